Background: an optimization exercise with open tools, aiming at small area. Do not read the settings as production practice. RTL that was checked went through simulation tests only; none was proved equivalent to the original. The runs stand in the order in which they began. Some may have run side by side, so a run need not build on the results above it, and the first need not be the original design. The series may have gaps, and a smaller design here may also do less where the tests do not look. No functional check of the RTL was part of run 7. No activity file was given, so power comes from the tool's default toggle rates.

==> flow/design.v <==
module lane_array_serializer #(
   parameter  int LANES      = 16,
   parameter  int WIDTH      = 32,
   parameter  int BEAT_LANES = 4,
   localparam int BEATS      = LANES / BEAT_LANES,
   localparam int BIDX_W     = (BEATS > 1) ? $clog2(BEATS) : 1
) (
   input  logic                        clk,
   input  logic                        rst_n,
   input  logic                        in_valid,
   output logic                        in_ready,
   input  logic [LANES*WIDTH-1:0]      in_data,
   input  logic [LANES-1:0]            in_mask,
   output logic                        out_valid,
   input  logic                        out_ready,
   output logic [BEAT_LANES*WIDTH-1:0] out_data,
   output logic [BEAT_LANES-1:0]       out_mask,
   output logic [BIDX_W-1:0]           out_beat,
   output logic                        out_last,
   output logic                        busy
);
   generate
      if (LANES % BEAT_LANES != 0) begin : g_bad_cfg
         $fatal(1, "lane_array_serializer: LANES must be a multiple of BEAT_LANES");
      end
   endgenerate
   logic                   busy_q;
   logic [BIDX_W-1:0]      beat_q;
   logic [LANES*WIDTH-1:0] held_q;
   logic [LANES-1:0]       hmask_q;
   logic                   last, accept;
   assign last     = (beat_q == BIDX_W'(BEATS - 1));
   assign in_ready = !busy_q || (last && out_ready);
   assign accept   = in_valid && in_ready;
   always_ff @(posedge clk or negedge rst_n) begin
      if (!rst_n) busy_q <= 1'b0;
      else        busy_q <= accept || (busy_q && !(last && out_ready));
   end
   always_ff @(posedge clk) begin
      if (accept)                 beat_q <= '0;
      else if (busy_q && out_ready) beat_q <= beat_q + 1'b1;
   end
   always_ff @(posedge clk) begin
      if (accept) begin
         held_q  <= in_data;
         hmask_q <= in_mask;
      end
   end
   always_comb begin
      out_data = '0;
      out_mask = '0;
      for (int k = 0; k < BEATS; k++) begin
         for (int j = 0; j < BEAT_LANES; j++) begin
            if (beat_q == BIDX_W'(k)) out_mask[j] = hmask_q[k*BEAT_LANES+j];
            if (beat_q == BIDX_W'(k) && hmask_q[k*BEAT_LANES+j])
               out_data[j*WIDTH +: WIDTH] = held_q[(k*BEAT_LANES+j)*WIDTH +: WIDTH];
         end
      end
   end
   assign out_valid = busy_q;
   assign busy      = busy_q;
   assign out_beat  = beat_q;
   assign out_last  = last;
endmodule
==> flow/run.sh <==
#!/bin/bash
# synth_recipe.tcl (not shown) runs the flow's synth.tcl, then flattens the netlist and writes it again
# the make line also repeats each setting of config.mk as NAME=value (left out here)
make -C /OpenROAD-flow-scripts/flow DESIGN_CONFIG=/design/flow/config.mk WORK_HOME=/design/flow/orfs CLKGATE_MAP_FILE= SYNTH_SCRIPT=/design/flow/synth_recipe.tcl finish
==> flow/config.mk <==
export PLATFORM = sky130hd
export DESIGN_NAME = lane_array_serializer
export DESIGN_NICKNAME = lane_array_serializer
export VERILOG_FILES = /design/flow/design.v
export SDC_FILE = /design/flow/constraint.sdc
export NUM_CORES = 4
export LEC_CHECK = 0
export CAP_MARGIN = 20
export CORE_MARGIN = 2
export CORE_UTILIZATION = 40
export SLEW_MARGIN = 20
==> flow/constraint.sdc <==
create_clock -name core_clock -period 4.0 [get_ports {clk}]
set_input_delay 0.8000 -clock core_clock [delete_from_list [all_inputs] [get_ports {clk}]]
set_output_delay 0.8000 -clock core_clock [all_outputs]
set_load 0.01 [all_outputs]
==> run summary, run 1 <==
* IO buf count at approximately 670
* # rows at 83
* CP max FO at 22
* Synthesis Warnings at 1
* Post-synthesis mux area share at 0.000487
* CTS tree: built
* Gate Count Post-Synth at 1,193
* Clk sinks at around 530
* Post-Syn Nets at 1,729
* Clock insertion delay at the later pin of the skew report at 0.60 ns
* Worst VDD drop at 0.000381 V
* Top Ports at 670
* Detailed-route vias per instance at 5.31
* Largest net degree at the start of global routing at 82
* Multi-input gate area at 3680 um2
* Share of post-route cells with drive strength above 1 at 0.127
* Worst Setup SP: beat_q[1]
* Clock Skews at roughly 0.024 ns
* Area delta synth->final at 45.8%
* Data required, critical path at ~3.2 ns
* Unrepaired setup endpoints after global routing: true
* Die Span Y at 231 um
* GRT Residual Overflow at 0
* Yosys reg bits at 531
* Status: complete, no violations
* Placer Congestion at 0.848
* Leakage power at 10.2 nW
* Nets at 2,405
* Fin crit period at between 3 and 4 ns
* Die width at 231 um
* Simple-Gate Fraction of Synth Area at 0.0383
* Tot GR Track Use at 0.243
* First-pass GRT wire length at 94,200 um
* Pwr per Cell Area at ~620 nW/um2
* DP HPWL at between 40,000 and 50,000 um
* Adder-Cell Fraction of Synth Area at 0.00243
* Post-synthesis sequential area ratio at 0.774
* Xor/xnor share of the synthesized area at 0
* Starting Density at 0.403
* CP arrival at 3.09 ns
* F_max at 257 MHz
* Slowest stage delay, CP at 0.53 ns
* Num CTS Buffers at 56
* Synth cell types at 26
* DRT Pass-1 Iters at 5
* Full die area at 53,300 um2
* Worst reg-to-reg setup slack at roughly 1.6 ns
* Worst setup path end: out_data[23]
* Critical Path Sink Type: primary output
* Initial antenna violation count at 36
* Remaining DRCs at 0
* Post-layout util at 0.587
* Setup TNS at 0 ns
* WL/cell at about 26 um
* Largest family of logic cells by synthesized area: compound AO/OA/AOI/OAI gates
* CP Launch Type: register
* Reg2Reg Launch Point: beat_q[1]
* Relative slew slack at 0.537
* Max cap viols at 0
* Total Wirelength at 67,200 um
* Post-synthesis compound-gate area fraction at 0.133
* Starting DRC count in detailed routing at about 1,000
* Clk slew on worst S/H paths at 0.06 ns
* Core Box Area at between 50,000 and 60,000 um2
* Post-Synthesis Cell Area at 20,600 um2
* Max Slew Vio Count at 0
* DR vias at 13,900
* Maximum buffer depth of the clock tree at 3
* Slew @ Worst Pin at slightly below 0.7 ns
* Register area at 15,900 um2
* Number of global-route vias before repair at 14,100
* Antenna Nets Post-Route at 0
* Worst setup path class: register to primary output
* Fillers at roughly 4,000
* CP Cell Sequence: inv_1 -> ha_4 -> and2_4 -> buf_4 -> o311ai_1 -> o221a_1 -> clkdlybuf4s50_1
* Reg2reg end: held_q[54]
* Final Setup Violations at 0
* Final hold viol count at 0
* HP Class: primary input to asynchronous set/reset pin
* Clock root cell: clkbuf_16
* Worst r2r path cells at 5
* CTS H-tree lvls at 2
* CP max-delay cell: clkdlybuf4s50_1
* Synthesized area per cell at ~17 um2
* Tcrit/Tclk final at 0.973
## power breakdown
| group | internal [mW] | leakage (nW) | switching [mW] |
|---|---|---|---|
| clock | 3.02 | 0.890 | 2.14 |
| sequential | 6.84 | 4.83 | 0.185 |
| combinational | 3.25 | 4.50 | 3.18 |
## per-stage QoR
stage	hold slack [ns]	power (mW)	setup slack, ns	area [um2]	cells
global route	0.303	19.3	-0.0144	30000	2612
floorplan	0.493	10.4	-1.04	20600	1193
detailed placement	0.521	13.4	0.472	28000	2486
finish	0.335	18.6	0.109	30000	2617
CTS	0.291	18.8	0.00686	29900	2592
global placement	0.495	13.4	0.513	28000	2486
## critical path: cells and delay by family, from the launching register on
kind	cells	cell delay (ns)
compound gates	2	0.66
fa+ha+maj	1	0.28
buf+inv	3	0.85
flops	1	0.39
simple gates	1	0.30
## Yosys cell counts, drive strengths merged
cell type  instances  area (um2)
nor2b              4        25.0
dfxtp              2        40.0
edfxtp           528       15900
nand2b             1        6.26
buf               54         403
a22oi              4        85.1
mux2i              1        10.0
ha                 4        50.1
inv              131         492
o31ai              4        30.0
o311ai           128        1120
o21a               4        30.0
nand3            133         666
o221a            128        1440
dfrtp              1        25.0
o21ai              2        10.0
clkbuf            42         171
a21oi              4        20.0
and2               5        41.3
nand2             13        48.8
## routing by layer
layer / GRT usage / vias to the layer above / share of wire
met2: 0.416 / 568 / 0.52
met5: 0 / - / 0.0024
met3: 0.0818 / 121 / 0.091
met1: 0.280 / 6914 / 0.36
li1: - / 6278 / -
met4: 0.101 / 24 / 0.028
## final cells by class
| class | count | area share |
|---|---|---|
| Sequential cell | 531 | 0.531 |
| Timing Repair Buffer | 713 | 0.239 |
| Multi-Input combinational cell | 436 | 0.123 |
| Clock buffer | 69 | 0.0498 |
| Tap cell | 680 | 0.0284 |
| Inverter | 131 | 0.0164 |
| Clock inverter | 34 | 0.0107 |
| Antenna cell | 23 | 0.00192 |
## registers in the layout, summed over array words and instances, names as in the netlist
signal	count
busy_q	1
beat_q	2
hmask_q	16
held_q	512
## layout by cell type, fill, tap and decap left out, types with 5 or more instances in the layout
cell type | Yosys | layout
o221a_2 | 100 | 100
clkinv_2 | 0 | 13
clkbuf_1 | 31 | 11
clkbuf_16 | 0 | 58
and2_4 | 4 | 5
nand3_1 | 133 | 133
clkdlybuf4s50_1 | 0 | 669
o311ai_1 | 121 | 119
bufinv_16 | 0 | 6
edfxtp_1 | 528 | 528
buf_4 | 3 | 31
nand2_1 | 13 | 11
o221a_1 | 28 | 28
inv_1 | 131 | 131
o311ai_0 | 7 | 7
clkinv_1 | 0 | 12
buf_12 | 0 | 10
diode_2 | 0 | 23
## worst min-delay path by stage
stage / startpoint / end / slack [ns] / cells after the start
finish: rst_n / busy_q / 0.34 / 1
global placement: beat_q[1] / beat_q[1] / 0.50 / 2
floorplan: beat_q[0] / beat_q[0] / 0.49 / 1
CTS: rst_n / busy_q / 0.29 / 1
global route: rst_n / busy_q / 0.30 / 1
detailed placement: beat_q[0] / beat_q[0] / 0.52 / 1
## logic make-up (layout without fill, tap and decap cells)
kind of cell,after synthesis,in the layout
AO/OA/AOI/OAI,274,275
adder cells (fa/ha/maj),4,4
buffers and inverters,227,947
flip-flops,531,531
multiplexers,1,1
other,0,23
AND/OR/NAND/NOR,156,156
## repair_timing
item | in CTS | in global routing
setup buffers | 2 | 2
cloned | 1 | 0
setup endpoints to repair | 72 | 27
hold buffers | 0 | 0
gates resized for setup | 2 | 4
pin swaps | 2 | 2
==> inputs of run 2 (changes only) <==
--- a/flow/design.v
+++ b/flow/design.v
@@ -47,14 +47,20 @@
       end
    end
+   logic [LANES-1:0] sel;
    always_comb begin
-      out_data = '0;
       out_mask = '0;
       for (int k = 0; k < BEATS; k++) begin
          for (int j = 0; j < BEAT_LANES; j++) begin
+            sel[k*BEAT_LANES+j] = (beat_q == BIDX_W'(k)) && hmask_q[k*BEAT_LANES+j];
             if (beat_q == BIDX_W'(k)) out_mask[j] = hmask_q[k*BEAT_LANES+j];
-            if (beat_q == BIDX_W'(k) && hmask_q[k*BEAT_LANES+j])
-               out_data[j*WIDTH +: WIDTH] = held_q[(k*BEAT_LANES+j)*WIDTH +: WIDTH];
          end
       end
+   end
+   always_comb begin
+      out_data = '0;
+      for (int k = 0; k < BEATS; k++)
+         for (int j = 0; j < BEAT_LANES; j++)
+            out_data[j*WIDTH +: WIDTH] = out_data[j*WIDTH +: WIDTH]
+                                       | ({WIDTH{sel[k*BEAT_LANES+j]}} & held_q[(k*BEAT_LANES+j)*WIDTH +: WIDTH]);
    end
    assign out_valid = busy_q;
==> flow/flow/run.sh (new file) <==
#!/bin/bash
# Standard layout, with the port buffers made from the smallest buffer cell and a leaner clock tree.
set -o pipefail
export BUFFER_PORTS_ARGS="-buffer_cell sky130_fd_sc_hd__buf_1"
export CTS_ARGS="-sink_clustering_enable -repair_clock_nets -dont_use_dummy_load -buf_list {sky130_fd_sc_hd__clkbuf_4 sky130_fd_sc_hd__clkbuf_8} -sink_clustering_size 30 -sink_clustering_max_diameter 100"
bash standard.sh > standard.log 2>&1
==> flow/standard.sh (new file) <==
#!/bin/bash
# synth_recipe.tcl (not shown) runs the flow's synth.tcl, then flattens the netlist and writes it again
# the make line also repeats each setting of config.mk as NAME=value (left out here)
make -C /OpenROAD-flow-scripts/flow DESIGN_CONFIG=/design/flow/config.mk WORK_HOME=/design/flow/orfs CLKGATE_MAP_FILE= SYNTH_SCRIPT=/design/flow/synth_recipe.tcl "${@:-finish}"
--- a/flow/config.mk
+++ b/flow/config.mk
@@ -8,4 +8,4 @@
 export CAP_MARGIN = 20
 export CORE_MARGIN = 2
-export CORE_UTILIZATION = 40
+export CORE_UTILIZATION = 60
 export SLEW_MARGIN = 20
removed: flow/run.sh
==> run 2 against run 1 <==
The run now fails in 3_2_place_iop. Synthesized cell count down 13%. Area after synthesis is 6.7% lower.
==> run summary, run 2 <==
* Async S/R FF share, synth at 0.00188
* Post-synthesis sequential area ratio at 0.829
* Post-Synthesis Cell Area at 19,200 um2
* Post-Syn Nets at 1,569
* Gate Count Post-Synth at slightly above 1,000
* Status: stopped before the end
* Top post-synthesis cells by count: edfxtp_1 (528), a22oi_1 (250), nand2_1 (133)
* Die Span Y at 183 um
* Synthesized area per cell at 18.6 um2
* Primary FF master, synth: edfxtp_1
* EDFF count, synth at 528
* Area contributors post-synth: edfxtp_1 (83%), a22oi_1 (9.8%), nand2_1 (2.6%)
* Synth cell types at 22
* Yosys top cell by area: edfxtp_1
* Yosys reg bits at 531
* Stopped at: 3_2_place_iop
* Err: [ERROR PPL-0024] Number of IO pins (670) exceeds maximum number of available positions (656). Increase the die perimeter from 731.46um to 911.20um.
* # rows at 65
* Most common cell in the netlist: edfxtp_1
* Die width at approximately 180 um
* Synthesis Warnings at 1
* Top cell type's share of synthesized area at 0.826
* Starting Density at 0.608
-- run 2: cell count changes after synthesis, moves of 5 or more --
cell,previous run,this run
clkbuf_1,31,2
inv_1,131,8
nand2_1,13,133
clkbuf_2,11,1
a22oi_1,0,250
o311ai_0,7,0
nand3_1,133,1
and2_1,1,13
a22oi_2,0,6
o311ai_1,121,0
o221a_1,28,0
buf_6,20,25
o221a_2,100,0
-- run 2: cells by family after synthesis --
group           Yosys count  synth area share
compound gates          270             0.107
fa+ha+maj                 4           0.00261
buf+inv                  75            0.0280
flops                   531             0.829
mux                       1          0.000521
simple gates            152            0.0327
==> inputs of run 3 (changes only) <==
==> flow/flow/run.sh (replaced) <==
#!/bin/bash
# Standard layout, with the port buffers made from the smallest buffer cell and a leaner clock tree.
set -o pipefail
export BUFFER_PORTS_ARGS="-buffer_cell sky130_fd_sc_hd__buf_1"
export CTS_ARGS="-sink_clustering_enable -repair_clock_nets -dont_use_dummy_load -buf_list {sky130_fd_sc_hd__clkbuf_8 sky130_fd_sc_hd__clkbuf_16} -sink_clustering_size 24 -sink_clustering_max_diameter 50"
bash standard.sh > standard.log 2>&1
--- a/flow/config.mk
+++ b/flow/config.mk
@@ -8,4 +8,4 @@
 export CAP_MARGIN = 20
 export CORE_MARGIN = 2
-export CORE_UTILIZATION = 60
+export CORE_UTILIZATION = 40
 export SLEW_MARGIN = 20
==> run 3 against run 2 <==
Now clean on timing, DRC and antenna. Area after synthesis did not move. Synthesized cell count did not move.
==> run summary, run 3 <==
* Placer Congestion at 0.884
* Die width at 223 um
* Largest register FFs at 512
* Clock root cell: clkbuf_16
* Top cell type's share of synthesized area at 0.826
* Switching Fraction at 0.294
* WL/cell at 23.3 um
* Detailed-route vias per instance at 5.13
* Psw at ~4.2 mW
* Synth cell types at 22
* CP Launch Type: register
* Max cap viols at 0
* Clock insertion delay at the later pin of the skew report at 0.60 ns
* Pint at 10.1 mW
* GRT Residual Overflow at 0
* Post-layout util at 0.498
* Most frequent cells in the layout: buf_1 (669), edfxtp_1 (528), a22oi_1 (250), nand2_1 (131), clkbuf_16 (51)
* Yosys top cell by area: edfxtp_1
* First-pass GRT wire length at 77,300 um
* Worst VDD drop at roughly 0.00040 V
* CP max-delay cell: ha_1
* Post-CTS Hold Buffers at 1
* Remaining DRCs at 0
* Number of global-route vias before repair at approximately 12,000
* IO buf count at about 670
* Leakage power at a little under 8 nW
* Unrepaired setup endpoints after global routing: false
* Status: complete, no violations
* # rows at 80
* Share of post-route cells with drive strength above 1 at 0.0581
* Postcts setup bufs at 0
* CP max FO at 32
* Tcrit/Tclk final at 0.866
* Top Ports at 670
* Synthesized area per cell at 18.6 um2
* Die Span Y at approximately 220 um
* Total Wirelength at 54,700 um
* DP HPWL at 39,300 um
* Data required, critical path at 3.20 ns
* Clk slew on worst S/H paths at ~0.090 ns
* Clk network pwr share at 0.285
* CTS-repair resized insts at 0
* Register area at 15,900 um2
* Slowest stage delay, CP at 0.55 ns
* CTS H-tree lvls at 2
* Biggest regs: held_q (512), hmask_q (16), beat_q (2)
* Starting Density at 0.404
* Clock Skews at between 0.06 and 0.07 ns
* DR vias at between 10,000 and 15,000
* Critical Path Sink Type: primary output
* Slew @ Worst Pin at 0.697 ns
* CTS tree: built
* Post-Synthesis Cell Area at about 19,000 um2
* Combinational Power Share at 0.224
* DRT Pass-1 Iters at 5
* Hold slack at 0.360 ns
* Antenna Nets Post-Route at 0
* Area delta synth->final at 23.4%
* Fillers at 4,098
* CP arrival at ~2.7 ns
* Fin crit period at approximately 3.5 ns
* Top post-synthesis cells by count: edfxtp_1 (528), a22oi_1 (250), nand2_1 (133)
* Relative slew slack at 0.535
* Initial antenna violation count at 18
* Post-synthesis sequential area ratio at 0.829
* Post-Syn Nets at around 1,600
* EDFF count, synth at 528
* Final hold viol count at 0
* Largest net degree at the start of global routing at 80
* Commonest non-fill, non-tap cell in the layout: buf_1
* Core Box Area at 47,500 um2
* Primary FF master, synth: edfxtp_1
* Full die area at 49,800 um2
* Max Slew Vio Count at 0
* CP Cell Sequence: ha_1 -> and2_1 -> buf_4 -> a22oi_1 -> nand2_1 -> buf_1
* Nets at about 2,300
* Gate Count Post-Synth at around 1,000
* Yosys reg bits at 531
* Starting DRC count in detailed routing at between 900 and 1,000
* Reg with most FFs: held_q
* Final Setup Violations at 0
* HP Class: primary input to register
* Seq pwr share at 0.491
* Async S/R FF share, synth at 0.00188
* Tot GR Track Use at 0.213
* Pwr per Cell Area at 602 nW/um2
* Synthesis Warnings at 1
* Worst setup path class: register to primary output
* Num CTS Buffers at 51
* Clk sinks at 531
* Maximum buffer depth of the clock tree at 3
* Most common cell in the netlist: edfxtp_1
* Multi-input gate area at about 2800 um2
* Area contributors post-synth: edfxtp_1 (83%), a22oi_1 (9.8%), nand2_1 (2.6%)
* F_max at 289 MHz
-- run 3: cell counts after synthesis --
No cell type changed its count.
-- run 3: worst paths after layout --
path / startpoint / end / slack (ns) / cells past startpoint
worst max register to register: beat_q[1] / held_q[8] / 1.64 / 5
max in group asynchronous: rst_n / busy_q / 3.36 / 2
min in group asynchronous: rst_n / busy_q / 0.53 / 2
worst min-delay path: in_data[471] / held_q[471] / 0.36 / 1
worst min register to register: beat_q[0] / beat_q[0] / 0.53 / 2
worst max-delay path: beat_q[1] / out_data[16] / 0.54 / 6
-- run 3: metrics by stage --
stage | TNS, ns | instances | setup slack [ns] | area (um2) | total power, mW
after floorplan | -547.18 | 1033 | -1.04 | 19200 | 9.10
after CTS | 0 | 2336 | 0.501 | 23700 | 14.4
after global placement | 0 | 2284 | 1.15 | 22400 | 10.3
after detailed placement | 0 | 2284 | 1.11 | 22400 | 10.4
after global routing | 0 | 2347 | 0.383 | 23700 | 14.9
final | 0 | 2350 | 0.537 | 23700 | 14.3
-- run 3: cell families (layout without fill, tap and decap cells) --
| group | count (synthesis) | in the layout | share of synthesized area |
|---|---|---|---|
| DFF | 531 | 531 | 0.829 |
| AOI/OAI and AO/OA | 270 | 270 | 0.107 |
| and+or+nand+nor | 152 | 152 | 0.0327 |
| buffers and inverters | 75 | 763 | 0.0280 |
| muxes | 1 | 1 | 0.000521 |
| adders and majority gates | 4 | 4 | 0.00261 |
| other | 0 | 14 | 0 |
-- run 3: layer usage --
layer,wire length (um),up-vias,share of wire,global-route usage
met2,27500,588,0.50,0.355
met5,74,-,0.0014,0
met1,19400,5824,0.36,0.244
met4,1880,10,0.034,0.0968
li1,-,5514,-,-
met3,5810,113,0.11,0.0803
-- run 3: cell type report --
type	count	area share
antenna	14	0.00148
sequential	531	0.672
inverter	8	0.00127
multi-input combinational	427	0.117
clock buffer	51	0.0539
timing repair buffer	704	0.121
tap	615	0.0325
-- run 3: worst max-delay path: cells and delay by family (launching register included) --
family	cells	cell delay [ns]
compound gates	1	0.19
fa+ha+maj	1	0.55
buf+inv	2	0.55
flops	1	0.43
simple gates	2	0.36
-- run 3: power groups by stage --
stage                     clock [mW]  sequential [mW]  combinational (mW)
after floorplan                    0             7.17                1.93
after global placement             0             7.10                3.20
after detailed placement           0             7.12                3.23
after CTS                       4.17             7.01                3.24
after global routing            4.33             7.05                3.49
final                           4.07             7.00                3.20
==> inputs of run 4 (changes only) <==
==> flow/flow/run.sh (replaced) <==
#!/bin/bash
# Standard layout, with the port buffers made from the smallest buffer cell and a leaner clock tree.
set -o pipefail
export BUFFER_PORTS_ARGS="-buffer_cell sky130_fd_sc_hd__buf_1"
export CTS_ARGS="-sink_clustering_enable -repair_clock_nets -dont_use_dummy_load -buf_list {sky130_fd_sc_hd__clkbuf_8} -sink_clustering_size 18 -sink_clustering_max_diameter 60"
bash standard.sh > standard.log 2>&1
==> run 4 against run 3 <==
Still clean on timing, DRC and antenna. Die area did not move. Register-to-register slack got worse by 0.08 ns. Critical path depth is the same.
==> run summary, run 4 <==
* Status: complete, no violations
* Yosys reg bits at between 500 and 600
* Leakage power at 7.37 nW
* Die width at 223 um
* Fin crit period at 3.54 ns
* Clock root cell: clkbuf_8
* Most frequent cells in the layout: buf_1 (669), edfxtp_1 (528), a22oi_1 (250), nand2_1 (131), clkbuf_8 (42)
* Global route hottest layer: met2
* WL/cell at 23.3 um
* CP arrival at roughly 2.7 ns
* Worst VDD drop at about 0.00035 V
* CTS-repair resized insts at 0
* CP Cell Sequence: ha_1 -> and2_1 -> buf_4 -> a22oi_1 -> nand2_1 -> buf_1
* Combinational Power Share at 0.250
* GRT Residual Overflow at 0
* Post-placement cell count at 2,284
* Pint at 8.78 mW
* Async S/R FF share, synth at 0.00188
* Post-Syn Nets at approximately 1,600
* Total Wirelength at about 55,000 um
* Clock Skews at 0.0792 ns
* Worst r2r path cells at 5
* Tcrit/Tclk final at 0.886
* Largest register FFs at between 500 and 600
* Biggest regs: held_q (512), hmask_q (16), beat_q (2)
* Top Ports at 670
* Detailed-route vias per instance at just over 5
* # rows at 80
* Psw at 3.97 mW
* Final hold viol count at 0
* Global-route met2 utilization at 0.359
* Synthesized area per cell at 18.6 um2
* Slew @ Worst Pin at 0.705 ns
* Final Setup Violations at 0
* Worst reg-to-reg setup slack at 1.56 ns
* Commonest non-fill, non-tap cell in the layout: buf_1
* Worst Setup SP: beat_q[1]
* Starting Density at 0.404
* IO buf count at ~670
* DP HPWL at 39,300 um
* Initial antenna violation count at 13
* Remaining DRCs at 0
* Seq pwr share at 0.548
* Primary FF master, synth: edfxtp_1
* Met1 GRT Util at 0.247
* Most common cell in the netlist: edfxtp_1
* Data required, critical path at approximately 3.2 ns
* CP Depth at 6
* Area delta synth->final at 19.7%
* Area contributors post-synth: edfxtp_1 (83%), a22oi_1 (9.8%), nand2_1 (2.6%)
* Largest net degree at the start of global routing at 80
* Number of global-route vias before repair at about 12,000
* F_max at 282 MHz
* Synth cell types at 22
* First-pass GRT wire length at 76,900 um
* WP buf/inv at 2
* CP Launch Type: register
* HP Class: primary input to register
* Gate Count Post-Synth at 1,033
* DR vias at 12,000
* Placer Congestion at 0.884
* Yosys top cell by area: edfxtp_1
* Reg2reg end: held_q[8]
* Reg2Reg Launch Point: beat_q[1]
* Nets at 2,250
* Post-Synthesis Cell Area at 19,200 um2
* Pwr per Cell Area at 555 nW/um2
* Core Box Area at 47,500 um2
* Worst setup path class: register to primary output
* Full die area at 49,800 um2
* CP max-delay cell: ha_1
* GRT met3 Usage at 0.0718
* Reg with most FFs: held_q
* Maximum buffer depth of the clock tree at 3
* CP top delay family: adder cells
* Critical Path Sink Type: primary output
* Max Slew Vio Count at 0
* Final Worst Setup Slack at 0.458 ns
* Fillers at about 4,200
* Synthesis Warnings at 1
* Tot GR Track Use at 0.211
* Post-layout util at 0.483
* Share of post-route cells with drive strength above 1 at 0.0532
* Setup TNS at 0 ns
* CTS H-tree lvls at 2
* Clk sinks at 531
* Starting DRC count in detailed routing at about 840
* CP max FO at 32
* Die Span Y at 223 um
* CTS tree: built
* Slowest stage delay, CP at between 0.5 and 0.6 ns
* Top post-synthesis cells by count: edfxtp_1 (528), a22oi_1 (250), nand2_1 (133)
* Antenna Nets Post-Route at 0
* Max cap viols at 0
* Post-synthesis sequential area ratio at 0.829
* Num CTS Buffers at 42
* Hold slack at 0.318 ns
* Clock insertion delay at the later pin of the skew report at 0.62 ns
* Top cell type's share of synthesized area at 0.826
* Clk network pwr share at 0.201
* Worst setup path end: out_data[16]
* Unrepaired setup endpoints after global routing: false
* Switching Fraction at 0.311
* Post-place setup slack at between 1 and 1.5 ns
* DRT Pass-1 Iters at 5
* Relative slew slack at 0.530
* EDFF count, synth at approximately 530
* Post-Layout Cell Count at 2,339
* Clk slew on worst S/H paths at 0.11 ns
## run 4: cell counts after synthesis
No cell type changed its count.
## run 4: repair_timing
| item | 4_1_cts | 5_1_grt |
|---|---|---|
| hold endpoints to repair | 1 | 0 |
| setup buffers | 0 | 0 |
| hold buffers | 1 | 0 |
## run 4: power groups by stage
stage	Clock, mW	Sequential [mW]	Combinational, mW
3_3_place_gp	0	7.10	3.20
6_report	2.57	6.99	3.19
4_1_cts	2.66	6.99	3.24
2_1_floorplan	0	7.17	1.93
3_5_place_dp	0	7.12	3.23
5_1_grt	2.82	7.04	3.49
## run 4: metal layers
metal | routed length, um | vias to the layer above
met1 | 20000 | 5879
met4 | 1530 | 8
met2 | 27800 | 537
li1 | - | 5478
met5 | 64 | -
met3 | 5200 | 91
## run 4: area by class of cell
class,count,area (um2),share of cell area
Sequential cell,531,15900,0.693
Timing Repair Buffer,704,2880,0.125
Multi-Input combinational cell,427,2780,0.121
Tap cell,615,769,0.0335
Clock buffer,42,578,0.0252
Inverter,8,30.0,0.00131
Antenna cell,12,30.0,0.00131
## run 4: metrics by stage
step	total power, mW	cell area, um2
6_report	12.7	23000
5_1_grt	13.3	23000
4_1_cts	12.9	23000
3_5_place_dp	10.4	22400
3_3_place_gp	10.3	22400
2_1_floorplan	9.10	19200
## run 4: cell families after synthesis
family | after synthesis | synth area share
multiplexers | 1 | 0.000521
adder cells (fa/ha/maj) | 4 | 0.00261
AND/OR/NAND/NOR | 152 | 0.0327
flip-flops | 531 | 0.829
AO/OA/AOI/OAI | 270 | 0.107
buffers and inverters | 75 | 0.0280
## run 4: how the worst min path moves through the flow
stage	startpoint	to	slack [ns]	cells past startpoint
5_1_grt	in_data[213]	held_q[213]	0.27	1
6_report	in_data[364]	held_q[364]	0.32	1
3_5_place_dp	beat_q[0]	beat_q[0]	0.53	2
2_1_floorplan	rst_n	busy_q	0.50	0
4_1_cts	in_data[163]	held_q[163]	0.25	1
3_3_place_gp	beat_q[0]	beat_q[0]	0.50	2
## run 4: worst register-to-register path, stage by stage (launching register included)
cell	delay (ns)
dfxtp_1	0.46
ha_4	0.34
nand2_8	0.07
nand2_4	0.08
and2_4	0.60
buf_12	0.45
==> inputs of run 5 (changes only) <==
==> flow/flow/run.sh (replaced) <==
#!/bin/bash
# Standard layout, with the port buffers made from the smallest buffer cell and a leaner clock tree.
set -o pipefail
export BUFFER_PORTS_ARGS="-buffer_cell sky130_fd_sc_hd__buf_1"
export CTS_ARGS="-sink_clustering_enable -repair_clock_nets -dont_use_dummy_load -buf_list {sky130_fd_sc_hd__clkbuf_4 sky130_fd_sc_hd__clkbuf_8} -sink_clustering_size 12 -sink_clustering_max_diameter 40"
bash standard.sh > standard.log 2>&1
--- a/flow/config.mk
+++ b/flow/config.mk
@@ -6,6 +6,6 @@
 export NUM_CORES = 4
 export LEC_CHECK = 0
-export CAP_MARGIN = 20
+export CAP_MARGIN = 0
 export CORE_MARGIN = 2
 export CORE_UTILIZATION = 40
-export SLEW_MARGIN = 20
+export SLEW_MARGIN = 0
==> run 5 against run 4 <==
Combinational power is essentially flat. Sequential power about the same. Still clean. Global-route usage up 0.45 points. Flip-flop and latch count unchanged.
==> run summary, run 5 <==
* F_max at roughly 280 MHz
* Worst Hold Launch: in_data[22]
* Top Ports at 670
* Top cell type's share of synthesized area at 0.826
* DP HPWL at 39,300 um
* CP arrival at approximately 2.7 ns
* Biggest regs: held_q (512), hmask_q (16), beat_q (2)
* Simple-Gate Fraction of Synth Area at 0.0327
* Total power at 13.7 mW
* Post-synthesis mux area share at 0.000521
* Tcrit/Tclk final at 0.880
* Top post-synthesis cells by count: edfxtp_1 (528), a22oi_1 (250), nand2_1 (133)
* Psw at just over 4 mW
* Yosys reg bits at 531
* Adder-Cell Fraction of Synth Area at 0.00261
* Primary FF master, synth: edfxtp_1
* Area contributors post-synth: edfxtp_1 (83%), a22oi_1 (9.8%), nand2_1 (2.6%)
* Synthesized area per cell at 18.6 um2
* Maximum buffer depth of the clock tree at 3
* Core Box Area at about 48,000 um2
* WL/cell at 23.2 um
* Largest family of logic cells by synthesized area: compound AO/OA/AOI/OAI gates
* Most common cell in the netlist: edfxtp_1
* Final hold viol count at 0
* Most frequent cells in the layout: buf_1 (669), edfxtp_1 (528), a22oi_1 (250), nand2_1 (131), clkbuf_8 (77)
* Starting DRC count in detailed routing at 793
* Antenna Nets Post-Route at 0
* Clk slew on worst S/H paths at 0.08 ns
* Critical Path Sink Type: primary output
* Status: complete, no violations
* Clock insertion delay at the later pin of the skew report at 0.64 ns
* Worst reg-to-reg setup slack at 1.60 ns
* Die Span Y at 223 um
* Slew @ Worst Pin at 0.718 ns
* Worst setup path class: register to primary output
* Async S/R FF share, synth at 0.00188
* Tot GR Track Use at 0.216
* Post-layout util at 0.494
* Unrepaired setup endpoints after global routing: false
* Relative slew slack at 0.521
* Post-synthesis compound-gate area fraction at 0.107
* Xor/xnor share of the synthesized area at 0
* Combinational Power Share at 0.234
* Initial antenna violation count at 15
* Number of global-route vias before repair at 12,600
* Post-Synthesis Cell Area at 19,200 um2
* Pint at 9.55 mW
* Nets at 2,285
* Clock root cell: clkbuf_8
* Worst VDD drop at roughly 0.0004 V
* Hold slack at 0.300 ns
* Pwr per Cell Area at 584 nW/um2
* Detailed-route vias per instance at 5.13
* Placer Congestion at 0.884
* Commonest non-fill, non-tap cell in the layout: buf_1
* Seq pwr share at 0.511
* Gate Count Post-Synth at 1,033
* Max Slew Vio Count at 0
* Reg2reg end: held_q[3]
* Hold path endpoint: held_q[22]
* Full die area at 49,800 um2
* CP Launch Type: register
* Post-synthesis sequential area ratio at 0.829
* Share of post-route cells with drive strength above 1 at 0.0721
* Reg2Reg Launch Point: beat_q[1]
* Clk sinks at between 500 and 600
* Yosys top cell by area: edfxtp_1
* Final Setup Violations at 0
* Reg with most FFs: held_q
* Post-Layout Cell Count at 2,375
* CP max FO at 32
* Largest register FFs at 512
* CTS tree: built
* CTS H-tree lvls at 3
* Worst r2r path cells at 5
* Post-Syn Nets at between 1,500 and 2,000
* Remaining DRCs at 0
* Postcts setup bufs at 0
* Leakage power at 7.62 nW
* Num CTS Buffers at 77
* EDFF count, synth at 528
* IO buf count at 669
* Synth cell types at 22
* HP Class: primary input to register
* Post-placement cell count at 2,284
* Fin crit period at around 3.5 ns
* Starting Density at 0.404
* DRT Pass-1 Iters at 5
* Synthesis Warnings at 1
* Die width at 223 um
* Largest net degree at the start of global routing at 80
* Max cap viols at 0
* Switching Fraction at 0.303
* Total Wirelength at 55,200 um
* First-pass GRT wire length at 78,300 um
* Clk network pwr share at 0.255
* GRT Residual Overflow at 0
* Clock Skews at 0.0703 ns
* Data required, critical path at roughly 3.2 ns
* Hold path depth at 1
* Area delta synth->final at 22.3%
* DR vias at 12,200
* # rows at 80
[run 5: changes by cell type in the layout (fill, tap and decap cells not counted)]
cell,previous run,this run
diode_2,12,13
clkbuf_8,42,77
[run 5: final cells by class]
cell class / count / area [um2]
repair buffers: 704 / 2880
flip-flops and latches: 531 / 15900
diodes: 13 / 32.5
multi-input cells: 427 / 2780
inverters: 8 / 30.0
fillers: 4153 / 24100
clock buffers: 77 / 1060
well taps: 615 / 769
[run 5: kinds of logic after synthesis]
group | after synthesis
adder cells (fa/ha/maj) | 4
multiplexers | 1
buffers and inverters | 75
AO/OA/AOI/OAI | 270
AND/OR/NAND/NOR | 152
flip-flops | 531
[run 5: critical path, cell delays in order (launching register included)]
cell     delay (ns)
dfxtp_1        0.44
ha_1           0.55
and2_1         0.21
buf_4          0.38
a22oi_1        0.20
nand2_1        0.15
buf_1          0.17
[run 5: worst max-delay path by stage]
stage          slack, ns      start  depth (start not counted)      endpoint
2_1_floorplan      -1.04  out_ready                          3     held_q[0]
3_3_place_gp        1.15  beat_q[1]                          6  out_data[16]
3_5_place_dp        1.11  beat_q[1]                          6  out_data[16]
4_1_cts             0.41  beat_q[1]                          6  out_data[16]
5_1_grt             0.30  beat_q[1]                          6  out_data[16]
6_report            0.48  beat_q[1]                          6  out_data[16]
[run 5: power groups by stage]
stage / sequential (mW) / combinational [mW] / clock, mW
finish: 7.00 / 3.20 / 3.50
global route: 7.05 / 3.49 / 3.82
CTS: 7.01 / 3.24 / 3.62
detailed placement: 7.12 / 3.23 / 0
global placement: 7.10 / 3.20 / 0
floorplan: 7.17 / 1.93 / 0
[run 5: layer usage]
layer,GRT usage,vias up,wire [um]
li1,-,5554,-
met1,0.250,5959,20200
met2,0.361,542,28100
met3,0.0834,108,5270
met4,0.0851,10,1480
met5,0,-,82
[run 5: stage by stage]
step / setup slack, ns / area (um2) / setup TNS [ns]
after global placement: 1.15 / 22400 / 0
after global routing: 0.298 / 23500 / 0
final: 0.479 / 23500 / 0
after CTS: 0.412 / 23400 / 0
after detailed placement: 1.11 / 22400 / 0
after floorplan: -1.04 / 19200 / -547.18
[run 5: what timing repair did]
item	CTS	global route
resized for setup	0	0
hold buffers	1	0
hold endpoints to repair	1	0
==> inputs of run 6 (changes only) <==
==> flow/flow/run.sh (replaced) <==
#!/bin/bash
# Standard layout, with the port buffers made from the smallest buffer cell, a leaner clock tree,
# and pins allowed on every routing track so that a denser core still has room for them.
set -o pipefail
export BUFFER_PORTS_ARGS="-buffer_cell sky130_fd_sc_hd__buf_1"
export CTS_ARGS="-sink_clustering_enable -repair_clock_nets -dont_use_dummy_load -buf_list {sky130_fd_sc_hd__clkbuf_8} -sink_clustering_size 18 -sink_clustering_max_diameter 60"
export PLACE_PINS_ARGS="-min_distance 1 -min_distance_in_tracks"
bash standard.sh > standard.log 2>&1
--- a/flow/config.mk
+++ b/flow/config.mk
@@ -8,4 +8,4 @@
 export CAP_MARGIN = 0
 export CORE_MARGIN = 2
-export CORE_UTILIZATION = 40
+export CORE_UTILIZATION = 65
 export SLEW_MARGIN = 0
==> run 6 against run 5 <==
Synthesized cell count stayed put. First-iteration DRC count rose by 52%. Die area decreased by 38%. Cell count fell by 11%. Clock skew down 0.033 ns. Hold slack improved by 0.093 ns. Design area fell by 3.7%. Area after synthesis unchanged. Sequential power hardly changed. Largest cell class unchanged. Routed wire length is 10% lower.
==> run summary, run 6 <==
* Num CTS Buffers at 36
* Placed Area at between 20,000 and 25,000 um2
* Die Span Y at about 180 um
* CTS-repair resized insts at 0
* EDFF count, synth at around 530
* Data required, critical path at 3.20 ns
* Core Box Area at ~29,000 um2
* Clk slew on worst S/H paths at 0.11 ns
* Async S/R FF share, synth at 0.00188
* Full die area at 30,900 um2
* Top post-synthesis cells by count: edfxtp_1 (528), a22oi_1 (250), nand2_1 (133)
* Post-Layout Cell Count at around 2,100
* Post-Synthesis Cell Area at roughly 19,000 um2
* Post-place setup slack at ~1.1 ns
* CP top delay family: buffers and inverters
* Pwr per Cell Area at 549 nW/um2
* CP arrival at 2.71 ns
* Met1 GRT Util at 0.359
* Final Setup Violations at 0
* Final design instance area without fill at 22,600 um2
* First-pass GRT wire length at 70,400 um
* Slowest stage delay, CP at 0.52 ns
* Status: complete, no violations
* Global route hottest layer: met2
* Post-Syn Nets at 1,569
* WL/cell at 23.3 um
* Final Worst Setup Slack at 0.488 ns
* F_max at 285 MHz
* DRT Pass-1 Iters at 7
* Leakage power at approximately 7.3 nW
* IO buf count at 669
* Gate Count Post-Synth at 1,033
* Tot GR Track Use at 0.312
* Antenna Nets Post-Route at 0
* CTS tree: built
* Maximum buffer depth of the clock tree at 3
* Number of global-route vias before repair at 12,300
* Starting Density at 0.665
* Area delta synth->final at 17.7%
* Global-route met2 utilization at 0.479
* Commonest non-fill, non-tap cell in the layout: buf_1
* HP Class: primary input to register
* CTS H-tree lvls at 2
* Unrepaired setup endpoints after global routing: false
* Clk network pwr share at 0.187
* Primary FF master, synth: edfxtp_1
* Final hold viol count at 0
* Initial antenna violation count at 41
* Worst setup path class: register to primary output
* Psw at about 3.8 mW
* DP HPWL at 35,400 um
* Max cap viols at 0
* Reg with most FFs: held_q
* Postcts setup bufs at 0
* WP buf/inv at 3
* Clock Skews at around 0.038 ns
* Clock insertion delay at the later pin of the skew report at 0.57 ns
* Largest register FFs at 512
* Pint at 8.62 mW
* Post-layout util at 0.783
* CP max FO at 21
* Relative slew slack at 0.330
* Slew @ Worst Pin at 1.00 ns
* Post-synthesis sequential area ratio at 0.829
* Top cell type's share of synthesized area at 0.826
* Biggest regs: held_q (512), hmask_q (16), beat_q (2)
* Tcrit/Tclk final at 0.878
* Clk sinks at 531
* CP max-delay cell: and2_1
* Detailed-route vias per instance at approximately 5.8
* Worst VDD drop at 0.000351 V
* Critical Path Sink Type: primary output
* Synth cell types at 22
* Area contributors post-synth: edfxtp_1 (83%), a22oi_1 (9.8%), nand2_1 (2.6%)
* Largest net degree at the start of global routing at roughly 120
* Combinational Power Share at 0.250
* Die width at ~180 um
* Placer Congestion at between 0.8 and 0.9
* Remaining DRCs at 0
* Most frequent cells in the layout: buf_1 (669), edfxtp_1 (528), a22oi_1 (250), nand2_1 (131), clkbuf_8 (36)
* Synthesized area per cell at 18.6 um2
* Nets at 2,237
* Yosys top cell by area: edfxtp_1
* Max Slew Vio Count at 0
* Seq pwr share at 0.563
* # rows at between 60 and 70
* Most common cell in the netlist: edfxtp_1
* Total Wirelength at 49,500 um
* GRT Residual Overflow at 0
* CP Cell Sequence: inv_1 -> ha_1 -> and2_1 -> buf_4 -> a22oi_1 -> nand2_1 -> buf_1
* Synthesis Warnings at 1
* GRT met3 Usage at 0.141
* Post-placement cell count at about 2,000
* DR vias at approximately 12,000
* Top Ports at 670
* Share of post-route cells with drive strength above 1 at 0.0459
* Yosys reg bits at approximately 530
* Switching Fraction at 0.305
* Clock root cell: clkbuf_8
* Starting DRC count in detailed routing at 1,209
* Fin crit period at around 3.5 ns
* CP Launch Type: register
[run 6: cell count changes in the layout (fill, tap and decap cells not counted), sizes merged]
| cell | delta |
|---|---|
| clkbuf | -41 |
| buf | -7 |
| diode | +23 |
[run 6: layout make-up]
class | count | area, um2
multi-input cells | 427 | 2780
inverters | 8 | 30.0
clock buffers | 36 | 495
well taps | 384 | 480
diodes | 36 | 90.1
repair buffers | 697 | 2800
flip-flops and latches | 531 | 15900
fillers | 1741 | 6260
[run 6: per-layer routing]
metal  share of wire  vias to the layer above
li1                -                     5477
met1            0.33                     5757
met2            0.47                      755
met3            0.13                      189
met4           0.065                       22
met5          0.0028                        -
[run 6: metrics by stage]
stage / total power [mW] / hold slack (ns) / TNS, ns
after CTS: 12.4 / 0.365 / 0
after detailed placement: 10.2 / 0.514 / 0
final: 12.4 / 0.393 / 0
after global placement: 10.1 / 0.501 / 0
after global routing: 12.9 / 0.362 / 0
after floorplan: 9.10 / 0.504 / -547.18
[run 6: worst paths after layout]
path	slack (ns)	cells past startpoint	startpoint	endpoint
setup reg to reg	1.73	5	beat_q[1]	held_q[14]
min in group asynchronous	0.59	2	rst_n	busy_q
hold reg to reg	0.53	2	beat_q[0]	beat_q[0]
setup / recovery	0.49	7	beat_q[1]	out_data[52]
max in group asynchronous	3.31	2	rst_n	busy_q
hold / removal	0.39	1	in_data[473]	held_q[473]
[run 6: worst register-to-register path: cells and delay by family, from the launching register on]
kind                       cells  cell delay [ns]
DFF                            1             0.44
adders and majority gates      1             0.28
and+or+nand+nor                3             0.58
buffers and inverters          1             0.52
[run 6: cell families after synthesis]
| group | synth area share |
|---|---|
| AOI/OAI and AO/OA | 0.107 |
| and+or+nand+nor | 0.0327 |
| muxes | 0.000521 |
| adders and majority gates | 0.00261 |
| DFF | 0.829 |
| buffers and inverters | 0.0280 |
[run 6: power by group through the flow]
stage               clock (mW)  combinational [mW]  sequential [mW]
finish                    2.33                3.10             6.98
floorplan                    0                1.93             7.17
global route              2.55                3.35             7.03
global placement             0                3.00             7.08
CTS                       2.36                3.06             6.98
detailed placement           0                3.05             7.11
[run 6: timing repair]
item / in CTS / in global routing
endpoints found under the setup margin: 0 / 0
hold endpoints to repair: 1 / 0
hold buffers: 1 / 0
==> inputs of run 7 (changes only) <==
--- a/flow/design.v
+++ b/flow/design.v
@@ -35,5 +35,5 @@
    always_ff @(posedge clk or negedge rst_n) begin
       if (!rst_n) busy_q <= 1'b0;
-      else        busy_q <= accept || (busy_q && !(last && out_ready));
+      else        busy_q <= accept || keep;
    end
    always_ff @(posedge clk) begin
@@ -41,9 +41,11 @@
       else if (busy_q && out_ready) beat_q <= beat_q + 1'b1;
    end
-   always_ff @(posedge clk) begin
-      if (accept) begin
-         held_q  <= in_data;
-         hmask_q <= in_mask;
-      end
+   logic keep;
+   assign keep = busy_q && !(last && out_ready);
+   for (genvar b = 0; b < LANES*WIDTH; b++) begin : g_held
+      lane_array_serializer_hold u_bit (.clk(clk), .load(accept), .keep(keep), .d(in_data[b]), .q(held_q[b]));
+   end
+   for (genvar b = 0; b < LANES; b++) begin : g_hmask
+      lane_array_serializer_hold u_bit (.clk(clk), .load(accept), .keep(keep), .d(in_mask[b]), .q(hmask_q[b]));
    end
    logic [LANES-1:0] sel;
@@ -69,2 +71,11 @@
    assign out_last  = last;
 endmodule
+module lane_array_serializer_hold (
+   input  logic clk,
+   input  logic load,
+   input  logic keep,
+   input  logic d,
+   output logic q
+);
+   always_ff @(posedge clk) q <= (load & d) | (keep & q);
+endmodule
==> flow/flow/run.sh (replaced) <==
#!/bin/bash
# Standard layout, with the port buffers made from the smallest buffer cell and a leaner clock tree.
set -o pipefail
export BUFFER_PORTS_ARGS="-buffer_cell sky130_fd_sc_hd__buf_1"
export CTS_ARGS="-sink_clustering_enable -repair_clock_nets -dont_use_dummy_load -buf_list {sky130_fd_sc_hd__clkbuf_8} -sink_clustering_size 18 -sink_clustering_max_diameter 60"
bash standard.sh > standard.log 2>&1
--- a/flow/config.mk
+++ b/flow/config.mk
@@ -6,6 +6,8 @@
 export NUM_CORES = 4
 export LEC_CHECK = 0
-export CAP_MARGIN = 0
+export CAP_MARGIN = 20
 export CORE_MARGIN = 2
-export CORE_UTILIZATION = 65
-export SLEW_MARGIN = 0
+export CORE_UTILIZATION = 40
+export SLEW_MARGIN = 20
+export SYNTH_HIERARCHICAL = 1
+export SYNTH_MINIMUM_KEEP_SIZE = 0
==> run 7 against run 6 <==
Design area fell by 1.5%. Still clean on timing, DRC and antenna. Critical path depth did not move. Worst setup slack got worse by 0.19 ns. Flip-flop and latch count did not move. Via count rose by 34%. Highest routed layer unchanged. Largest power group unchanged. Routed wire length rose by 35%. Critical endpoint is now out_data[55]. Clock skew rose by 0.012 ns. Die area rose by 55%. Synthesized cell count rose by 51%.
==> run summary, run 7 <==
* Status: complete, no violations
* Global-route met2 utilization at 0.430
* Combinational Power Share at 0.282
* Full die area at 47,900 um2
* Synthesized area per cell at about 12 um2
* Starting DRC count in detailed routing at 1,223
* Post-place setup slack at 0.985 ns
* Global route hottest layer: met2
* Top Ports at 670
* Reg with most FFs: g_held.u_bit.q
* Yosys reg bits at 531
* Placer Congestion at 0.910
* Top cell type's share of synthesized area at 0.574
* Total Wirelength at roughly 67,000 um
* Clock insertion delay at the later pin of the skew report at 0.61 ns
* Switching Fraction at 0.331
* Antenna Nets Post-Route at 0
* Met1 GRT Util at 0.319
* Biggest regs: g_held.u_bit.q (512), g_hmask.u_bit.q (16), beat_q (2)
* Clock Skews at around 0.05 ns
* Detailed-route vias per instance at 5.71
* Share of post-route cells with drive strength above 1 at 0.0372
* EDFF count, synth at 0
* Maximum buffer depth of the clock tree at 3
* CP arrival at 2.90 ns
* Async S/R FF share, synth at 0.00188
* # rows at ~80
* Final Setup Violations at 0
* Fin crit period at 3.70 ns
* Starting Density at 0.406
* Number of global-route vias before repair at ~16,000
* Slew @ Worst Pin at around 1.1 ns
* Remaining DRCs at 0
* Post-Syn Nets at 2,094
* Pint at 10.2 mW
* Initial antenna violation count at 20
* Clk network pwr share at 0.174
* Largest net degree at the start of global routing at 217
* WL/cell at ~23 um
* First-pass GRT wire length at 96,700 um
* Die width at ~220 um
* Psw at 5.07 mW
* Final Worst Setup Slack at ~0.30 ns
* CP max-delay cell: and2_1
* Post-layout util at 0.489
* Most frequent cells in the layout: buf_1 (669), a22o_1 (529), dfxtp_1 (528), a22oi_1 (253), nand2_1 (129)
* CP Cell Sequence: inv_1 -> ha_1 -> and2_1 -> buf_4 -> a22oi_1 -> nand2_1 -> buf_1
* Gate Count Post-Synth at about 1,600
* DP HPWL at 46,000 um
* Worst VDD drop at 0.000398 V
* Pwr per Cell Area at just under 700 nW/um2
* DR vias at 16,300
* GRT met3 Usage at 0.0772
* Top post-synthesis cells by count: dfxtp_1 (530), a22o_1 (529), a22oi_1 (253)
* DRT Pass-1 Iters at 5
* Core Box Area at 45,500 um2
* Postcts setup bufs at 0
* Primary FF master, synth: dfxtp_1
* Max cap viols at 0
* Post-CTS Hold Buffers at 1
* CTS tree: built
* Critical Path Sink Type: primary output
* Tcrit/Tclk final at 0.924
* Synthesis Warnings at 8
* GRT Residual Overflow at 0
* CP max FO at 19
* Clk slew on worst S/H paths at ~0.12 ns
* Most common cell in the netlist: dfxtp_1
* Final hold viol count at 0
* Num CTS Buffers at 43
* Slowest stage delay, CP at approximately 0.64 ns
* Area contributors post-synth: dfxtp_1 (57%), a22o_1 (25%), a22oi_1 (10%)
* HP Class: primary input to register
* Unrepaired setup endpoints after global routing: false
* Area delta synth->final at 20.4%
* IO buf count at 669
* Clock root cell: clkbuf_8
* Die Span Y at 219 um
* Clk sinks at between 500 and 600
* CTS-repair resized insts at 0
* Nets at 2,770
* Data required, critical path at 3.20 ns
* Post-synthesis sequential area ratio at 0.575
* Worst setup path class: register to primary output
* Max Slew Vio Count at 0
* Relative slew slack at 0.290
* F_max at 271 MHz
* Synth cell types at 23
* Leakage power at 9.14 nW
* Largest register FFs at 512
* Commonest non-fill, non-tap cell in the layout: buf_1
* CP Launch Type: register
* Setup TNS at 0 ns
* Tot GR Track Use at 0.262
* CTS H-tree lvls at 2
* Seq pwr share at 0.544
* Hold slack at 0.363 ns
* Post-Synthesis Cell Area at 18,500 um2
* Yosys top cell by area: dfxtp_1
## run 7: cell count changes after synthesis, moves of 2 or more
cell / previous run / this run
a22oi_1: 250 / 253
a22o_1: 0 / 529
and2_4: 4 / 2
buf_6: 25 / 17
buf_2: 32 / 34
buf_4: 7 / 12
edfxtp_1: 528 / 0
o21ai_0: 2 / 0
dfxtp_1: 2 / 530
nand2_1: 133 / 129
a22oi_2: 6 / 3
## run 7: modules after synthesis, one instance, submodules excluded
module	area (um2)	cells
lane_array_serializer_hold	28.8	2
lane_array_serializer	3290	502
## run 7: layer usage
layer,wire length [um],share of wire,vias to the layer above
li1,-,-,7628
met1,26400,0.40,7848
met2,31700,0.48,672
met3,6030,0.090,126
met4,2440,0.037,14
met5,92,0.0014,-
## run 7: worst max-delay path, delay by kind of cell (launching register included)
family	cells	cell delay (ns)
and+or+nand+nor	2	0.76
buffers and inverters	3	0.61
adders and majority gates	1	0.41
DFF	1	0.37
AOI/OAI and AO/OA	1	0.13
## run 7: layout make-up
cell class              count  area (um2)
diodes                     22        55.1
inverters                   8        30.0
multi-input cells         952        7380
clock buffers              43         592
fillers                  4417       23200
well taps                 600         751
repair buffers            698        2810
flip-flops and latches    531       10600
## run 7: final timing paths
kind | startpoint | to | slack, ns | cells past startpoint
worst max-delay path | beat_q[0] | out_data[55] | 0.30 | 7
worst min-delay path | in_data[464] | g_held[464].u_bit.q | 0.36 | 2
worst max register to register | busy_q | g_held[181].u_bit.q | 1.72 | 4
worst min register to register | g_held[140].u_bit.q | g_held[140].u_bit.q | 0.47 | 1
max in group asynchronous | rst_n | busy_q | 3.37 | 2
min in group asynchronous | rst_n | busy_q | 0.53 | 2
## run 7: logic make-up (layout without fill, tap and decap cells)
family                   Yosys count  in the layout  synth area share
flip-flops                       531            531             0.575
AO/OA/AOI/OAI                    799            799             0.361
other                              0             22                 0
buffers and inverters             75            749            0.0270
multiplexers                       2              2           0.00115
AND/OR/NAND/NOR                  147            147            0.0326
adder cells (fa/ha/maj)            4              4           0.00271
## run 7: stage by stage
step,cell area [um2],power (mW),std cells
floorplan,18500,11.8,1558
finish,22300,15.3,2854
global placement,21600,12.6,2788
detailed placement,21600,12.7,2788
global route,22200,16.2,2841
CTS,22200,15.4,2832
## run 7: power by group through the flow
stage	Combinational, mW	Sequential (mW)	Clock (mW)
floorplan	3.75	8.08	0
global placement	4.20	8.38	0
detailed placement	4.31	8.40	0
CTS	4.34	8.31	2.73
global route	4.73	8.54	2.92
finish	4.32	8.32	2.66
==> inputs of run 8 (changes only) <==
--- a/flow/design.v
+++ b/flow/design.v
@@ -59,10 +59,15 @@
       end
    end
-   always_comb begin
-      out_data = '0;
-      for (int k = 0; k < BEATS; k++)
-         for (int j = 0; j < BEAT_LANES; j++)
-            out_data[j*WIDTH +: WIDTH] = out_data[j*WIDTH +: WIDTH]
-                                       | ({WIDTH{sel[k*BEAT_LANES+j]}} & held_q[(k*BEAT_LANES+j)*WIDTH +: WIDTH]);
+   for (genvar j = 0; j < BEAT_LANES; j++) begin : g_olane
+      for (genvar i = 0; i < WIDTH; i++) begin : g_obit
+         logic [BEATS-1:0] s, d;
+         for (genvar k = 0; k < BEATS; k++) begin : g_src
+            assign s[k] = sel[k*BEAT_LANES+j];
+            assign d[k] = held_q[(k*BEAT_LANES+j)*WIDTH+i];
+         end
+         logic y3_n;
+         lane_array_serializer_pick_n #(.N(BEATS-1)) u_pick (.s(s[BEATS-2:0]), .d(d[BEATS-2:0]), .y_n(y3_n));
+         assign out_data[j*WIDTH+i] = !y3_n || (s[BEATS-1] && d[BEATS-1]);
+      end
    end
    assign out_valid = busy_q;
@@ -80,2 +85,11 @@
    always_ff @(posedge clk) q <= (load & d) | (keep & q);
 endmodule
+module lane_array_serializer_pick_n #(
+   parameter int N = 3
+) (
+   input  logic [N-1:0] s,
+   input  logic [N-1:0] d,
+   output logic         y_n
+);
+   assign y_n = !(|(s & d));
+endmodule
==> flow/flow/run.sh (replaced) <==
#!/bin/bash
# Standard layout, with the port buffers made from the smallest buffer cell, a leaner clock tree,
# and pins allowed on every routing track so that a denser core still has room for them.
set -o pipefail
export BUFFER_PORTS_ARGS="-buffer_cell sky130_fd_sc_hd__buf_1"
export CTS_ARGS="-sink_clustering_enable -repair_clock_nets -dont_use_dummy_load -buf_list {sky130_fd_sc_hd__clkbuf_8} -sink_clustering_size 18 -sink_clustering_max_diameter 60"
export PLACE_PINS_ARGS="-min_distance 1 -min_distance_in_tracks"
bash standard.sh > standard.log 2>&1
--- a/flow/config.mk
+++ b/flow/config.mk
@@ -8,5 +8,5 @@
 export CAP_MARGIN = 20
 export CORE_MARGIN = 2
-export CORE_UTILIZATION = 40
+export CORE_UTILIZATION = 55
 export SLEW_MARGIN = 20
 export SYNTH_HIERARCHICAL = 1
==> run 8 against run 7 <==
Flip-flop and latch count unchanged. Critical path type unchanged. Utilization up 18 points. Count of clock-buffer cells in the layout down 6. Still clean. Critical path depth is the same. Largest cell class unchanged. Total power down 0.53%. Synthesized cell count decreased by 2.3%.
==> run summary, run 8 <==
* Status: complete, no violations
* Top post-synthesis cells by count: dfxtp_1 (530), a22o_1 (528), nand2_1 (267)
* # rows at 66
* Worst VDD drop at 0.000420 V
* Final Setup Violations at 0
* WL/cell at 21.7 um
* Starting DRC count in detailed routing at 1,940
* Most frequent cells in the layout: buf_1 (669), a22o_1 (528), dfxtp_1 (528), nand2_1 (267), a222oi_1 (128)
* Area delta synth->final at 21.0%
* Yosys top cell by area: dfxtp_1
* Primary FF master, synth: dfxtp_1
* Setup TNS at 0 ns
* Clk network pwr share at 0.160
* HP Class: primary input to register
* Worst r2r path cells at 3
* CP Cell Sequence: inv_1 -> ha_1 -> and2_1 -> buf_4 -> a222oi_1 -> nand2_1 -> buf_1
* Pint at 10.2 mW
* Nets at 2,772
* DP HPWL at 39,600 um
* Reg with most FFs: g_held.u_bit.q
* Most common cell in the netlist: dfxtp_1
* Post-synthesis sequential area ratio at 0.590
* Post-Synthesis Cell Area at 18,000 um2
* Reg2reg end: g_held[179].u_bit.q
* Fillers at 2,821
* Starting Density at 0.556
* Clock Skews at slightly above 0.03 ns
* CP top delay family: simple AND/OR/NAND/NOR gates
* Top cell type's share of synthesized area at 0.589
* Hold path depth at 2
* Tcrit/Tclk final at 0.910
* Share of post-route cells with drive strength above 1 at 0.0304
* Largest net degree at the start of global routing at 204
* Unrepaired setup endpoints after global routing: false
* Psw at 5.02 mW
* Critical Path Sink Type: primary output
* Final Worst Setup Slack at 0.359 ns
* WP buf/inv at 3
* Seq pwr share at 0.543
* Max cap viols at 0
* CTS H-tree lvls at 2
* First-pass GRT wire length at 86,100 um
* GRT Residual Overflow at 0
* Die Span Y at around 180 um
* Post-Syn Nets at 2,058
* Final hold viol count at 0
* Tot GR Track Use at 0.320
* Clk slew on worst S/H paths at 0.11 ns
* Commonest non-fill, non-tap cell in the layout: buf_1
* Reg2Reg Launch Point: busy_q
* Antenna Nets Post-Route at 0
* Slew @ Worst Pin at 0.939 ns
* Num CTS Buffers at 37
* Max Slew Vio Count at 0
* Number of global-route vias before repair at 15,600
* DR vias at 16,500
* Total Wirelength at 59,000 um
* Postcts setup bufs at 0
* Synth cell types at 22
* Combinational Power Share at 0.297
* Maximum buffer depth of the clock tree at 3
* Worst reg-to-reg setup slack at 1.83 ns
* Die width at 185 um
* CP Launch Type: register
* EDFF count, synth at 0
* Clock insertion delay at the later pin of the skew report at 0.56 ns
* F_max at ~270 MHz
* Async S/R FF share, synth at 0.00188
* Post-place setup slack at 0.986 ns
* Slowest stage delay, CP at 0.70 ns
* CP max FO at 17
* Top Ports at 670
* Biggest regs: g_held.u_bit.q (512), g_hmask.u_bit.q (16), beat_q (2)
* Hold slack at 0.430 ns
* Fin crit period at 3.64 ns
* Leakage power at between 9 and 10 nW
* Clk sinks at 531
* Initial antenna violation count at slightly above 50
* Data required, critical path at 3.20 ns
* CP arrival at 2.84 ns
* Yosys reg bits at 531
* CP max-delay cell: and2_1
* Clock root cell: clkbuf_8
* Area contributors post-synth: dfxtp_1 (59%), a22o_1 (26%), a222oi_1 (7.1%)
* Relative slew slack at 0.374
* Detailed-route vias per instance at 6.09
* CTS tree: built
* Worst Hold Launch: in_data[218]
* Full die area at 34,200 um2
* IO buf count at ~670
* Worst setup path class: register to primary output
* Synthesized area per cell at between 10 and 15 um2
* Gate Count Post-Synth at around 1,500
* Switching Fraction at 0.330
* Pwr per Cell Area at 698 nW/um2
* Synthesis Warnings at 8
* Placer Congestion at 0.892
* Remaining DRCs at 0
* Core Box Area at 32,400 um2
* Total power at 15.2 mW
* Largest register FFs at approximately 510
* Hold path endpoint: g_held[218].u_bit.q
* DRT Pass-1 Iters at 6
-- run 8: worst max-delay path by stage --
stage / start / end / slack, ns / cells after the start
final: beat_q[0] / out_data[52] / 0.36 / 7
after global routing: beat_q[0] / out_data[52] / 0.19 / 7
after CTS: beat_q[0] / out_data[52] / 0.36 / 7
after detailed placement: beat_q[0] / out_data[52] / 0.99 / 7
after global placement: beat_q[0] / out_data[52] / 1.05 / 7
after floorplan: beat_q[0] / g_held[0].u_bit.q / -37.19 / 5
-- run 8: kinds of logic (layout without fill, tap and decap cells) --
| kind of cell | after synthesis | count (layout) | share of synthesized area |
|---|---|---|---|
| compound gates | 671 | 671 | 0.333 |
| fa+ha+maj | 4 | 4 | 0.00278 |
| buf+inv | 36 | 748 | 0.0134 |
| flops | 531 | 531 | 0.590 |
| mux | 1 | 1 | 0.000556 |
| other cells | 0 | 40 | 0 |
| simple gates | 279 | 279 | 0.0596 |
-- run 8: metrics by stage --
step	utilization	instances	instance area (um2)
floorplan	-	1522	18000
global placement	0.654	2638	21200
finish	0.673	2716	21800
detailed placement	0.654	2638	21200
global route	0.673	2704	21800
CTS	0.670	2676	21700
-- run 8: what timing repair did --
| item | CTS | global route |
|---|---|---|
| hold endpoints to repair | 1 | 0 |
| resized for setup | 0 | 0 |
| hold buffers | 1 | 0 |
-- run 8: cell type report --
class | instances | area (um2) | share of cell area
diodes | 40 | 100 | 0.00459
clock buffers | 37 | 509 | 0.0234
inverters | 16 | 60.1 | 0.00275
multi-input cells | 955 | 7170 | 0.329
flip-flops and latches | 531 | 10600 | 0.488
well taps | 442 | 553 | 0.0254
repair buffers | 695 | 2770 | 0.127
-- run 8: power groups by stage --
| stage | logic [mW] | clock network (mW) | registers, mW |
|---|---|---|---|
| 6_report | 4.52 | 2.44 | 8.27 |
| 5_1_grt | 4.92 | 2.68 | 8.47 |
| 4_1_cts | 4.48 | 2.48 | 8.24 |
| 3_5_place_dp | 4.45 | 0 | 8.34 |
| 3_3_place_gp | 4.34 | 0 | 8.29 |
| 2_1_floorplan | 3.80 | 0 | 8.06 |
-- run 8: worst reg2reg max path: cells and delay by family (launching register included) --
family | cells | cell delay [ns]
AO/OA/AOI/OAI | 2 | 0.78
buffers and inverters | 1 | 0.79
flip-flops | 1 | 0.54
-- run 8: per-module statistics from Yosys (local to each module, per instance), excerpt --
module,copies in the design,flops+latches
lane_array_serializer_hold,528,1
lane_array_serializer,1,3
-- run 8: per-layer routing --
metal  track usage  wire length [um]
met1         0.399             22900
met2         0.462             25600
met3         0.134              7110
met4         0.187              3230
met5             0               170
==> inputs of run 9 (changes only) <==
==> flow/flow/run.sh (replaced) <==
#!/bin/bash
# Standard layout, with the port buffers made from the smallest buffer cell and a leaner clock tree.
set -o pipefail
export BUFFER_PORTS_ARGS="-buffer_cell sky130_fd_sc_hd__buf_1"
export CTS_ARGS="-sink_clustering_enable -repair_clock_nets -dont_use_dummy_load -buf_list {sky130_fd_sc_hd__clkbuf_8} -sink_clustering_size 18 -sink_clustering_max_diameter 60"
bash standard.sh > standard.log 2>&1
--- a/flow/config.mk
+++ b/flow/config.mk
@@ -8,5 +8,5 @@
 export CAP_MARGIN = 20
 export CORE_MARGIN = 2
-export CORE_UTILIZATION = 55
+export CORE_UTILIZATION = 40
 export SLEW_MARGIN = 20
 export SYNTH_HIERARCHICAL = 1
==> run 9 against run 8 <==
Area after synthesis stayed put. First-iteration DRC count is 14% lower. Total power is 1.9% higher. Synthesized cell count stayed put. Combinational power is 2% higher. Critical path depth stayed put. Utilization is 18 points lower. Worst setup slack better by 0.0060 ns. Sequential power hardly changed. Cell count is 5.0% higher. Global-route usage is 5.5 points lower. Critical path type unchanged. Largest power group unchanged.
==> run summary, run 9 <==
* Core Box Area at 44,300 um2
* Area delta synth->final at 22.6%
* Leakage power at about 9.2 nW
* Primary FF master, synth: dfxtp_1
* DP HPWL at ~45,000 um
* Maximum buffer depth of the clock tree at 3
* Area contributors post-synth: dfxtp_1 (59%), a22o_1 (26%), a222oi_1 (7.1%)
* Pwr per Cell Area at 702 nW/um2
* Clk sinks at 531
* Synthesized area per cell at 11.8 um2
* Full die area at 46,700 um2
* Unrepaired setup endpoints after global routing: false
* IO buf count at 669
* Worst setup path class: register to primary output
* Most frequent cells in the layout: buf_1 (669), a22o_1 (528), dfxtp_1 (528), nand2_1 (267), a222oi_1 (128)
* Antenna Nets Post-Route at 0
* Gate Count Post-Synth at 1,522
* GRT Residual Overflow at 0
* Top post-synthesis cells by count: dfxtp_1 (530), a22o_1 (528), nand2_1 (267)
* DR vias at 16,400
* Share of post-route cells with drive strength above 1 at 0.0360
* Setup TNS at 0 ns
* Commonest non-fill, non-tap cell in the layout: buf_1
* Multi-input gate area at a little over 7000 um2
* Die Span Y at 216 um
* Max cap viols at 0
* Synth cell types at 22
* Nets at 2,785
* Worst VDD drop at 0.000313 V
* CP Launch Type: register
* Placer Congestion at 0.868
* Tcrit/Tclk final at 0.909
* F_max at 275 MHz
* Tot GR Track Use at 0.265
* Async S/R FF share, synth at 0.00188
* Detailed-route vias per instance at 5.74
* Final Worst Setup Slack at 0.365 ns
* Die width at approximately 220 um
* Hold slack at between 0.3 and 0.4 ns
* Data required, critical path at 3.20 ns
* Starting DRC count in detailed routing at 1,676
* Yosys reg bits at 531
* Fin crit period at 3.63 ns
* Fillers at ~4,300
* Number of global-route vias before repair at between 15,000 and 20,000
* Post-Syn Nets at 2,058
* Register area at ~11,000 um2
* Clock Skews at 0.0581 ns
* Post-place setup slack at 0.998 ns
* CP max FO at 16
* Status: complete, no violations
* Total Wirelength at 65,100 um
* First-pass GRT wire length at 97,100 um
* Biggest regs: g_held.u_bit.q (512), g_hmask.u_bit.q (16), beat_q (2)
* WL/cell at 22.8 um
* Largest register FFs at 512
* Remaining DRCs at 0
* Final hold viol count at 0
* HP Class: primary input to register
* Yosys top cell by area: dfxtp_1
* Initial antenna violation count at 16
* Post-synthesis sequential area ratio at 0.590
* DRT Pass-1 Iters at 9
* CTS-repair resized insts at 0
* Clock root cell: clkbuf_8
* Clock insertion delay at the later pin of the skew report at 0.63 ns
* Reg with most FFs: g_held.u_bit.q
* CP arrival at about 2.8 ns
* Max Slew Vio Count at 0
* # rows at 77
* Top Ports at 670
* Starting Density at 0.406
* CTS H-tree lvls at 2
* Most common cell in the netlist: dfxtp_1
* Synthesis Warnings at 8
* Final Setup Violations at 0
* Post-Synthesis Cell Area at 18,000 um2
* Slew @ Worst Pin at between 1 and 1.5 ns
* Relative slew slack at 0.304
* Top cell type's share of synthesized area at 0.589
* Critical Path Sink Type: primary output
* CTS tree: built
* Largest net degree at the start of global routing at 205
* Clk slew on worst S/H paths at 0.11 ns
* EDFF count, synth at 0
* Num CTS Buffers at between 40 and 50
==> run 9: final cells by class <==
cell class              count  area share
diodes                     14     0.00159
clock buffers              42      0.0262
inverters                  16     0.00272
multi-input cells         955       0.325
flip-flops and latches    531       0.482
well taps                 592      0.0335
repair buffers            703       0.130
==> run 9: logic make-up after synthesis <==
| logic type | share of synthesized area |
|---|---|
| AO/OA/AOI/OAI | 0.333 |
| adder cells (fa/ha/maj) | 0.00278 |
| buffers and inverters | 0.0134 |
| flip-flops | 0.590 |
| multiplexers | 0.000556 |
| AND/OR/NAND/NOR | 0.0596 |
==> run 9: worst paths after layout <==
| path | start | to | depth (start not counted) | slack, ns |
|---|---|---|---|---|
| min in group asynchronous | rst_n | busy_q | 2 | 0.47 |
| worst min-delay path | in_data[449] | g_held[449].u_bit.q | 2 | 0.37 |
| worst max register to register | beat_q[0] | g_held[499].u_bit.q | 5 | 1.71 |
| worst max-delay path | beat_q[0] | out_data[102] | 7 | 0.37 |
| max in group asynchronous | rst_n | busy_q | 2 | 3.44 |
| worst min register to register | g_hmask[15].u_bit.q | g_hmask[15].u_bit.q | 1 | 0.46 |
==> run 9: modules after synthesis, one instance, submodules excluded, a selection <==
module / flip-flops and latches / cell area, um2
lane_array_serializer: 3 / 1540
lane_array_serializer_hold: 1 / 28.8
==> run 9: worst max-delay path, stage by stage (launching register included) <==
cell and delay (ns):
dfxtp_2 0.39, inv_1 0.08, ha_1 0.32, and2_1 0.45, buf_4 0.30, a222oi_1 0.46
nand2_1 0.11, buf_1 0.15
==> run 9: routing by layer <==
| metal | routed length, um | vias up | global-route usage |
|---|---|---|---|
| met4 | 2330 | 10 | 0.110 |
| met5 | 64 | - | 0 |
| met3 | 5740 | 136 | 0.0744 |
| met1 | 26200 | 7865 | 0.330 |
| li1 | - | 7637 | - |
| met2 | 30800 | 729 | 0.432 |
==> run 9: repair_timing <==
action | in CTS | in global routing
endpoints found under the hold margin | 1 | 0
setup buffers | 0 | 0
hold buffers | 1 | 0
==> run 9: stage by stage <==
step | power (mW) | util | cell area [um2] | cells
after floorplan | 11.9 | - | 18000 | 1522
after global placement | 12.8 | 0.484 | 21500 | 2796
after detailed placement | 12.9 | 0.484 | 21500 | 2796
after CTS | 15.6 | 0.498 | 22100 | 2839
after global routing | 16.4 | 0.498 | 22100 | 2847
final | 15.5 | 0.498 | 22100 | 2853
==> run 9: report_power, final <==
part	total, mW	internal (mW)	switching, mW
clock network	2.64	0.945	1.69
logic	4.59	2.16	2.43
registers	8.29	7.23	1.05
total	15.5	10.3	5.17
==> inputs of run 10 (changes only) <==
==> flow/flow/run.sh (replaced) <==
#!/bin/bash
# Standard layout, with the port buffers made from the smallest buffer cell, a leaner clock tree,
# and pins allowed on every routing track so that a denser core still has room for them.
set -o pipefail
export BUFFER_PORTS_ARGS="-buffer_cell sky130_fd_sc_hd__buf_1"
export CTS_ARGS="-sink_clustering_enable -repair_clock_nets -dont_use_dummy_load -buf_list {sky130_fd_sc_hd__clkbuf_4} -sink_clustering_size 10 -sink_clustering_max_diameter 35"
export PLACE_PINS_ARGS="-min_distance 1 -min_distance_in_tracks"
bash standard.sh > standard.log 2>&1
--- a/flow/config.mk
+++ b/flow/config.mk
@@ -8,5 +8,5 @@
 export CAP_MARGIN = 20
 export CORE_MARGIN = 2
-export CORE_UTILIZATION = 40
+export CORE_UTILIZATION = 55
 export SLEW_MARGIN = 20
 export SYNTH_HIERARCHICAL = 1
==> run 10 against run 9 <==
Cell count shrank 3.1%. Register-to-register slack better by 0.11 ns. Count of clock-buffer cells in the layout increased by 39. Global-route usage up 6.3 points. Flip-flop and latch count stayed put. Combinational power shrank 2%. Largest power group unchanged.
==> run summary, run 10 <==
* Leakage power at 9.25 nW
* Top cell type's share of synthesized area at 0.589
* CP top delay family: simple AND/OR/NAND/NOR gates
* GRT Residual Overflow at 0
* Starting Density at 0.556
* CP Launch Type: register
* Share of post-route cells with drive strength above 1 at 0.0492
* DRT Pass-1 Iters at 7
* Data required, critical path at approximately 3.2 ns
* Final Worst Setup Slack at about 0.20 ns
* Top post-synthesis cells by count: dfxtp_1 (530), a22o_1 (528), nand2_1 (267)
* Commonest non-fill, non-tap cell in the layout: buf_1
* Biggest regs: g_held.u_bit.q (512), g_hmask.u_bit.q (16), beat_q (2)
* Area delta synth->final at 21.6%
* Relative slew slack at 0.371
* Worst VDD drop at roughly 0.00042 V
* Synthesized area per cell at 11.8 um2
* Worst setup path class: register to primary output
* EDFF count, synth at 0
* Top Ports at 670
* Tot GR Track Use at 0.328
* Primary FF master, synth: dfxtp_1
* Status: complete, no violations
* Post-synthesis sequential area ratio at 0.590
* Psw at 5.14 mW
* CTS H-tree lvls at 3
* Clk slew on worst S/H paths at between 0.1 and 0.15 ns
* Largest net degree at the start of global routing at 204
* Gate Count Post-Synth at 1,522
* Final Setup Violations at 0
* IO buf count at about 670
* # rows at between 60 and 70
* Clock insertion delay at the later pin of the skew report at 0.77 ns
* WL/cell at about 22 um
* Die Span Y at approximately 180 um
* HP Class: primary input to register
* Post-place setup slack at between 0.9 and 1 ns
* Fillers at 2,810
* CP max FO at 17
* Tcrit/Tclk final at 0.950
* Max cap viols at 0
* Die width at about 180 um
* Slew @ Worst Pin at around 0.94 ns
* Critical Path Sink Type: primary output
* Nets at 2,816
* Unrepaired setup endpoints after global routing: false
* Setup TNS at 0 ns
* Pwr per Cell Area at 704 nW/um2
* F_max at 263 MHz
* Max Slew Vio Count at 0
* Final hold viol count at 0
* Full die area at roughly 34,000 um2
* Maximum buffer depth of the clock tree at 3
* Fin crit period at between 3 and 4 ns
* Combinational Power Share at 0.293
* Area contributors post-synth: dfxtp_1 (59%), a22o_1 (26%), a222oi_1 (7.1%)
* CP arrival at 3.00 ns
* Yosys reg bits at 531
* Post-Syn Nets at 2,058
* Synthesis Warnings at 8
* DP HPWL at roughly 40,000 um
* CP Cell Sequence: inv_1 -> ha_1 -> and2_1 -> buf_4 -> a222oi_1 -> nand2_1 -> buf_1
* Clk network pwr share at 0.171
* Yosys top cell by area: dfxtp_1
* Clock Skews at 0.0478 ns
* Reg with most FFs: g_held.u_bit.q
* Slowest stage delay, CP at 0.69 ns
* Clk sinks at 531
* Starting DRC count in detailed routing at 1,832
* First-pass GRT wire length at 87,400 um
* CTS tree: built
* Antenna Nets Post-Route at 0
* Clock root cell: clkbuf_4
* Largest register FFs at 512
* DR vias at around 17,000
* Core Box Area at about 32,000 um2
* Initial antenna violation count at 50
* Post-Synthesis Cell Area at 18,000 um2
* Most common cell in the netlist: dfxtp_1
* Synth cell types at 22
* CP max-delay cell: and2_1
* Placer Congestion at 0.892
* Remaining DRCs at 0
* Pint at 10.3 mW
* Detailed-route vias per instance at ~6
* Switching Fraction at 0.333
* Seq pwr share at 0.536
* Most frequent cells in the layout: buf_1 (669), a22o_1 (528), dfxtp_1 (528), nand2_1 (267), a222oi_1 (128)
* Total Wirelength at 59,700 um
* Num CTS Buffers at 81
* CTS-repair resized insts at 0
* Number of global-route vias before repair at 15,900
* Async S/R FF share, synth at 0.00188
* WP buf/inv at 3
run 10: stage by stage:
| step | hold slack [ns] | instance area (um2) | std cells | util | power (mW) |
|---|---|---|---|---|---|
| after floorplan | 0.432 | 18000 | 1522 | - | 11.9 |
| after global placement | 0.445 | 21200 | 2638 | 0.654 | 12.6 |
| after detailed placement | 0.449 | 21200 | 2638 | 0.654 | 12.8 |
| after CTS | 0.159 | 21800 | 2720 | 0.673 | 15.4 |
| after global routing | 0.162 | 21900 | 2749 | 0.676 | 16.3 |
| final | 0.237 | 21900 | 2764 | 0.677 | 15.4 |
run 10: cell families after synthesis:
family,after synthesis,synth area share
and+or+nand+nor,279,0.0596
AOI/OAI and AO/OA,671,0.333
adders and majority gates,4,0.00278
muxes,1,0.000556
DFF,531,0.590
buffers and inverters,36,0.0134
run 10: power by group through the flow:
stage	Combinational, mW	Sequential, mW	Clock (mW)
3_5_place_dp	4.45	8.34	0
2_1_floorplan	3.80	8.06	0
5_1_grt	4.92	8.47	2.94
4_1_cts	4.48	8.25	2.70
6_report	4.52	8.28	2.63
3_3_place_gp	4.34	8.29	0
run 10: layer usage:
| metal | global-route usage | wire (um) | share of wire |
|---|---|---|---|
| met3 | 0.153 | 7190 | 0.12 |
| met2 | 0.469 | 26000 | 0.44 |
| met1 | 0.401 | 23400 | 0.39 |
| met4 | 0.195 | 2930 | 0.049 |
| met5 | 0 | 159 | 0.0027 |
run 10: final cells by class:
class / instances / area, um2 / share of cell area
sequential: 531 / 10600 / 0.486
clock buffer: 81 / 608 / 0.0278
antenna: 44 / 110 / 0.00503
inverter: 16 / 60.1 / 0.00274
tap: 442 / 553 / 0.0252
multi-input combinational: 955 / 7170 / 0.327
timing repair buffer: 695 / 2770 / 0.126
run 10: worst register-to-register path: stages, from the launching register on:
cell and delay [ns]:
dfrtp_1 0.54, a21boi_4 0.47, buf_4 0.79, a22o_1 0.31
run 10: timing repair:
item                                    CTS  global route
endpoints found under the setup margin    0             0
setup buffers                             0             0
hold endpoints to repair                  1             0
hold buffers                              1             0
run 10: Yosys stat by module, one instance, submodules excluded, a selection:
| module | flip-flops and latches | cell area (um2) |
|---|---|---|
| lane_array_serializer_hold | 1 | 28.8 |
| lane_array_serializer | 3 | 1540 |
run 10: final timing paths:
check | depth (start not counted) | slack, ns | start | to
worst min register to register | 1 | 0.47 | g_hmask[13].u_bit.q | g_hmask[13].u_bit.q
worst max-delay path | 7 | 0.20 | beat_q[0] | out_data[52]
worst max register to register | 3 | 1.82 | busy_q | g_held[452].u_bit.q
max in group asynchronous | 2 | 3.48 | rst_n | busy_q
worst min-delay path | 2 | 0.24 | in_data[5] | g_held[5].u_bit.q
min in group asynchronous | 2 | 0.42 | rst_n | busy_q
==> inputs of run 11 (changes only) <==
--- a/flow/design.v
+++ b/flow/design.v
@@ -43,7 +43,16 @@
    logic keep;
    assign keep = busy_q && !(last && out_ready);
-   for (genvar b = 0; b < LANES*WIDTH; b++) begin : g_held
+   localparam int NLAST = BEAT_LANES*WIDTH;
+   logic [NLAST-1:0] held_last_n;
+   logic             accept_n;
+   assign accept_n = !accept;
+   for (genvar b = 0; b < LANES*WIDTH - NLAST; b++) begin : g_held
       lane_array_serializer_hold u_bit (.clk(clk), .load(accept), .keep(keep), .d(in_data[b]), .q(held_q[b]));
    end
+   for (genvar b = 0; b < NLAST; b++) begin : g_held_last
+      lane_array_serializer_hold_n u_bit (.clk(clk), .load_n(accept_n), .keep(keep), .d(in_data[LANES*WIDTH-NLAST+b]),
+                                          .q_n(held_last_n[b]));
+   end
+   assign held_q[LANES*WIDTH-1 -: NLAST] = ~held_last_n;
    for (genvar b = 0; b < LANES; b++) begin : g_hmask
       lane_array_serializer_hold u_bit (.clk(clk), .load(accept), .keep(keep), .d(in_mask[b]), .q(hmask_q[b]));
@@ -59,4 +68,6 @@
       end
    end
+   logic [BEAT_LANES-1:0] sel_last_n;
+   assign sel_last_n = ~sel[LANES-1 -: BEAT_LANES];
    for (genvar j = 0; j < BEAT_LANES; j++) begin : g_olane
       for (genvar i = 0; i < WIDTH; i++) begin : g_obit
@@ -68,5 +79,6 @@
          logic y3_n;
          lane_array_serializer_pick_n #(.N(BEATS-1)) u_pick (.s(s[BEATS-2:0]), .d(d[BEATS-2:0]), .y_n(y3_n));
-         assign out_data[j*WIDTH+i] = !y3_n || (s[BEATS-1] && d[BEATS-1]);
+         lane_array_serializer_pick_last u_last (.y3_n(y3_n), .s_n(sel_last_n[j]),
+                                                 .d_n(held_last_n[j*WIDTH+i]), .y(out_data[j*WIDTH+i]));
       end
    end
@@ -94,2 +106,28 @@
    assign y_n = !(|(s & d));
 endmodule
+module lane_array_serializer_hold_n (
+   input  logic clk,
+   input  logic load_n,
+   input  logic keep,
+   input  logic d,
+   output logic q_n
+);
+   logic kq_n;    
+   lane_array_serializer_nand2 u_kq (.a(keep), .b(q_n), .y(kq_n));
+   always_ff @(posedge clk) q_n <= !((load_n | d) & kq_n);
+endmodule
+module lane_array_serializer_nand2 (
+   input  logic a,
+   input  logic b,
+   output logic y
+);
+   assign y = !(a & b);
+endmodule
+module lane_array_serializer_pick_last (
+   input  logic y3_n,
+   input  logic s_n,
+   input  logic d_n,
+   output logic y
+);
+   assign y = !((s_n | d_n) & y3_n);
+endmodule
==> flow/flow/run.sh (replaced) <==
#!/bin/bash
# Standard layout, with the port buffers made from the smallest buffer cell, a leaner clock tree,
# and pins allowed on every routing track so that a denser core still has room for them.
set -o pipefail
export BUFFER_PORTS_ARGS="-buffer_cell sky130_fd_sc_hd__buf_1"
export CTS_ARGS="-sink_clustering_enable -repair_clock_nets -dont_use_dummy_load -buf_list {sky130_fd_sc_hd__clkbuf_8} -sink_clustering_size 18 -sink_clustering_max_diameter 60"
export PLACE_PINS_ARGS="-min_distance 1 -min_distance_in_tracks"
bash standard.sh > standard.log 2>&1
==> run 11 against run 10 <==
Highest routed layer unchanged. Non-clock buffer count is 6 higher. Utilization is 0.51 points higher. Still clean. Combinational power is 2% lower. Critical path depth stayed put. Worst setup slack better by 0.16 ns. Fmax is 4.3% higher. Register-to-register slack worse by 0.51 ns.
==> run summary, run 11 <==
* Leakage power at 8.32 nW
* Total Wirelength at around 59,000 um
* Reg2reg end: g_held[256].u_bit.q
* Post-CTS Hold Buffers at 1
* Most common cell in the netlist: dfxtp_1
* Max Slew Vio Count at 0
* Top Ports at 670
* Post-Synthesis Cell Area at 17,500 um2
* CTS tree: built
* Final Setup Violations at 0
* Share of post-route cells with drive strength above 1 at 0.0336
* Status: complete, no violations
* Largest net degree at the start of global routing at approximately 230
* Detailed-route vias per instance at 6.16
* Worst VDD drop at 0.000461 V
* Reg2Reg Launch Point: beat_q[0]
* Slowest stage delay, CP at about 0.67 ns
* Die width at 183 um
* F_max at 274 MHz
* DP HPWL at 38,800 um
* CP max-delay cell: and2_1
* First-pass GRT wire length at 87,400 um
* CTS-repair resized insts at 0
* CP arrival at 2.84 ns
* Top cell type's share of synthesized area at 0.605
* Post-Syn Nets at 2,033
* DRT Pass-1 Iters at 6
* Biggest regs: g_held.u_bit.q (384), g_held_last.u_bit.q_n (128), g_hmask.u_bit.q (16)
* Fin crit period at 3.64 ns
* HP Class: primary input to register
* WL/cell at roughly 22 um
* Placer Congestion at 0.907
* Top post-synthesis cells by count: dfxtp_1 (530), a22o_1 (401), o21ai_1 (256)
* CP Depth at 7
* CTS H-tree lvls at 2
* Maximum buffer depth of the clock tree at 3
* Starting DRC count in detailed routing at 1,774
* Tcrit/Tclk final at 0.911
* Clk slew on worst S/H paths at 0.11 ns
* Area contributors post-synth: dfxtp_1 (61%), a22o_1 (20%), a222oi_1 (7.3%)
* Pwr per Cell Area at 703 nW/um2
* Relative slew slack at 0.235
* Remaining DRCs at 0
* Largest register FFs at 384
* Worst r2r path cells at 7
* Worst Setup SP: beat_q[0]
* Clock root cell: clkbuf_8
* Clock insertion delay at the later pin of the skew report at 0.56 ns
* CP top delay family: buffers and inverters
* GRT Residual Overflow at 0
* Clock Skews at ~0.018 ns
* Area delta synth->final at 22.5%
* Synthesis Warnings at 9
* Yosys reg bits at 531
* Worst reg-to-reg setup slack at ~1.3 ns
* CP Launch Type: register
* Worst setup path end: out_data[87]
* Initial antenna violation count at 41
* Postcts setup bufs at 0
* Clk sinks at ~530
* Post-synthesis sequential area ratio at 0.607
* CP max FO at 17
* Unrepaired setup endpoints after global routing: false
* Most frequent cells in the layout: buf_1 (669), dfxtp_1 (530), a22o_1 (401), o21ai_1 (256), nand2_1 (137)
* Async S/R FF share, synth at 0.00188
* Full die area at 33,300 um2
* Nets at 2,771
* IO buf count at 669
* Synth cell types at 22
* WP buf/inv at 3
* Final hold viol count at 0
* DR vias at 16,500
* Post-layout util at 0.682
* Number of global-route vias before repair at 15,600
* Gate Count Post-Synth at 1,497
* # rows at 65
* Data required, critical path at 3.20 ns
* Num CTS Buffers at 37
* Tot GR Track Use at 0.333
* Reg with most FFs: g_held.u_bit.q
* Yosys top cell by area: dfxtp_1
* CP Cell Sequence: inv_1 -> ha_1 -> and2_1 -> buf_4 -> a222oi_1 -> o21ai_1 -> buf_1
* Die Span Y at 183 um
* Core Box Area at 31,500 um2
* Critical Path Sink Type: primary output
* Max cap viols at 0
* Slew @ Worst Pin at 1.15 ns
* Setup TNS at 0 ns
* Starting Density at 0.557
* Antenna Nets Post-Route at 0
* Synthesized area per cell at between 10 and 15 um2
* EDFF count, synth at 0
* Commonest non-fill, non-tap cell in the layout: buf_1
* Primary FF master, synth: dfxtp_1
* Worst setup path class: register to primary output
-- run 11: cell count changes after synthesis, sizes merged, moves of 2 or more --
cell | previous run | this run
a21oi | 4 | 1
a22o | 528 | 401
a31oi | 0 | 4
and2 | 8 | 10
buf | 18 | 2
clkbuf | 2 | 0
inv | 16 | 8
nand2 | 267 | 139
nand2b | 0 | 6
o211ai | 4 | 0
o21a | 4 | 0
o21ai | 2 | 256
o22ai | 0 | 4
-- run 11: cell type report --
cell class	instances	area [um2]
Fill cell	2703	10000
Tap cell	402	503
Multi-Input combinational cell	956	6850
Inverter	8	32.5
Clock buffer	37	509
Sequential cell	531	10600
Timing Repair Buffer	701	2830
Antenna cell	38	95.1
-- run 11: layer usage --
layer  track usage  share of wire
met5             0         0.0017
met1         0.415           0.39
met2         0.489           0.43
met3         0.134           0.12
met4         0.190          0.058
-- run 11: how the worst min path moves through the flow --
stage                          startpoint                         end  slack (ns)  depth (start not counted)
3_5_place_dp    g_held_last[37].u_bit.q_n   g_held_last[37].u_bit.q_n        0.44                          2
6_report                     in_data[390]    g_held_last[6].u_bit.q_n        0.39                          2
3_3_place_gp   g_held_last[115].u_bit.q_n  g_held_last[115].u_bit.q_n        0.44                          2
4_1_cts                      in_data[388]    g_held_last[4].u_bit.q_n        0.37                          2
5_1_grt                      in_data[390]    g_held_last[6].u_bit.q_n        0.37                          2
2_1_floorplan    g_held_last[0].u_bit.q_n    g_held_last[0].u_bit.q_n        0.43                          2
-- run 11: stage by stage --
stage | hold WS [ns] | instances | instance area (um2) | power, mW | worst slack [ns]
floorplan | 0.430 | 1497 | 17500 | 11.1 | -1.26
global placement | 0.436 | 2597 | 20800 | 12.5 | 1.03
detailed placement | 0.441 | 2597 | 20800 | 12.6 | 0.993
CTS | 0.365 | 2635 | 21400 | 15.1 | 0.365
global route | 0.372 | 2657 | 21400 | 16.0 | 0.208
finish | 0.385 | 2673 | 21500 | 15.1 | 0.356
-- run 11: kinds of logic after synthesis --
logic type / share of synthesized area
AOI/OAI and AO/OA: 0.350
and+or+nand+nor: 0.0364
muxes: 0.00121
buffers and inverters: 0.00293
DFF: 0.607
adders and majority gates: 0.00286
-- run 11: power breakdown --
group | internal [mW] | switching (mW)
Sequential | 7.22 | 1.00
Combinational | 1.97 | 2.44
Clock | 0.839 | 1.61
Total | 10.0 | 5.06
-- run 11: Yosys stat by module (local to each module, per instance), a selection --
| module | cells inside | area [um2] | times used | flip-flops and latches |
|---|---|---|---|---|
| lane_array_serializer | 57 | 409 | 1 | 3 |
| lane_array_serializer_hold | 2 | 28.8 | 400 | 1 |
| lane_array_serializer_hold_n | 2 | 25.0 | 128 | 1 |
| lane_array_serializer_pick_last | 1 | 5.00 | 128 | 0 |
| lane_array_serializer_nand2 | 1 | 3.75 | 128 | 0 |
==> inputs of run 12 (changes only) <==
==> flow/design.v (replaced) <==
module lane_array_serializer #(
   parameter  int LANES      = 16,
   parameter  int WIDTH      = 32,
   parameter  int BEAT_LANES = 4,
   localparam int BEATS      = LANES / BEAT_LANES,
   localparam int BIDX_W     = (BEATS > 1) ? $clog2(BEATS) : 1
) (
   input  logic                        clk,
   input  logic                        rst_n,
   input  logic                        in_valid,
   output logic                        in_ready,
   input  logic [LANES*WIDTH-1:0]      in_data,
   input  logic [LANES-1:0]            in_mask,
   output logic                        out_valid,
   input  logic                        out_ready,
   output logic [BEAT_LANES*WIDTH-1:0] out_data,
   output logic [BEAT_LANES-1:0]       out_mask,
   output logic [BIDX_W-1:0]           out_beat,
   output logic                        out_last,
   output logic                        busy
);
   generate
      if (LANES % BEAT_LANES != 0) begin : g_bad_cfg
         $fatal(1, "lane_array_serializer: LANES must be a multiple of BEAT_LANES");
      end
      if (BEATS != 4) begin : g_bad_beats
         $fatal(1, "lane_array_serializer: this implementation needs exactly four beats per vector");
      end
   endgenerate
   localparam int BW = BEAT_LANES*WIDTH;    
   logic                    busy_q;
   logic [BIDX_W-1:0]       beat_q;
   logic                    last, accept, keep, adv, okeep;
   assign last     = (beat_q == BIDX_W'(BEATS - 1));
   assign in_ready = !busy_q || (last && out_ready);
   assign accept   = in_valid && in_ready;
   assign keep     = busy_q && !(last && out_ready);
   assign adv      = busy_q && out_ready && !last;
   assign okeep    = busy_q && !out_ready;
   always_ff @(posedge clk or negedge rst_n) begin
      if (!rst_n) busy_q <= 1'b0;
      else        busy_q <= accept || keep;
   end
   always_ff @(posedge clk) begin
      if (accept)   beat_q <= '0;
      else if (adv) beat_q <= beat_q + 1'b1;
   end
   logic [BW-1:0]         h1;
   logic [2*BW-1:0]       h23_n;
   logic [LANES-1:BEAT_LANES] hmask_q;
   logic                  accept_n;
   assign accept_n = !accept;
   for (genvar b = 0; b < BW; b++) begin : g_h1
      lane_array_serializer_hold u_bit (.clk(clk), .load(accept), .keep(keep), .d(in_data[BW+b]), .q(h1[b]));
   end
   for (genvar b = 0; b < 2*BW; b++) begin : g_h23
      lane_array_serializer_hold_n u_bit (.clk(clk), .load_n(accept_n), .keep(keep), .d(in_data[2*BW+b]), .q_n(h23_n[b]));
   end
   for (genvar b = BEAT_LANES; b < LANES; b++) begin : g_hmask
      lane_array_serializer_hold u_bit (.clk(clk), .load(accept), .keep(keep), .d(in_mask[b]), .q(hmask_q[b]));
   end
   logic [BEAT_LANES-1:0] s_in, s_1, s_2_n, s_3_n;
   logic [BEAT_LANES-1:0] omask_q;
   for (genvar j = 0; j < BEAT_LANES; j++) begin : g_osel
      assign s_in[j]  = accept && in_mask[j];
      assign s_1[j]   = adv && (beat_q == BIDX_W'(0)) && hmask_q[BEAT_LANES+j];
      assign s_2_n[j] = !(adv && (beat_q == BIDX_W'(1)) && hmask_q[2*BEAT_LANES+j]);
      assign s_3_n[j] = !(adv && (beat_q == BIDX_W'(2)) && hmask_q[3*BEAT_LANES+j]);
      always_ff @(posedge clk) begin
         omask_q[j] <= (accept && in_mask[j])
                    || (adv && (beat_q == BIDX_W'(0)) && hmask_q[BEAT_LANES+j])
                    || (adv && (beat_q == BIDX_W'(1)) && hmask_q[2*BEAT_LANES+j])
                    || (adv && (beat_q == BIDX_W'(2)) && hmask_q[3*BEAT_LANES+j])
                    || (okeep && omask_q[j]);
      end
      for (genvar i = 0; i < WIDTH; i++) begin : g_obit
         localparam int B = j*WIDTH + i;
         lane_array_serializer_obit u_bit (
            .clk(clk), .s_in(s_in[j]), .d_in(in_data[B]), .s_1(s_1[j]), .d_1(h1[B]), .s_keep(okeep),
            .s_2_n(s_2_n[j]), .d_2_n(h23_n[B]), .s_3_n(s_3_n[j]), .d_3_n(h23_n[BW+B]), .q(out_data[B]));
      end
   end
   assign out_valid = busy_q;
   assign busy      = busy_q;
   assign out_mask  = omask_q;
   assign out_beat  = beat_q;
   assign out_last  = last;
endmodule
module lane_array_serializer_hold (
   input  logic clk,
   input  logic load,
   input  logic keep,
   input  logic d,
   output logic q
);
   always_ff @(posedge clk) q <= (load & d) | (keep & q);
endmodule
module lane_array_serializer_hold_n (
   input  logic clk,
   input  logic load_n,
   input  logic keep,
   input  logic d,
   output logic q_n
);
   logic kq_n;    
   lane_array_serializer_nand2 u_kq (.a(keep), .b(q_n), .y(kq_n));
   always_ff @(posedge clk) q_n <= !((load_n | d) & kq_n);
endmodule
module lane_array_serializer_nand2 (
   input  logic a,
   input  logic b,
   output logic y
);
   assign y = !(a & b);
endmodule
module lane_array_serializer_obit (
   input  logic clk,
   input  logic s_in,
   input  logic d_in,
   input  logic s_1,
   input  logic d_1,
   input  logic s_keep,
   input  logic s_2_n,
   input  logic d_2_n,
   input  logic s_3_n,
   input  logic d_3_n,
   output logic q
);
   logic y_n;    
   lane_array_serializer_aoi222 u_aoi (.a1(s_in), .a2(d_in), .b1(s_1), .b2(d_1), .c1(s_keep), .c2(q), .y(y_n));
   logic d;
   lane_array_serializer_oai221 u_oai (.a1(s_2_n), .a2(d_2_n), .b1(s_3_n), .b2(d_3_n), .c1(y_n), .y(d));
   always_ff @(posedge clk) q <= d;
endmodule
module lane_array_serializer_oai221 (
   input  logic a1, a2, b1, b2, c1,
   output logic y
);
   assign y = !((a1 | a2) & (b1 | b2) & c1);
endmodule
module lane_array_serializer_aoi222 (
   input  logic a1, a2, b1, b2, c1, c2,
   output logic y
);
   assign y = !((a1 & a2) | (b1 & b2) | (c1 & c2));
endmodule
==> flow/flow/run.sh (replaced) <==
#!/bin/bash
# Standard layout, with: combinational cells from synthesis set to their smallest drive strength before
# floorplanning; port buffers made from the smallest buffer cell; a leaner clock tree; pins allowed on every
# routing track so that a denser core still has room for them.
set -o pipefail
export PRE_FLOORPLAN_TCL="$PWD/flow/downsize.tcl"
export BUFFER_PORTS_ARGS="-buffer_cell sky130_fd_sc_hd__buf_1"
export CTS_ARGS="-sink_clustering_enable -repair_clock_nets -dont_use_dummy_load -buf_list {sky130_fd_sc_hd__clkbuf_8} -sink_clustering_size 18 -sink_clustering_max_diameter 60"
export PLACE_PINS_ARGS="-min_distance 1 -min_distance_in_tracks"
bash standard.sh > standard.log 2>&1
==> flow/flow/downsize.tcl (new file) <==
# Before floorplanning: set every combinational cell from synthesis to the smallest drive strength of its
# kind (same function and pins); the later repair steps upsize where timing or slew needs it.
proc ds_is_comb { master } {
  foreach mt [$master getMTerms] {
    if {[$mt getName] in {CLK CLK_N GATE GATE_N}} { return 0 }
  }
  return 1
}
set ds_dont_use [expr {[info exists ::env(DONT_USE_CELLS)] ? $::env(DONT_USE_CELLS) : ""}]
set n 0
foreach inst [[ord::get_db_block] getInsts] {
  set master [$inst getMaster]
  set name [$master getName]
  if {![regexp {^(sky130_fd_sc_hd__[a-z0-9]+)_([0-9]+)$} $name -> base drive]} { continue }
  if {![ds_is_comb $master]} { continue }
  if {[string match "*clk*" $base] || [string match "*conb*" $base]} { continue }
  set best $name
  set best_w [$master getWidth]
  foreach d {0 1 2} {
    set cand ${base}_$d
    if {$cand eq $name || $cand in $ds_dont_use} { continue }
    set cm [[ord::get_db] findMaster $cand]
    if {$cm eq "NULL"} { continue }
    if {[get_lib_cells -quiet */$cand] eq ""} { continue }
    if {[$cm getWidth] < $best_w} { set best $cand; set best_m $cm; set best_w [$cm getWidth] }
  }
  if {$best ne $name} {
    $inst swapMaster $best_m
    incr n
  }
}
puts "downsize.tcl: $n cells set to a smaller drive strength"
==> run 12 against run 11 <==
Still clean. Via count is 0.44% lower. Global-route usage increased by 0.12 points. Design area is 3.0% lower. Flip-flop and latch count stayed put. Clock skew grew 0.032 ns. Worst setup slack better by 0.85 ns. Count of clock-buffer cells in the layout is 1 lower. Critical path depth down 4. First-iteration DRC count up 5.5%. Largest power group unchanged.
==> run summary, run 12 <==
* First-pass GRT wire length at 83,800 um
* Largest register FFs at approximately 260
* CTS tree: built
* DP HPWL at slightly below 40,000 um
* Slew @ Worst Pin at 0.941 ns
* CTS H-tree lvls at 2
* Detailed-route vias per instance at 6.14
* CP Launch Type: register
* Share of post-route cells with drive strength above 1 at 0.0343
* Worst VDD drop at between 0.0005 and 0.0006 V
* Post-layout util at 0.684
* Max cap viols at 0
* Largest net degree at the start of global routing at 156
* Postcts setup bufs at 0
* Final hold viol count at 0
* Tcrit/Tclk final at 0.700
* Post-CTS Hold Buffers at 1
* Starting Density at 0.556
* Placed Area at 20,200 um2
* Final design instance area without fill at between 20,000 and 25,000 um2
* Biggest regs: g_h23.u_bit.q_n (256), g_h1.u_bit.q (128), g_osel.g_obit.u_bit.q (128)
* IO buf count at 669
* CP arrival at 2.00 ns
* Clock root cell: clkbuf_8
* Total Wirelength at approximately 58,000 um
* Num CTS Buffers at 36
* Total power at 16.9 mW
* Nets at 2,782
* Clock insertion delay at the later pin of the skew report at around 0.58 ns
* Tot GR Track Use at 0.334
* Die Span Y at 179 um
* F_max at 357 MHz
* Gate Count Post-Synth at about 1,500
* Final Worst Setup Slack at around 1.2 ns
* Reg with most FFs: g_h23.u_bit.q_n
* Relative slew slack at 0.373
* Top Ports at 670
* Leakage power at 7.80 nW
* Synthesis Warnings at 10
* Data required, critical path at 3.20 ns
* Clk slew on worst S/H paths at 0.11 ns
* DRT Pass-1 Iters at 9
* GRT Residual Overflow at 0
* Clock Skews at between 0.05 and 0.06 ns
* WL/cell at 21.8 um
* Die width at 179 um
* Final Setup Violations at 0
* Post-place setup slack at about 1.0 ns
* Status: complete, no violations
* Unrepaired setup endpoints after global routing: false
* DR vias at 16,400
* Number of global-route vias before repair at 15,200
* Critical Path Sink Type: primary output
* HP Class: primary input to register
* Post-Syn Nets at about 2,000
* Full die area at 32,200 um2
* Remaining DRCs at 0
* Antenna Nets Post-Route at 0
* Worst setup path class: register to primary output
* Maximum buffer depth of the clock tree at 3
* Max Slew Vio Count at 0
* Starting DRC count in detailed routing at 1,871
* Initial antenna violation count at 31
* Placer Congestion at 0.880
* Clk sinks at between 500 and 600
* CP max FO at 8
* Most frequent cells in the layout: buf_1 (669), dfxtp_1 (530), nand2_1 (265), o21ai_1 (256), a22o_1 (141)
* Fin crit period at ~2.8 ns
* CTS-repair resized insts at 0
* Pwr per Cell Area at 810 nW/um2
* # rows at 64
* Commonest non-fill, non-tap cell in the layout: buf_1
* Core Box Area at 30,400 um2
[run 12: cell types whose count changed in the layout (fill, tap and decap cells not counted), sizes merged, moves of 5 or more]
cell,delta
and2,-8
a22o,-260
nand2b,-5
o221ai,+132
buf,+6
diode,-11
and3,+5
nand2,+126
nor2b,+5
[run 12: final cells by class]
class / count / area, um2
Timing Repair Buffer: 707 / 2850
Sequential cell: 531 / 10600
Inverter: 10 / 48.8
Multi-Input combinational cell: 960 / 6230
Clock buffer: 36 / 495
Fill cell: 2640 / 9610
Tap cell: 396 / 495
Antenna cell: 27 / 67.6
[run 12: where the power goes]
group	internal (mW)	total, mW	switching, mW	leakage [nW]
combinational	2.20	5.02	2.82	3.15
sequential	8.02	9.47	1.45	4.39
clock	0.817	2.38	1.56	0.259
total	11.0	16.9	5.83	7.80
[run 12: metal layers]
metal | routed length [um] | vias to the layer above | track usage | share of wire
met4 | 3140 | 14 | 0.189 | 0.054
li1 | - | 7550 | - | -
met5 | 92 | - | 0 | 0.0016
met3 | 7410 | 192 | 0.135 | 0.13
met2 | 25800 | 936 | 0.500 | 0.44
met1 | 21700 | 7693 | 0.409 | 0.37
[run 12: through the flow]
step / TNS, ns / hold slack [ns] / instances
6_report: 0 / 0.377 / 2667
2_1_floorplan: -451.70 / 0.429 / 1504
4_1_cts: 0 / 0.354 / 2640
3_5_place_dp: 0 / 0.450 / 2603
3_3_place_gp: 0 / 0.444 / 2603
5_1_grt: 0 / 0.370 / 2654
[run 12: worst paths after layout]
path	from	end	slack, ns	depth (start not counted)
setup / recovery	beat_q[0]	in_ready	1.20	3
hold / removal	in_data[443]	g_h23[187].u_bit.q_n	0.38	2
setup reg to reg	beat_q[0]	g_h23[181].u_bit.q_n	1.31	6
hold reg to reg	g_h23[198].u_bit.q_n	g_osel[2].g_obit[6].u_bit.q	0.46	1
max in group asynchronous	rst_n	busy_q	3.37	2
min in group asynchronous	rst_n	busy_q	0.53	2
[run 12: critical path, cell delays in order, from the launching register on]
cell	delay (ns)
dfxtp_1	0.45
ha_1	0.31
a21bo_1	0.34
buf_1	0.32
==> inputs of run 13 (changes only) <==
--- a/flow/config.mk
+++ b/flow/config.mk
@@ -8,5 +8,5 @@
 export CAP_MARGIN = 20
 export CORE_MARGIN = 2
-export CORE_UTILIZATION = 55
+export CORE_UTILIZATION = 65
 export SLEW_MARGIN = 20
 export SYNTH_HIERARCHICAL = 1
==> run 13 against run 12 <==
Largest cell class unchanged. Fmax increased by 2.0%. Critical path depth unchanged. Highest routed layer unchanged. Sequential power hardly changed. Combinational power is 0.8% higher. Flip-flop and latch count did not move. Sequential share of layout area is 0.28 points higher. Register-to-register slack improved by 0.13 ns. Worst setup slack gained 0.054 ns. Non-clock buffer count is 9 lower.
==> run summary, run 13 <==
* CTS tree: built
* Top Ports at 670
* Remaining DRCs at 0
* DRT Pass-1 Iters at 9
* Gate Count Post-Synth at 1,504
* Num CTS Buffers at 35
* Largest net degree at the start of global routing at 157
* Final Worst Setup Slack at 1.26 ns
* Die width at 165 um
* Leakage power at 7.76 nW
* F_max at 364 MHz
* Post-CTS Hold Buffers at 1
* Tot GR Track Use at 0.398
* Total power at 16.9 mW
* Max Slew Vio Count at 0
* Share of post-route cells with drive strength above 1 at 0.0300
* DP HPWL at 38,100 um
* Most frequent cells in the layout: buf_1 (669), dfxtp_1 (530), nand2_1 (265), o21ai_1 (256), a22o_1 (141)
* Starting DRC count in detailed routing at ~2,500
* Starting Density at 0.656
* GRT Residual Overflow at 0
* Post-layout util at 0.804
* Data required, critical path at 3.20 ns
* Number of global-route vias before repair at 15,800
* Max cap viols at 0
* Relative slew slack at 0.247
* Clock root cell: clkbuf_8
* Worst setup path class: register to primary output
* Postcts setup bufs at 0
* Nets at 2,772
* Pwr per Cell Area at 816 nW/um2
* Synthesis Warnings at 10
* Placer Congestion at 0.946
* Final Setup Violations at 0
* Initial antenna violation count at 25
* Unrepaired setup endpoints after global routing: false
* Full die area at 27,300 um2
* # rows at 59
* Status: complete, no violations
* Commonest non-fill, non-tap cell in the layout: buf_1
* Fin crit period at 2.74 ns
* Antenna Nets Post-Route at 0
* Post-place setup slack at roughly 0.96 ns
* Clock insertion delay at the later pin of the skew report at 0.57 ns
* Clock Skews at approximately 0.027 ns
* Final hold viol count at 0
* IO buf count at around 670
* Clk slew on worst S/H paths at between 0.1 and 0.15 ns
* CTS-repair resized insts at 0
* HP Class: primary input to register
* Core Box Area at between 20,000 and 30,000 um2
* Fillers at roughly 1,800
* Detailed-route vias per instance at 6.46
* DR vias at approximately 17,000
* Largest register FFs at roughly 260
* Biggest regs: g_h23.u_bit.q_n (256), g_h1.u_bit.q (128), g_osel.g_obit.u_bit.q (128)
* Critical Path Sink Type: primary output
* Slew @ Worst Pin at 1.13 ns
* Post-Syn Nets at approximately 2,000
* WL/cell at 22.3 um
* Setup TNS at 0 ns
* Clk sinks at 531
* CP Launch Type: register
* First-pass GRT wire length at 84,600 um
* Hold slack at about 0.39 ns
* Maximum buffer depth of the clock tree at 3
* Total Wirelength at 57,700 um
* Worst VDD drop at 0.000582 V
* CP max FO at 8
* Reg with most FFs: g_h23.u_bit.q_n
* Tcrit/Tclk final at 0.686
* CTS H-tree lvls at 2
* Die Span Y at 165 um
* CP arrival at 1.94 ns
==> run 13: area by class of cell <==
cell class,count,area (um2),share of cell area
clock buffers,35,482,0.0233
flip-flops and latches,531,10600,0.514
well taps,335,419,0.0202
multi-input cells,960,6230,0.301
repair buffers,698,2830,0.137
inverters,10,48.8,0.00236
diodes,24,60.1,0.00290
==> run 13: per-stage QoR <==
step | instance area (um2) | cells
2_1_floorplan | 16900 | 1504
3_3_place_gp | 20200 | 2533
3_5_place_dp | 20200 | 2533
4_1_cts | 20600 | 2569
5_1_grt | 20700 | 2583
6_report | 20700 | 2593
==> run 13: critical path, cell delays in order, from the launching register on <==
cell and delay [ns]:
dfxtp_1 0.44, ha_1 0.34, a21bo_1 0.32, buf_1 0.28
==> run 13: power by group <==
part | leakage [nW] | switching, mW | internal (mW) | total (mW)
combinational | 3.12 | 2.86 | 2.21 | 5.06
sequential | 4.39 | 1.48 | 8.02 | 9.50
clock | 0.252 | 1.55 | 0.795 | 2.34
total | 7.76 | 5.89 | 11.0 | 16.9
==> run 13: final timing paths <==
check	start	to	slack (ns)	cells past startpoint
hold reg to reg	g_h23[244].u_bit.q_n	g_h23[244].u_bit.q_n	0.46	2
max in group asynchronous	rst_n	busy_q	3.32	2
hold / removal	in_data[503]	g_h23[247].u_bit.q_n	0.39	2
setup reg to reg	beat_q[0]	g_osel[0].g_obit[28].u_bit.q	1.44	7
setup / recovery	beat_q[0]	in_ready	1.26	3
min in group asynchronous	rst_n	busy_q	0.57	2
==> run 13: layer usage <==
layer,wire length (um),GRT usage
met2,25600,0.590
met4,4390,0.283
met5,82,0
met3,7490,0.160
met1,20100,0.470
==> inputs of run 14 (changes only) <==
--- a/flow/flow/run.sh
+++ b/flow/flow/run.sh
@@ -6,5 +6,5 @@
 export PRE_FLOORPLAN_TCL="$PWD/flow/downsize.tcl"
 export BUFFER_PORTS_ARGS="-buffer_cell sky130_fd_sc_hd__buf_1"
-export CTS_ARGS="-sink_clustering_enable -repair_clock_nets -dont_use_dummy_load -buf_list {sky130_fd_sc_hd__clkbuf_8} -sink_clustering_size 18 -sink_clustering_max_diameter 60"
+export CTS_ARGS="-sink_clustering_enable -repair_clock_nets -dont_use_dummy_load -buf_list {sky130_fd_sc_hd__clkbuf_16} -sink_clustering_size 30 -sink_clustering_max_diameter 60"
 export PLACE_PINS_ARGS="-min_distance 1 -min_distance_in_tracks"
 bash standard.sh > standard.log 2>&1
==> run 14 against run 13 <==
Clock power grew 35%. First-iteration DRC count up 1.8%. Fmax is 0.36% higher. Critical endpoint unchanged.
==> run summary, run 14 <==
* Full die area at 27,300 um2
* CTS tree: built
* Tot GR Track Use at 0.406
* Final Worst Setup Slack at approximately 1.3 ns
* CTS-repair resized insts at 0
* Share of post-route cells with drive strength above 1 at 0.0296
* Hold slack at 0.0506 ns
* Worst setup path class: primary input to primary output
* Starting Density at 0.656
* DRT Pass-1 Iters at 8
* DP HPWL at around 38,000 um
* Maximum buffer depth of the clock tree at 3
* Placer Congestion at 0.946
* Clock insertion delay at the later pin of the skew report at 0.55 ns
* Die Span Y at 165 um
* Antenna Nets Post-Route at 0
* Most frequent cells in the layout: buf_1 (669), dfxtp_1 (530), nand2_1 (265), o21ai_1 (256), a22o_1 (141)
* Largest register FFs at 256
* CTS H-tree lvls at 2
* Post-placement cell count at 2,533
* # rows at 59
* Leakage power at 7.93 nW
* Clock root cell: clkbuf_16
* Post-place setup slack at 0.964 ns
* Data required, critical path at 3.20 ns
* Fin crit period at 2.73 ns
* IO buf count at roughly 670
* Nets at 2,770
* Post-CTS Hold Buffers at 0
* Max cap viols at 0
* Largest net degree at the start of global routing at 157
* Critical Path Sink Type: primary output
* GRT Residual Overflow at 0
* Remaining DRCs at 0
* Num CTS Buffers at 34
* CP Launch Type: primary input
* Top Ports at 670
* Die width at 165 um
* Fillers at 1,734
* Total Wirelength at around 59,000 um
* Postcts setup bufs at 0
* HP Class: primary input to asynchronous set/reset pin
* Biggest regs: g_h23.u_bit.q_n (256), g_h1.u_bit.q (128), g_osel.g_obit.u_bit.q (128)
* Post-Syn Nets at 2,040
* Detailed-route vias per instance at ~6.5
* Tcrit/Tclk final at 0.684
* Unrepaired setup endpoints after global routing: false
* Status: complete, no violations
* Max Slew Vio Count at 0
* Initial antenna violation count at 26
* Number of global-route vias before repair at 16,000
* Commonest non-fill, non-tap cell in the layout: buf_1
* WL/cell at about 23 um
* CP max FO at 15
* Reg with most FFs: g_h23.u_bit.q_n
* Worst VDD drop at ~0.00058 V
* CP arrival at 1.93 ns
* Starting DRC count in detailed routing at approximately 2,600
* Post-Layout Cell Count at 2,593
* Synthesis Warnings at 10
* Slew @ Worst Pin at ~1.1 ns
* F_max at 366 MHz
* Final hold viol count at 0
* Relative slew slack at 0.256
* Clk slew on worst S/H paths at roughly 0.06 ns
* Pwr per Cell Area at 844 nW/um2
* First-pass GRT wire length at 86,100 um
* Gate Count Post-Synth at 1,504
* Core Box Area at 25,800 um2
* DR vias at ~17,000
* Clk sinks at roughly 530
* Post-layout util at 0.818
* Final Setup Violations at 0
* Clock Skews at 0.0465 ns
-- run 14: path summary, 6_finish.rpt --
check | from | slack [ns] | cells past startpoint | end
max | out_ready | 1.27 | 3 | in_ready
min | rst_n | 0.05 | 1 | busy_q
max reg2reg | beat_q[0] | 1.41 | 7 | g_osel[0].g_obit[9].u_bit.q
min reg2reg | g_h23[76].u_bit.q_n | 0.46 | 2 | g_h23[76].u_bit.q_n
max in group asynchronous | rst_n | 3.84 | 1 | busy_q
min in group core_clock | in_data[274] | 0.42 | 2 | g_h23[18].u_bit.q_n
-- run 14: final cells by class --
cell class                 count  area (um2)  area share
sequential                   531       10600       0.505
clock buffer                  34         851      0.0404
timing repair buffer         697        2820       0.134
inverter                      10        48.8     0.00232
multi-input combinational    960        6230       0.296
tap                          335         419      0.0199
antenna                       26        65.1     0.00309
-- run 14: critical path, cell delays in order --
cell and delay, ns:
buf_1 0.48, a21bo_1 0.36, buf_1 0.29
-- run 14: metrics by stage --
| step | setup TNS (ns) | cell area (um2) | power [mW] |
|---|---|---|---|
| 6_report | 0 | 21100 | 17.8 |
| 5_1_grt | 0 | 21000 | 18.7 |
| 4_1_cts | 0 | 21000 | 17.6 |
| 3_5_place_dp | 0 | 20200 | 14.5 |
| 3_3_place_gp | 0 | 20200 | 14.1 |
| 2_1_floorplan | -451.70 | 16900 | 12.6 |
-- run 14: metal layers --
metal	track usage	up-vias	wire length, um
li1	-	7542	-
met1	0.469	7797	20200
met2	0.615	1188	26600
met3	0.168	293	7670
met4	0.279	14	4330
met5	0.0170	-	99
-- run 14: report_power, final --
| group | total [mW] | internal [mW] | switching (mW) | leakage [nW] |
|---|---|---|---|---|
| Sequential | 9.54 | 8.03 | 1.51 | 4.39 |
| Combinational | 5.08 | 2.21 | 2.87 | 3.12 |
| Clock | 3.16 | 1.51 | 1.65 | 0.419 |
==> inputs of run 15 (changes only) <==
--- a/flow/flow/run.sh
+++ b/flow/flow/run.sh
@@ -6,5 +6,5 @@
 export PRE_FLOORPLAN_TCL="$PWD/flow/downsize.tcl"
 export BUFFER_PORTS_ARGS="-buffer_cell sky130_fd_sc_hd__buf_1"
-export CTS_ARGS="-sink_clustering_enable -repair_clock_nets -dont_use_dummy_load -buf_list {sky130_fd_sc_hd__clkbuf_16} -sink_clustering_size 30 -sink_clustering_max_diameter 60"
+export CTS_ARGS="-sink_clustering_enable -repair_clock_nets -dont_use_dummy_load -buf_list {sky130_fd_sc_hd__clkbuf_8} -sink_clustering_size 18 -sink_clustering_max_diameter 60"
 export PLACE_PINS_ARGS="-min_distance 1 -min_distance_in_tracks"
 bash standard.sh > standard.log 2>&1
--- a/flow/config.mk
+++ b/flow/config.mk
@@ -6,8 +6,8 @@
 export NUM_CORES = 4
 export LEC_CHECK = 0
-export CAP_MARGIN = 20
+export CAP_MARGIN = 0
 export CORE_MARGIN = 2
-export CORE_UTILIZATION = 65
-export SLEW_MARGIN = 20
+export CORE_UTILIZATION = 55
+export SLEW_MARGIN = 0
 export SYNTH_HIERARCHICAL = 1
 export SYNTH_MINIMUM_KEEP_SIZE = 0
==> run 15 against run 14 <==
Global-route usage down 7.2 points. Flip-flop and latch count unchanged. Routed wire length shrank 1.3%. Design area decreased by 1.2%. Total power fell by 5.2%. Combinational power shrank 1%. Clock power is 25% lower. Sequential share of layout area rose by 0.60 points. Via count decreased by 2.7%. Largest power group unchanged.
==> run summary, run 15 <==
* CTS H-tree lvls at 2
* Seq pwr share at 0.561
* Gate Count Post-Synth at 1,504
* Top Ports at 670
* Placer Congestion at about 0.88
* Pint at 11.0 mW
* Leakage power at between 7 and 8 nW
* Total Wirelength at slightly below 60,000 um
* Relative slew slack at 0.373
* Final design instance area without fill at between 20,000 and 25,000 um2
* Worst Hold Launch: in_data[443]
* Placed Area at 20,200 um2
* CTS-repair resized insts at 0
* Clk sinks at between 500 and 600
* DRT Pass-1 Iters at 9
* Worst setup path class: register to primary output
* Number of global-route vias before repair at 15,200
* Clk slew on worst S/H paths at between 0.1 and 0.15 ns
* Max cap viols at 0
* Share of post-route cells with drive strength above 1 at 0.0343
* Largest net degree at the start of global routing at 156
* Clock insertion delay at the later pin of the skew report at 0.58 ns
* Clk network pwr share at 0.141
* Final Worst Setup Slack at between 1 and 1.5 ns
* Final hold viol count at 0
* Pwr per Cell Area at 810 nW/um2
* Max Slew Vio Count at 0
* DR vias at 16,400
* CP arrival at 2.00 ns
* Commonest non-fill, non-tap cell in the layout: buf_1
* Worst Setup SP: beat_q[0]
* GRT Residual Overflow at 0
* Antenna Nets Post-Route at 0
* Clock Skews at 0.0508 ns
* Switching Fraction at 0.346
* Reg2Reg Launch Point: beat_q[0]
* Postcts setup bufs at 0
* Post-placement cell count at 2,603
* First-pass GRT wire length at 83,800 um
* Fin crit period at 2.80 ns
* Die width at 179 um
* Fillers at around 2,600
* Unrepaired setup endpoints after global routing: false
* HP Class: primary input to register
* Starting Density at 0.556
* CP Launch Type: register
* Worst VDD drop at approximately 0.00054 V
* Die Span Y at about 180 um
* # rows at 64
* CTS tree: built
* Critical Path Sink Type: primary output
* Maximum buffer depth of the clock tree at 3
* F_max at 357 MHz
* Most frequent cells in the layout: buf_1 (669), dfxtp_1 (530), nand2_1 (265), o21ai_1 (256), a22o_1 (141)
* Post-Layout Cell Count at 2,667
* Psw at 5.83 mW
* Initial antenna violation count at 31
* Final Setup Violations at 0
* Register area at 10,600 um2
* Synthesis Warnings at 10
* DP HPWL at 38,700 um
* Status: complete, no violations
* Tot GR Track Use at 0.334
* Multi-input gate area at 6230 um2
* Setup TNS at 0 ns
* CP max FO at 8
* Total power at 16.9 mW
* Tcrit/Tclk final at 0.700
* Combinational Power Share at 0.298
* Remaining DRCs at 0
* Largest register FFs at roughly 260
* Nets at 2,782
* Core Box Area at 30,400 um2
* Clock root cell: clkbuf_8
* Post-place setup slack at 1.05 ns
* Num CTS Buffers at 36
* Starting DRC count in detailed routing at about 1,900
* Full die area at around 32,000 um2
* Detailed-route vias per instance at 6.14
* WL/cell at about 22 um
* IO buf count at 669
* Post-Syn Nets at 2,040
* Slew @ Worst Pin at 0.941 ns
* Biggest regs: g_h23.u_bit.q_n (256), g_h1.u_bit.q (128), g_osel.g_obit.u_bit.q (128)
* Reg with most FFs: g_h23.u_bit.q_n
* Data required, critical path at 3.20 ns
run 15: path summary, 6_finish.rpt:
kind / endpoint / slack [ns] / cells past startpoint
setup / recovery: in_ready / 1.20 / 3
hold / removal: g_h23[187].u_bit.q_n / 0.38 / 2
setup reg to reg: g_h23[181].u_bit.q_n / 1.31 / 6
hold reg to reg: g_osel[2].g_obit[6].u_bit.q / 0.46 / 1
max in group asynchronous: busy_q / 3.37 / 2
min in group asynchronous: busy_q / 0.53 / 2
run 15: repair_timing:
action,4_1_cts,5_1_grt
endpoints found under the setup margin,0,0
endpoints found under the hold margin,1,0
hold buffers,1,0
run 15: critical path: stages (launching register included):
cell and delay [ns]:
dfxtp_1 0.45, ha_1 0.31, a21bo_1 0.34, buf_1 0.32
run 15: power groups by stage:
| stage | clock network [mW] | logic [mW] | registers (mW) |
|---|---|---|---|
| after global routing | 2.61 | 5.55 | 9.75 |
| after floorplan | 0 | 3.15 | 9.49 |
| after global placement | 0 | 4.78 | 9.45 |
| after detailed placement | 0 | 4.95 | 9.52 |
| after CTS | 2.42 | 4.97 | 9.43 |
| final | 2.38 | 5.02 | 9.47 |
run 15: layer usage:
metal / routed length, um / track usage
met5: 92 / 0
met3: 7410 / 0.135
met2: 25800 / 0.500
met1: 21700 / 0.409
met4: 3140 / 0.189
run 15: per-stage QoR:
step,hold slack [ns],utilization
6_report,0.377,0.684
5_1_grt,0.370,0.683
4_1_cts,0.354,0.682
3_5_place_dp,0.450,0.665
3_3_place_gp,0.444,0.665
2_1_floorplan,0.429,-
run 15: final cells by class:
type,count,share of cell area
clock buffers,36,0.0238
inverters,10,0.00234
flip-flops and latches,531,0.511
diodes,27,0.00325
repair buffers,707,0.137
well taps,396,0.0238
multi-input cells,960,0.299
==> inputs of run 16 (changes only) <==
--- a/flow/config.mk
+++ b/flow/config.mk
@@ -6,8 +6,9 @@
 export NUM_CORES = 4
 export LEC_CHECK = 0
-export CAP_MARGIN = 0
+export CAP_MARGIN = 20
 export CORE_MARGIN = 2
 export CORE_UTILIZATION = 55
-export SLEW_MARGIN = 0
+export GPL_TIMING_DRIVEN = 0
+export SLEW_MARGIN = 20
 export SYNTH_HIERARCHICAL = 1
 export SYNTH_MINIMUM_KEEP_SIZE = 0
==> run 16 against run 15 <==
Still clean. Count of clock-buffer cells in the layout up 1. Cell count down 0.15%. Utilization up 0.84 points. Worst setup slack about the same. Sequential power down 0.4%. Via count down 0.49%. Combinational power up 3%. Fmax about the same.
==> run summary, run 16 <==
* Tcrit/Tclk final at 0.699
* Placer Congestion at 0.882
* Post-Syn Nets at 2,040
* Fillers at 2,611
* Commonest non-fill, non-tap cell in the layout: buf_1
* Biggest regs: g_h23.u_bit.q_n (256), g_h1.u_bit.q (128), g_osel.g_obit.u_bit.q (128)
* CP arrival at 3.24 ns
* CP max FO at 39
* Maximum buffer depth of the clock tree at 3
* Setup TNS at 0 ns
* Post-placement cell count at 2,591
* Final Setup Violations at 0
* Worst reg-to-reg setup slack at 1.20 ns
* Nets at 2,771
* Remaining DRCs at 0
* DP HPWL at 38,700 um
* Final hold viol count at 0
* Worst VDD drop at around 0.00047 V
* CP Cell Sequence: ha_1 -> a21bo_1 -> buf_6 -> clkinvlp_4 -> buf_12 -> buf_12 -> buf_12 -> buf_12 -> a22o_1
* DRT Pass-1 Iters at 9
* Starting DRC count in detailed routing at 1,569
* Post-place setup slack at 0.944 ns
* Total Wirelength at 57,800 um
* Hold path endpoint: g_h23[32].u_bit.q_n
* CTS tree: built
* WP buf/inv at 6
* Slew @ Worst Pin at 0.822 ns
* First-pass GRT wire length at between 80,000 and 90,000 um
* Clk slew on worst S/H paths at 0.11 ns
* Leakage power at 7.85 nW
* F_max at 357 MHz
* Initial antenna violation count at 37
* Synthesis Warnings at 10
* Clock Skews at between 0.04 and 0.05 ns
* GRT Residual Overflow at 0
* Num CTS Buffers at 37
* Post-Layout Cell Count at 2,663
* # rows at between 60 and 70
* IO buf count at roughly 670
* Max Slew Vio Count at 0
* Number of global-route vias before repair at 14,900
* Critical Path Sink Type: register
* Largest net degree at the start of global routing at 109
* Worst setup path class: register to register
* Reg2Reg Launch Point: beat_q[0]
* Largest register FFs at roughly 260
* Fin crit period at 2.80 ns
* Unrepaired setup endpoints after global routing: false
* CP top delay family: buffers and inverters
* Full die area at 32,200 um2
* Antenna Nets Post-Route at 0
* CP max-delay cell: clkinvlp_4
* Relative slew slack at 0.450
* Die Span Y at 179 um
* Core Box Area at a little over 30,000 um2
* Pwr per Cell Area at 808 nW/um2
* Cell mode on critical path: buf_12
* WL/cell at 21.7 um
* Slowest stage delay, CP at 0.46 ns
* Status: complete, no violations
* CTS H-tree lvls at 2
* Reg2reg end: g_h1[123].u_bit.q
* CP Launch Type: register
* Data required, critical path at 4.44 ns
* Reg with most FFs: g_h23.u_bit.q_n
* Most frequent cells in the layout: buf_1 (671), dfxtp_1 (530), nand2_1 (257), o21ai_1 (256), a22o_1 (141)
* Hold path depth at 2
* Final Worst Setup Slack at around 1.2 ns
* Gate Count Post-Synth at between 1,500 and 2,000
* Clk sinks at 531
* Hold slack at 0.371 ns
* Top Ports at 670
* Clock insertion delay at the later pin of the skew report at 0.59 ns
* Starting Density at 0.556
* Detailed-route vias per instance at a little over 6
* Share of post-route cells with drive strength above 1 at 0.0358
* Die width at 179 um
* Max cap viols at 0
* Clock root cell: clkbuf_8
* HP Class: primary input to register
* Worst Hold Launch: in_data[288]
* Tot GR Track Use at 0.332
* Worst r2r path cells at 9
* DR vias at 16,300
run 16: how the worst max path moves through the flow:
| stage | start | end | slack [ns] | depth (start not counted) |
|---|---|---|---|---|
| 6_report | beat_q[0] | g_h1[123].u_bit.q | 1.20 | 9 |
| 5_1_grt | beat_q[0] | g_h1[116].u_bit.q | 1.03 | 9 |
| 4_1_cts | beat_q[0] | g_h1[116].u_bit.q | 1.19 | 9 |
| 3_5_place_dp | out_ready | g_h1[116].u_bit.q | 0.94 | 9 |
| 3_3_place_gp | out_ready | g_h23[9].u_bit.q_n | -4.63 | 6 |
| 2_1_floorplan | out_ready | g_h1[0].u_bit.q | -1.41 | 4 |
run 16: timing repair:
| action | 4_1_cts | 5_1_grt |
|---|---|---|
| setup buffers | 0 | 0 |
| endpoints found under the hold margin | 1 | 0 |
| hold buffers | 1 | 0 |
| gates resized for setup | 0 | 0 |
| setup endpoints to repair | 0 | 0 |
run 16: routing by layer:
metal,GRT usage,part of all wire
met1,0.401,0.37
met2,0.478,0.44
met3,0.154,0.13
met4,0.211,0.061
met5,0,0.0025
run 16: where the power goes:
part           switching [mW]  internal (mW)  total (mW)
combinational            2.83           2.34        5.18
sequential               1.41           8.02        9.43
clock                    1.59          0.838        2.42
run 16: stage by stage:
stage	area, um2	power [mW]	util
floorplan	16900	12.6	-
global placement	19900	14.4	0.655
detailed placement	20500	14.6	0.673
CTS	21000	17.0	0.690
global route	21000	18.1	0.691
finish	21100	17.0	0.693
run 16: area by class of cell:
type,count,area [um2],share of cell area
Antenna cell,34,85.1,0.00404
Tap cell,396,495,0.0235
Clock buffer,37,509,0.0242
Sequential cell,531,10600,0.505
Inverter,10,48.8,0.00232
Buffer,3,18.8,0.000890
Multi-Input combinational cell,960,6250,0.297
Timing Repair Buffer,692,3030,0.144
==> inputs of run 17 (changes only) <==
--- a/flow/design.v
+++ b/flow/design.v
@@ -32,5 +32,7 @@
    logic [BIDX_W-1:0]       beat_q;
    logic                    last, accept, keep, adv, okeep;
-   assign last     = (beat_q == BIDX_W'(BEATS - 1));
+   logic [BEATS-1:0] beat_is;
+   lane_array_serializer_dec2 u_dec (.b(beat_q), .y(beat_is));
+   assign last     = beat_is[BEATS-1];
    assign in_ready = !busy_q || (last && out_ready);
    assign accept   = in_valid && in_ready;
@@ -42,7 +44,9 @@
       else        busy_q <= accept || keep;
    end
+   logic [BIDX_W-1:0] beat_inc;
+   assign beat_inc = {beat_q[1] ^ beat_q[0], !beat_q[0]};
    always_ff @(posedge clk) begin
       if (accept)   beat_q <= '0;
-      else if (adv) beat_q <= beat_q + 1'b1;
+      else if (adv) beat_q <= beat_inc;
    end
    logic [BW-1:0]         h1;
@@ -64,12 +68,12 @@
    for (genvar j = 0; j < BEAT_LANES; j++) begin : g_osel
       assign s_in[j]  = accept && in_mask[j];
-      assign s_1[j]   = adv && (beat_q == BIDX_W'(0)) && hmask_q[BEAT_LANES+j];
-      assign s_2_n[j] = !(adv && (beat_q == BIDX_W'(1)) && hmask_q[2*BEAT_LANES+j]);
-      assign s_3_n[j] = !(adv && (beat_q == BIDX_W'(2)) && hmask_q[3*BEAT_LANES+j]);
+      assign s_1[j]   = adv && beat_is[0] && hmask_q[BEAT_LANES+j];
+      assign s_2_n[j] = !(adv && beat_is[1] && hmask_q[2*BEAT_LANES+j]);
+      assign s_3_n[j] = !(adv && beat_is[2] && hmask_q[3*BEAT_LANES+j]);
       always_ff @(posedge clk) begin
          omask_q[j] <= (accept && in_mask[j])
-                    || (adv && (beat_q == BIDX_W'(0)) && hmask_q[BEAT_LANES+j])
-                    || (adv && (beat_q == BIDX_W'(1)) && hmask_q[2*BEAT_LANES+j])
-                    || (adv && (beat_q == BIDX_W'(2)) && hmask_q[3*BEAT_LANES+j])
+                    || (adv && beat_is[0] && hmask_q[BEAT_LANES+j])
+                    || (adv && beat_is[1] && hmask_q[2*BEAT_LANES+j])
+                    || (adv && beat_is[2] && hmask_q[3*BEAT_LANES+j])
                     || (okeep && omask_q[j]);
       end
@@ -145,2 +149,8 @@
    assign y = !((a1 & a2) | (b1 & b2) | (c1 & c2));
 endmodule
+module lane_array_serializer_dec2 (
+   input  logic [1:0] b,
+   output logic [3:0] y
+);
+   assign y = 4'b0001 << b;
+endmodule
--- a/flow/config.mk
+++ b/flow/config.mk
@@ -9,5 +9,4 @@
 export CORE_MARGIN = 2
 export CORE_UTILIZATION = 55
-export GPL_TIMING_DRIVEN = 0
 export SLEW_MARGIN = 20
 export SYNTH_HIERARCHICAL = 1
==> run 17 against run 16 <==
Via count grew 0.30%. Worst setup slack improved by 0.049 ns. Design area decreased by 1.3%. Highest routed layer unchanged. Critical path depth down 4. Register-to-register slack improved by 0.05 ns. Cell count down 0.15%. Fmax up 1.8%. Still clean on timing, DRC and antenna. Sequential power is essentially flat. Routed wire length decreased by 0.35%. Non-clock buffer count grew 5. Total power decreased by 1.7%. Clock skew about the same.
==> run summary, run 17 <==
* Combinational Power Share at 0.292
* CP Cell Sequence: a21bo_4 -> clkinvlp_4 -> buf_4 -> nand2_1 -> o21ai_1
* Placed Area at 20,200 um2
* Clock Skews at 0.0430 ns
* Largest register FFs at 256
* Post-CTS Hold Buffers at 1
* HP Class: primary input to register
* Reg2reg end: g_h23[114].u_bit.q_n
* Pwr per Cell Area at 804 nW/um2
* Worst setup path end: g_h23[114].u_bit.q_n
* Max cap viols at 0
* Placer Congestion at 0.899
* First-pass GRT wire length at 82,800 um
* Starting Density at 0.555
* Total Wirelength at 57,600 um
* Die width at 179 um
* Clk sinks at between 500 and 600
* Total power at ~17 mW
* Largest net degree at the start of global routing at 141
* Most frequent cells in the layout: buf_1 (669), dfxtp_1 (530), nand2_1 (265), o21ai_1 (257), a22o_1 (145)
* # rows at 64
* Clk network pwr share at 0.145
* Reg2Reg Launch Point: busy_q
* CP max-delay cell: buf_4
* Antenna Nets Post-Route at 0
* CTS-repair resized insts at 0
* CP max FO at 107
* GRT Residual Overflow at 0
* DRT Pass-1 Iters at 9
* Tcrit/Tclk final at 0.687
* IO buf count at 669
* Critical Path Sink Type: register
* Biggest regs: g_h23.u_bit.q_n (256), g_h1.u_bit.q (128), g_osel.g_obit.u_bit.q (128)
* Maximum buffer depth of the clock tree at 3
* Setup TNS at 0 ns
* Core Box Area at 30,400 um2
* Initial antenna violation count at 32
* Final hold viol count at 0
* Share of post-route cells with drive strength above 1 at 0.0326
* CP Launch Type: register
* Final design instance area without fill at 20,800 um2
* Top Ports at 670
* Fin crit period at about 2.7 ns
* Detailed-route vias per instance at 6.15
* CTS H-tree lvls at 2
* Nets at 2,770
* Worst reg-to-reg setup slack at 1.25 ns
* Clock root cell: clkbuf_8
* Starting DRC count in detailed routing at approximately 1,900
* F_max at 364 MHz
* Leakage power at slightly below 8 nW
* Final Setup Violations at 0
* Final Worst Setup Slack at approximately 1.3 ns
* Tot GR Track Use at 0.331
* Switching Fraction at 0.344
* CTS tree: built
* Die Span Y at 179 um
* CP Depth at 5
* Postcts setup bufs at 0
* WP buf/inv at 2
* Relative slew slack at 0.250
* Worst VDD drop at 0.000403 V
* Slowest stage delay, CP at approximately 0.92 ns
* Data required, critical path at between 4 and 5 ns
* Worst Setup SP: busy_q
* Num CTS Buffers at 37
* Synthesis Warnings at 10
* Max Slew Vio Count at 0
* Psw at 5.76 mW
* WL/cell at 21.7 um
* Slew @ Worst Pin at 1.13 ns
* Seq pwr share at 0.563
* Unrepaired setup endpoints after global routing: false
* Post-Syn Nets at 2,036
* Clk slew on worst S/H paths at 0.11 ns
* Number of global-route vias before repair at 15,100
* Remaining DRCs at 0
* CP arrival at between 3 and 4 ns
* Reg with most FFs: g_h23.u_bit.q_n
* Pint at 11.0 mW
* Commonest non-fill, non-tap cell in the layout: buf_1
* Worst setup path class: register to register
* Full die area at 32,100 um2
* CP top delay family: buffers and inverters
* Status: complete, no violations
* Worst r2r path cells at 5
* Post-place setup slack at 1.01 ns
* Gate Count Post-Synth at 1,504
* Clock insertion delay at the later pin of the skew report at about 0.58 ns
* DP HPWL at 37,600 um
* DR vias at 16,400
## run 17: cell count changes in the layout (fill, tap and decap cells not counted), sizes merged, moves of 3 or more
cell,change
buf,+5
inv,-4
o22ai,+4
diode,-7
ha,-4
a22o,+4
a22oi,-4
o221ai,-4
a221o,+4
a31oi,-4
and3,+3
## run 17: area by class of cell
| cell class | instances | area (um2) |
|---|---|---|
| Clock buffer | 37 | 509 |
| Multi-Input combinational cell | 961 | 6220 |
| Timing Repair Buffer | 700 | 2850 |
| Fill cell | 2579 | 9620 |
| Inverter | 7 | 33.8 |
| Tap cell | 396 | 495 |
| Sequential cell | 531 | 10600 |
| Antenna cell | 27 | 67.6 |
## run 17: power by group through the flow
stage	logic (mW)	clock network, mW	registers (mW)
6_report	4.89	2.42	9.43
5_1_grt	5.44	2.66	9.73
4_1_cts	4.86	2.47	9.40
3_5_place_dp	4.84	0	9.49
3_3_place_gp	4.66	0	9.42
2_1_floorplan	3.05	0	9.47
## run 17: worst min path at each step
stage	from	endpoint	slack (ns)	cells after the start
floorplan	g_h23[100].u_bit.q_n	g_h23[100].u_bit.q_n	0.42	2
global route	in_data[341]	g_h23[85].u_bit.q_n	0.34	2
CTS	in_data[262]	g_h23[6].u_bit.q_n	0.34	2
finish	in_data[262]	g_h23[6].u_bit.q_n	0.37	2
global placement	g_h23[44].u_bit.q_n	g_h23[44].u_bit.q_n	0.43	2
detailed placement	g_h23[245].u_bit.q_n	g_h23[245].u_bit.q_n	0.44	2
## run 17: per-layer routing
| layer | vias to the layer above | routed length (um) | track usage | share of wire |
|---|---|---|---|---|
| met5 | - | 91 | 0.00321 | 0.0016 |
| li1 | 7515 | - | - | - |
| met3 | 220 | 7440 | 0.129 | 0.13 |
| met1 | 7656 | 21500 | 0.411 | 0.37 |
| met4 | 14 | 3410 | 0.207 | 0.059 |
| met2 | 948 | 25200 | 0.482 | 0.44 |
## run 17: metrics by stage
stage	instances	hold slack (ns)	util
CTS	2632	0.343	0.682
detailed placement	2594	0.437	0.665
global placement	2594	0.431	0.665
global route	2647	0.341	0.683
floorplan	1504	0.425	-
finish	2659	0.365	0.684
==> inputs of run 18 (changes only) <==
--- a/flow/config.mk
+++ b/flow/config.mk
@@ -8,5 +8,5 @@
 export CAP_MARGIN = 20
 export CORE_MARGIN = 2
-export CORE_UTILIZATION = 55
+export CORE_UTILIZATION = 48
 export SLEW_MARGIN = 20
 export SYNTH_HIERARCHICAL = 1
==> run 18 against run 17 <==
Routed wire length grew 4.0%. Highest routed layer unchanged. Fmax grew 4.3%. Global-route usage shrank 2.3 points. Sequential share of layout area shrank 0.14 points. Largest power group unchanged. Die area grew 14%. Largest cell class unchanged. Clock power is essentially flat. Critical endpoint is now in_ready.
==> run summary, run 18 <==
* Final Setup Violations at 0
* Clock Skews at 0.0378 ns
* Clk sinks at 531
* First-pass GRT wire length at roughly 88,000 um
* Share of post-route cells with drive strength above 1 at 0.0305
* Fin crit period at 2.63 ns
* Placer Congestion at 0.885
* Remaining DRCs at 0
* Slew @ Worst Pin at between 1 and 1.5 ns
* DR vias at ~16,000
* Total power at 16.8 mW
* Die width at 192 um
* CTS H-tree lvls at 2
* CP max FO at 14
* Register area at between 10,000 and 15,000 um2
* Worst setup path class: primary input to primary output
* # rows at 68
* Biggest regs: g_h23.u_bit.q_n (256), g_h1.u_bit.q (128), g_osel.g_obit.u_bit.q (128)
* Num CTS Buffers at 37
* IO buf count at 669
* Final hold viol count at 0
* Initial antenna violation count at 53
* Commonest non-fill, non-tap cell in the layout: buf_1
* Post-Syn Nets at 2,036
* HP Class: primary input to register
* CTS tree: built
* Synthesis Warnings at 10
* Starting Density at 0.488
* WL/cell at 21.9 um
* Tot GR Track Use at 0.308
* Antenna Nets Post-Route at 0
* Detailed-route vias per instance at 5.87
* Full die area at ~37,000 um2
* Total Wirelength at about 60,000 um
* CP arrival at 1.83 ns
* Most frequent cells in the layout: buf_1 (669), dfxtp_1 (530), nand2_1 (265), o21ai_1 (257), a22o_1 (145)
* Largest register FFs at about 260
* Pwr per Cell Area at 803 nW/um2
* CP Launch Type: primary input
* Placed Area at 20,200 um2
* GRT Residual Overflow at 0
* Final design instance area without fill at 20,900 um2
* DP HPWL at 38,800 um
* Reg with most FFs: g_h23.u_bit.q_n
* Clock root cell: clkbuf_8
* Relative slew slack at 0.271
* Maximum buffer depth of the clock tree at 3
* Multi-input gate area at about 6200 um2
* Data required, critical path at 3.20 ns
* Core Box Area at between 30,000 and 40,000 um2
* Starting DRC count in detailed routing at ~1,500
* Clock insertion delay at the later pin of the skew report at 0.57 ns
* Unrepaired setup endpoints after global routing: false
* Tcrit/Tclk final at 0.659
* Status: complete, no violations
* Nets at 2,765
* Postcts setup bufs at 0
* Leakage power at 7.73 nW
* Gate Count Post-Synth at 1,504
* Number of global-route vias before repair at 15,400
* Max cap viols at 0
* Worst VDD drop at 0.000452 V
* Max Slew Vio Count at 0
* Largest net degree at the start of global routing at 166
* Die Span Y at 192 um
* Fillers at 3,167
* Top Ports at 670
* Critical Path Sink Type: primary output
* F_max at 380 MHz
* DRT Pass-1 Iters at 8
* Clk slew on worst S/H paths at 0.11 ns
-- run 18: cell type report --
| cell class | count | share of cell area |
|---|---|---|
| Antenna cell | 45 | 0.00540 |
| Tap cell | 455 | 0.0273 |
| Sequential cell | 531 | 0.510 |
| Clock buffer | 37 | 0.0244 |
| Multi-Input combinational cell | 961 | 0.298 |
| Timing Repair Buffer | 695 | 0.133 |
| Inverter | 7 | 0.00162 |
-- run 18: critical path: stages --
cell and delay (ns):
buf_1 0.49, a21bo_4 0.28, buf_1 0.25
-- run 18: layer usage --
| metal | share of wire | global-route usage |
|---|---|---|
| met2 | 0.43 | 0.450 |
| met4 | 0.056 | 0.186 |
| met3 | 0.12 | 0.129 |
| met5 | 0.0025 | 0 |
| met1 | 0.39 | 0.376 |
-- run 18: per-stage QoR --
step	instances	TNS [ns]	worst slack (ns)	hold WS [ns]	utilization
CTS	2686	0	1.35	0.340	0.599
detailed placement	2648	0	1.12	0.438	0.584
global placement	2648	0	1.19	0.432	0.584
finish	2731	0	1.37	0.370	0.603
global route	2715	0	1.28	0.353	0.601
floorplan	1504	-425.25	-1.27	0.425	-
-- run 18: worst paths after layout --
path / to / depth (start not counted) / startpoint / slack (ns)
max: in_ready / 3 / out_ready / 1.37
min: g_h23[88].u_bit.q_n / 2 / in_data[344] / 0.37
max reg2reg: g_h23[235].u_bit.q_n / 5 / busy_q / 1.51
min reg2reg: g_h23[141].u_bit.q_n / 2 / g_h23[141].u_bit.q_n / 0.45
max in group asynchronous: busy_q / 2 / rst_n / 3.34
min in group asynchronous: busy_q / 2 / rst_n / 0.56
-- run 18: what timing repair did --
action                    4_1_cts  5_1_grt
hold buffers                    1        0
hold endpoints to repair        1        0
resized for setup               0        0
-- run 18: power breakdown --
group | total [mW] | internal (mW) | switching (mW)
Combinational | 4.90 | 2.12 | 2.78
Sequential | 9.41 | 8.01 | 1.41
Clock | 2.44 | 0.838 | 1.60
Total | 16.8 | 11.0 | 5.79

## re-timing with driven ports
Ports are ideal in the flow. The routed layouts listed here were re-timed in OpenROAD.
Step 1 sets driving cells, clkbuf_16 on the clock port and buf_2 on the other inputs (assumed; they add their load-dependent delay and slew).
Step 2 adds t to the input delays and takes it off the output delays; t is the mean of the earliest and latest rising clock arrival at the registers after step 1. Input paths then give back, and output paths get back, about the clock's delay inside the block.
a / b / c = ideal ports / drivers / drivers and shift; a / b = the first two.
run | t, ns | setup slack, ns | clock arrival spread, ns
run 1 | 0.647 | 0.109 / 0.053 / 0.700 | 0.028 / 0.028
run 3 | 0.627 | 0.537 / 0.480 / 1.107 | 0.063 / 0.063
run 4 | 0.641 | 0.458 / 0.405 / 1.046 | 0.099 / 0.099
run 5 | 0.671 | 0.479 / 0.427 / 1.098 | 0.088 / 0.088
run 6 | 0.597 | 0.488 / 0.438 / 1.035 | 0.039 / 0.039
run 7 | 0.657 | 0.303 / 0.250 / 0.907 | 0.078 / 0.078
run 8 | 0.605 | 0.359 / 0.308 / 0.913 | 0.042 / 0.042
run 9 | 0.657 | 0.365 / 0.311 / 0.968 | 0.064 / 0.064
run 10 | 0.780 | 0.199 / 0.150 / 0.930 | 0.081 / 0.081
run 11 | 0.609 | 0.356 / 0.307 / 0.917 | 0.031 / 0.031
run 12 | 0.603 | 1.202 / 1.152 / 0.931 | 0.053 / 0.053
run 13 | 0.600 | 1.255 / 1.182 / 0.817 | 0.032 / 0.032
run 14 | 0.575 | 1.265 / 1.181 / 0.795 | 0.048 / 0.048
run 15 | 0.603 | 1.202 / 1.152 / 0.931 | 0.053 / 0.053
run 16 | 0.615 | 1.202 / 1.202 / 0.853 | 0.043 / 0.043
run 17 | 0.608 | 1.251 / 1.251 / 0.862 | 0.047 / 0.046
run 18 | 0.605 | 1.365 / 1.274 / 1.019 | 0.046 / 0.047
After both steps every run listed still meets setup and hold. The setup slack of run 14, which loses most, moves by -0.084 ns with the drivers and by -0.470 ns with both steps.
